This design comes from an exercise in tuning for small area, a short achievable clock period and few clock cycles on the open sky130 flow, not from production work.
At most, simulation tests tie the RTL to the original design; equivalence was not proved.
Order is by start time. A run may have started before the one above it ended, and the first run may already hold edits.
The series may have gaps, and a smaller design here may also do less where the tests do not look.
For runs 2, 3, 8, 9, 16, 22 and 23, only the layout was checked, not whether the RTL still works.

==> flow/design.v <==
package esd_pkg;
  localparam int POS_BITS = 16;
  localparam int MAX_RESULTS = 4;
  localparam int RES_IDX_BITS = $clog2(MAX_RESULTS);
  localparam int RES_CNT_BITS = $clog2(MAX_RESULTS + 1);
  localparam int QUEUE_DEPTH = 4;
  localparam logic [1:0] KIND_CHAR  = 2'd0;
  localparam logic [1:0] KIND_SLICE = 2'd1;
  localparam logic [1:0] KIND_ERROR = 2'd2;
  localparam logic [1:0] KIND_DONE  = 2'd3;
  localparam logic [2:0] ERR_UNCLOSED_BRACE = 3'd0;
  localparam logic [2:0] ERR_TRAILING_BSL   = 3'd1;
  localparam logic [2:0] ERR_UNKNOWN_ESC    = 3'd2;
  localparam logic [2:0] ERR_BAD_NUMBER     = 3'd3;
  localparam logic [2:0] ERR_OCTAL_RANGE    = 3'd4;
  localparam logic [1:0] NUM_OCT = 2'd0;
  localparam logic [1:0] NUM_X   = 2'd1;
  localparam logic [1:0] NUM_U   = 2'd2;
  localparam logic [15:0] CH_0      = 16'h0030;
  localparam logic [15:0] CH_7      = 16'h0037;
  localparam logic [15:0] CH_9      = 16'h0039;
  localparam logic [15:0] CH_A_UP   = 16'h0041;
  localparam logic [15:0] CH_F_UP   = 16'h0046;
  localparam logic [15:0] CH_A_LO   = 16'h0061;
  localparam logic [15:0] CH_F_LO   = 16'h0066;
  localparam logic [15:0] CH_T      = 16'h0074;
  localparam logic [15:0] CH_N      = 16'h006E;
  localparam logic [15:0] CH_R      = 16'h0072;
  localparam logic [15:0] CH_X_LO   = 16'h0078;
  localparam logic [15:0] CH_X_UP   = 16'h0058;
  localparam logic [15:0] CH_U_LO   = 16'h0075;
  localparam logic [15:0] CH_U_UP   = 16'h0055;
  localparam logic [15:0] CH_QUOTE  = 16'h0022;
  localparam logic [15:0] CH_APOS   = 16'h0027;
  localparam logic [15:0] CH_LBRACE = 16'h007B;
  localparam logic [15:0] CH_RBRACE = 16'h007D;
  localparam logic [15:0] CH_BSLASH = 16'h005C;
  localparam logic [15:0] CH_TAB    = 16'h0009;
  localparam logic [15:0] CH_LF     = 16'h000A;
  localparam logic [15:0] CH_CR     = 16'h000D;
  localparam logic [15:0] OCT_LIMIT = 16'h00FF;
  localparam int RESULT_BITS = 53;
  localparam int BUNDLE_BITS = MAX_RESULTS * RESULT_BITS + RES_CNT_BITS;
endpackage
import esd_pkg::*;
module esd_front (
  input  logic             clk,
  input  logic             rst,
  input  logic             chars_valid,
  output logic             chars_ready,
  input  logic [15:0]      chars_char_code,
  input  logic             chars_end_of_string,
  input  logic             cfg_valid,
  output logic             cfg_ready,
  input  logic             cfg_interpolation_enable,
  output logic [esd_pkg::BUNDLE_BITS-1:0] bundle,
  output logic             bundle_valid,
  input  logic             bundle_ready
);
  localparam logic [2:0] MODE_NORMAL = 3'd0;
  localparam logic [2:0] MODE_ESCAPE = 3'd1;
  localparam logic [2:0] MODE_NUMBER = 3'd2;
  localparam logic [2:0] MODE_BRACE  = 3'd3;
  localparam logic [2:0] MODE_ERROR  = 3'd4;
  localparam logic [POS_BITS-1:0] POS_MAX = '1;
  logic                interpolation_enable;
  logic [2:0]          mode, mode_next;
  logic [1:0]          number_kind, number_kind_next;
  logic [2:0]          digit_count, digit_count_next;
  logic [15:0]         number_value, number_value_next;
  logic [POS_BITS-1:0] out_position, out_position_next;
  logic [POS_BITS-1:0] brace_start, brace_start_next;
  logic [POS_BITS-1:0] brace_length, brace_length_next;
  logic [MAX_RESULTS*RESULT_BITS-1:0] res;
  logic [RES_CNT_BITS-1:0]   cnt;
  logic [15:0]               c;
  logic [4:0]                dig;
  logic [2:0]                max_digits;
  logic                      do_normal;
  logic                      finish;
  logic                      resume;
  logic                      accept;
  assign cfg_ready = 1'b1;
  assign chars_ready = bundle_ready;
  assign accept = chars_valid && chars_ready;
  always_ff @(posedge clk) begin
    if (rst) begin
      interpolation_enable <= 1'b0;
    end else if (cfg_valid) begin
      interpolation_enable <= cfg_interpolation_enable;
    end
  end
  always_comb begin
    c = chars_char_code;
    dig = '0;
    if (number_kind == NUM_OCT) begin
      if (c >= CH_0 && c <= CH_7) dig = {1'b1, 4'(c - CH_0)};
    end else if (c >= CH_0 && c <= CH_9) begin
      dig = {1'b1, 4'(c - CH_0)};
    end else if (c >= CH_A_LO && c <= CH_F_LO) begin
      dig = {1'b1, 4'(c - CH_A_LO + 16'd10)};
    end else if (c >= CH_A_UP && c <= CH_F_UP) begin
      dig = {1'b1, 4'(c - CH_A_UP + 16'd10)};
    end
    max_digits = (number_kind == NUM_OCT) ? 3'd3 : ((number_kind == NUM_X) ? 3'd2 : 3'd4);
    mode_next = mode;
    number_kind_next = number_kind;
    digit_count_next = digit_count;
    number_value_next = number_value;
    out_position_next = out_position;
    brace_start_next = brace_start;
    brace_length_next = brace_length;
    res = '0;
    cnt = '0;
    do_normal = 1'b0;
    finish = 1'b0;
    resume = 1'b0;
    case (mode)
      MODE_NORMAL: begin
        do_normal = 1'b1;
      end
      MODE_ESCAPE: begin
        mode_next = MODE_NORMAL;
        case (c)
          CH_T, CH_N, CH_R, CH_QUOTE, CH_APOS, CH_LBRACE, CH_BSLASH: begin
            if (c == CH_T) begin
              res[cnt[RES_IDX_BITS-1:0]*RESULT_BITS +: RESULT_BITS] = {KIND_CHAR, CH_TAB, 16'd0, 16'd0, 3'd0};
            end else if (c == CH_N) begin
              res[cnt[RES_IDX_BITS-1:0]*RESULT_BITS +: RESULT_BITS] = {KIND_CHAR, CH_LF, 16'd0, 16'd0, 3'd0};
            end else if (c == CH_R) begin
              res[cnt[RES_IDX_BITS-1:0]*RESULT_BITS +: RESULT_BITS] = {KIND_CHAR, CH_CR, 16'd0, 16'd0, 3'd0};
            end else begin
              res[cnt[RES_IDX_BITS-1:0]*RESULT_BITS +: RESULT_BITS] = {KIND_CHAR, c, 16'd0, 16'd0, 3'd0};
            end
            cnt = cnt + 1'b1;
            if (out_position_next != POS_MAX) out_position_next = out_position_next + 1'b1;
          end
          CH_X_LO, CH_X_UP: begin
            mode_next = MODE_NUMBER;
            number_kind_next = NUM_X;
            digit_count_next = 3'd0;
            number_value_next = 16'd0;
          end
          CH_U_LO, CH_U_UP: begin
            mode_next = MODE_NUMBER;
            number_kind_next = NUM_U;
            digit_count_next = 3'd0;
            number_value_next = 16'd0;
          end
          default: begin
            if (c >= CH_0 && c <= CH_7) begin
              mode_next = MODE_NUMBER;
              number_kind_next = NUM_OCT;
              digit_count_next = 3'd1;
              number_value_next = c - CH_0;
            end else begin
              res[cnt[RES_IDX_BITS-1:0]*RESULT_BITS +: RESULT_BITS] = {KIND_ERROR, 16'd0, 16'd0, 16'd0, ERR_UNKNOWN_ESC};
              cnt = cnt + 1'b1;
              mode_next = MODE_ERROR;
            end
          end
        endcase
      end
      MODE_NUMBER: begin
        if (dig[4]) begin
          if (number_kind == NUM_OCT) begin
            number_value_next = {number_value[12:0], 3'b000} | {12'd0, dig[3:0]};
          end else begin
            number_value_next = {number_value[11:0], dig[3:0]};
          end
          digit_count_next = digit_count + 3'd1;
          finish = (digit_count_next >= max_digits);
        end else if (digit_count == 3'd0) begin
          res[cnt[RES_IDX_BITS-1:0]*RESULT_BITS +: RESULT_BITS] = {KIND_ERROR, 16'd0, 16'd0, 16'd0, ERR_BAD_NUMBER};
          cnt = cnt + 1'b1;
          mode_next = MODE_ERROR;
        end else begin
          finish = 1'b1;
          resume = 1'b1;
        end
        if (finish) begin
          if (number_kind == NUM_OCT && number_value_next > OCT_LIMIT) begin
            res[cnt[RES_IDX_BITS-1:0]*RESULT_BITS +: RESULT_BITS] = {KIND_ERROR, 16'd0, 16'd0, 16'd0, ERR_OCTAL_RANGE};
            cnt = cnt + 1'b1;
            mode_next = MODE_ERROR;
          end else begin
            res[cnt[RES_IDX_BITS-1:0]*RESULT_BITS +: RESULT_BITS] = {KIND_CHAR, number_value_next, 16'd0, 16'd0, 3'd0};
            cnt = cnt + 1'b1;
            if (out_position_next != POS_MAX) out_position_next = out_position_next + 1'b1;
            mode_next = MODE_NORMAL;
            digit_count_next = 3'd0;
            number_value_next = 16'd0;
          end
        end
        if (resume && mode_next == MODE_NORMAL) do_normal = 1'b1;
      end
      MODE_BRACE: begin
        res[cnt[RES_IDX_BITS-1:0]*RESULT_BITS +: RESULT_BITS] = {KIND_CHAR, c, 16'd0, 16'd0, 3'd0};
        cnt = cnt + 1'b1;
        if (out_position_next != POS_MAX) out_position_next = out_position_next + 1'b1;
        if (brace_length != POS_MAX) brace_length_next = brace_length + 1'b1;
        if (c == CH_RBRACE) begin
          res[cnt[RES_IDX_BITS-1:0]*RESULT_BITS +: RESULT_BITS] = {KIND_SLICE, 16'd0, 16'(brace_start), 16'(brace_length_next), 3'd0};
          cnt = cnt + 1'b1;
          mode_next = MODE_NORMAL;
        end
      end
      default: begin
      end
    endcase
    if (do_normal) begin
      if (c == CH_LBRACE && interpolation_enable) begin
        brace_start_next = out_position_next;
        brace_length_next = POS_BITS'(1);
        res[cnt[RES_IDX_BITS-1:0]*RESULT_BITS +: RESULT_BITS] = {KIND_CHAR, c, 16'd0, 16'd0, 3'd0};
        cnt = cnt + 1'b1;
        if (out_position_next != POS_MAX) out_position_next = out_position_next + 1'b1;
        mode_next = MODE_BRACE;
      end else if (c == CH_BSLASH) begin
        mode_next = MODE_ESCAPE;
      end else begin
        res[cnt[RES_IDX_BITS-1:0]*RESULT_BITS +: RESULT_BITS] = {KIND_CHAR, c, 16'd0, 16'd0, 3'd0};
        cnt = cnt + 1'b1;
        if (out_position_next != POS_MAX) out_position_next = out_position_next + 1'b1;
      end
    end
    if (chars_end_of_string) begin
      if (mode_next == MODE_ESCAPE) begin
        res[cnt[RES_IDX_BITS-1:0]*RESULT_BITS +: RESULT_BITS] = {KIND_ERROR, 16'd0, 16'd0, 16'd0, ERR_TRAILING_BSL};
        cnt = cnt + 1'b1;
      end else if (mode_next == MODE_NUMBER) begin
        res[cnt[RES_IDX_BITS-1:0]*RESULT_BITS +: RESULT_BITS] = {KIND_ERROR, 16'd0, 16'd0, 16'd0, ERR_BAD_NUMBER};
        cnt = cnt + 1'b1;
      end else if (mode_next == MODE_BRACE) begin
        res[cnt[RES_IDX_BITS-1:0]*RESULT_BITS +: RESULT_BITS] = {KIND_ERROR, 16'd0, 16'd0, 16'd0, ERR_UNCLOSED_BRACE};
        cnt = cnt + 1'b1;
      end
      res[cnt[RES_IDX_BITS-1:0]*RESULT_BITS +: RESULT_BITS] = {KIND_DONE, 16'd0, 16'd0, 16'd0, 3'd0};
      cnt = cnt + 1'b1;
      mode_next = MODE_NORMAL;
      number_kind_next = NUM_OCT;
      digit_count_next = 3'd0;
      number_value_next = 16'd0;
      out_position_next = '0;
      brace_start_next = '0;
      brace_length_next = '0;
    end
  end
  assign bundle = {res, cnt};
  assign bundle_valid = accept && (cnt != '0);
  always_ff @(posedge clk) begin
    if (rst) begin
      mode <= MODE_NORMAL;
      number_kind <= NUM_OCT;
      digit_count <= 3'd0;
      number_value <= 16'd0;
      out_position <= '0;
      brace_start <= '0;
      brace_length <= '0;
    end else if (accept) begin
      mode <= mode_next;
      number_kind <= number_kind_next;
      digit_count <= digit_count_next;
      number_value <= number_value_next;
      out_position <= out_position_next;
      brace_start <= brace_start_next;
      brace_length <= brace_length_next;
    end
  end
endmodule
import esd_pkg::*;
module esd_queue (
  input  logic             clk,
  input  logic             rst,
  input  logic [esd_pkg::BUNDLE_BITS-1:0] push_data,
  input  logic             push,
  output logic             not_full,
  output logic [esd_pkg::BUNDLE_BITS-1:0] head,
  output logic             not_empty,
  input  logic             pop
);
  localparam int PTR_BITS = $clog2(QUEUE_DEPTH);
  localparam int CNT_BITS = $clog2(QUEUE_DEPTH + 1);
  logic [BUNDLE_BITS-1:0] entries [QUEUE_DEPTH];
  logic [PTR_BITS-1:0] wr_ptr;
  logic [PTR_BITS-1:0] rd_ptr;
  logic [CNT_BITS-1:0] fill;
  assign not_full = (fill != CNT_BITS'(QUEUE_DEPTH));
  assign not_empty = (fill != '0);
  assign head = entries[rd_ptr];
  always_ff @(posedge clk) begin
    if (push) entries[wr_ptr] <= push_data;
  end
  always_ff @(posedge clk) begin
    if (rst) begin
      wr_ptr <= '0;
      rd_ptr <= '0;
      fill <= '0;
    end else begin
      if (push) wr_ptr <= (wr_ptr == PTR_BITS'(QUEUE_DEPTH - 1)) ? '0 : wr_ptr + 1'b1;
      if (pop) rd_ptr <= (rd_ptr == PTR_BITS'(QUEUE_DEPTH - 1)) ? '0 : rd_ptr + 1'b1;
      if (push && !pop) begin
        fill <= fill + 1'b1;
      end else if (pop && !push) begin
        fill <= fill - 1'b1;
      end
    end
  end
endmodule
import esd_pkg::*;
module esd_back (
  input  logic             clk,
  input  logic             rst,
  input  logic [esd_pkg::BUNDLE_BITS-1:0] head,
  input  logic             head_valid,
  output logic             pop,
  output logic             results_valid,
  input  logic             results_ready,
  output logic [1:0]       results_kind,
  output logic [15:0]      results_out_char,
  output logic [15:0]      results_slice_start,
  output logic [15:0]      results_slice_length,
  output logic [2:0]       results_error_code,
  output logic             results_last
);
  logic [RES_IDX_BITS-1:0] idx;
  logic                    is_last;
  logic [RESULT_BITS-1:0]  cur;
  assign cur = head[RES_CNT_BITS + idx*RESULT_BITS +: RESULT_BITS];
  assign is_last = (idx == RES_IDX_BITS'(head[RES_CNT_BITS-1:0] - 1'b1));
  assign results_valid = head_valid;
  assign results_kind = cur[52:51];
  assign results_out_char = cur[50:35];
  assign results_slice_start = cur[34:19];
  assign results_slice_length = cur[18:3];
  assign results_error_code = cur[2:0];
  assign results_last = is_last;
  assign pop = results_valid && results_ready && is_last;
  always_ff @(posedge clk) begin
    if (rst) begin
      idx <= '0;
    end else if (results_valid && results_ready) begin
      if (is_last) begin
        idx <= '0;
      end else begin
        idx <= idx + 1'b1;
      end
    end
  end
endmodule
import esd_pkg::*;
module escape_sequence_decoder (
  input  logic      clk,
  input  logic      rst,
  input  logic        chars_valid,
  output logic        chars_ready,
  input  logic [15:0] chars_char_code,
  input  logic        chars_end_of_string,
  output logic        results_valid,
  input  logic        results_ready,
  output logic [1:0]  results_kind,
  output logic [15:0] results_out_char,
  output logic [15:0] results_slice_start,
  output logic [15:0] results_slice_length,
  output logic [2:0]  results_error_code,
  output logic        results_last,
  input  logic        cfg_valid,
  output logic        cfg_ready,
  input  logic        cfg_interpolation_enable
);
  logic [BUNDLE_BITS-1:0] push_data;
  logic [BUNDLE_BITS-1:0] head;
  logic    push;
  logic    not_full;
  logic    not_empty;
  logic    pop;
  esd_front u_front (
    .clk          (clk),
    .rst          (rst),
    .chars_valid              (chars_valid),
    .chars_ready              (chars_ready),
    .chars_char_code          (chars_char_code),
    .chars_end_of_string      (chars_end_of_string),
    .cfg_valid                (cfg_valid),
    .cfg_ready                (cfg_ready),
    .cfg_interpolation_enable (cfg_interpolation_enable),
    .bundle       (push_data),
    .bundle_valid (push),
    .bundle_ready (not_full)
  );
  esd_queue u_queue (
    .clk       (clk),
    .rst       (rst),
    .push_data (push_data),
    .push      (push),
    .not_full  (not_full),
    .head      (head),
    .not_empty (not_empty),
    .pop       (pop)
  );
  esd_back u_back (
    .clk        (clk),
    .rst        (rst),
    .head       (head),
    .head_valid (not_empty),
    .pop        (pop),
    .results_valid        (results_valid),
    .results_ready        (results_ready),
    .results_kind         (results_kind),
    .results_out_char     (results_out_char),
    .results_slice_start  (results_slice_start),
    .results_slice_length (results_slice_length),
    .results_error_code   (results_error_code),
    .results_last         (results_last)
  );
endmodule
==> flow/run.sh <==
#!/bin/bash
# synth_recipe.tcl (not shown) runs the flow's synth.tcl, then flattens the netlist and writes it again
# the make line also repeats each setting of config.mk as NAME=value (left out here)
make -C /OpenROAD-flow-scripts/flow DESIGN_CONFIG=/design/flow/config.mk WORK_HOME=/design/flow/orfs CLKGATE_MAP_FILE= SYNTH_SCRIPT=/design/flow/synth_recipe.tcl finish
==> flow/config.mk <==
export PLATFORM = sky130hd
export DESIGN_NAME = escape_sequence_decoder
export DESIGN_NICKNAME = escape_sequence_decoder
export VERILOG_FILES = /design/flow/design.v
export SDC_FILE = /design/flow/constraint.sdc
export NUM_CORES = 4
export LEC_CHECK = 0
export CAP_MARGIN = 20
export CORE_MARGIN = 2
export CORE_UTILIZATION = 40
export SLEW_MARGIN = 20
==> flow/constraint.sdc <==
create_clock -name core_clock -period 7.5 [get_ports {clk}]
set_input_delay 1.5000 -clock core_clock [delete_from_list [all_inputs] [get_ports {clk}]]
set_output_delay 1.5000 -clock core_clock [all_outputs]
set_load 0.01 [all_outputs]
==> impl_results.md, run 1 <==
* Status: finished clean
* #FFs+latches synth at 552
* Mapped Area at 31,800 µm²
* CTS tree: done
* Post-synth cell types at 88
* Arr. time, crit path at 7560 ps
* Placed Cells incl. Taps at 4,086
* Crit end category: flop
* Die Area at 81,800 µm²
* GRT Resource Usage Total at 0.275
* Largest stage delay on the critical path at 610 ps
* WS Path Type: in2reg
* First-pass GRT wire length at 169 mm
* CTS Hold Bufs at 0
* CTS resizes at 0
* Hold EP: u_front.number_kind[0]
* Num CTS Buffers at 57
* Worst r2r src: u_front.number_kind[1]
* Number of H-tree levels at 2
* Final Hold Vio Count at 0
* Worst-path clk slew at 60 ps
* Max_slew headroom at 0.274
* Die Ht at 286 µm
* Initial drt markers at 2,867
* Share of cells above drive strength 1 at 0.144
* Min cycle time layout at 7050 ps
* Max_cap viols at 0
* Clock root buffer master: clkbuf_16
* Cell Rows at 103
* R2R cell count at 27
* Skew final at 41.8 ps
* Fill count at 7,313
* # IOs at 80
* Die width at 286 µm
* Critical Path Fanout Max at 4
* DRT Pass-1 Iters at 5
* CP delay by family, top: compound AO/OA/AOI/OAI gates
* DRT Wirelength at 114 mm
* Port Buffers at 78
* Setup crit start kind: input port
* Via count at 25,639
* WP buf/inv at 8
* Global route overflow at 0
* Clock sink total at 552
* Synth top area cells: edfxtp_1, mux4_2, nand2_1
* Largest net degree at the start of global routing at 173
* Top cell type's share of synthesized area at 0.442
* Worst Hold Class: reg2reg
* Postcts setup bufs at 0
* Routed len/inst at 27.3 µm
* RSZ-0062 raised after global routing: false
* Vias per cell at 6.12
* Worst r2r dst: u_queue.fill[2]
* Part of the Yosys area used for sequential elements at 0.495
* Cells after synthesis at 3,011
* EDFF count, synth at 468
* CP max stage cell: clkdlybuf4s50_1
* Initial core utilization at 0.403
* Register Area at 15,700 µm²
* Core area at 78,900 µm²
* Final period utilization at 0.940
* Yosys warning total at 3
* Fraction of registers with async set/reset at 0
* Initial antenna violation count at 2
* Slew Limit Fails at 0
* Detail Placement HPWL at 85.2 mm
* Number of global-route vias before repair at 24,878
* Finished Layout Cells at 4,188
* Top-count cell post-synth: edfxtp_1
* Post-synth top cells: edfxtp_1, nand2_1, nor2_1, o21ai_0, a21oi_1
* Number of remaining DRC errors at 0
* Syn Area/Cell at 10.6 µm²
* Worst-Skew Late Latency at 620 ps
* Hold Slack at 479 ps
* Worst-margin pin slew at 1080 ps
* Synth-to-layout area growth at 14.3%
* Count of final setup violators at 0
* Critical path depth at 29
* Hold_sp: u_front.number_kind[0]
* Antenna Nets Post-Route at 0
* Synth Flop Type: edfxtp_1
* Global placer's final weighted congestion at 1.01
* WP data required at 8010 ps
* Multi-input logic area at 15,100 µm²
* Final #Nets at 3,156
* Reg2reg setup slack at 1320 ps
* Hold-critical path depth at 2
* Largest buffer count on any clock path at 3
* Fmax at 142 MHz
* Cell taking the most area after synthesis: edfxtp_1
## worst register-to-register path: cells and delay by family (launching register included)
kind	cells	cell delay (ps)
AO/OA/AOI/OAI	7	1540
buffers and inverters	4	490
flip-flops	1	330
XOR/XNOR	2	360
AND/OR/NAND/NOR	8	1810
adder cells (fa/ha/maj)	6	1530
## area by class of cell
| cell class | instances | area share |
|---|---|---|
| sequential | 552 | 0.433 |
| multi-input combinational | 2194 | 0.416 |
| timing repair buffer | 245 | 0.0630 |
| clock buffer | 67 | 0.0403 |
| tap | 1050 | 0.0361 |
| clock inverter | 34 | 0.00619 |
| inverter | 45 | 0.00478 |
| antenna | 1 | 0.0000688 |
## layout by cell type, fill, tap and decap left out, types with 26 or more instances in the layout
cell type	count
ha_1	30
nor3_1	32
a211oi_1	28
a21oi_1	173
nand3_1	47
a31oi_1	41
o221ai_1	26
dfxtp_1	81
and2_1	61
clkbuf_16	57
mux4_2	139
a22oi_1	53
edfxtp_1	468
clkdlybuf4s50_1	77
mux2i_1	140
nand2_1	458
inv_1	39
o21ai_0	180
buf_4	146
and3_1	28
o22ai_1	63
nor2_1	325
## worst max path at each step
stage / slack (ps) / startpoint / end
after floorplan: 10 / chars_char_code[0] / u_queue.fill[2]
after global placement: -80 / chars_char_code[0] / u_queue.fill[2]
after detailed placement: -100 / chars_char_code[0] / u_queue.fill[2]
after CTS: 490 / chars_char_code[0] / u_queue.fill[2]
after global routing: 140 / chars_char_code[0] / u_queue.fill[2]
final: 450 / chars_char_code[0] / u_queue.fill[2]
## per-stage QoR
step	utilization	setup TNS [ps]	worst slack [ps]	instance area, µm²
after floorplan	-	0	12.8	31900
after global placement	0.440	-81.1	-81.1	34700
after detailed placement	0.440	-103	-103	34700
after CTS	0.461	0	494	36400
after global routing	0.461	0	142	36400
final	0.461	0	450	36400
## layer usage
metal,up-vias,wire [µm],track usage
li1,11547,-,-
met1,12838,48600,0.376
met2,1047,53900,0.446
met3,207,6660,0.0319
met4,0,5240,0.116
met5,-,0,0
## state kept, by name (all words and copies together), names as in the netlist, 2 cells and up, named ones only
signal / cells
u_front.brace_length: 16
u_queue.wr_ptr: 2
u_front.brace_start: 16
u_queue.fill: 3
u_front.digit_count: 3
u_queue.rd_ptr: 2
u_front.mode: 3
u_back.idx: 2
u_front.number_kind: 2
u_front.number_value: 16
u_queue.entries: 468
u_front.out_position: 16
## kinds of logic (layout without fill, tap and decap cells)
group	count (synthesis)	in the layout	synth area share
AOI/OAI and AO/OA	736	736	0.147
xor gates and xnor gates	36	36	0.0101
adders and majority gates	38	38	0.0152
buffers and inverters	268	391	0.0326
DFF	552	552	0.495
muxes	295	295	0.148
other	2	6	0.000236
and+or+nand+nor	1084	1084	0.152
Testbench counts, summed over its fixed seeds: cycles 29,001.
Power of run 1 is not shown: the default activity estimate is doubtful for this run.
==> run 2, diff against run 1 <==
==> flow/design.v (replaced) <==
package esd_pkg;
  localparam logic [1:0] KIND_CHAR  = 2'd0;
  localparam logic [1:0] KIND_SLICE = 2'd1;
  localparam logic [1:0] KIND_ERROR = 2'd2;
  localparam logic [1:0] KIND_DONE  = 2'd3;
  localparam logic [1:0] NUM_OCT = 2'd0;
  localparam logic [1:0] NUM_X   = 2'd1;
  localparam logic [1:0] NUM_U   = 2'd2;
endpackage
import esd_pkg::*;
module escape_sequence_decoder (
  input  logic        clk,
  input  logic        rst,
  input  logic        chars_valid,
  output logic        chars_ready,
  input  logic [15:0] chars_char_code,
  input  logic        chars_end_of_string,
  output logic        results_valid,
  input  logic        results_ready,
  output logic [1:0]  results_kind,
  output logic [15:0] results_out_char,
  output logic [15:0] results_slice_start,
  output logic [15:0] results_slice_length,
  output logic [2:0]  results_error_code,
  output logic        results_last,
  input  logic        cfg_valid,
  output logic        cfg_ready,
  input  logic        cfg_interpolation_enable
);
  logic        h_valid;
  logic [15:0] h_c;
  logic        h_eos;
  logic        s_valid;
  logic [15:0] s_c;
  logic        s_eos;
  logic        h_bs, h_lb, h_rb, h_oct, h_hex, h_esc, h_ex, h_eu;
  logic [15:0] in_c;
  logic        in_eos;
  logic        in_hi0;
  logic        accept;
  logic        consume;
  assign chars_ready = !s_valid;
  assign accept = chars_valid && !s_valid;
  assign in_c = s_valid ? s_c : chars_char_code;
  assign in_eos = s_valid ? s_eos : chars_end_of_string;
  assign in_hi0 = (in_c[15:7] == 9'd0);
  always_ff @(posedge clk) begin
    if (rst) begin
      h_valid <= 1'b0;
      s_valid <= 1'b0;
    end else if (consume) begin
      h_valid <= s_valid | accept;
      s_valid <= 1'b0;
    end else if (accept) begin
      h_valid <= 1'b1;
      s_valid <= h_valid;
    end
  end
  always_ff @(posedge clk) begin
    if (consume || !h_valid) begin
      h_c <= in_c;
      h_eos <= in_eos;
      h_bs <= in_hi0 && in_c[6:0] == 7'h5C;
      h_lb <= in_hi0 && in_c[6:0] == 7'h7B;
      h_rb <= in_hi0 && in_c[6:0] == 7'h7D;
      h_oct <= in_hi0 && in_c[6:3] == 4'b0110;
      h_hex <= in_hi0 && ((in_c[6:4] == 3'b011 && in_c[3:0] <= 4'd9) ||
                          (in_c[6] && in_c[4:3] == 2'b00 && in_c[2:0] != 3'd0 && in_c[2:0] != 3'd7));
      h_esc <= in_hi0 && (in_c[6:0] == 7'h74 || in_c[6:0] == 7'h6E || in_c[6:0] == 7'h72 ||
                          in_c[6:0] == 7'h22 || in_c[6:0] == 7'h27 || in_c[6:0] == 7'h7B ||
                          in_c[6:0] == 7'h5C);
      h_ex <= in_hi0 && in_c[6:0] == 7'h78 || in_hi0 && in_c[6:0] == 7'h58;
      h_eu <= in_hi0 && in_c[6:0] == 7'h75 || in_hi0 && in_c[6:0] == 7'h55;
    end
    if (accept && h_valid && !consume) begin
      s_c <= chars_char_code;
      s_eos <= chars_end_of_string;
    end
  end
  logic        interp;
  logic        m_nrm, m_esc, m_num, m_brc, m_err;
  logic        n_oct;
  logic [1:0]  n_rem;
  logic        n_seen;
  logic [15:0] nb;
  logic [15:0] pos;
  logic [15:0] blen;
  logic        r_valid;
  logic [1:0]  r_kind;
  logic [15:0] r_data;      
  logic [2:0]  r_err;       
  logic        r_slice;     
  logic        r_last;
  logic        p_char;     
  logic        p_slice;    
  logic        p_err;      
  logic [1:0]  p_code;
  logic        p_done;     
  logic        pend;
  logic        r_free;
  assign cfg_ready = 1'b1;
  assign pend = p_char | p_slice | p_err | p_done;
  assign r_free = !r_valid || results_ready;
  assign results_valid = r_valid;
  assign results_kind = r_kind;
  assign results_last = r_last;
  assign results_out_char = r_data;
  assign results_error_code = r_err;
  assign results_slice_start = r_slice ? nb : 16'd0;
  assign results_slice_length = r_slice ? blen : 16'd0;
  logic [3:0]  dig;
  logic        dg;
  logic [15:0] nshift;
  logic [15:0] pos1;
  logic [15:0] blen1;
  logic [15:0] map;
  logic        a_has, a_err;
  logic [15:0] a_data;
  logic [2:0]  a_code;
  logic        b_has, c_has, d_has;
  logic [1:0]  d_code;
  logic        resume;
  logic        zero;
  logic        to_nrm, to_esc, to_num, to_brc, to_err;
  logic        mode_esc, mode_num, mode_brc;
  always_comb begin
    dig = (h_c[6:4] == 3'b011) ? h_c[3:0] : {1'b0, h_c[2:0]} + 4'd9;
    dg = n_oct ? h_oct : h_hex;
    nshift = n_oct ? {nb[12:0], h_c[2:0]} : {nb[11:0], dig};
    pos1 = (pos == 16'hFFFF) ? pos : pos + 16'd1;
    blen1 = (blen == 16'hFFFF) ? blen : blen + 16'd1;
    map = h_c;
    if (h_c[6:0] == 7'h74) map = 16'h0009;
    else if (h_c[6:0] == 7'h6E) map = 16'h000A;
    else if (h_c[6:0] == 7'h72) map = 16'h000D;
    resume = m_num && !dg && n_seen;
    a_has = m_nrm && !h_bs || m_esc && !(h_ex || h_eu || h_oct) ||
            m_num && (!dg || n_rem == 2'd0) || m_brc;
    a_err = m_esc && !h_esc && !(h_ex || h_eu || h_oct) || m_num && !dg && !n_seen ||
            m_num && dg && n_rem == 2'd0 && n_oct && nb[5];
    if (m_esc) a_data = map;
    else if (m_num && dg) a_data = nshift;
    else if (m_num) a_data = nb;
    else a_data = h_c;
    a_code = m_esc ? 3'd2 : (dg ? 3'd4 : 3'd3);
    b_has = resume && !h_bs;
    c_has = m_brc && h_rb;
    to_esc = (m_nrm || resume) && h_bs;
    to_brc = (m_nrm || resume) && h_lb && interp || m_brc && !h_rb;
    to_num = m_esc && (h_ex || h_eu || h_oct) || m_num && dg && n_rem != 2'd0;
    to_err = m_err || a_err;
    to_nrm = !(to_esc || to_brc || to_num || to_err);
    d_has = h_eos && (to_esc || to_num || to_brc);
    d_code = to_esc ? 2'd1 : (to_num ? 2'd3 : 2'd0);
    zero = !(a_has || h_eos);
  end
  assign consume = h_valid && (r_free ? (!pend || zero && !p_slice)
                                      : (zero && !p_char && !p_slice && !r_slice));
  always_ff @(posedge clk) begin
    if (rst) begin
      interp <= 1'b0;
    end else if (cfg_valid) begin
      interp <= cfg_interpolation_enable;
    end
  end
  always_ff @(posedge clk) begin
    if (rst) begin
      m_nrm <= 1'b1;
      m_esc <= 1'b0;
      m_num <= 1'b0;
      m_brc <= 1'b0;
      m_err <= 1'b0;
      pos <= 16'd0;
    end else begin
      if (consume) begin
        m_nrm <= to_nrm || h_eos;
        m_esc <= to_esc && !h_eos;
        m_num <= to_num && !h_eos;
        m_brc <= to_brc && !h_eos;
        m_err <= to_err && !h_eos;
      end
      if (consume && h_eos) pos <= 16'd0;
      else if (consume && a_has && !a_err) pos <= pos1;
      else if (r_free && p_char && !p_done) pos <= pos1;
    end
  end
  always_ff @(posedge clk) begin
    if (consume) begin
      if (m_esc) begin
        n_oct <= h_oct;
        n_rem <= h_eu ? 2'd3 : 2'd1;
        n_seen <= h_oct;
      end else if (m_num) begin
        n_rem <= n_rem - 2'd1;
        n_seen <= 1'b1;
      end
      if (m_brc) blen <= blen1;
      else if (to_brc) blen <= 16'd1;
    end
  end
  always_ff @(posedge clk) begin
    if (consume && m_esc) nb <= {13'd0, h_oct ? h_c[2:0] : 3'd0};
    else if (consume && m_num && dg) nb <= nshift;
    else if (consume && b_has) nb <= h_c;
    else if (consume && m_nrm && to_brc) nb <= pos;
    else if (r_free && p_char && m_brc) nb <= pos;
  end
  logic        nx_valid;
  logic [1:0]  nx_kind;
  logic [15:0] nx_data;
  logic [2:0]  nx_err;
  logic        nx_slice;
  logic        nx_last;
  always_comb begin
    nx_valid = 1'b1;
    nx_kind = KIND_DONE;
    nx_data = 16'd0;
    nx_err = 3'd0;
    nx_slice = 1'b0;
    nx_last = 1'b1;
    if (p_char) begin
      nx_kind = KIND_CHAR;
      nx_data = nb;
      nx_last = !(p_err || p_done);
    end else if (p_slice) begin
      nx_kind = KIND_SLICE;
      nx_slice = 1'b1;
      nx_last = !(p_err || p_done);
    end else if (p_err) begin
      nx_kind = KIND_ERROR;
      nx_err = {1'b0, p_code};
      nx_last = 1'b0;
    end else if (p_done) begin
      nx_kind = KIND_DONE;
    end else if (!h_valid || zero) begin
      nx_valid = 1'b0;
    end else if (a_has && a_err) begin
      nx_kind = KIND_ERROR;
      nx_err = a_code;
      nx_last = !h_eos;
    end else if (a_has) begin
      nx_kind = KIND_CHAR;
      nx_data = a_data;
      nx_last = !(b_has || c_has || h_eos);
    end else if (d_has) begin
      nx_kind = KIND_ERROR;
      nx_err = {1'b0, d_code};
      nx_last = 1'b0;
    end
  end
  always_ff @(posedge clk) begin
    if (rst) begin
      r_valid <= 1'b0;
    end else if (r_free) begin
      r_valid <= nx_valid;
    end
  end
  always_ff @(posedge clk) begin
    if (r_free) begin
      r_kind <= nx_kind;
      r_data <= nx_data;
      r_err <= nx_err;
      r_slice <= nx_slice;
      r_last <= nx_last;
    end
  end
  always_ff @(posedge clk) begin
    if (rst) begin
      p_char <= 1'b0;
      p_slice <= 1'b0;
      p_err <= 1'b0;
      p_done <= 1'b0;
    end else if (r_free) begin
      if (p_char) begin
        p_char <= 1'b0;
      end else if (p_slice) begin
        p_slice <= 1'b0;
      end else if (p_err) begin
        p_err <= 1'b0;
      end else if (p_done) begin
        p_done <= 1'b0;
      end else if (h_valid && !zero) begin
        if (a_has) begin
          p_char <= b_has;
          p_slice <= c_has;
          p_err <= d_has;
          p_done <= h_eos;
        end else begin
          p_done <= d_has;
        end
      end
    end
  end
  always_ff @(posedge clk) begin
    if (r_free && !pend) p_code <= d_code;
  end
endmodule
--- a/flow/config.mk
+++ b/flow/config.mk
@@ -8,4 +8,5 @@
 export CAP_MARGIN = 20
 export CORE_MARGIN = 2
 export CORE_UTILIZATION = 40
+export SETUP_SLACK_MARGIN = 4.5
 export SLEW_MARGIN = 20
==> run 2 against run 1 <==
Via count fell by 74%. Final cell count down 74%. Die area decreased by 76%. Clock skew down 32 ps. Register-to-register slack improved by 3300 ps. Non-clock buffer count down 136.
==> impl_results.md, run 2 <==
* Post-synth cell types at 68
* Worst-path clk slew at 60 ps
* Slew Limit Fails at 0
* EDFF count, synth at 90
* GRT Resource Usage Total at 0.222
* Die Area at 19,400 µm²
* Core area at 18,000 µm²
* Largest net degree at the start of global routing at 31
* Final worst slack at 4280 ps
* Placed Cells incl. Taps at 1,026
* Final #Nets at 877
* Post-synth top cells: edfxtp_1, nand2_1, a21oi_1, nor2_1, o21ai_0
* Detail Placement HPWL at 13.9 mm
* Port Buffers at 78
* Cell taking the most area after synthesis: edfxtp_1
* Worst Hold Class: reg2reg
* Number of remaining DRC errors at 0
* Fmax at 311 MHz
* Most frequent cells in the layout: edfxtp_1, nand2_1, clkdlybuf4s50_1
* DRT Wirelength at 21.6 mm
* Finished Layout Cells at 1,090
* Dpl cell area at 8310 µm²
* Number of H-tree levels at 4
* Num CTS Buffers at 17
* CTS Hold Bufs at 0
* Share of cells above drive strength 1 at 0.137
* Count of final setup violators at 0
* # IOs at 80
* Worst-margin pin slew at 1110 ps
* Arr. time, crit path at 1720 ps
* Cells after synthesis at 763
* Initial drt markers at 606
* WP data required at 6000 ps
* WS Path Type: reg2out
* Crit end category: primary output
* Max_cap viols at 0
* DRT Pass-1 Iters at 5
* Yosys warning total at 1
* Design Area, Final at 9380 µm²
* Via count at 6,563
* Initial core utilization at 0.408
* Largest buffer count on any clock path at 2
* Final Hold Vio Count at 0
* Global route overflow at 0
* Status: finished clean
* Vias per cell at 6.02
* Routed len/inst at 19.8 µm
* CTS tree: done
* Syn Area/Cell at 9.61 µm²
* First-pass GRT wire length at 34.4 mm
* Antenna Nets Post-Route at 0
* Post-Route Setup TNS at 0 ps
* Part of the Yosys area used for sequential elements at 0.483
* Initial antenna violation count at 0
* Most common cell after layout, fill and taps aside: edfxtp_1
* Clock sink total at 132
* Clock root buffer master: clkbuf_16
* Post-Place Worst Slack at 2860 ps
* Die Ht at 139 µm
* Min cycle time layout at 3220 ps
* Fraction of registers with async set/reset at 0
* Synth top area cells: edfxtp_1, dfxtp_1, mux2i_1
* Skew final at 9.99 ps
* N_diodes at 0
* Final period utilization at 0.429
* Top-count cell post-synth: edfxtp_1
* Setup crit start kind: flop
* Worst-Skew Late Latency at 430 ps
* Die width at 139 µm
* Global placer's final weighted congestion at 0.876
* Max_slew headroom at 0.257
* Synth-to-layout area growth at 28.0%
* Number of global-route vias before repair at 6,255
* Cell Rows at 49
* #FFs+latches synth at 132
* Top cell type's share of synthesized area at 0.369
* Critical Path Fanout Max at 15
* Mapped Area at 7330 µm²
* Fill count at 1,582
* RSZ-0062 raised after global routing: true
* Synth Flop Type: edfxtp_1
## run 2: cell types whose count changed after synthesis, moves of 42 or more
| cell | previous run | this run |
|---|---|---|
| clkbuf_1 | 165 | 31 |
| o22ai_1 | 63 | 14 |
| mux2i_1 | 140 | 32 |
| nor2_1 | 327 | 54 |
| nand2_1 | 458 | 76 |
| a22oi_1 | 53 | 10 |
| dfxtp_1 | 84 | 42 |
| mux4_2 | 139 | 0 |
| a21oi_1 | 173 | 58 |
| o21ai_0 | 180 | 54 |
| edfxtp_1 | 468 | 90 |
## run 2: path summary, 6_finish.rpt
check	from	end	slack, ps	cells after the start
hold / removal	m_err	m_err	500	2
setup / recovery	r_slice	results_slice_length[1]	4280	3
setup reg to reg	n_oct	nb[9]	4600	7
hold reg to reg	m_err	m_err	500	2
## run 2: cell type report
class | instances | area [µm²] | area share
clock inverters | 13 | 159 | 0.0169
clock buffers | 19 | 433 | 0.0461
flip-flops and latches | 132 | 3540 | 0.378
repair inverters | 1 | 5.00 | 0.000533
inverters | 25 | 98.8 | 0.0105
well taps | 229 | 287 | 0.0305
multi-input cells | 562 | 3790 | 0.404
repair buffers | 109 | 1060 | 0.113
## run 2: through the flow
| stage | utilization | hold WS (ps) |
|---|---|---|
| after floorplan | - | 421 |
| after global placement | 0.462 | 465 |
| after detailed placement | 0.462 | 474 |
| after CTS | 0.512 | 492 |
| after global routing | 0.522 | 535 |
| final | 0.522 | 497 |
## run 2: repair_timing
item | 4_1_cts | 5_1_grt
setup buffers | 21 | 5
endpoints found under the setup margin | 164 | 118
gates resized for setup | 22 | 28
gates cloned | 5 | 1
pin swaps | 5 | 6
## run 2: cells by family after synthesis
group	count (synthesis)	share of synthesized area
DFF	132	0.483
buffers and inverters	74	0.0428
and+or+nand+nor	271	0.185
muxes	44	0.0637
AOI/OAI and AO/OA	223	0.200
adders and majority gates	6	0.0102
other	1	0.000511
xor gates and xnor gates	12	0.0143
## run 2: worst max-delay path: stages, from the launching register on
cell and delay [ps]:
edfxtp_1 430, buf_12 170, and2_1 150, clkdlybuf4s50_1 530
## run 2: routing by layer
layer | vias up | wire (µm) | GRT usage
met2 | 325 | 10200 | 0.349
met5 | - | 0 | 0
met4 | 0 | 488 | 0.0872
met3 | 36 | 1730 | 0.0389
met1 | 3135 | 9130 | 0.306
li1 | 3067 | - | -
Power of run 2 is not shown: the default activity estimate is doubtful for this run.
==> run 3, diff against run 2 <==
--- a/flow/config.mk
+++ b/flow/config.mk
@@ -8,5 +8,5 @@
 export CAP_MARGIN = 20
 export CORE_MARGIN = 2
 export CORE_UTILIZATION = 40
-export SETUP_SLACK_MARGIN = 4.5
+export SETUP_SLACK_MARGIN = 5.0
 export SLEW_MARGIN = 20
==> run 3 against run 2 <==
Final area grew 15%. First-iteration DRC count grew 18%. Largest cell class unchanged. Global-route usage grew 2.8 points. Synthesized cell count is the same. Final cell count grew 6.9%. Still clean on timing, DRC and antenna. Non-clock buffer count grew 67. Critical path depth grew 6. Utilization grew 8.0 points. Worst hold slack gained 10 ps. Via count grew 11%. Synthesized area is the same. Setup slack gained 290 ps.
==> impl_results.md, run 3 <==
* Largest buffer count on any clock path at 2
* DRT Pass-1 Iters at 6
* Post-Route Setup TNS at 0 ps
* Top cell by count, worst path: buf_6
* Crit end category: flop
* Post-synth top cells: edfxtp_1, nand2_1, a21oi_1, nor2_1, o21ai_0
* Setup crit start kind: input port
* Die Area at 19,400 µm²
* CTS tree: done
* Worst Hold Class: reg2reg
* Antenna Nets Post-Route at 0
* Top cell type's share of synthesized area at 0.369
* Initial core utilization at 0.408
* Count of final setup violators at 0
* Synth Flop Type: edfxtp_1
* Crit path cell chain: buf_6 > nor2b_4 > clkinvlp_4 > o211a_4 > a31oi_4 > buf_6 > buf_6 > a21oi_1 > o22a_1
* Worst-Skew Late Latency at 440 ps
* Number of global-route vias before repair at 6,786
* Mapped Area at 7330 µm²
* Die Ht at 139 µm
* Cell taking the most area after synthesis: edfxtp_1
* Initial antenna violation count at 0
* Fill count at 1,433
* Synth-to-layout area growth at 47.6%
* Share of cells above drive strength 1 at 0.385
* Synth top area cells: edfxtp_1, dfxtp_1, mux2i_1
* Min cycle time layout at 2920 ps
* Die width at 139 µm
* Vias per cell at 6.26
* GRT Resource Usage Total at 0.250
* RSZ-0062 raised after global routing: true
* Most frequent cells in the layout: edfxtp_1, nand2_1, buf_4
* N_diodes at 0
* Via count at 7,297
* Yosys warning total at 1
* Critical Path Fanout Max at 5
* First-pass GRT wire length at 38.2 mm
* CP max stage cell: o211a_4
* Post-synth cell types at 68
* Arr. time, crit path at 3100 ps
* Initial drt markers at 713
* EDFF count, synth at 90
* Fmax at 342 MHz
* # IOs at 80
* Routed len/inst at 22.4 µm
* Max_cap viols at 0
* Part of the Yosys area used for sequential elements at 0.483
* CP delay by family, top: compound AO/OA/AOI/OAI gates
* Top-count cell post-synth: edfxtp_1
* Final Hold Vio Count at 0
* Slew Limit Fails at 0
* Syn Area/Cell at 9.61 µm²
* Global placer's final weighted congestion at 0.874
* CTS Hold Bufs at 0
* Skew final at 14.8 ps
* Number of remaining DRC errors at 0
* Worst-margin pin slew at 715 ps
* Fraction of registers with async set/reset at 0
* Clock sink total at 132
* #FFs+latches synth at 132
* Cell Rows at 49
* WP data required at 7680 ps
* Num CTS Buffers at 17
* WP buf/inv at 4
* Cells after synthesis at 763
* Max_slew headroom at 0.523
* Final period utilization at 0.390
* Core area at 18,000 µm²
* Final #Nets at 952
* Most common cell after layout, fill and taps aside: edfxtp_1
* Worst-path clk slew at 60 ps
* WS Path Type: in2reg
* Global route overflow at 0
* Number of H-tree levels at 4
* Largest stage delay on the critical path at 300 ps
* DRT Wirelength at 26.1 mm
* Port Buffers at 78
* Largest net degree at the start of global routing at 31
* Status: finished clean
* Clock root buffer master: clkbuf_16
* Detail Placement HPWL at 13.9 mm
## run 3: cell counts after synthesis
Identical to the previous run, type by type.
## run 3: final timing paths
path,endpoint,cells past startpoint,startpoint,slack [ps]
setup reg to reg,nb[13],9,h_valid,4810
hold reg to reg,pos[10],2,pos[10],510
setup / recovery,nb[1],9,results_ready,4580
hold / removal,pos[10],2,pos[10],510
## run 3: cell families after synthesis
kind of cell / after synthesis / synth area share
XOR/XNOR: 12 / 0.0143
buffers and inverters: 74 / 0.0428
adder cells (fa/ha/maj): 6 / 0.0102
multiplexers: 44 / 0.0637
AND/OR/NAND/NOR: 271 / 0.185
other: 1 / 0.000511
AO/OA/AOI/OAI: 223 / 0.200
flip-flops: 132 / 0.483
## run 3: what timing repair did
item,CTS,global route
gates resized for setup,397,124
endpoints found under the setup margin,218,166
cloned,14,3
pin swaps,59,31
setup buffers,59,31
## run 3: final cells by class
class,instances,area [µm²],share of cell area
Multi-Input combinational cell,570,4600,0.425
Sequential cell,132,3550,0.328
Timing Repair Buffer,176,1620,0.150
Clock buffer,27,578,0.0534
Tap cell,229,287,0.0265
Inverter,25,105,0.00971
Clock inverter,5,78.8,0.00728
Timing Repair inverter,1,7.51,0.000693
## run 3: per-stage QoR
step | worst slack [ps] | instances | hold slack (ps) | area [µm²] | utilization
after floorplan | 4100 | 763 | 421 | 7540 | -
after global placement | 2990 | 1026 | 465 | 8390 | 0.467
after detailed placement | 2780 | 1026 | 492 | 8390 | 0.467
after CTS | 4580 | 1131 | 511 | 10000 | 0.557
after global routing | 4540 | 1165 | 535 | 10800 | 0.603
final | 4580 | 1165 | 507 | 10800 | 0.603
## run 3: worst register-to-register path: stages (launching register included)
cell      delay (ps)
dfxtp_1          770
nand2b_1         240
nor4_4           410
buf_4            200
a31oi_4           60
buf_6            200
o22ai_4          300
buf_6            190
nand2_8           80
o22ai_4          180
## run 3: per-layer routing
| layer | global-route usage | wire [µm] | vias up |
|---|---|---|---|
| met4 | 0.0994 | 939 | 0 |
| met1 | 0.325 | 9920 | 3490 |
| met2 | 0.405 | 12700 | 481 |
| met3 | 0.0575 | 2520 | 82 |
| met5 | 0 | 0 | - |
| li1 | - | - | 3244 |
Power of run 3 is not shown: the default activity estimate is doubtful for this run.
==> run 4, diff against run 3 <==
==> flow/design.v (replaced) <==
package esd_pkg;
  localparam logic [1:0] KIND_CHAR  = 2'd0;
  localparam logic [1:0] KIND_SLICE = 2'd1;
  localparam logic [1:0] KIND_ERROR = 2'd2;
  localparam logic [1:0] KIND_DONE  = 2'd3;
  localparam logic [1:0] NUM_OCT = 2'd0;
  localparam logic [1:0] NUM_X   = 2'd1;
  localparam logic [1:0] NUM_U   = 2'd2;
endpackage
import esd_pkg::*;
module escape_sequence_decoder (
  input  logic        clk,
  input  logic        rst,
  input  logic        chars_valid,
  output logic        chars_ready,
  input  logic [15:0] chars_char_code,
  input  logic        chars_end_of_string,
  output logic        results_valid,
  input  logic        results_ready,
  output logic [1:0]  results_kind,
  output logic [15:0] results_out_char,
  output logic [15:0] results_slice_start,
  output logic [15:0] results_slice_length,
  output logic [2:0]  results_error_code,
  output logic        results_last,
  input  logic        cfg_valid,
  output logic        cfg_ready,
  input  logic        cfg_interpolation_enable
);
  logic        h_valid;
  logic [15:0] h_c;
  logic        h_eos;
  logic        s_valid;
  logic [15:0] s_c;
  logic        s_eos;
  logic        interp;
  logic        m_nrm, m_esc, m_num, m_brc, m_err;
  logic        n_oct;
  logic [1:0]  n_rem;
  logic        n_seen;
  logic [15:0] nb;
  logic [15:0] pos;
  logic [15:0] blen;
  logic        r_valid;
  logic [1:0]  r_kind;
  logic [15:0] r_data;      
  logic [2:0]  r_err;       
  logic        r_slice;     
  logic        r_last;
  logic        p_char;      
  logic        p_slice;     
  logic        p_err;       
  logic [1:0]  p_code;
  logic        p_done;      
  assign cfg_ready = 1'b1;
  assign chars_ready = !s_valid;
  assign results_valid = r_valid;
  assign results_kind = r_kind;
  assign results_last = r_last;
  assign results_out_char = r_data;
  assign results_error_code = r_err;
  assign results_slice_start = r_slice ? nb : 16'd0;
  assign results_slice_length = r_slice ? blen : 16'd0;
  logic        hi0, k_bs, k_lb, k_rb, k_oct, k_hex, k_esc, k_ex, k_eu, k_tnr;
  logic [3:0]  dig;
  logic        dg;
  logic [15:0] nshift;
  logic [15:0] pos1;
  logic [15:0] blen1;
  logic [15:0] map;
  logic        pend;
  logic        resume;
  logic        a_has, a_err;
  logic [15:0] a_data;
  logic [2:0]  a_code;
  logic        b_has, c_has, d_has;
  logic [1:0]  d_code;
  logic        zero;
  logic        to_esc, to_num, to_brc, to_err, to_nrm;
  always_comb begin
    hi0 = (h_c[15:7] == 9'd0);
    k_bs = hi0 && h_c[6:0] == 7'h5C;
    k_lb = hi0 && h_c[6:0] == 7'h7B;
    k_rb = hi0 && h_c[6:0] == 7'h7D;
    k_oct = hi0 && h_c[6:3] == 4'b0110;
    k_hex = hi0 && ((h_c[6:4] == 3'b011 && h_c[3:0] <= 4'd9) ||
                    (h_c[6] && h_c[4:3] == 2'b00 && h_c[2:0] != 3'd0 && h_c[2:0] != 3'd7));
    k_tnr = hi0 && (h_c[6:0] == 7'h74 || h_c[6:0] == 7'h6E || h_c[6:0] == 7'h72);
    k_esc = k_tnr || hi0 && (h_c[6:0] == 7'h22 || h_c[6:0] == 7'h27 || h_c[6:0] == 7'h7B ||
                             h_c[6:0] == 7'h5C);
    k_ex = hi0 && (h_c[6:0] == 7'h78 || h_c[6:0] == 7'h58);
    k_eu = hi0 && (h_c[6:0] == 7'h75 || h_c[6:0] == 7'h55);
    dig = (h_c[6:4] == 3'b011) ? h_c[3:0] : {1'b0, h_c[2:0]} + 4'd9;
    dg = n_oct ? k_oct : k_hex;
    nshift = n_oct ? {nb[12:0], h_c[2:0]} : {nb[11:0], dig};
    pos1 = (pos == 16'hFFFF) ? pos : pos + 16'd1;
    blen1 = (blen == 16'hFFFF) ? blen : blen + 16'd1;
    map = h_c;
    if (h_c[6:0] == 7'h74) map = 16'h0009;
    else if (h_c[6:0] == 7'h6E) map = 16'h000A;
    else if (h_c[6:0] == 7'h72) map = 16'h000D;
    pend = p_char || p_slice || p_err || p_done;
    resume = m_num && !dg && n_seen;
    a_has = m_nrm && !k_bs || m_esc && !(k_ex || k_eu || k_oct) ||
            m_num && (!dg || n_rem == 2'd0) || m_brc;
    a_err = m_esc && !k_esc && !(k_ex || k_eu || k_oct) || m_num && !dg && !n_seen ||
            m_num && dg && n_rem == 2'd0 && n_oct && nb[5];
    if (m_esc) a_data = map;
    else if (m_num && dg) a_data = nshift;
    else if (m_num) a_data = nb;
    else a_data = h_c;
    a_code = m_esc ? 3'd2 : (dg ? 3'd4 : 3'd3);
    b_has = resume && !k_bs;
    c_has = m_brc && k_rb;
    to_esc = (m_nrm || resume) && k_bs;
    to_brc = (m_nrm || resume) && k_lb && interp || m_brc && !k_rb;
    to_num = m_esc && (k_ex || k_eu || k_oct) || m_num && dg && n_rem != 2'd0;
    to_err = m_err || a_err;
    to_nrm = !(to_esc || to_brc || to_num || to_err);
    d_has = h_eos && (to_esc || to_num || to_brc);
    d_code = to_esc ? 2'd1 : (to_num ? 2'd3 : 2'd0);
    zero = !(a_has || h_eos);
  end
  logic r_free;
  logic consume;
  logic accept;
  logic emit_b;
  assign r_free = !r_valid || results_ready;
  assign consume = h_valid && (r_free ? (!pend || zero && !p_slice)
                                      : (zero && !p_char && !p_slice && !r_slice));
  assign accept = chars_valid && !s_valid;
  assign emit_b = r_free && p_char;
  always_ff @(posedge clk) begin
    if (rst) begin
      h_valid <= 1'b0;
      s_valid <= 1'b0;
    end else if (consume) begin
      h_valid <= s_valid | accept;
      s_valid <= 1'b0;
    end else if (accept) begin
      h_valid <= 1'b1;
      s_valid <= h_valid;
    end
  end
  always_ff @(posedge clk) begin
    if (consume || !h_valid) begin
      h_c <= s_valid ? s_c : chars_char_code;
      h_eos <= s_valid ? s_eos : chars_end_of_string;
    end
    if (!s_valid) begin
      s_c <= chars_char_code;
      s_eos <= chars_end_of_string;
    end
  end
  always_ff @(posedge clk) begin
    if (rst) begin
      interp <= 1'b0;
    end else if (cfg_valid) begin
      interp <= cfg_interpolation_enable;
    end
  end
  always_ff @(posedge clk) begin
    if (rst) begin
      m_nrm <= 1'b1;
      m_esc <= 1'b0;
      m_num <= 1'b0;
      m_brc <= 1'b0;
      m_err <= 1'b0;
    end else if (consume) begin
      m_nrm <= to_nrm || h_eos;
      m_esc <= to_esc && !h_eos;
      m_num <= to_num && !h_eos;
      m_brc <= to_brc && !h_eos;
      m_err <= to_err && !h_eos;
    end
  end
  always_ff @(posedge clk) begin
    if (rst) begin
      pos <= 16'd0;
    end else if (consume && (h_eos || a_has && !a_err) || emit_b && !p_done) begin
      pos <= (h_eos && !p_char) ? 16'd0 : pos1;
    end
  end
  always_ff @(posedge clk) begin
    if (consume && (m_esc || m_num)) begin
      n_oct <= m_esc ? k_oct : n_oct;
      n_rem <= m_esc ? (k_eu ? 2'd3 : 2'd1) : n_rem - 2'd1;
      n_seen <= m_esc ? k_oct : 1'b1;
    end
    if (consume && (m_brc || to_brc)) begin
      blen <= m_brc ? blen1 : 16'd1;
    end
  end
  always_ff @(posedge clk) begin
    if (p_char ? (r_free && m_brc)
               : consume && (m_esc || m_num && (dg || b_has) || m_nrm && k_lb && interp)) begin
      if (p_char || m_nrm) nb <= pos;
      else if (m_esc) nb <= {13'd0, k_oct ? h_c[2:0] : 3'd0};
      else if (dg) nb <= nshift;
      else nb <= h_c;
    end
  end
  logic        nx_valid;
  logic [1:0]  nx_kind;
  logic [15:0] nx_data;
  logic [2:0]  nx_err;
  logic        nx_slice;
  logic        nx_last;
  always_comb begin
    nx_valid = 1'b1;
    nx_kind = KIND_DONE;
    nx_data = 16'd0;
    nx_err = 3'd0;
    nx_slice = 1'b0;
    nx_last = 1'b1;
    if (p_char) begin
      nx_kind = KIND_CHAR;
      nx_data = nb;
      nx_last = !(p_err || p_done);
    end else if (p_slice) begin
      nx_kind = KIND_SLICE;
      nx_slice = 1'b1;
      nx_last = !(p_err || p_done);
    end else if (p_err) begin
      nx_kind = KIND_ERROR;
      nx_err = {1'b0, p_code};
      nx_last = 1'b0;
    end else if (p_done) begin
      nx_kind = KIND_DONE;
    end else if (!h_valid || zero) begin
      nx_valid = 1'b0;
    end else if (a_has && a_err) begin
      nx_kind = KIND_ERROR;
      nx_err = a_code;
      nx_last = !h_eos;
    end else if (a_has) begin
      nx_kind = KIND_CHAR;
      nx_data = a_data;
      nx_last = !(b_has || c_has || h_eos);
    end else if (d_has) begin
      nx_kind = KIND_ERROR;
      nx_err = {1'b0, d_code};
      nx_last = 1'b0;
    end
  end
  always_ff @(posedge clk) begin
    if (rst) begin
      r_valid <= 1'b0;
    end else if (r_free) begin
      r_valid <= nx_valid;
    end
  end
  always_ff @(posedge clk) begin
    if (r_free) begin
      r_kind <= nx_kind;
      r_data <= nx_data;
      r_err <= nx_err;
      r_slice <= nx_slice;
      r_last <= nx_last;
    end
  end
  always_ff @(posedge clk) begin
    if (rst) begin
      p_char <= 1'b0;
      p_slice <= 1'b0;
      p_err <= 1'b0;
      p_done <= 1'b0;
    end else if (r_free) begin
      if (p_char) begin
        p_char <= 1'b0;
      end else if (p_slice) begin
        p_slice <= 1'b0;
      end else if (p_err) begin
        p_err <= 1'b0;
      end else if (p_done) begin
        p_done <= 1'b0;
      end else if (h_valid && !zero) begin
        if (a_has) begin
          p_char <= b_has;
          p_slice <= c_has;
          p_err <= d_has;
          p_done <= h_eos;
        end else begin
          p_done <= d_has;
        end
      end
    end
  end
  always_ff @(posedge clk) begin
    if (r_free && !pend) p_code <= d_code;
  end
endmodule
--- a/flow/config.mk
+++ b/flow/config.mk
@@ -8,5 +8,5 @@
 export CAP_MARGIN = 20
 export CORE_MARGIN = 2
 export CORE_UTILIZATION = 40
-export SETUP_SLACK_MARGIN = 5.0
+export SETUP_SLACK_MARGIN = 4.5
 export SLEW_MARGIN = 20
==> run 4 against run 3 <==
Synthesized area is 6.8% lower. Final area shrank 12%. Sequential share of layout area is 1.7 points higher. Critical path depth fell by 6. Critical path type is now reg2out. Clock skew grew 1.3 ps. Register-to-register slack got worse by 470 ps. Utilization decreased by 3.3 points. Die area fell by 6.6%. Via count shrank 15%. Worst hold slack got worse by 39 ps. Routed wire length decreased by 18%. Sequential cell count down 8.
==> impl_results.md, run 4 <==
* Largest buffer count on any clock path at 2
* Count of final setup violators at 0
* Post-synth cell types at 71
* Post-Place Worst Slack at 3030 ps
* Hold EP: s_c[6]
* Design Area, Final at 9490 µm²
* Antenna Nets Post-Route at 0
* Cells after synthesis at 710
* Register Area at 3270 µm²
* Num CTS Buffers at 17
* WP data required at 6000 ps
* First-pass GRT wire length at 33.4 mm
* Max_cap viols at 0
* Routed len/inst at 20.1 µm
* Final #Nets at 861
* Worst r2r src: h_c[0]
* Worst-Skew Late Latency at 430 ps
* Worst-margin pin slew at 1040 ps
* Reg2reg setup slack at 4340 ps
* Setup crit start kind: flop
* Critical Path Fanout Max at 16
* Syn Area/Cell at 9.63 µm²
* Fraction of registers with async set/reset at 0
* Number of H-tree levels at 4
* Cell Rows at 47
* Synth-to-layout area growth at 38.8%
* Skew final at 16.2 ps
* Die Ht at 135 µm
* Yosys warning total at 1
* Global placer's final weighted congestion at 0.875
* Share of cells above drive strength 1 at 0.272
* Top-count cell post-synth: edfxtp_1
* R2R cell count at 11
* Initial drt markers at 509
* Die Area at 18,100 µm²
* Most common cell after layout, fill and taps aside: edfxtp_1
* Hold-critical path depth at 1
* Largest net degree at the start of global routing at 40
* Via count at 6,234
* EDFF count, synth at 78
* Worst-path clk slew at 60 ps
* Number of global-route vias before repair at 6,063
* Min cycle time layout at 3170 ps
* Slew Limit Fails at 0
* Crit end category: primary output
* Initial core utilization at 0.411
* #FFs+latches synth at 124
* Final worst slack at 4330 ps
* DRT Pass-1 Iters at 5
* Mapped Area at 6830 µm²
* Final Hold Vio Count at 0
* Die width at 135 µm
* GRT Resource Usage Total at 0.238
* Synth top area cells: edfxtp_1, dfxtp_1, and2_1
* Vias per cell at 5.86
* Dpl cell area at 7770 µm²
* Detail Placement HPWL at 12.8 mm
* Core area at 16,600 µm²
* Global route overflow at 0
* Status: finished clean
* Clock root buffer master: clkbuf_16
* Post-Route Setup TNS at 0 ps
* Synth Flop Type: edfxtp_1
* Fill count at 1,387
* Port Buffers at 78
* Worst Hold Class: reg2reg
* RSZ-0062 raised after global routing: true
* Initial antenna violation count at 0
* Multi-input logic area at 3920 µm²
* Post-synth top cells: edfxtp_1, nand2_1, o21ai_0, and2_1, dfxtp_1
* # IOs at 80
* Most frequent cells in the layout: edfxtp_1, nand2_1, clkdlybuf4s50_1
* Finished Core Util at 0.570
* Largest stage delay on the critical path at 530 ps
* WS Path Type: reg2out
* Final period utilization at 0.422
* Top cell type's share of synthesized area at 0.343
* Arr. time, crit path at 1670 ps
* Fmax at 316 MHz
* CP delay by family, top: buffers and inverters
* Number of remaining DRC errors at 0
* Clock sink total at 124
* CTS Hold Bufs at 0
* CTS tree: done
* Crit path cell chain: buf_6 > and2_1 > clkdlybuf4s50_1
* N_diodes at 0
* Hold_sp: s_c[6]
* Cell taking the most area after synthesis: edfxtp_1
* Part of the Yosys area used for sequential elements at 0.477
* WP buf/inv at 2
* CP max stage cell: clkdlybuf4s50_1
* Worst r2r dst: blen[15]
* Max_slew headroom at 0.306
* DRT Wirelength at 21.3 mm
==> run 4: cell count changes after synthesis, sizes merged, moves of 13 or more <==
| cell | delta |
|---|---|
| nor2 | -18 |
| and2 | +17 |
| o21ai | +17 |
| mux2i | -16 |
| nand2 | -14 |
| a22o | -13 |
| o22ai | -13 |
==> run 4: worst max-delay path by stage <==
stage                       start                  endpoint  slack [ps]  cells after the start
global route               h_c[0]                   blen[2]        4240                     11
global placement    results_ready                     nb[8]        3080                      7
finish                    r_slice    results_slice_start[7]        4330                      3
CTS                       r_slice  results_slice_length[13]        4280                      3
floorplan                  h_c[0]                     nb[0]        4150                     10
detailed placement  results_ready                     nb[9]        3030                      7
==> run 4: stage by stage <==
stage / hold slack, ps / std cells
after global placement: 452 / 962
after global routing: 490 / 1063
after CTS: 472 / 1053
final: 468 / 1063
after floorplan: 433 / 710
after detailed placement: 455 / 962
==> run 4: cells by family (layout without fill, tap and decap cells) <==
| group | Yosys count | in the layout | synth area share |
|---|---|---|---|
| simple gates | 278 | 282 | 0.221 |
| buf+inv | 65 | 191 | 0.0417 |
| fa+ha+maj | 8 | 8 | 0.0146 |
| mux | 34 | 34 | 0.0529 |
| other cells | 1 | 1 | 0.000549 |
| flops | 124 | 124 | 0.477 |
| xor+xnor | 15 | 15 | 0.0192 |
| compound gates | 185 | 188 | 0.172 |
==> run 4: worst register-to-register path: cells and delay by family, from the launching register on <==
kind / cells / cell delay (ps)
AND/OR/NAND/NOR: 3 / 870
buffers and inverters: 2 / 390
AO/OA/AOI/OAI: 4 / 730
flip-flops: 1 / 470
adder cells (fa/ha/maj): 2 / 400
==> run 4: final cells by class <==
type                    instances  share of cell area
clock buffers                  23              0.0550
repair buffers                142               0.140
repair inverters                1            0.000528
inverters                      16             0.00712
flip-flops and latches        124               0.344
well taps                     220              0.0290
multi-input cells             528               0.413
clock inverters                 9              0.0107
==> run 4: per-layer routing <==
| layer | track usage | routed length, µm | share of wire | up-vias |
|---|---|---|---|---|
| li1 | - | - | - | 2879 |
| met4 | 0.0965 | 684 | 0.032 | 0 |
| met2 | 0.392 | 10100 | 0.47 | 310 |
| met1 | 0.307 | 8970 | 0.42 | 3004 |
| met5 | 0 | 0 | 0 | - |
| met3 | 0.0503 | 1570 | 0.074 | 41 |
==> run 4: what timing repair did <==
item / CTS / global route
gates cloned: 7 / 1
setup buffers: 52 / 9
pin swaps: 54 / 31
endpoints found under the hold margin: 0 / 0
resized for setup: 102 / 92
endpoints found under the setup margin: 149 / 141
Testbench counts for the RTL of run 4, summed over its fixed seeds: cycles 30,784.
Power of run 4 is not shown: the default activity estimate is doubtful for this run.
==> run 5, diff against run 4 <==
--- a/flow/config.mk
+++ b/flow/config.mk
@@ -8,5 +8,5 @@
 export CAP_MARGIN = 20
 export CORE_MARGIN = 2
 export CORE_UTILIZATION = 40
-export SETUP_SLACK_MARGIN = 4.5
+export SETUP_SLACK_MARGIN = 4.8
 export SLEW_MARGIN = 20
==> run 5 against run 4 <==
Non-clock buffer count increased by 27. Die area unchanged. Synthesized area is the same. Sequential cell count unchanged. Via count is 0.71% higher. Utilization increased by 2.4 points. Sequential share of layout area fell by 1.4 points. Highest routed layer unchanged.
==> impl_results.md, run 5 <==
* Status: finished clean
* Xor/xnor share of the synthesized area at 0.0192
* Number of H-tree levels at 4
* DRT Wirelength at 21.7 mm
* Synth-to-layout area growth at 44.7%
* Initial core utilization at 0.411
* CTS tree: done
* Largest net degree at the start of global routing at 40
* Skew final at 10.7 ps
* Cells after synthesis at 710
* Complex-gate fraction of the synthesized area at 0.172
* Mapped Area at 6830 µm²
* Crit end category: flop
* Global route overflow at 0
* Initial drt markers at 475
* Clock sink total at 124
* Post-synth top cells: edfxtp_1, nand2_1, o21ai_0, and2_1, dfxtp_1
* Vias per cell at 5.76
* Initial antenna violation count at 0
* Part of the Yosys area used for sequential elements at 0.477
* EDFF count, synth at 78
* Simple-Gate Fraction of Synth Area at 0.221
* Min cycle time layout at 3280 ps
* Die Ht at 135 µm
* Post-Route Setup TNS at 0 ps
* Top-count cell post-synth: edfxtp_1
* Worst-margin pin slew at 986 ps
* Critical Path Fanout Max at 8
* Yosys warning total at 1
* Max_slew headroom at 0.341
* Detail Placement HPWL at 12.9 mm
* CP delay by family, top: compound AO/OA/AOI/OAI gates
* Number of remaining DRC errors at 0
* Top cell by count, worst path: buf_6
* Worst-Skew Late Latency at 430 ps
* Mux cell area share after synthesis at 0.0529
* Most common cell after layout, fill and taps aside: edfxtp_1
* Port Buffers at 78
* Count of final setup violators at 0
* DRT Pass-1 Iters at 5
* #FFs+latches synth at 124
* Setup crit start kind: flop
* Synth top area cells: edfxtp_1, dfxtp_1, and2_1
* # IOs at 80
* Crit path cell chain: buf_4 > buf_6 > ha_2 > nor2_4 > o31ai_4 > a21oi_4 > o31ai_4 > and4b_2 > buf_6 > buf_6 > a2111oi_4 > buf_6 > nand3_4 > o21ai_2
* Largest stage delay on the critical path at 520 ps
* CTS Hold Bufs at 0
* Die Area at 18,100 µm²
* Fraction of registers with async set/reset at 0
* Slew Limit Fails at 0
* Max_cap viols at 0
* Core area at 16,600 µm²
* Top cell type's share of synthesized area at 0.343
* Largest family of logic cells by synthesized area: simple AND/OR/NAND/NOR gates
* Number of global-route vias before repair at 6,024
* Fmax at 305 MHz
* Syn Area/Cell at 9.63 µm²
* Final Hold Vio Count at 0
* Post-synth cell types at 71
* Num CTS Buffers at 17
* Antenna Nets Post-Route at 0
* WP data required at 7770 ps
* Worst-path clk slew at 60 ps
* GRT Resource Usage Total at 0.234
* Final #Nets at 887
* Arr. time, crit path at 3550 ps
* WP buf/inv at 5
* Most frequent cells in the layout: edfxtp_1, nand2_1, buf_4
* Clock root buffer master: clkbuf_16
* Share of cells above drive strength 1 at 0.325
* Global placer's final weighted congestion at 0.862
* RSZ-0062 raised after global routing: true
* CP max stage cell: edfxtp_1
* Synth Flop Type: edfxtp_1
* Fill count at 1,373
* N_diodes at 0
* Largest buffer count on any clock path at 2
* WS Path Type: reg2reg
* Cell Rows at 47
* Via count at 6,278
* Worst Hold Class: reg2reg
* Routed len/inst at 20.0 µm
* Final period utilization at 0.437
* First-pass GRT wire length at 32.6 mm
* Die width at 135 µm
* Cell taking the most area after synthesis: edfxtp_1
* Post-synthesis adder-cell area fraction at 0.0146
[run 5: cell counts after synthesis]
Identical to the previous run, type by type.
[run 5: per-layer routing]
metal / part of all wire / track usage / vias up
met2: 0.49 / 0.367 / 264
met1: 0.42 / 0.302 / 3048
met4: 0.027 / 0.112 / 0
li1: - / - / 2926
met5: 0 / 0 / -
met3: 0.068 / 0.0623 / 40
[run 5: final cells by class]
class | count | area, µm² | share of cell area
Multi-Input combinational cell | 527 | 4040 | 0.409
Sequential cell | 124 | 3270 | 0.330
Timing Repair Buffer | 169 | 1690 | 0.171
Clock buffer | 18 | 439 | 0.0444
Tap cell | 220 | 275 | 0.0278
Clock inverter | 14 | 104 | 0.0105
Inverter | 16 | 63.8 | 0.00645
Timing Repair inverter | 1 | 7.51 | 0.000759
[run 5: metrics by stage]
stage	setup slack, ps	util	instance area, µm²	std cells	hold slack, ps
3_3_place_gp	3090	0.467	7770	963	447
3_5_place_dp	3030	0.467	7770	963	460
4_1_cts	4260	0.558	9280	1063	475
6_report	4220	0.594	9890	1089	472
5_1_grt	4160	0.594	9890	1089	490
2_1_floorplan	4150	-	6930	710	433
[run 5: logic make-up after synthesis]
logic type                 after synthesis
xor gates and xnor gates                15
buffers and inverters                   65
DFF                                    124
muxes                                   34
AOI/OAI and AO/OA                      185
other                                    1
adders and majority gates                8
and+or+nand+nor                        278
[run 5: worst paths after layout]
path         cells past startpoint    start  slack, ps    endpoint
min                              1  s_c[10]        470     s_c[10]
max                             14   h_c[0]       4220  r_data[10]
min reg2reg                      1  s_c[10]        470     s_c[10]
max reg2reg                     14   h_c[0]       4220  r_data[10]
[run 5: timing repair]
| action | in CTS | in global routing |
|---|---|---|
| gates cloned | 6 | 3 |
| setup buffers | 62 | 23 |
| endpoints found under the setup margin | 199 | 151 |
| hold endpoints to repair | 0 | 0 |
| resized for setup | 147 | 148 |
| pin swaps | 48 | 47 |
[run 5: worst reg2reg max path, delay by kind of cell, from the launching register on]
family	cells	cell delay (ps)
flops	1	520
simple gates	3	590
compound gates	5	1050
buf+inv	5	750
fa+ha+maj	1	200
Power of run 5 is not shown: the default activity estimate is doubtful for this run.
==> run 6, diff against run 5 <==
==> flow/flow/run.sh (new file) <==
#!/bin/bash
# The standard layout, with every port buffered by a plain buffer (buf_4 on outputs and
# inputs) instead of the resizer's default pick, a slow delay cell.
set -euo pipefail
export BUFFER_PORTS_ARGS="-buffer_cell sky130_fd_sc_hd__buf_4"
bash standard.sh > standard.log 2>&1
==> flow/standard.sh (new file) <==
#!/bin/bash
# synth_recipe.tcl (not shown) runs the flow's synth.tcl, then flattens the netlist and writes it again
# the make line also repeats each setting of config.mk as NAME=value (left out here)
make -C /OpenROAD-flow-scripts/flow DESIGN_CONFIG=/design/flow/config.mk WORK_HOME=/design/flow/orfs CLKGATE_MAP_FILE= SYNTH_SCRIPT=/design/flow/synth_recipe.tcl "${@:-finish}"
--- a/flow/config.mk
+++ b/flow/config.mk
@@ -8,5 +8,5 @@
 export CAP_MARGIN = 20
 export CORE_MARGIN = 2
 export CORE_UTILIZATION = 40
-export SETUP_SLACK_MARGIN = 4.8
+export SETUP_SLACK_MARGIN = 4.5
 export SLEW_MARGIN = 20
removed: flow/run.sh
==> run 6 against run 5 <==
Final cell count fell by 1.6%. Sequential cell count unchanged. Clock skew about the same. Synthesized area is the same. Maximum frequency increased by 2.2%. Non-clock buffer count shrank 15. Synthesized cell count unchanged. Die area is the same. Routed wire length about the same. Clock-buffer cell count up 1. Largest cell class unchanged.
==> impl_results.md, run 6 <==
* Cell taking the most area after synthesis: edfxtp_1
* Die Ht at 135 µm
* Cell Rows at 47
* WS Path Type: reg2reg
* DRT Pass-1 Iters at 5
* Number of remaining DRC errors at 0
* Finished Layout Cells at 1,072
* Most common cell after layout, fill and taps aside: buf_4
* Initial core utilization at 0.411
* WP data required at 7650 ps
* Clock root buffer master: clkbuf_16
* DRT Wirelength at 21.8 mm
* Final Hold Vio Count at 0
* Synth-to-layout area growth at 37.7%
* Post-synth cell types at 71
* Clock sink total at 124
* CTS tree: done
* Slew Limit Fails at 0
* Post-Place Worst Slack at 3400 ps
* Top-count cell post-synth: edfxtp_1
* Antenna Nets Post-Route at 0
* Worst-margin pin slew at 1060 ps
* Most frequent cells in the layout: buf_4, edfxtp_1, nand2_1
* Final worst slack at 4300 ps
* Final #Nets at 870
* Reg2reg setup slack at 4300 ps
* Placed Cells incl. Taps at 961
* Top cell type's share of synthesized area at 0.343
* Worst Hold Class: reg2reg
* Vias per cell at 5.89
* Critical Path Source: h_c[0]
* First-pass GRT wire length at 32.6 mm
* Port Buffers at 78
* Mapped Area at 6830 µm²
* Setup crit start kind: flop
* Yosys warning total at 1
* Die width at 135 µm
* RSZ-0062 raised after global routing: true
* Arr. time, crit path at 3350 ps
* Fill count at 1,396
* Status: finished clean
* Post-synth top cells: edfxtp_1, nand2_1, o21ai_0, and2_1, dfxtp_1
* Skew final at 10.7 ps
* Max_cap viols at 0
* Max_slew headroom at 0.290
* Post-Route Setup TNS at 0 ps
* Initial drt markers at 623
* Min cycle time layout at 3200 ps
* Fraction of registers with async set/reset at 0
* GRT Resource Usage Total at 0.231
* EDFF count, synth at 78
* Detail Placement HPWL at 13.1 mm
* Cells after synthesis at 710
* Syn Area/Cell at 9.63 µm²
* Core area at 16,600 µm²
* Fmax at 312 MHz
* Share of cells above drive strength 1 at 0.356
* Critical Path Fanout Max at 8
* Synth Flop Type: edfxtp_1
* #FFs+latches synth at 124
* Number of global-route vias before repair at 5,955
* Largest buffer count on any clock path at 2
* Global route overflow at 0
* Die Area at 18,100 µm²
* Number of H-tree levels at 4
* Part of the Yosys area used for sequential elements at 0.477
* Largest net degree at the start of global routing at 40
* Worst-Skew Late Latency at 430 ps
* Initial antenna violation count at 0
* Via count at 6,319
* # IOs at 80
* Hold_sp: s_c[15]
* Count of final setup violators at 0
* Worst r2r src: h_c[0]
* Num CTS Buffers at 17
* Routed len/inst at 20.3 µm
* Synth top area cells: edfxtp_1, dfxtp_1, and2_1
* Global placer's final weighted congestion at 0.897
* Crit end category: flop
* Worst-path clk slew at 60 ps
* N_diodes at 0
* Final period utilization at 0.427
==> run 6: cell counts after synthesis <==
No cell type changed its count.
==> run 6: routing by layer <==
metal,GRT usage,part of all wire
met1,0.305,0.41
met2,0.375,0.47
met3,0.0432,0.080
met4,0.0953,0.033
met5,0,0
==> run 6: worst paths after layout <==
| kind | cells after the start | end |
|---|---|---|
| max | 12 | blen[13] |
| min | 1 | s_c[15] |
| max reg2reg | 12 | blen[13] |
| min reg2reg | 1 | s_c[15] |
==> run 6: final cells by class <==
type | instances | area [µm²] | share of cell area
flip-flops and latches | 124 | 3270 | 0.347
repair buffers | 154 | 1400 | 0.148
clock inverters | 13 | 103 | 0.0109
repair inverters | 1 | 5.00 | 0.000532
well taps | 220 | 275 | 0.0292
clock buffers | 19 | 454 | 0.0483
multi-input cells | 525 | 3850 | 0.409
inverters | 16 | 63.8 | 0.00678
==> run 6: stage by stage <==
step                cell area (µm²)  hold slack (ps)   util
floorplan                      6920              433      -
global placement               7560              454  0.454
detailed placement             7560              459  0.454
CTS                            8890              474  0.534
global route                   9410              486  0.566
finish                         9410              471  0.566
==> run 6: logic make-up after synthesis <==
kind of cell             Yosys count  synth area share
adder cells (fa/ha/maj)            8            0.0146
AO/OA/AOI/OAI                    185             0.172
other                              1          0.000549
flip-flops                       124             0.477
multiplexers                      34            0.0529
XOR/XNOR                          15            0.0192
buffers and inverters             65            0.0417
AND/OR/NAND/NOR                  278             0.221
==> run 6: what timing repair did <==
action | 4_1_cts | 5_1_grt
endpoints found under the setup margin | 147 | 100
hold buffers | 0 | 0
gates resized for setup | 52 | 88
setup buffers | 53 | 17
gates cloned | 5 | 4
pin swaps | 19 | 41
==> run 6: critical path, cell delays in order (launching register included) <==
cell and delay [ps]:
edfxtp_1 450, ha_2 240, ha_4 160, or4_4 430, a211oi_4 240, a21oi_4 80, o31ai_4 190, and4b_2 330
a41oi_4 210, buf_6 220, nor2_4 140, buf_12 120, buf_16 110
Power of run 6 is not shown: the default activity estimate is doubtful for this run.
==> run 7, diff against run 6 <==
--- a/flow/design.v
+++ b/flow/design.v
@@ -30,6 +30,7 @@
   logic        h_valid;
   logic [15:0] h_c;
   logic        h_eos;
+  logic        k_bs, k_lb, k_rb, k_oct, k_hex, k_esc, k_enum, k_eu;
   logic        s_valid;
   logic [15:0] s_c;
   logic        s_eos;
@@ -61,7 +62,6 @@
   assign results_error_code = r_err;
   assign results_slice_start = r_slice ? nb : 16'd0;
   assign results_slice_length = r_slice ? blen : 16'd0;
-  logic        hi0, k_bs, k_lb, k_rb, k_oct, k_hex, k_esc, k_ex, k_eu, k_tnr;
   logic [3:0]  dig;
   logic        dg;
   logic [15:0] nshift;
@@ -78,32 +78,33 @@
   logic        zero;
   logic        to_esc, to_num, to_brc, to_err, to_nrm;
   always_comb begin
-    hi0 = (h_c[15:7] == 9'd0);
-    k_bs = hi0 && h_c[6:0] == 7'h5C;
-    k_lb = hi0 && h_c[6:0] == 7'h7B;
-    k_rb = hi0 && h_c[6:0] == 7'h7D;
-    k_oct = hi0 && h_c[6:3] == 4'b0110;
-    k_hex = hi0 && ((h_c[6:4] == 3'b011 && h_c[3:0] <= 4'd9) ||
-                    (h_c[6] && h_c[4:3] == 2'b00 && h_c[2:0] != 3'd0 && h_c[2:0] != 3'd7));
-    k_tnr = hi0 && (h_c[6:0] == 7'h74 || h_c[6:0] == 7'h6E || h_c[6:0] == 7'h72);
-    k_esc = k_tnr || hi0 && (h_c[6:0] == 7'h22 || h_c[6:0] == 7'h27 || h_c[6:0] == 7'h7B ||
-                             h_c[6:0] == 7'h5C);
-    k_ex = hi0 && (h_c[6:0] == 7'h78 || h_c[6:0] == 7'h58);
-    k_eu = hi0 && (h_c[6:0] == 7'h75 || h_c[6:0] == 7'h55);
-    dig = (h_c[6:4] == 3'b011) ? h_c[3:0] : {1'b0, h_c[2:0]} + 4'd9;
+    if (!h_c[6]) begin
+      dig = h_c[3:0];
+    end else begin
+      case (h_c[2:0])
+        3'd1: dig = 4'd10;
+        3'd2: dig = 4'd11;
+        3'd3: dig = 4'd12;
+        3'd4: dig = 4'd13;
+        3'd5: dig = 4'd14;
+        default: dig = 4'd15;
+      endcase
+    end
     dg = n_oct ? k_oct : k_hex;
     nshift = n_oct ? {nb[12:0], h_c[2:0]} : {nb[11:0], dig};
-    pos1 = (pos == 16'hFFFF) ? pos : pos + 16'd1;
-    blen1 = (blen == 16'hFFFF) ? blen : blen + 16'd1;
+    for (int i = 0; i < 16; i++) begin
+      pos1[i] = pos[i] ^ (&(pos | ~(16'hFFFF >> (16 - i)))) | (&pos);
+      blen1[i] = blen[i] ^ (&(blen | ~(16'hFFFF >> (16 - i)))) | (&blen);
+    end
     map = h_c;
     if (h_c[6:0] == 7'h74) map = 16'h0009;
     else if (h_c[6:0] == 7'h6E) map = 16'h000A;
     else if (h_c[6:0] == 7'h72) map = 16'h000D;
     pend = p_char || p_slice || p_err || p_done;
     resume = m_num && !dg && n_seen;
-    a_has = m_nrm && !k_bs || m_esc && !(k_ex || k_eu || k_oct) ||
+    a_has = m_nrm && !k_bs || m_esc && !k_enum ||
             m_num && (!dg || n_rem == 2'd0) || m_brc;
-    a_err = m_esc && !k_esc && !(k_ex || k_eu || k_oct) || m_num && !dg && !n_seen ||
+    a_err = m_esc && !k_esc && !k_enum || m_num && !dg && !n_seen ||
             m_num && dg && n_rem == 2'd0 && n_oct && nb[5];
     if (m_esc) a_data = map;
     else if (m_num && dg) a_data = nshift;
@@ -114,7 +115,7 @@
     c_has = m_brc && k_rb;
     to_esc = (m_nrm || resume) && k_bs;
     to_brc = (m_nrm || resume) && k_lb && interp || m_brc && !k_rb;
-    to_num = m_esc && (k_ex || k_eu || k_oct) || m_num && dg && n_rem != 2'd0;
+    to_num = m_esc && k_enum || m_num && dg && n_rem != 2'd0;
     to_err = m_err || a_err;
     to_nrm = !(to_esc || to_brc || to_num || to_err);
     d_has = h_eos && (to_esc || to_num || to_brc);
@@ -130,6 +131,12 @@
                                       : (zero && !p_char && !p_slice && !r_slice));
   assign accept = chars_valid && !s_valid;
   assign emit_b = r_free && p_char;
+  logic [15:0] in_c;
+  logic        in_hi0;
+  logic        in_oct;
+  assign in_c = s_valid ? s_c : chars_char_code;
+  assign in_hi0 = (in_c[15:7] == 9'd0);
+  assign in_oct = in_hi0 && in_c[6:3] == 4'b0110;
   always_ff @(posedge clk) begin
     if (rst) begin
       h_valid <= 1'b0;
@@ -144,8 +151,20 @@
   end
   always_ff @(posedge clk) begin
     if (consume || !h_valid) begin
-      h_c <= s_valid ? s_c : chars_char_code;
+      h_c <= in_c;
       h_eos <= s_valid ? s_eos : chars_end_of_string;
+      k_bs <= in_hi0 && in_c[6:0] == 7'h5C;
+      k_lb <= in_hi0 && in_c[6:0] == 7'h7B;
+      k_rb <= in_hi0 && in_c[6:0] == 7'h7D;
+      k_oct <= in_oct;
+      k_hex <= in_hi0 && (in_c[6:4] == 3'b011 && (!in_c[3] || in_c[2:1] == 2'b00) ||
+                          in_c[6] && in_c[4:3] == 2'b00 && in_c[2:0] != 3'd0 && in_c[2:0] != 3'd7);
+      k_esc <= in_hi0 && (in_c[6:0] == 7'h74 || in_c[6:0] == 7'h6E || in_c[6:0] == 7'h72 ||
+                          in_c[6:0] == 7'h22 || in_c[6:0] == 7'h27 || in_c[6:0] == 7'h7B ||
+                          in_c[6:0] == 7'h5C);
+      k_enum <= in_oct || in_hi0 && (in_c[6:0] == 7'h78 || in_c[6:0] == 7'h58 ||
+                                     in_c[6:0] == 7'h75 || in_c[6:0] == 7'h55);
+      k_eu <= in_c[6:0] == 7'h75 || in_c[6:0] == 7'h55;
     end
     if (!s_valid) begin
       s_c <= chars_char_code;
@@ -187,14 +206,13 @@
       n_rem <= m_esc ? (k_eu ? 2'd3 : 2'd1) : n_rem - 2'd1;
       n_seen <= m_esc ? k_oct : 1'b1;
     end
-    if (consume && (m_brc || to_brc)) begin
+    if (consume) begin
       blen <= m_brc ? blen1 : 16'd1;
     end
   end
   always_ff @(posedge clk) begin
-    if (p_char ? (r_free && m_brc)
-               : consume && (m_esc || m_num && (dg || b_has) || m_nrm && k_lb && interp)) begin
-      if (p_char || m_nrm) nb <= pos;
+    if (p_char ? (r_free && m_brc) : (consume && !m_brc)) begin
+      if (p_char || !(m_esc || m_num)) nb <= pos;
       else if (m_esc) nb <= {13'd0, k_oct ? h_c[2:0] : 3'd0};
       else if (dg) nb <= nshift;
       else nb <= h_c;
==> run 7 against run 6 <==
Critical path depth fell by 9. Final area fell by 11%. Still clean on timing, DRC and antenna. Non-clock buffer count fell by 59. Sequential cell count rose by 8. First-iteration DRC count fell by 20%. Worst hold slack got worse by 2.3 ps. Clock-buffer cell count rose by 2. Clock skew fell by 0.52 ps. Maximum frequency rose by 9.7%.
==> impl_results.md, run 7 <==
* Worst r2r src: n_oct
* Cell taking the most area after synthesis: edfxtp_1
* Synth top area cells: edfxtp_1, dfxtp_1, a21oi_1
* Worst-Skew Late Latency at 420 ps
* Port Buffers at 78
* Initial antenna violation count at 0
* Arr. time, crit path at 1420 ps
* CTS Hold Bufs at 0
* Post-synth cell types at 69
* Largest stage delay on the critical path at 310 ps
* Number of global-route vias before repair at 5,399
* Mapped Area at 6920 µm²
* CTS tree: done
* Final Hold Vio Count at 0
* Critical Path Fanout Max at 23
* N_diodes at 0
* WS Path Type: reg2out
* Global route overflow at 0
* Yosys warning total at 1
* Multi-input logic area at 3180 µm²
* Final #Nets at 814
* Via count at 5,751
* Design Area, Final at 8370 µm²
* Part of the Yosys area used for sequential elements at 0.506
* Cell Rows at 48
* Min cycle time layout at 2920 ps
* Max_slew headroom at 0.368
* Clock sink total at 132
* Worst-path clk slew at 60 ps
* Dpl cell area at 7640 µm²
* Crit path cell chain: buf_4 > inv_1 > buf_4
* R2R cell count at 6
* Number of H-tree levels at 4
* Fmax at 342 MHz
* Count of final setup violators at 0
* Max_cap viols at 0
* #FFs+latches synth at 132
* Die Ht at 136 µm
* Hold-critical path depth at 1
* Die Area at 18,400 µm²
* Fraction of registers with async set/reset at 0
* Crit end category: primary output
* Detail Placement HPWL at 12.6 mm
* Cells after synthesis at 711
* Worst-margin pin slew at 945 ps
* Die width at 136 µm
* Hold EP: m_err
* Clock root buffer master: clkbuf_16
* # IOs at 80
* Share of cells above drive strength 1 at 0.211
* Worst Hold Class: reg2reg
* Synth-to-layout area growth at 21.0%
* Initial drt markers at 497
* Most frequent cells in the layout: buf_4, edfxtp_1, nand2_1
* Final period utilization at 0.390
* CP max stage cell: dfxtp_1
* Top cell type's share of synthesized area at 0.373
* DRT Wirelength at 18.2 mm
* Hold_sp: m_err
* Register Area at 3500 µm²
* WP data required at 6000 ps
* Status: finished clean
* Slew Limit Fails at 0
* RSZ-0062 raised after global routing: false
* Antenna Nets Post-Route at 0
* Top cell by count, worst path: buf_4
* Num CTS Buffers at 17
* Reg2reg setup slack at 4750 ps
* Setup crit start kind: flop
* Fill count at 1,592
* Post-Route Setup TNS at 0 ps
* Largest buffer count on any clock path at 2
* DRT Pass-1 Iters at 5
* Global placer's final weighted congestion at 0.882
* Post-synth top cells: edfxtp_1, nand2_1, a21oi_1, nor2_1, dfxtp_1
* Largest net degree at the start of global routing at 32
* First-pass GRT wire length at 29.1 mm
* Vias per cell at 5.64
* Most common cell after layout, fill and taps aside: buf_4
* Top-count cell post-synth: edfxtp_1
* GRT Resource Usage Total at 0.205
* Worst r2r dst: r_last
* Number of remaining DRC errors at 0
* Synth Flop Type: edfxtp_1
* Initial core utilization at 0.404
* Skew final at 10.2 ps
* Routed len/inst at 17.9 µm
* Core area at 17,100 µm²
* EDFF count, synth at 86
* Syn Area/Cell at 9.73 µm²
-- run 7: cell count changes in the layout (fill, tap and decap cells not counted), moves of 16 or more --
cell	delta
buf_4	-28
and2_1	-16
o21ai_2	-17
buf_6	-22
nor3_1	+27
a21oi_1	+20
nor2_1	+24
-- run 7: metrics by stage --
step	cells	setup slack (ps)	utilization	hold WS (ps)
6_report	1020	4580	0.489	469
2_1_floorplan	711	4110	-	442
3_5_place_dp	971	3220	0.446	458
5_1_grt	1020	4500	0.489	498
4_1_cts	1012	4550	0.485	472
3_3_place_gp	971	3310	0.446	449
-- run 7: logic make-up after synthesis --
kind of cell             after synthesis  synth area share
AO/OA/AOI/OAI                        189             0.182
other                                  1          0.000542
adder cells (fa/ha/maj)                9            0.0163
multiplexers                          19            0.0313
AND/OR/NAND/NOR                      281             0.207
XOR/XNOR                              10            0.0127
flip-flops                           132             0.506
buffers and inverters                 70            0.0441
-- run 7: area by class of cell --
class | count | area share
clock buffer | 21 | 0.0576
clock inverter | 11 | 0.00912
inverter | 25 | 0.0121
multi-input combinational | 510 | 0.380
sequential | 132 | 0.419
tap | 225 | 0.0336
timing repair buffer | 95 | 0.0887
timing repair inverter | 1 | 0.000598
-- run 7: routing by layer --
metal | up-vias | global-route usage | wire length (µm)
li1 | 2764 | - | -
met4 | 0 | 0.0694 | 233
met1 | 2744 | 0.287 | 8480
met2 | 220 | 0.318 | 8260
met3 | 23 | 0.0412 | 1240
met5 | - | 0 | 0
-- run 7: repair_timing --
item / 4_1_cts / 5_1_grt
setup buffers: 7 / 8
gates cloned: 2 / 0
pin swaps: 1 / 2
gates resized for setup: 2 / 1
setup endpoints to repair: 133 / 37
-- run 7: how the worst max path moves through the flow --
stage | slack [ps] | endpoint | start | cells after the start
2_1_floorplan | 4110 | nb[0] | results_ready | 7
3_3_place_gp | 3310 | blen[10] | results_ready | 7
3_5_place_dp | 3220 | blen[10] | results_ready | 7
4_1_cts | 4550 | r_data[8] | n_oct | 6
5_1_grt | 4500 | pos[3] | results_ready | 7
6_report | 4580 | chars_ready | s_valid | 3
-- run 7: critical path, delay by kind of cell (launching register included) --
family                 cells  cell delay, ps
buffers and inverters      3             680
DFF                        1             310
Testbench counts for the RTL of run 7, summed over its fixed seeds: cycles 30,784.
Power of run 7 is not shown: the default activity estimate is doubtful for this run.
==> run 8, diff against run 7 <==
--- a/flow/design.v
+++ b/flow/design.v
@@ -32,6 +32,7 @@
   logic        h_eos;
   logic        k_bs, k_lb, k_rb, k_oct, k_hex, k_esc, k_enum, k_eu;
   logic        s_valid;
+  logic        s_rdy;       
   logic [15:0] s_c;
   logic        s_eos;
   logic        interp;
@@ -47,6 +48,7 @@
   logic [15:0] r_data;      
   logic [2:0]  r_err;       
   logic        r_slice;     
+  logic        r_slice2;    
   logic        r_last;
   logic        p_char;      
   logic        p_slice;     
@@ -54,14 +56,14 @@
   logic [1:0]  p_code;
   logic        p_done;      
   assign cfg_ready = 1'b1;
-  assign chars_ready = !s_valid;
+  assign chars_ready = s_rdy;
   assign results_valid = r_valid;
   assign results_kind = r_kind;
   assign results_last = r_last;
   assign results_out_char = r_data;
   assign results_error_code = r_err;
   assign results_slice_start = r_slice ? nb : 16'd0;
-  assign results_slice_length = r_slice ? blen : 16'd0;
+  assign results_slice_length = r_slice2 ? blen : 16'd0;
   logic [3:0]  dig;
   logic        dg;
   logic [15:0] nshift;
@@ -127,9 +129,12 @@
   logic accept;
   logic emit_b;
   assign r_free = !r_valid || results_ready;
-  assign consume = h_valid && (r_free ? (!pend || zero && !p_slice)
-                                      : (zero && !p_char && !p_slice && !r_slice));
-  assign accept = chars_valid && !s_valid;
+  logic go_rdy, go_wait;
+  assign go_rdy = h_valid && (!pend || zero && !p_slice);
+  assign go_wait = h_valid && (r_valid ? (zero && !p_char && !p_slice && !r_slice)
+                                       : (!pend || zero && !p_slice));
+  assign consume = results_ready ? go_rdy : go_wait;
+  assign accept = chars_valid && s_rdy;
   assign emit_b = r_free && p_char;
   logic [15:0] in_c;
   logic        in_hi0;
@@ -141,12 +146,15 @@
     if (rst) begin
       h_valid <= 1'b0;
       s_valid <= 1'b0;
+      s_rdy <= 1'b1;
     end else if (consume) begin
       h_valid <= s_valid | accept;
       s_valid <= 1'b0;
+      s_rdy <= 1'b1;
     end else if (accept) begin
       h_valid <= 1'b1;
       s_valid <= h_valid;
+      s_rdy <= !h_valid;
     end
   end
   always_ff @(posedge clk) begin
@@ -269,6 +277,13 @@
     end
   end
   always_ff @(posedge clk) begin
+    if (rst) begin
+      r_slice2 <= 1'b0;
+    end else if (r_free) begin
+      r_slice2 <= nx_slice;
+    end
+  end
+  always_ff @(posedge clk) begin
     if (r_free) begin
       r_kind <= nx_kind;
       r_data <= nx_data;
==> run 8 against run 7 <==
Synthesized area increased by 1.4%. Register-to-register slack worse by 80 ps. Largest cell class unchanged. Sequential share of layout area fell by 0.51 points. Highest routed layer unchanged. Final area rose by 2.4%. Via count increased by 1.5%.
==> impl_results.md, run 8 <==
* # IOs at 80
* GRT Resource Usage Total at 0.201
* Core area at 17,200 µm²
* Cells after synthesis at 731
* Worst-path clk slew at 60 ps
* Via count at 5,838
* Fill count at 1,572
* Top cell type's share of synthesized area at 0.368
* First-pass GRT wire length at 28.8 mm
* Clock sink total at 134
* Synth top area cells: edfxtp_1, dfxtp_1, nand2_1
* Worst-Skew Late Latency at 420 ps
* Count of final setup violators at 0
* WS Path Type: in2reg
* DRT Wirelength at 18.4 mm
* Final #Nets at 832
* Detail Placement HPWL at 12.6 mm
* Port Buffers at 78
* Final period utilization at 0.387
* EDFF count, synth at 86
* Arr. time, crit path at 3070 ps
* Yosys warning total at 1
* Crit end category: flop
* Mapped Area at 7020 µm²
* Min cycle time layout at 2900 ps
* Largest net degree at the start of global routing at 32
* Routed len/inst at 17.7 µm
* Cell taking the most area after synthesis: edfxtp_1
* Synth Flop Type: edfxtp_1
* Status: finished clean
* WP data required at 7670 ps
* CTS tree: done
* Post-synth cell types at 69
* Finished Layout Cells at 1,038
* Syn Area/Cell at 9.60 µm²
* Global route overflow at 0
* Setup crit start kind: input port
* Synth-to-layout area growth at 22.1%
* Post-synth top cells: edfxtp_1, nand2_1, a21oi_1, nor2_1, dfxtp_1
* Worst Hold Class: reg2reg
* Fmax at 344 MHz
* Initial drt markers at 529
* DRT Pass-1 Iters at 6
* N_diodes at 0
* Post-Route Setup TNS at 0 ps
* RSZ-0062 raised after global routing: false
* Slew Limit Fails at 0
* Placed Cells incl. Taps at 990
* Antenna Nets Post-Route at 0
* Max_cap viols at 0
* Clock root buffer master: clkbuf_16
* Largest buffer count on any clock path at 2
* Most common cell after layout, fill and taps aside: buf_4
* Num CTS Buffers at 17
* CTS Hold Bufs at 0
* Worst-margin pin slew at 910 ps
* Vias per cell at 5.62
* Initial core utilization at 0.407
* Max_slew headroom at 0.392
* #FFs+latches synth at 134
* Fraction of registers with async set/reset at 0
* Part of the Yosys area used for sequential elements at 0.505
* Die width at 136 µm
* Critical Path Fanout Max at 16
* Global placer's final weighted congestion at 0.856
* Die Area at 18,600 µm²
* Most frequent cells in the layout: buf_4, edfxtp_1, nand2_1
* Initial antenna violation count at 0
* Final Hold Vio Count at 0
* Number of H-tree levels at 4
* Reg2reg setup slack at 4670 ps
* Number of remaining DRC errors at 0
* Skew final at 17.1 ps
* Share of cells above drive strength 1 at 0.203
* Number of global-route vias before repair at 5,380
* Die Ht at 136 µm
* Top-count cell post-synth: edfxtp_1
* Cell Rows at 48
==> run 8: cell count changes after synthesis, moves of 4 or more <==
cell      previous run  this run
o31ai_1             10        17
a211oi_1            12        16
nor3_1              33        28
o21ai_1              4        10
xor2_1               1         5
clkbuf_1            29        35
o21ai_2              0         4
a21oi_1             55        60
nand4_1              2         6
o21ai_0             44        28
nand2_1             70        82
xnor2_1              9         5
nor2_1              55        59
==> run 8: per-layer routing <==
layer  up-vias  track usage  wire [µm]
li1       2826            -          -
met1      2755        0.294       8420
met2       229        0.293       8210
met3        28       0.0403       1310
met4         0       0.0764        454
met5         -            0          0
==> run 8: kinds of logic (layout without fill, tap and decap cells) <==
group | count (synthesis) | in the layout | share of synthesized area
DFF | 134 | 134 | 0.505
muxes | 20 | 20 | 0.0307
AOI/OAI and AO/OA | 192 | 193 | 0.182
other | 1 | 1 | 0.000534
and+or+nand+nor | 293 | 293 | 0.210
adders and majority gates | 9 | 9 | 0.0160
buffers and inverters | 72 | 153 | 0.0433
xor gates and xnor gates | 10 | 10 | 0.0125
==> run 8: timing repair <==
item / CTS / global route
hold endpoints to repair: 0 / 0
gates cloned: 1 / 0
endpoints found under the setup margin: 92 / 62
setup buffers: 7 / 8
pin swaps: 3 / 1
gates resized for setup: 4 / 5
==> run 8: final cells by class <==
| type | count | area (µm²) | share of cell area |
|---|---|---|---|
| Clock buffer | 17 | 425 | 0.0496 |
| Clock inverter | 15 | 200 | 0.0234 |
| Inverter | 25 | 97.6 | 0.0114 |
| Multi-Input combinational cell | 526 | 3250 | 0.379 |
| Sequential cell | 134 | 3540 | 0.413 |
| Tap cell | 225 | 282 | 0.0329 |
| Timing Repair Buffer | 96 | 771 | 0.0899 |
==> run 8: worst paths after layout <==
| kind | end | from | depth (start not counted) |
|---|---|---|---|
| hold / removal | s_eos | s_eos | 1 |
| hold reg to reg | s_eos | s_eos | 1 |
| setup reg to reg | r_data[5] | m_brc | 6 |
| setup / recovery | nb[15] | results_ready | 8 |
==> run 8: per-stage QoR <==
stage | util | worst slack, ps | instance area, µm² | hold WS [ps]
after floorplan | - | 4290 | 7050 | 446
after detailed placement | 0.448 | 3390 | 7720 | 475
after global routing | 0.497 | 4520 | 8570 | 498
after global placement | 0.448 | 3430 | 7720 | 468
after CTS | 0.492 | 4520 | 8480 | 489
final | 0.497 | 4600 | 8570 | 485
==> run 8: critical path, cell delays in order <==
cell	delay (ps)
buf_4	110
nor2b_2	340
o21ai_0	150
and4_1	240
o21ai_4	290
buf_4	180
o31ai_4	70
buf_12	180
Power of run 8 is not shown: the default activity estimate is doubtful for this run.
==> run 9, diff against run 8 <==
--- a/flow/design.v
+++ b/flow/design.v
@@ -7,6 +7,16 @@
   localparam logic [1:0] NUM_X   = 2'd1;
   localparam logic [1:0] NUM_U   = 2'd2;
 endpackage
+module esd_back #(
+  parameter int N = 1
+) (
+  input  logic         sel,
+  input  logic [N-1:0] a,
+  input  logic [N-1:0] b,
+  output logic [N-1:0] y
+);
+  assign y = sel ? a : b;
+endmodule
 import esd_pkg::*;
 module escape_sequence_decoder (
   input  logic        clk,
@@ -127,15 +137,31 @@
   logic r_free;
   logic consume;
   logic accept;
-  logic emit_b;
-  assign r_free = !r_valid || results_ready;
-  logic go_rdy, go_wait;
-  assign go_rdy = h_valid && (!pend || zero && !p_slice);
-  assign go_wait = h_valid && (r_valid ? (zero && !p_char && !p_slice && !r_slice)
-                                       : (!pend || zero && !p_slice));
-  assign consume = results_ready ? go_rdy : go_wait;
+  logic go_r, go_w;
+  logic h_en, h_en_r, h_en_w;
+  logic n_en, n_en_r, n_en_w;
+  logic pos_en, pos_en_r, pos_en_w;
+  logic nb_en, nb_en_r, nb_en_w;
+  logic pos_chg;
+  assign go_r = h_valid && (!pend || zero && !p_slice);
+  assign go_w = h_valid && (r_valid ? (zero && !p_char && !p_slice && !r_slice)
+                                    : (!pend || zero && !p_slice));
+  assign h_en_r = go_r || !h_valid;
+  assign h_en_w = go_w || !h_valid;
+  assign n_en_r = go_r && (m_esc || m_num);
+  assign n_en_w = go_w && (m_esc || m_num);
+  assign pos_chg = h_eos || a_has && !a_err;
+  assign pos_en_r = go_r && pos_chg || p_char && !p_done;
+  assign pos_en_w = go_w && pos_chg || !r_valid && p_char && !p_done;
+  assign nb_en_r = p_char ? m_brc : (go_r && !m_brc);
+  assign nb_en_w = p_char ? (!r_valid && m_brc) : (go_w && !m_brc);
+  esd_back #(.N(6)) u_late (
+    .sel (results_ready),
+    .a   ({go_r, h_en_r, n_en_r, pos_en_r, nb_en_r, 1'b1}),
+    .b   ({go_w, h_en_w, n_en_w, pos_en_w, nb_en_w, !r_valid}),
+    .y   ({consume, h_en, n_en, pos_en, nb_en, r_free})
+  );
   assign accept = chars_valid && s_rdy;
-  assign emit_b = r_free && p_char;
   logic [15:0] in_c;
   logic        in_hi0;
   logic        in_oct;
@@ -158,7 +184,7 @@
     end
   end
   always_ff @(posedge clk) begin
-    if (consume || !h_valid) begin
+    if (h_en) begin
       h_c <= in_c;
       h_eos <= s_valid ? s_eos : chars_end_of_string;
       k_bs <= in_hi0 && in_c[6:0] == 7'h5C;
@@ -204,12 +230,12 @@
   always_ff @(posedge clk) begin
     if (rst) begin
       pos <= 16'd0;
-    end else if (consume && (h_eos || a_has && !a_err) || emit_b && !p_done) begin
+    end else if (pos_en) begin
       pos <= (h_eos && !p_char) ? 16'd0 : pos1;
     end
   end
   always_ff @(posedge clk) begin
-    if (consume && (m_esc || m_num)) begin
+    if (n_en) begin
       n_oct <= m_esc ? k_oct : n_oct;
       n_rem <= m_esc ? (k_eu ? 2'd3 : 2'd1) : n_rem - 2'd1;
       n_seen <= m_esc ? k_oct : 1'b1;
@@ -219,7 +245,7 @@
     end
   end
   always_ff @(posedge clk) begin
-    if (p_char ? (r_free && m_brc) : (consume && !m_brc)) begin
+    if (nb_en) begin
       if (p_char || !(m_esc || m_num)) nb <= pos;
       else if (m_esc) nb <= {13'd0, k_oct ? h_c[2:0] : 3'd0};
       else if (dg) nb <= nshift;
--- a/flow/config.mk
+++ b/flow/config.mk
@@ -10,3 +10,4 @@
 export CORE_UTILIZATION = 40
 export SETUP_SLACK_MARGIN = 4.5
 export SLEW_MARGIN = 20
+export SYNTH_HIERARCHICAL = 1
==> run 9 against run 8 <==
Maximum frequency increased by 2.2%. Worst hold slack gained 1.8 ps. Sequential cell count stayed put. Synthesized cell count up 2.5%. Setup slack better by 62 ps. Non-clock buffer count down 5. Clock-buffer cell count unchanged. Critical path type is now reg2out. Critical endpoint is now results_slice_start[1].
==> impl_results.md, run 9 <==
* Worst-margin pin slew at 809 ps
* Worst-path clk slew at 60 ps
* Fmax at 352 MHz
* Syn Area/Cell at 9.66 µm²
* Critical path depth at 3
* Part of the Yosys area used for sequential elements at 0.490
* Global route overflow at 0
* Die Area at 19,200 µm²
* Post-Route Setup TNS at 0 ps
* CP max stage cell: edfxtp_1
* Final period utilization at 0.379
* Num CTS Buffers at 17
* Post-synth cell types at 77
* Min cycle time layout at 2840 ps
* Via count at 6,014
* Status: finished clean
* Share of cells above drive strength 1 at 0.190
* Vias per cell at 5.70
* Hold-critical path depth at 1
* Mapped Area at 7240 µm²
* Count of final setup violators at 0
* Final #Nets at 845
* Yosys warning total at 7
* Top cell type's share of synthesized area at 0.357
* R2R cell count at 10
* Skew final at 6.74 ps
* Clock sink total at 134
* First-pass GRT wire length at 30.8 mm
* Placed Cells incl. Taps at 1,014
* Initial antenna violation count at 0
* Cell Rows at 49
* Crit end category: primary output
* Initial drt markers at 527
* Crit path cell chain: buf_4 > and2_1 > buf_4
* Die width at 139 µm
* Worst Hold Class: reg2reg
* CTS tree: done
* Port Buffers at 78
* Number of remaining DRC errors at 0
* Final Hold Vio Count at 0
* Top cell by count, worst path: buf_4
* Largest buffer count on any clock path at 2
* Die Ht at 139 µm
* RSZ-0062 raised after global routing: false
* Worst-Skew Late Latency at 420 ps
* Most frequent cells in the layout: buf_4, edfxtp_1, nand2_1
* WP data required at 6000 ps
* Number of H-tree levels at 4
* DRT Pass-1 Iters at 6
* CP delay by family, top: flip-flops
* Initial core utilization at 0.406
* GRT Resource Usage Total at 0.200
* Global placer's final weighted congestion at 0.959
* WS Path Type: reg2out
* N_diodes at 0
* Largest stage delay on the critical path at 400 ps
* Synth top area cells: edfxtp_1, dfxtp_1, o21ai_0
* WP buf/inv at 2
* Detail Placement HPWL at 13.4 mm
* Dpl cell area at 7930 µm²
* Arr. time, crit path at 1340 ps
* Most common cell after layout, fill and taps aside: buf_4
* Core area at 17,800 µm²
* Slew Limit Fails at 0
* Fraction of registers with async set/reset at 0
* Setup crit start kind: flop
* Post-synth top cells: edfxtp_1, nand2_1, nor2_1, o21ai_0, dfxtp_1
* Routed len/inst at 17.9 µm
* Antenna Nets Post-Route at 0
* Max_slew headroom at 0.456
* Critical Path Fanout Max at 4
* Synth-to-layout area growth at 19.4%
* Finished Layout Cells at 1,055
* Number of global-route vias before repair at 5,729
* Top-count cell post-synth: edfxtp_1
* #FFs+latches synth at 134
* DRT Wirelength at 18.9 mm
* Design Area, Final at 8640 µm²
* Cells after synthesis at 749
* Synth Flop Type: edfxtp_1
* Largest net degree at the start of global routing at 33
* CTS Hold Bufs at 0
* EDFF count, synth at 86
* Max_cap viols at 0
* Cell taking the most area after synthesis: edfxtp_1
* # IOs at 80
* Clock root buffer master: clkbuf_16
[run 9: cell count changes after synthesis, moves of 5 or more]
cell,before,now
buf_2,3,10
o21a_1,6,1
nand2_1,82,69
a211oi_1,16,7
clkbuf_1,35,28
o22ai_1,3,11
a21oi_1,60,43
o31ai_1,17,6
mux2i_1,8,20
a22oi_1,0,8
mux2_4,0,6
o21ai_0,28,56
nor2_1,59,66
[run 9: per-layer routing]
| layer | up-vias | wire (µm) | global-route usage |
|---|---|---|---|
| met2 | 262 | 8160 | 0.288 |
| met4 | 0 | 510 | 0.0865 |
| met1 | 2833 | 8700 | 0.291 |
| met5 | - | 0 | 0 |
| li1 | 2881 | - | - |
| met3 | 38 | 1520 | 0.0447 |
[run 9: logic make-up (layout without fill, tap and decap cells)]
group                    after synthesis  after routing  share of synthesized area
other                                  1              2                   0.000518
flip-flops                           134            134                      0.490
XOR/XNOR                              10             10                     0.0121
buffers and inverters                 72            148                     0.0427
AO/OA/AOI/OAI                        193            193                      0.170
multiplexers                          43             43                     0.0669
adder cells (fa/ha/maj)                9              9                     0.0156
AND/OR/NAND/NOR                      287            287                      0.202
[run 9: through the flow]
stage                     hold slack [ps]   util  setup slack (ps)
after CTS                             495  0.482              4610
final                                 487  0.484              4660
after global placement                462  0.444              4070
after detailed placement              482  0.444              3940
after floorplan                       421      -              4610
after global routing                  528  0.484              4520
[run 9: layout make-up]
cell class / instances / area [µm²]
flip-flops and latches: 134 / 3540
fillers: 1661 / 9200
inverters: 25 / 93.8
repair buffers: 91 / 683
clock buffers: 17 / 425
clock inverters: 15 / 201
multi-input cells: 544 / 3410
well taps: 229 / 287
[run 9: timing repair]
item                                    CTS  global route
setup buffers                             6             3
gates resized for setup                   1             3
endpoints found under the setup margin   88            13
[run 9: worst register-to-register path, stage by stage, from the launching register on]
cell and delay, ps:
edfxtp_1 520, mux2_4 460, nor2_1 310, nor3_4 120, o21ai_1 280, inv_1 70, mux2_4 410, nand2b_1 180
nor2_1 80, a32oi_1 210, nor2_1 50
[run 9: worst paths after layout]
kind | startpoint | to | slack (ps)
worst max register to register | k_hex | m_brc | 4700
worst max-delay path | r_slice | results_slice_start[1] | 4660
worst min-delay path | s_eos | s_eos | 490
worst min register to register | s_eos | s_eos | 490
Power of run 9 is not shown: the default activity estimate is doubtful for this run.
==> run 10, diff against run 9 <==
==> flow/design.v: back to that of run 7 <==
--- a/flow/config.mk
+++ b/flow/config.mk
@@ -7,7 +7,8 @@
 export LEC_CHECK = 0
 export CAP_MARGIN = 20
 export CORE_MARGIN = 2
-export CORE_UTILIZATION = 40
+export CORE_UTILIZATION = 65
+export CTS_BUF_LIST = sky130_fd_sc_hd__clkbuf_4 sky130_fd_sc_hd__clkbuf_8
+export CTS_CLUSTER_SIZE = 30
 export SETUP_SLACK_MARGIN = 4.5
 export SLEW_MARGIN = 20
-export SYNTH_HIERARCHICAL = 1
==> run 10 against run 9 <==
Still clean on timing, DRC and antenna. Setup slack worse by 72 ps. Sequential cell count shrank 2. Final cell count is 12% lower. Critical path depth grew 4. Synthesized cell count is 5.1% lower. Global-route usage up 11 points. Die area shrank 40%. Synthesized area decreased by 4.4%. Register-to-register slack lost 50 ps. Via count fell by 1.5%. Maximum frequency fell by 2.5%. Clock skew is 3.8 ps higher. Highest routed layer unchanged.
==> impl_results.md, run 10 <==
* Worst-margin pin slew at 944 ps
* Final worst slack at 4590 ps
* Finished Layout Cells at 925
* Cell taking the most area after synthesis: edfxtp_1
* EDFF count, synth at 86
* Part of the Yosys area used for sequential elements at 0.506
* Largest buffer count on any clock path at 2
* Mapped Area at 6920 µm²
* Global route overflow at 0
* Port Buffers at 78
* Final Hold Vio Count at 0
* Fraction of registers with async set/reset at 0
* Routed len/inst at 19.0 µm
* Arr. time, crit path at 3220 ps
* N_diodes at 0
* Num CTS Buffers at 17
* Initial core utilization at 0.670
* Global placer's final weighted congestion at 0.928
* Final #Nets at 808
* Count of final setup violators at 0
* Largest net degree at the start of global routing at 32
* Vias per cell at 6.40
* Synth top area cells: edfxtp_1, dfxtp_1, a21oi_1
* Status: finished clean
* Reg2reg setup slack at 4650 ps
* CTS tree: done
* Post-synth cell types at 69
* Die width at 107 µm
* Max_cap viols at 0
* Post-Place Worst Slack at 3260 ps
* Syn Area/Cell at 9.73 µm²
* Post-synth top cells: edfxtp_1, nand2_1, a21oi_1, nor2_1, dfxtp_1
* Placed Cells incl. Taps at 882
* #FFs+latches synth at 132
* Post-Route Setup TNS at 0 ps
* Fmax at 343 MHz
* Final period utilization at 0.389
* WP data required at 7800 ps
* Detail Placement HPWL at 11.9 mm
* WS Path Type: in2reg
* Min cycle time layout at 2910 ps
* Number of H-tree levels at 4
* Synth Flop Type: edfxtp_1
* DRT Pass-1 Iters at 5
* Synth-to-layout area growth at 16.5%
* Skew final at 10.5 ps
* Initial drt markers at 787
* Number of remaining DRC errors at 0
* Top cell type's share of synthesized area at 0.373
* Most frequent cells in the layout: edfxtp_1, buf_4, nand2_1
* Worst-path clk slew at 70 ps
* First-pass GRT wire length at 27.8 mm
* Slew Limit Fails at 0
* Clock sink total at 132
* Critical Path Fanout Max at 11
* # IOs at 80
* Die Ht at 107 µm
* Clock root buffer master: clkbuf_8
* Core area at 10,300 µm²
* Cells after synthesis at 711
* Cell Rows at 37
* Crit end category: flop
* DRT Wirelength at 17.6 mm
* Max_slew headroom at 0.369
* RSZ-0062 raised after global routing: false
* Setup crit start kind: input port
* Via count at 5,922
* Die Area at 11,500 µm²
* Worst Hold Class: reg2reg
* Antenna Nets Post-Route at 0
* Number of global-route vias before repair at 5,420
* Initial antenna violation count at 0
* Share of cells above drive strength 1 at 0.205
* GRT Resource Usage Total at 0.315
* Yosys warning total at 1
* Worst-Skew Late Latency at 460 ps
* Top-count cell post-synth: edfxtp_1
[run 10: cell types whose count changed in the layout (fill, tap and decap cells not counted), sizes merged, moves of 7 or more]
cell	previous run	this run
mux2i	21	9
o21ai	62	48
nor2	66	55
mux2	22	11
a21oi	43	55
a211oi	7	14
[run 10: worst paths after layout]
check	from	endpoint	depth (start not counted)
worst min register to register	s_eos	s_eos	1
worst max-delay path	chars_char_code[3]	k_esc	7
worst max register to register	n_oct	r_last	6
worst min-delay path	s_eos	s_eos	1
[run 10: routing by layer]
layer	global-route usage	wire length, µm	share of wire
met3	0.0772	1650	0.094
met1	0.428	7220	0.41
met5	0	0	0
met2	0.501	8340	0.47
met4	0.0993	379	0.022
[run 10: repair_timing]
action                                  CTS  global route
setup buffers                             6             3
endpoints found under the setup margin  131            36
pin swaps                                 1             1
gates resized for setup                   2             1
hold buffers                              0             0
gates cloned                              2             0
[run 10: cell type report]
type | count | area, µm²
Sequential cell | 132 | 3500
Timing Repair inverter | 1 | 5.00
Clock buffer | 20 | 275
Fill cell | 712 | 2260
Clock inverter | 12 | 128
Timing Repair Buffer | 89 | 697
Tap cell | 136 | 170
Multi-Input combinational cell | 510 | 3180
Inverter | 25 | 101
[run 10: cell families (layout without fill, tap and decap cells)]
| logic type | after synthesis | after routing | share of synthesized area |
|---|---|---|---|
| buffers and inverters | 70 | 147 | 0.0441 |
| flip-flops | 132 | 132 | 0.506 |
| AO/OA/AOI/OAI | 189 | 189 | 0.182 |
| XOR/XNOR | 10 | 10 | 0.0127 |
| adder cells (fa/ha/maj) | 9 | 9 | 0.0163 |
| multiplexers | 19 | 20 | 0.0313 |
| other | 1 | 1 | 0.000542 |
| AND/OR/NAND/NOR | 281 | 281 | 0.207 |
[run 10: stage by stage]
step                cell area (µm²)   util  hold slack, ps
finish                         8060  0.781             487
floorplan                      6970      -             442
detailed placement             7530  0.729             461
global placement               7520  0.729             458
global route                   8060  0.781             503
CTS                            8020  0.777             495
[run 10: critical path, stage by stage]
cell	delay [ps]
buf_4	110
mux2i_1	410
inv_2	220
or4_1	570
a21oi_1	160
o21ai_1	100
a21oi_1	140
Testbench counts for the RTL of run 10, summed over its fixed seeds: cycles 30,784.
Power of run 10 is not shown: the default activity estimate is doubtful for this run.
==> run 11, diff against run 10 <==
==> flow/flow/run.sh (replaced) <==
#!/bin/bash
# The standard layout, with every port buffered by a plain buffer (buf_2 on outputs and
# inputs) instead of the resizer's default pick, a slow delay cell.
set -euo pipefail
export BUFFER_PORTS_ARGS="-buffer_cell sky130_fd_sc_hd__buf_2"
bash standard.sh > standard.log 2>&1
==> run 11 against run 10 <==
Sequential cell count is the same. Sequential share of layout area grew 0.61 points. Critical path depth is the same. Clock-buffer cell count shrank 2. Die area is the same. Non-clock buffer count grew 3. Register-to-register slack gained 70 ps. Critical endpoint is now pos[14]. Highest routed layer unchanged.
==> impl_results.md, run 11 <==
* Status: finished clean
* Post-Route Setup TNS at 0 ps
* Detail Placement HPWL at 11.7 mm
* Reg2reg setup slack at 4720 ps
* Max_cap viols at 0
* Die Ht at 107 µm
* # IOs at 80
* Cell Rows at 37
* Mapped Area at 6920 µm²
* Routed len/inst at 18.9 µm
* Synth-to-layout area growth at 15.0%
* Most frequent cells in the layout: edfxtp_1, buf_2, nand2_1
* Vias per cell at 6.38
* Final period utilization at 0.394
* Count of final setup violators at 0
* Arr. time, crit path at 3320 ps
* CTS tree: done
* Mux cell area share after synthesis at 0.0313
* CP delay by family, top: simple AND/OR/NAND/NOR gates
* Syn Area/Cell at 9.73 µm²
* Worst r2r src: n_oct
* Min cycle time layout at 2950 ps
* GRT Resource Usage Total at 0.319
* WS Path Type: in2reg
* R2R cell count at 7
* Critical Path Fanout Max at 21
* Simple-Gate Fraction of Synth Area at 0.207
* Num CTS Buffers at 17
* Hold_sp: s_eos
* Worst-Skew Late Latency at 460 ps
* Number of H-tree levels at 4
* Setup crit start kind: input port
* Worst Hold Class: reg2reg
* DRT Pass-1 Iters at 6
* Final Hold Vio Count at 0
* Initial drt markers at 866
* Worst setup path end: pos[14]
* #FFs+latches synth at 132
* Port Buffers at 78
* Post-synth cell types at 69
* First-pass GRT wire length at 28.0 mm
* Top cell type's share of synthesized area at 0.373
* Initial antenna violation count at 0
* Share of cells above drive strength 1 at 0.207
* CP max stage cell: and2_1
* Initial core utilization at 0.670
* Yosys warning total at 1
* Global placer's final weighted congestion at 0.989
* Via count at 5,917
* Worst r2r dst: r_data[13]
* Slew Limit Fails at 0
* Core area at 10,300 µm²
* WP data required at 7860 ps
* Clock sink total at 132
* EDFF count, synth at 86
* Synth top area cells: edfxtp_1, dfxtp_1, a21oi_1
* Complex-gate fraction of the synthesized area at 0.182
* Crit path cell chain: buf_2 > nor2b_4 > nor4_4 > and2_1 > a311o_4 > a31oi_1 > nor3_1
* DRT Wirelength at 17.5 mm
* Die Area at 11,500 µm²
* Largest net degree at the start of global routing at 32
* Most common cell after layout, fill and taps aside: edfxtp_1
* Top-count cell post-synth: edfxtp_1
* Clock root buffer master: clkbuf_8
* Post-synthesis adder-cell area fraction at 0.0163
* Hold-critical path depth at 1
* Xor/xnor share of the synthesized area at 0.0127
* Finished Layout Cells at 928
* Antenna Nets Post-Route at 0
* Crit end category: flop
* Placed Cells incl. Taps at 882
* N_diodes at 0
* Cell taking the most area after synthesis: edfxtp_1
* Number of remaining DRC errors at 0
* Synth Flop Type: edfxtp_1
* Global route overflow at 0
* Number of global-route vias before repair at 5,440
* Largest family of logic cells by synthesized area: simple AND/OR/NAND/NOR gates
* Design Area, Final at 7960 µm²
* Cells after synthesis at 711
* Post-synth top cells: edfxtp_1, nand2_1, a21oi_1, nor2_1, dfxtp_1
* Max_slew headroom at 0.363
* Worst-margin pin slew at 954 ps
* WP buf/inv at 1
* Fraction of registers with async set/reset at 0
* Part of the Yosys area used for sequential elements at 0.506
* Critical Path Source: results_ready
* Worst-path clk slew at 70 ps
* Final #Nets at 811
* Skew final at 11.8 ps
* RSZ-0062 raised after global routing: false
* Dpl cell area at 7330 µm²
* Largest buffer count on any clock path at 2
* Die width at 107 µm
* Critical path depth at 7
* Fmax at 338 MHz
* Largest stage delay on the critical path at 500 ps
-- run 11: changes by cell type in the layout (fill, tap and decap cells not counted), sizes merged --
cell	before	now
buf	89	92
bufinv	2	6
clkbuf	20	18
clkinv	4	5
clkinvlp	7	6
inv	25	23
-- run 11: layout make-up --
type	count	area [µm²]
Clock buffer	18	241
Clock inverter	14	234
Fill cell	706	2370
Inverter	25	101
Multi-Input combinational cell	510	3170
Sequential cell	132	3510
Tap cell	136	170
Timing Repair Buffer	92	524
Timing Repair inverter	1	5.00
-- run 11: timing repair --
| action | in CTS | in global routing |
|---|---|---|
| resized for setup | 4 | 0 |
| setup buffers | 7 | 5 |
| setup endpoints to repair | 132 | 14 |
| cloned | 2 | 0 |
| pin swaps | 1 | 1 |
| hold buffers | 0 | 0 |
-- run 11: how the worst min path moves through the flow --
stage            end  slack, ps
2_1_floorplan  m_err        440
3_3_place_gp   m_err        450
3_5_place_dp   m_err        460
4_1_cts        m_err        490
5_1_grt        m_err        510
6_report       s_eos        490
-- run 11: through the flow --
step / setup WS, ps / utilization / hold slack [ps]
global route: 4500 / 0.771 / 510
global placement: 3370 / 0.710 / 448
CTS: 4560 / 0.767 / 489
floorplan: 4110 / - / 442
detailed placement: 3230 / 0.710 / 463
finish: 4550 / 0.771 / 487
-- run 11: cell families after synthesis --
| logic type | Yosys count |
|---|---|
| AO/OA/AOI/OAI | 189 |
| XOR/XNOR | 10 |
| adder cells (fa/ha/maj) | 9 |
| buffers and inverters | 70 |
| flip-flops | 132 |
| multiplexers | 19 |
| other | 1 |
| AND/OR/NAND/NOR | 281 |
-- run 11: per-layer routing --
layer | wire, µm | vias to the layer above | track usage
li1 | - | 2755 | -
met1 | 7450 | 2791 | 0.446
met2 | 8080 | 330 | 0.490
met3 | 1580 | 41 | 0.0687
met4 | 425 | 0 | 0.118
met5 | 0 | - | 0
Power of run 11 is not shown: the default activity estimate is doubtful for this run.
==> run 12, diff against run 11 <==
==> flow/flow/run.sh (replaced) <==
#!/bin/bash
# The standard layout, with every port buffered by a plain buffer (buf_4 on outputs and
# inputs) instead of the resizer's default pick, a slow delay cell.
set -euo pipefail
export BUFFER_PORTS_ARGS="-buffer_cell sky130_fd_sc_hd__buf_4"
bash standard.sh > standard.log 2>&1
--- a/flow/config.mk
+++ b/flow/config.mk
@@ -10,5 +10,5 @@
 export CORE_UTILIZATION = 65
 export CTS_BUF_LIST = sky130_fd_sc_hd__clkbuf_4 sky130_fd_sc_hd__clkbuf_8
 export CTS_CLUSTER_SIZE = 30
-export SETUP_SLACK_MARGIN = 4.5
+export SETUP_SLACK_MARGIN = 4.7
 export SLEW_MARGIN = 20
==> run 12 against run 11 <==
Still clean. Worst hold slack gained 1.7 ps. First-iteration DRC count fell by 23%. Routed wire length up 9.3%. Register-to-register slack better by 30 ps. Synthesized area stayed put. Final area is 4.2% higher. Clock-buffer cell count increased by 1. Utilization grew 3.2 points. Sequential share of layout area shrank 1.8 points. Via count increased by 4.2%. Critical path depth fell by 4. Critical path type is now reg2out.
==> impl_results.md, run 12 <==
* Status: finished clean
* Number of global-route vias before repair at 5,811
* Largest net degree at the start of global routing at 32
* Cell taking the most area after synthesis: edfxtp_1
* Fill count at 642
* Initial drt markers at 663
* Hold-critical path depth at 2
* Skew final at 13.2 ps
* Finished Layout Cells at 935
* Clock root buffer master: clkbuf_8
* CP max stage cell: edfxtp_1
* Arr. time, crit path at 1400 ps
* Crit end category: primary output
* Most common cell after layout, fill and taps aside: buf_4
* #FFs+latches synth at 132
* Synth top area cells: edfxtp_1, dfxtp_1, a21oi_1
* Hold EP: pos[1]
* Synth-to-layout area growth at 19.8%
* CP delay by family, top: flip-flops
* Largest stage delay on the critical path at 450 ps
* Cell Rows at 37
* Final Hold Vio Count at 0
* Slew Limit Fails at 0
* Synth Flop Type: edfxtp_1
* Worst-Skew Late Latency at 450 ps
* DRT Pass-1 Iters at 6
* First-pass GRT wire length at 29.2 mm
* Crit path cell chain: buf_6 > and2_1 > buf_4
* Max_slew headroom at 0.411
* Critical Path Fanout Max at 16
* Share of cells above drive strength 1 at 0.233
* N_diodes at 0
* Hold_sp: pos[1]
* Top-count cell post-synth: edfxtp_1
* Final #Nets at 818
* Placed Cells incl. Taps at 882
* R2R cell count at 6
* Yosys warning total at 1
* WS Path Type: reg2out
* Worst r2r src: k_oct
* Final period utilization at 0.387
* Detail Placement HPWL at 12.2 mm
* Critical path depth at 3
* Worst-path clk slew at 80 ps
* Count of final setup violators at 0
* Die Area at 11,500 µm²
* Post-Place Worst Slack at 3350 ps
* Part of the Yosys area used for sequential elements at 0.506
* Post-Route Setup TNS at 0 ps
* Port Buffers at 78
* Max_cap viols at 0
* CTS tree: done
* Hold Slack at 489 ps
* Reg2reg setup slack at 4750 ps
* # IOs at 80
* Number of remaining DRC errors at 0
* RSZ-0062 raised after global routing: true
* Number of H-tree levels at 4
* Min cycle time layout at 2900 ps
* Die Ht at 107 µm
* Largest buffer count on any clock path at 2
* Most frequent cells in the layout: buf_4, edfxtp_1, nand2_1
* EDFF count, synth at 86
* Num CTS Buffers at 17
* Fraction of registers with async set/reset at 0
* Antenna Nets Post-Route at 0
* Post-synth top cells: edfxtp_1, nand2_1, a21oi_1, nor2_1, dfxtp_1
* Worst-margin pin slew at 881 ps
* Global placer's final weighted congestion at 0.970
* Clock sink total at 132
* Top cell type's share of synthesized area at 0.373
* Die width at 107 µm
* GRT Resource Usage Total at 0.334
* Core area at 10,300 µm²
* Via count at 6,163
* Setup crit start kind: flop
* Mapped Area at 6920 µm²
* Final worst slack at 4600 ps
* Fmax at 345 MHz
* Worst Hold Class: reg2reg
* Initial core utilization at 0.670
* Worst r2r dst: r_data[6]
* Global route overflow at 0
* Vias per cell at 6.59
* WP data required at 6000 ps
* Post-synth cell types at 69
* Cells after synthesis at 711
* Initial antenna violation count at 0
* DRT Wirelength at 19.2 mm
* Syn Area/Cell at 9.73 µm²
* Routed len/inst at 20.5 µm
* WP buf/inv at 2
==> run 12: changes by cell type in the layout (fill, tap and decap cells not counted), moves of 3 or more <==
cell        change
mux2i_1         -3
a21oi_1         -3
clkinvlp_4      -3
a21oi_2         +3
buf_2          -78
inv_4           +3
buf_4          +82
==> run 12: kinds of logic (layout without fill, tap and decap cells) <==
logic type | Yosys count | count (layout) | synth area share
AO/OA/AOI/OAI | 189 | 190 | 0.182
XOR/XNOR | 10 | 10 | 0.0127
adder cells (fa/ha/maj) | 9 | 9 | 0.0163
buffers and inverters | 70 | 156 | 0.0441
flip-flops | 132 | 132 | 0.506
multiplexers | 19 | 20 | 0.0313
other | 1 | 1 | 0.000542
AND/OR/NAND/NOR | 281 | 281 | 0.207
==> run 12: stage by stage <==
stage	instance area [µm²]	util
global route	8290	0.803
finish	8290	0.803
global placement	7560	0.732
detailed placement	7560	0.732
floorplan	7010	-
CTS	8190	0.793
==> run 12: area by class of cell <==
cell class	count	area, µm²	share of cell area
tap	136	170	0.0205
clock buffer	19	255	0.0308
clock inverter	13	201	0.0243
sequential	132	3510	0.423
timing repair buffer	98	802	0.0967
inverter	25	101	0.0122
multi-input combinational	511	3250	0.392
timing repair inverter	1	5.00	0.000604
==> run 12: worst max-delay path by stage <==
stage | slack [ps] | start | end
floorplan | 4110 | results_ready | nb[0]
global placement | 3430 | results_ready | blen[5]
detailed placement | 3350 | results_ready | blen[6]
CTS | 4600 | r_slice | results_slice_start[9]
global route | 4550 | r_slice | results_slice_start[1]
finish | 4600 | r_slice | results_slice_start[9]
==> run 12: worst reg2reg max path: stages (launching register included) <==
cell	delay (ps)
edfxtp_1	590
mux2i_4	250
nand2_2	170
o221a_2	420
nor3b_4	430
nand2_1	330
o21ai_0	360
==> run 12: routing by layer <==
metal  up-vias  track usage  part of all wire
met2       396        0.533              0.48
met1      2929        0.440              0.39
met5         -            0                 0
met3        75       0.0626             0.097
met4         0        0.161             0.038
li1       2763            -                 -
==> run 12: timing repair <==
item,in CTS,in global routing
hold buffers,0,0
pin swaps,2,5
endpoints found under the setup margin,135,91
resized for setup,9,7
setup buffers,8,9
gates cloned,3,1
Power of run 12 is not shown: the default activity estimate is doubtful for this run.
==> run 13, diff against run 12 <==
--- a/flow/config.mk
+++ b/flow/config.mk
@@ -9,6 +9,7 @@
 export CORE_MARGIN = 2
 export CORE_UTILIZATION = 65
 export CTS_BUF_LIST = sky130_fd_sc_hd__clkbuf_4 sky130_fd_sc_hd__clkbuf_8
-export CTS_CLUSTER_SIZE = 30
-export SETUP_SLACK_MARGIN = 4.7
+export CTS_CLUSTER_DIAMETER = 100
+export CTS_CLUSTER_SIZE = 50
+export SETUP_SLACK_MARGIN = 4.5
 export SLEW_MARGIN = 20
==> run 13 against run 12 <==
Sequential cell count stayed put. Maximum frequency down 0.51%. Worst hold slack worse by 1.9 ps. Critical endpoint is now k_esc. Synthesized cell count stayed put. Setup slack got worse by 15 ps. Critical path depth rose by 4. Routed wire length shrank 8.3%.
==> impl_results.md, run 13 <==
* EDFF count, synth at 86
* R2R cell count at 6
* Top cell type's share of synthesized area at 0.373
* Initial core utilization at 0.670
* Via count at 5,922
* Slew Limit Fails at 0
* Num CTS Buffers at 17
* Syn Area/Cell at 9.73 µm²
* Worst r2r dst: r_last
* CTS tree: done
* Routed len/inst at 19.0 µm
* Number of global-route vias before repair at 5,420
* DRT Pass-1 Iters at 5
* Port Buffers at 78
* WS Path Type: in2reg
* GR met2 Demand/Resource at 0.501
* Synth Flop Type: edfxtp_1
* Final period utilization at 0.389
* Max_slew headroom at 0.369
* Worst-margin pin slew at 944 ps
* Worst-path clk slew at 70 ps
* Initial drt markers at 787
* Worst Hold Class: reg2reg
* N_diodes at 0
* Mapped Area at 6920 µm²
* Hold-critical path depth at 1
* DRT Wirelength at 17.6 mm
* Antenna Nets Post-Route at 0
* GRT Resource Usage Total at 0.315
* Hold EP: s_eos
* Hold Slack at 487 ps
* Largest net degree at the start of global routing at 32
* Arr. time, crit path at 3220 ps
* GRT busiest layer: met2
* Count of final setup violators at 0
* RSZ-0062 raised after global routing: false
* First-pass GRT wire length at 27.8 mm
* Initial antenna violation count at 0
* Yosys warning total at 1
* Post-Route Setup TNS at 0 ps
* Part of the Yosys area used for sequential elements at 0.506
* Die Area at 11,500 µm²
* Die width at 107 µm
* Most frequent cells in the layout: edfxtp_1, buf_4, nand2_1
* # IOs at 80
* Die Ht at 107 µm
* Final Hold Vio Count at 0
* Skew final at 10.5 ps
* Fill count at 712
* Vias per cell at 6.40
* Fraction of registers with async set/reset at 0
* Met3 Resource Use GR at 0.0772
* Largest buffer count on any clock path at 2
* Status: finished clean
* Clock sink total at 132
* Cell Rows at 37
* Cell taking the most area after synthesis: edfxtp_1
* Fmax at 343 MHz
* Clock root buffer master: clkbuf_8
* Share of cells above drive strength 1 at 0.205
* Min cycle time layout at 2910 ps
* Final #Nets at 808
* Crit end category: flop
* Worst r2r src: n_oct
* Synth-to-layout area growth at 16.5%
* Worst-Skew Late Latency at 460 ps
* Critical Path Fanout Max at 11
* Setup crit start kind: input port
* Global route overflow at 0
* #FFs+latches synth at 132
* Number of remaining DRC errors at 0
* Post-synth cell types at 69
* Reg2reg setup slack at 4650 ps
* Post-synth top cells: edfxtp_1, nand2_1, a21oi_1, nor2_1, dfxtp_1
* Cells after synthesis at 711
* Synth top area cells: edfxtp_1, dfxtp_1, a21oi_1
* WP data required at 7800 ps
* Number of H-tree levels at 4
* Hold_sp: s_eos
* Critical Path Source: chars_char_code[3]
* Grt met1 use at 0.428
* Multi-input logic area at 3180 µm²
* Global placer's final weighted congestion at 0.928
* Register Area at 3500 µm²
* Detail Placement HPWL at 11.9 mm
* Core area at 10,300 µm²
* Top-count cell post-synth: edfxtp_1
* Max_cap viols at 0
run 13: worst max path at each step:
stage          slack [ps]         to
6_report             4590      k_esc
5_1_grt              4530     pos[9]
4_1_cts              4560  r_data[5]
3_5_place_dp         3260   blen[10]
3_3_place_gp         3340   blen[10]
2_1_floorplan        4110      nb[0]
run 13: stage by stage:
step / instances / setup WS [ps] / cell area [µm²] / utilization
final: 925 / 4590 / 8060 / 0.781
after global routing: 925 / 4530 / 8060 / 0.781
after CTS: 922 / 4560 / 8020 / 0.777
after detailed placement: 882 / 3260 / 7530 / 0.729
after global placement: 882 / 3340 / 7520 / 0.729
after floorplan: 711 / 4110 / 6970 / -
run 13: cell families after synthesis:
kind of cell / Yosys count / synth area share
muxes: 19 / 0.0313
other: 1 / 0.000542
DFF: 132 / 0.506
xor gates and xnor gates: 10 / 0.0127
and+or+nand+nor: 281 / 0.207
AOI/OAI and AO/OA: 189 / 0.182
buffers and inverters: 70 / 0.0441
adders and majority gates: 9 / 0.0163
run 13: metal layers:
| layer | vias up | part of all wire |
|---|---|---|
| met3 | 44 | 0.094 |
| met5 | - | 0 |
| li1 | 2743 | - |
| met4 | 0 | 0.022 |
| met1 | 2791 | 0.41 |
| met2 | 344 | 0.47 |
run 13: layout make-up:
type,instances,area share
timing repair inverter,1,0.000621
sequential,132,0.435
multi-input combinational,510,0.395
inverter,25,0.0126
timing repair buffer,89,0.0865
tap,136,0.0211
clock buffer,20,0.0342
clock inverter,12,0.0158
run 13: worst max-delay path: stages:
cell     delay, ps
buf_4          110
mux2i_1        410
inv_2          220
or4_1          570
a21oi_1        160
o21ai_1        100
a21oi_1        140
run 13: what timing repair did:
item                       CTS  global route
pin swaps                    1             1
cloned                       2             0
hold buffers                 0             0
setup endpoints to repair  131            36
setup buffers                6             3
resized for setup            2             1
Power of run 13 is not shown: the default activity estimate is doubtful for this run.
==> run 14, diff against run 13 <==
--- a/flow/config.mk
+++ b/flow/config.mk
@@ -7,9 +7,8 @@
 export LEC_CHECK = 0
 export CAP_MARGIN = 20
 export CORE_MARGIN = 2
-export CORE_UTILIZATION = 65
+export CORE_UTILIZATION = 75
 export CTS_BUF_LIST = sky130_fd_sc_hd__clkbuf_4 sky130_fd_sc_hd__clkbuf_8
-export CTS_CLUSTER_DIAMETER = 100
-export CTS_CLUSTER_SIZE = 50
+export CTS_CLUSTER_SIZE = 30
 export SETUP_SLACK_MARGIN = 4.5
 export SLEW_MARGIN = 20
==> run 14 against run 13 <==
Synthesized cell count unchanged. Critical path type is now reg2reg. Register-to-register slack worse by 120 ps. Critical path depth down 1. Utilization up 10 points. Critical endpoint is now r_data[4]. First-iteration DRC count down 3.3%. Sequential cell count unchanged. Sequential share of layout area up 0.13 points. Worst hold slack worse by 5.6 ps. Maximum frequency down 1.8%.
==> impl_results.md, run 14 <==
* Status: finished clean
* Mapped Area at 6920 µm²
* Worst-path clk slew at 80 ps
* Slew Limit Fails at 0
* Fill count at 441
* Detail Placement HPWL at 12.1 mm
* N_diodes at 0
* Most frequent cells in the layout: buf_4, edfxtp_1, nand2_1
* Multi-input logic area at 3180 µm²
* Synth Flop Type: edfxtp_1
* RSZ-0062 raised after global routing: true
* Final period utilization at 0.396
* Worst Hold Class: reg2reg
* Port Buffers at 78
* CTS Hold Bufs at 0
* Num CTS Buffers at 17
* Crit end category: flop
* Worst-margin pin slew at 910 ps
* Final Hold Vio Count at 0
* Clock sink total at 132
* Arr. time, crit path at 3200 ps
* Antenna Nets Post-Route at 0
* CTS tree: done
* Setup crit start kind: flop
* Vias per cell at 6.78
* Initial drt markers at 761
* Count of final setup violators at 0
* Max_cap viols at 0
* Min cycle time layout at 2970 ps
* WS Path Type: reg2reg
* Skew final at 12.4 ps
* Routed len/inst at 20.5 µm
* Initial antenna violation count at 0
* Synth top area cells: edfxtp_1, dfxtp_1, a21oi_1
* Post-synth top cells: edfxtp_1, nand2_1, a21oi_1, nor2_1, dfxtp_1
* Largest stage delay on the critical path at 580 ps
* Critical Path Fanout Max at 13
* DRT Wirelength at 18.4 mm
* Cell Rows at 35
* Fraction of registers with async set/reset at 0
* Global placer's final weighted congestion at 0.981
* Largest buffer count on any clock path at 2
* EDFF count, synth at 86
* # IOs at 80
* Worst-Skew Late Latency at 430 ps
* DRT Pass-1 Iters at 6
* Share of cells above drive strength 1 at 0.209
* CP max stage cell: edfxtp_1
* Largest net degree at the start of global routing at 32
* Number of global-route vias before repair at 5,572
* Register Area at 3500 µm²
* Number of H-tree levels at 4
* Core area at 9110 µm²
* Final #Nets at 810
* Clock root buffer master: clkbuf_8
* Via count at 6,115
* Synth-to-layout area growth at 16.2%
* Yosys warning total at 1
* Fmax at 337 MHz
* GRT Resource Usage Total at 0.372
* Max_slew headroom at 0.392
* First-pass GRT wire length at 28.8 mm
* Post-Route Setup TNS at 0 ps
* Die width at 100 µm
* Syn Area/Cell at 9.73 µm²
* Global route overflow at 0
* Crit path cell chain: mux2i_4 > nand2_2 > o221a_1 > nor3b_4 > nand2_1 > o21ai_0
* Top cell type's share of synthesized area at 0.373
* Number of remaining DRC errors at 0
* #FFs+latches synth at 132
* Die Ht at 100 µm
* Most common cell after layout, fill and taps aside: buf_4
* Initial core utilization at 0.760
* WP data required at 7730 ps
* Part of the Yosys area used for sequential elements at 0.506
* Cell taking the most area after synthesis: edfxtp_1
* Die Area at 10,000 µm²
* Cells after synthesis at 711
* Top-count cell post-synth: edfxtp_1
* Post-synth cell types at 69
==> run 14: routing by layer <==
metal / vias up / routed length [µm] / global-route usage / part of all wire
met5: - / 0 / 0 / 0
met4: 0 / 399 / 0.107 / 0.022
met3: 64 / 1940 / 0.0710 / 0.11
met2: 454 / 9130 / 0.628 / 0.49
met1: 2852 / 6970 / 0.496 / 0.38
li1: 2745 / - / - / -
==> run 14: final cells by class <==
type / instances / area share
clock inverter: 12 / 0.0190
clock buffer: 20 / 0.0327
tap: 111 / 0.0173
sequential: 132 / 0.436
multi-input combinational: 510 / 0.395
inverter: 25 / 0.0126
timing repair inverter: 1 / 0.000623
timing repair buffer: 91 / 0.0865
==> run 14: path summary, 6_finish.rpt <==
| check | startpoint | cells after the start | slack (ps) | end |
|---|---|---|---|---|
| max | n_oct | 6 | 4530 | r_data[4] |
| min | m_err | 1 | 480 | m_err |
| max reg2reg | n_oct | 6 | 4530 | r_data[4] |
| min reg2reg | m_err | 1 | 480 | m_err |
==> run 14: per-stage QoR <==
stage	util	area (µm²)	hold WS, ps	setup WS, ps	std cells
global placement	0.822	7490	448	3420	856
finish	0.883	8040	481	4530	902
global route	0.883	8040	495	4430	902
floorplan	-	6970	442	4110	711
CTS	0.877	7990	484	4510	896
detailed placement	0.822	7490	463	3290	856
==> run 14: timing repair <==
item                                    in CTS  in global routing
cloned                                       2                  0
setup buffers                                6                  6
pin swaps                                    1                  1
endpoints found under the setup margin     132                 42
gates resized for setup                      2                  0
==> run 14: critical path: cells and delay by family, from the launching register on <==
kind	cells	cell delay, ps
flip-flops	1	580
AND/OR/NAND/NOR	3	930
AO/OA/AOI/OAI	2	880
multiplexers	1	360
==> run 14: logic make-up (layout without fill, tap and decap cells) <==
logic type,Yosys count,in the layout,share of synthesized area
AOI/OAI and AO/OA,189,189,0.182
xor gates and xnor gates,10,10,0.0127
adders and majority gates,9,9,0.0163
buffers and inverters,70,149,0.0441
DFF,132,132,0.506
muxes,19,20,0.0313
other,1,1,0.000542
and+or+nand+nor,281,281,0.207
Power of run 14 is not shown: the default activity estimate is doubtful for this run.
==> run 15, diff against run 14 <==
--- a/flow/config.mk
+++ b/flow/config.mk
@@ -7,8 +7,8 @@
 export LEC_CHECK = 0
 export CAP_MARGIN = 20
 export CORE_MARGIN = 2
-export CORE_UTILIZATION = 75
+export CORE_UTILIZATION = 65
 export CTS_BUF_LIST = sky130_fd_sc_hd__clkbuf_4 sky130_fd_sc_hd__clkbuf_8
 export CTS_CLUSTER_SIZE = 30
-export SETUP_SLACK_MARGIN = 4.5
+export SETUP_SLACK_MARGIN = 4.2
 export SLEW_MARGIN = 20
==> run 15 against run 14 <==
Critical path depth up 2. Final cell count up 2.0%. Maximum frequency down 7.5%. Clock-buffer cell count down 3. Worst hold slack worse by 1.6 ps. Non-clock buffer count down 7. Die area up 15%. Largest cell class unchanged.
==> impl_results.md, run 15 <==
* Synth Flop Type: edfxtp_1
* CTS tree: done
* Initial core utilization at 0.670
* Part of the Yosys area used for sequential elements at 0.506
* Post-Route Setup TNS at 0 ps
* Final Hold Vio Count at 0
* Critical Path Source: results_ready
* Max_cap viols at 0
* Most common cell after layout, fill and taps aside: edfxtp_1
* Reg2reg setup slack at 4440 ps
* Clock sink total at 132
* Share of cells above drive strength 1 at 0.200
* # IOs at 80
* N_diodes at 0
* CTS Hold Bufs at 0
* Cell taking the most area after synthesis: edfxtp_1
* Worst-Skew Late Latency at 450 ps
* Vias per cell at 6.40
* Crit path cell chain: buf_4 > nor2b_4 > clkinvlp_4 > nand2_2 > nor3_4 > o21ai_4 > clkinvlp_4 > buf_4
* Post-synth cell types at 69
* Worst-path clk slew at 70 ps
* EDFF count, synth at 86
* Synth-to-layout area growth at 15.6%
* Cells after synthesis at 711
* Number of global-route vias before repair at 5,113
* R2R cell count at 6
* Top cell type's share of synthesized area at 0.373
* Syn Area/Cell at 9.73 µm²
* Die Area at 11,500 µm²
* Initial antenna violation count at 0
* Largest net degree at the start of global routing at 34
* Fmax at 312 MHz
* Initial drt markers at 686
* Slew Limit Fails at 0
* Max_slew headroom at 0.345
* Global route overflow at 0
* Die width at 107 µm
* Number of remaining DRC errors at 0
* Via count at 5,891
* Final period utilization at 0.428
* Detail Placement HPWL at 11.4 mm
* Worst-margin pin slew at 981 ps
* WS Path Type: in2reg
* Largest buffer count on any clock path at 2
* Final #Nets at 803
* GRT Resource Usage Total at 0.301
* Register Area at 3500 µm²
* DRT Pass-1 Iters at 5
* Fill count at 728
* Worst Hold Class: reg2reg
* Mapped Area at 6920 µm²
* Hold_sp: s_eos
* Most frequent cells in the layout: edfxtp_1, buf_4, nand2_1
* Min cycle time layout at 3210 ps
* Port Buffers at 78
* Post-Place Worst Slack at 3240 ps
* Worst r2r src: n_oct
* Final worst slack at 4290 ps
* Worst r2r dst: r_data[13]
* Die Ht at 107 µm
* Core area at 10,300 µm²
* WP data required at 7680 ps
* Hold-critical path depth at 1
* Status: finished clean
* Antenna Nets Post-Route at 0
* Arr. time, crit path at 3390 ps
* Routed len/inst at 18.7 µm
* Largest stage delay on the critical path at 420 ps
* Num CTS Buffers at 17
* #FFs+latches synth at 132
* Clock root buffer master: clkbuf_8
* Finished Core Util at 0.775
* Yosys warning total at 1
* Setup crit start kind: input port
* Post-synth top cells: edfxtp_1, nand2_1, a21oi_1, nor2_1, dfxtp_1
* DRT Wirelength at 17.2 mm
* Critical Path Fanout Max at 17
* Hold EP: s_eos
* Synth top area cells: edfxtp_1, dfxtp_1, a21oi_1
* Top-count cell post-synth: edfxtp_1
* RSZ-0062 raised after global routing: false
* Crit end category: flop
* Multi-input logic area at 3180 µm²
* Count of final setup violators at 0
* Fraction of registers with async set/reset at 0
* Finished Layout Cells at 920
* Cell Rows at 37
* Skew final at 13.2 ps
* Number of H-tree levels at 4
* Global placer's final weighted congestion at 0.903
* First-pass GRT wire length at 26.5 mm
* Placed Cells incl. Taps at 882
* CP max stage cell: clkinvlp_4
## run 15: cell counts after synthesis
Identical to the previous run, type by type.
## run 15: cell type report
type                       count  share of cell area
sequential                   132               0.438
multi-input combinational    510               0.397
timing repair buffer          84              0.0809
clock buffer                  17              0.0293
tap                          136              0.0213
clock inverter                15              0.0197
inverter                      25              0.0127
timing repair inverter         1            0.000626
## run 15: what timing repair did
action                                  CTS  global route
setup buffers                             2             2
cloned                                    1             1
pin swaps                                 0             1
gates resized for setup                   2             0
endpoints found under the setup margin   67            57
## run 15: stage by stage
step | hold WS (ps) | instance area [µm²]
6_report | 480 | 8000
2_1_floorplan | 442 | 6970
4_1_cts | 483 | 7950
3_5_place_dp | 466 | 7520
3_3_place_gp | 451 | 7520
5_1_grt | 506 | 8000
## run 15: how the worst max path moves through the flow
stage,to,slack (ps),depth (start not counted)
2_1_floorplan,nb[0],4110,7
3_3_place_gp,blen[4],3360,7
3_5_place_dp,s_valid,3240,8
4_1_cts,nb[2],4260,7
5_1_grt,results_slice_start[12],4190,3
6_report,blen[3],4290,8
## run 15: cell families after synthesis
family,share of synthesized area
fa+ha+maj,0.0163
xor+xnor,0.0127
other cells,0.000542
simple gates,0.207
flops,0.506
buf+inv,0.0441
compound gates,0.182
mux,0.0313
## run 15: metal layers
metal	GRT usage	up-vias	part of all wire
met5	0	-	0
li1	-	2735	-
met2	0.459	340	0.47
met3	0.0650	27	0.094
met1	0.427	2789	0.42
met4	0.103	0	0.018
## run 15: critical path: cells and delay by family
family	cells	cell delay, ps
buffers and inverters	4	900
AOI/OAI and AO/OA	1	390
and+or+nand+nor	3	580
Power of run 15 is not shown: the default activity estimate is doubtful for this run.
==> run 16, diff against run 15 <==
==> flow/design.v: back to that of run 9 <==
--- a/flow/config.mk
+++ b/flow/config.mk
@@ -10,5 +10,6 @@
 export CORE_UTILIZATION = 65
 export CTS_BUF_LIST = sky130_fd_sc_hd__clkbuf_4 sky130_fd_sc_hd__clkbuf_8
 export CTS_CLUSTER_SIZE = 30
-export SETUP_SLACK_MARGIN = 4.2
+export SETUP_SLACK_MARGIN = 4.5
 export SLEW_MARGIN = 20
+export SYNTH_HIERARCHICAL = 1
==> run 16 against run 15 <==
Still clean on timing, DRC and antenna. Critical path depth is 6 lower. Clock-buffer cell count increased by 2. Final area rose by 3.6%. Sequential cell count increased by 2. Utilization is 1.0 points lower. Die area grew 4.4%. First-iteration DRC count shrank 0.58%. Sequential share of layout area decreased by 1.0 points. Setup slack improved by 300 ps. Global-route usage up 0.68 points. Routed wire length increased by 2.9%. Worst hold slack gained 1.7 ps.
==> impl_results.md, run 16 <==
* Status: finished clean
* Die Ht at 110 µm
* Synth Flop Type: edfxtp_1
* Cells after synthesis at 749
* Register Area at 3550 µm²
* Placed Cells incl. Taps at 923
* Max_cap viols at 0
* Final period utilization at 0.388
* GRT Resource Usage Total at 0.307
* Die width at 110 µm
* Mapped Area at 7240 µm²
* Num CTS Buffers at 17
* Finished Layout Cells at 962
* Initial core utilization at 0.668
* Worst-path clk slew at 80 ps
* Worst Hold Class: reg2reg
* Slew Limit Fails at 0
* First-pass GRT wire length at 28.0 mm
* Xor/xnor share of the synthesized area at 0.0121
* Largest stage delay on the critical path at 570 ps
* Top-count cell post-synth: edfxtp_1
* Yosys warning total at 7
* Initial drt markers at 682
* Worst-margin pin slew at 1040 ps
* Top cell type's share of synthesized area at 0.357
* RSZ-0062 raised after global routing: false
* Number of global-route vias before repair at 5,437
* Largest family of logic cells by synthesized area: simple AND/OR/NAND/NOR gates
* Count of final setup violators at 0
* CTS tree: done
* Clock sink total at 134
* Crit end category: primary output
* Complex-gate fraction of the synthesized area at 0.170
* Skew final at 14.7 ps
* WP data required at 6000 ps
* Vias per cell at 6.31
* # IOs at 80
* Min cycle time layout at 2910 ps
* Core area at 10,800 µm²
* Initial antenna violation count at 0
* Syn Area/Cell at 9.66 µm²
* CP delay by family, top: flip-flops
* CP max stage cell: edfxtp_1
* Post-Route Setup TNS at 0 ps
* N_diodes at 0
* Post-synthesis adder-cell area fraction at 0.0156
* WS Path Type: reg2out
* Detail Placement HPWL at 12.6 mm
* CTS Hold Bufs at 0
* DRT Pass-1 Iters at 5
* Number of H-tree levels at 4
* Synth top area cells: edfxtp_1, dfxtp_1, o21ai_0
* EDFF count, synth at 86
* Fill count at 755
* DRT Wirelength at 17.7 mm
* Critical Path Fanout Max at 17
* Setup crit start kind: flop
* Global placer's final weighted congestion at 0.937
* Most frequent cells in the layout: buf_4, edfxtp_1, nand2_1
* Worst-Skew Late Latency at 450 ps
* Cell Rows at 38
* Post-synth cell types at 77
* Global route overflow at 0
* Fraction of registers with async set/reset at 0
* Clock root buffer master: clkbuf_8
* Largest net degree at the start of global routing at 33
* Final #Nets at 841
* Die Area at 12,000 µm²
* Port Buffers at 78
* #FFs+latches synth at 134
* Multi-input logic area at 3420 µm²
* Arr. time, crit path at 1410 ps
* Most common cell after layout, fill and taps aside: buf_4
* Part of the Yosys area used for sequential elements at 0.490
* Via count at 6,069
* Antenna Nets Post-Route at 0
* Max_slew headroom at 0.309
* Synth-to-layout area growth at 14.5%
* Share of cells above drive strength 1 at 0.191
* Final Hold Vio Count at 0
* Post-synth top cells: edfxtp_1, nand2_1, nor2_1, o21ai_0, dfxtp_1
* Cell taking the most area after synthesis: edfxtp_1
* Crit path cell chain: and2_1 > buf_4
* WP buf/inv at 1
* Largest buffer count on any clock path at 2
* Mux cell area share after synthesis at 0.0669
* Fmax at 344 MHz
* Number of remaining DRC errors at 0
* Routed len/inst at 18.4 µm
* Simple-Gate Fraction of Synth Area at 0.202
run 16: layer usage:
layer | GRT usage | routed length (µm) | vias to the layer above | part of all wire
met5 | 0 | 0 | - | 0
met4 | 0.0949 | 318 | 0 | 0.018
met3 | 0.0717 | 1580 | 34 | 0.089
met2 | 0.457 | 7860 | 324 | 0.44
met1 | 0.449 | 7960 | 2842 | 0.45
li1 | - | - | 2869 | -
run 16: layout make-up:
type / instances / area share
sequential: 134 / 0.428
multi-input combinational: 544 / 0.412
timing repair buffer: 87 / 0.0788
clock buffer: 19 / 0.0308
tap: 140 / 0.0211
clock inverter: 13 / 0.0175
inverter: 25 / 0.0113
run 16: cell families (layout without fill, tap and decap cells):
kind of cell,count (synthesis),in the layout
muxes,43,43
buffers and inverters,72,144
adders and majority gates,9,9
xor gates and xnor gates,10,10
other,1,2
AOI/OAI and AO/OA,193,193
DFF,134,134
and+or+nand+nor,287,287
run 16: through the flow:
| stage | utilization | setup slack [ps] | hold WS (ps) | area, µm² |
|---|---|---|---|---|
| finish | 0.764 | 4590 | 482 | 8290 |
| global route | 0.764 | 4510 | 512 | 8290 |
| CTS | 0.761 | 4550 | 489 | 8250 |
| detailed placement | 0.720 | 4030 | 470 | 7800 |
| global placement | 0.720 | 4190 | 469 | 7800 |
| floorplan | - | 4610 | 421 | 7240 |
run 16: final timing paths:
| kind | startpoint | end | slack (ps) | cells past startpoint |
|---|---|---|---|---|
| worst min-delay path | s_eos | s_eos | 480 | 1 |
| worst min register to register | s_eos | s_eos | 480 | 1 |
| worst max register to register | k_oct | m_brc | 4690 | 10 |
| worst max-delay path | r_slice | results_slice_start[8] | 4590 | 2 |
run 16: repair_timing:
| action | 4_1_cts | 5_1_grt |
|---|---|---|
| setup buffers | 5 | 2 |
| gates resized for setup | 2 | 6 |
| setup endpoints to repair | 87 | 13 |
run 16: worst register-to-register path, stage by stage (launching register included):
cell	delay [ps]
edfxtp_1	540
mux2_4	460
nor2_1	300
nor3_4	110
o21ai_1	290
inv_1	70
mux2_4	410
nand2b_1	180
nor2_1	70
a32oi_1	190
nor2_1	60
Power of run 16 is not shown: the default activity estimate is doubtful for this run.
==> run 17, diff against run 16 <==
==> flow/design.v: back to that of run 7 <==
--- a/flow/config.mk
+++ b/flow/config.mk
@@ -10,6 +10,5 @@
 export CORE_UTILIZATION = 65
 export CTS_BUF_LIST = sky130_fd_sc_hd__clkbuf_4 sky130_fd_sc_hd__clkbuf_8
 export CTS_CLUSTER_SIZE = 30
-export SETUP_SLACK_MARGIN = 4.5
+export SETUP_SLACK_MARGIN = 4.9
 export SLEW_MARGIN = 20
-export SYNTH_HIERARCHICAL = 1
==> run 17 against run 16 <==
Non-clock buffer count increased by 36. Final cell count unchanged. Routed wire length increased by 7.2%. Via count increased by 4.3%. Sequential share of layout area decreased by 1.8 points. Still clean. Critical path depth increased by 1. Global-route usage increased by 1.6 points. Largest cell class unchanged.
==> impl_results.md, run 17 <==
* Number of global-route vias before repair at 5,518
* Cells after synthesis at 711
* Most frequent cells in the layout: buf_4, edfxtp_1, nand2_1
* Synth top area cells: edfxtp_1, dfxtp_1, a21oi_1
* # IOs at 80
* Clock sink total at 132
* DRT Wirelength at 19.0 mm
* Worst-path clk slew at 70 ps
* Arr. time, crit path at 1350 ps
* Worst-Skew Late Latency at 450 ps
* CTS tree: done
* Post-synth cell types at 69
* Die Area at 11,500 µm²
* GRT Resource Usage Total at 0.323
* Syn Area/Cell at 9.73 µm²
* Number of remaining DRC errors at 0
* Die width at 107 µm
* Post-synth top cells: edfxtp_1, nand2_1, a21oi_1, nor2_1, dfxtp_1
* Share of cells above drive strength 1 at 0.277
* Initial core utilization at 0.670
* Crit path cell chain: buf_6 > and2_1 > buf_4
* Synth-to-layout area growth at 23.8%
* Clock root buffer master: clkbuf_8
* Num CTS Buffers at 17
* Number of H-tree levels at 4
* Post-Place Worst Slack at 3350 ps
* WS Path Type: reg2out
* Worst-margin pin slew at 859 ps
* Part of the Yosys area used for sequential elements at 0.506
* Largest net degree at the start of global routing at 32
* Die Ht at 107 µm
* Yosys warning total at 1
* Via count at 6,329
* EDFF count, synth at 86
* RSZ-0062 raised after global routing: true
* Skew final at 11.1 ps
* Setup crit start kind: flop
* Largest stage delay on the critical path at 420 ps
* Most common cell after layout, fill and taps aside: buf_4
* Fraction of registers with async set/reset at 0
* N_diodes at 0
* Min cycle time layout at 2850 ps
* Post-Route Setup TNS at 0 ps
* Largest buffer count on any clock path at 2
* Top-count cell post-synth: edfxtp_1
* Initial drt markers at 779
* Max_slew headroom at 0.413
* Max_cap viols at 0
* Vias per cell at 6.58
* Antenna Nets Post-Route at 0
* Global route overflow at 0
* Final #Nets at 845
* Cell Rows at 37
* Status: finished clean
* WP buf/inv at 2
* Cell taking the most area after synthesis: edfxtp_1
* DRT Pass-1 Iters at 7
* WP data required at 6000 ps
* CP max stage cell: edfxtp_1
* Routed len/inst at 19.7 µm
* Global placer's final weighted congestion at 0.938
* Initial antenna violation count at 0
* Design Area, Final at 8570 µm²
* Final Hold Vio Count at 0
* Mapped Area at 6920 µm²
* Slew Limit Fails at 0
* CP delay by family, top: flip-flops
* Worst Hold Class: reg2reg
* Critical Path Fanout Max at 17
* Core area at 10,300 µm²
* #FFs+latches synth at 132
* Port Buffers at 78
* Top cell type's share of synthesized area at 0.373
* Fill count at 622
* Fmax at 351 MHz
* Final period utilization at 0.380
* CTS Hold Bufs at 0
* Count of final setup violators at 0
* First-pass GRT wire length at 28.5 mm
* Dpl cell area at 7610 µm²
* Final worst slack at 4650 ps
* Synth Flop Type: edfxtp_1
* Crit end category: primary output
* Detail Placement HPWL at 11.9 mm
run 17: cell count changes after synthesis, sizes merged, moves of 7 or more:
| cell | delta |
|---|---|
| nor2 | -11 |
| o21ai | -14 |
| a211oi | +7 |
| mux2i | -13 |
| mux2 | -11 |
| a21oi | +12 |
run 17: cell type report:
class / instances / area [µm²] / area share
flip-flops and latches: 132 / 3510 / 0.410
clock buffers: 17 / 234 / 0.0273
multi-input cells: 513 / 3370 / 0.394
repair buffers: 123 / 1050 / 0.123
clock inverters: 15 / 116 / 0.0136
repair inverters: 1 / 7.51 / 0.000876
inverters: 25 / 106 / 0.0124
well taps: 136 / 170 / 0.0199
run 17: kinds of logic after synthesis:
logic type                 synth area share
DFF                                   0.506
xor gates and xnor gates             0.0127
buffers and inverters                0.0441
and+or+nand+nor                       0.207
muxes                                0.0313
AOI/OAI and AO/OA                     0.182
other                              0.000542
adders and majority gates            0.0163
run 17: per-layer routing:
| layer | up-vias | global-route usage | wire length (µm) |
|---|---|---|---|
| met5 | - | 0 | 0 |
| met4 | 0 | 0.138 | 772 |
| met3 | 84 | 0.0657 | 2090 |
| met2 | 464 | 0.500 | 8730 |
| met1 | 2949 | 0.445 | 7390 |
| li1 | 2832 | - | - |
run 17: worst paths after layout:
| kind | startpoint | to | slack (ps) | cells after the start |
|---|---|---|---|---|
| worst max register to register | n_oct | r_data[2] | 5010 | 7 |
| worst max-delay path | r_slice | results_slice_start[3] | 4650 | 3 |
| worst min-delay path | m_err | m_err | 480 | 1 |
| worst min register to register | m_err | m_err | 480 | 1 |
run 17: per-stage QoR:
stage / std cells / util / hold WS (ps)
2_1_floorplan: 711 / - / 442
3_3_place_gp: 882 / 0.737 / 450
3_5_place_dp: 882 / 0.737 / 454
4_1_cts: 939 / 0.802 / 470
5_1_grt: 962 / 0.830 / 507
6_report: 962 / 0.830 / 482
run 17: what timing repair did:
action | CTS | global route
gates cloned | 5 | 2
setup buffers | 20 | 21
gates resized for setup | 24 | 24
setup endpoints to repair | 145 | 164
pin swaps | 8 | 8
hold endpoints to repair | 0 | 0
Testbench counts for the RTL of run 17, summed over its fixed seeds: cycles 30,784.
Power of run 17 is not shown: the default activity estimate is doubtful for this run.
==> run 18, diff against run 17 <==
--- a/flow/design.v
+++ b/flow/design.v
@@ -127,8 +127,7 @@
   logic accept;
   logic emit_b;
   assign r_free = !r_valid || results_ready;
-  assign consume = h_valid && (r_free ? (!pend || zero && !p_slice)
-                                      : (zero && !p_char && !p_slice && !r_slice));
+  assign consume = r_free && h_valid && (!pend || zero && !p_slice);
   assign accept = chars_valid && !s_valid;
   assign emit_b = r_free && p_char;
   logic [15:0] in_c;
--- a/flow/config.mk
+++ b/flow/config.mk
@@ -10,5 +10,5 @@
 export CORE_UTILIZATION = 65
 export CTS_BUF_LIST = sky130_fd_sc_hd__clkbuf_4 sky130_fd_sc_hd__clkbuf_8
 export CTS_CLUSTER_SIZE = 30
-export SETUP_SLACK_MARGIN = 4.9
+export SETUP_SLACK_MARGIN = 4.5
 export SLEW_MARGIN = 20
==> run 18 against run 17 <==
Still clean on timing, DRC and antenna. Critical path depth did not move. First-iteration DRC count fell by 3.2%. Sequential cell count is the same. Utilization shrank 6.5 points. Final area decreased by 3.2%. Final cell count grew 1.4%. Register-to-register slack worse by 250 ps. Non-clock buffer count down 30. Clock-buffer cell count unchanged. Global-route usage increased by 1.7 points. Via count up 2.1%. Sequential share of layout area increased by 1.3 points. Largest cell class unchanged.
==> impl_results.md, run 18 <==
* Crit end category: primary output
* Cell taking the most area after synthesis: edfxtp_1
* EDFF count, synth at 86
* Slew Limit Fails at 0
* Critical Path Source: r_slice
* Synth Flop Type: edfxtp_1
* Synth-to-layout area growth at 14.9%
* Count of final setup violators at 0
* Final Hold Vio Count at 0
* Vias per cell at 6.63
* Worst Hold Class: reg2reg
* DRT Pass-1 Iters at 6
* N_diodes at 0
* Post-Route Setup TNS at 0 ps
* Initial core utilization at 0.666
* Global route overflow at 0
* Most common cell after layout, fill and taps aside: buf_4
* CP max stage cell: edfxtp_1
* Global placer's final weighted congestion at 0.930
* Final #Nets at 854
* Worst r2r src: p_char
* Largest stage delay on the critical path at 390 ps
* Number of remaining DRC errors at 0
* GRT Resource Usage Total at 0.340
* Die width at 109 µm
* Core area at 10,800 µm²
* Hold EP: m_err
* # IOs at 80
* Most frequent cells in the layout: buf_4, edfxtp_1, nand2_1
* Min cycle time layout at 2870 ps
* Worst-Skew Late Latency at 460 ps
* Yosys warning total at 1
* Routed len/inst at 20.2 µm
* CTS resizes at 0
* Largest net degree at the start of global routing at 32
* Port Buffers at 78
* Top cell by count, worst path: buf_4
* Max_cap viols at 0
* Initial drt markers at 754
* Via count at 6,465
* Post-synth top cells: edfxtp_1, nand2_1, nor2_1, a21oi_1, o21ai_0
* Met3 Resource Use GR at 0.0907
* Arr. time, crit path at 1370 ps
* Part of the Yosys area used for sequential elements at 0.486
* Clock sink total at 132
* Detail Placement HPWL at 13.5 mm
* WP data required at 6000 ps
* Top-count cell post-synth: edfxtp_1
* Critical Path Fanout Max at 16
* Largest buffer count on any clock path at 2
* RSZ-0062 raised after global routing: false
* Die Area at 12,000 µm²
* Post-synth cell types at 81
* GRT busiest layer: met2
* Top cell type's share of synthesized area at 0.358
* Multi-input logic area at 3450 µm²
* Status: finished clean
* Initial antenna violation count at 0
* Syn Area/Cell at 9.57 µm²
* Register Area at 3500 µm²
* Worst-margin pin slew at 1060 ps
* Antenna Nets Post-Route at 0
* Crit path cell chain: buf_4 > and2_1 > buf_4
* Cell Rows at 38
* Share of cells above drive strength 1 at 0.204
* Reg2reg setup slack at 4760 ps
* Final period utilization at 0.383
* First-pass GRT wire length at 30.4 mm
* GR met2 Demand/Resource at 0.545
* Number of global-route vias before repair at 5,779
* #FFs+latches synth at 132
* Mapped Area at 7220 µm²
* Grt met1 use at 0.441
* Fraction of registers with async set/reset at 0
* Num CTS Buffers at 17
* Hold-critical path depth at 1
* Fmax at 348 MHz
* Worst-path clk slew at 70 ps
* CTS tree: done
* Cells after synthesis at 754
* Worst r2r dst: pos[1]
* DRT Wirelength at 19.7 mm
* Max_slew headroom at 0.291
* Clock root buffer master: clkbuf_8
* Number of H-tree levels at 4
* Synth top area cells: edfxtp_1, dfxtp_1, nand2_1
* CTS Hold Bufs at 0
* WS Path Type: reg2out
* Fill count at 762
* Die Ht at 109 µm
* Skew final at 11.8 ps
* R2R cell count at 5
* Hold_sp: m_err
* Setup crit start kind: flop
==> run 18: cell types whose count changed after synthesis, moves of 5 or more <==
cell / delta
nor3_1: -5
nand4_1: +8
o21ai_0: +5
a21oi_1: -5
mux2_2: +6
nor2b_1: +5
a32oi_1: +5
==> run 18: what timing repair did <==
item | 4_1_cts | 5_1_grt
cloned | 2 | 0
setup buffers | 6 | 5
endpoints found under the hold margin | 0 | 0
setup endpoints to repair | 110 | 16
==> run 18: metal layers <==
layer	up-vias	wire, µm
met2	404	9410
met1	3057	7600
met3	67	2110
met5	-	0
met4	0	619
li1	2937	-
==> run 18: final cells by class <==
| type | instances | share of cell area |
|---|---|---|
| timing repair inverter | 1 | 0.000604 |
| clock buffer | 17 | 0.0282 |
| sequential | 132 | 0.423 |
| inverter | 28 | 0.0131 |
| tap | 140 | 0.0211 |
| timing repair buffer | 93 | 0.0842 |
| clock inverter | 15 | 0.0142 |
| multi-input combinational | 549 | 0.416 |
==> run 18: cells by family after synthesis <==
group                    share of synthesized area
adder cells (fa/ha/maj)                     0.0156
other                                     0.000520
buffers and inverters                       0.0425
AND/OR/NAND/NOR                              0.214
XOR/XNOR                                    0.0134
AO/OA/AOI/OAI                                0.188
multiplexers                                0.0409
flip-flops                                   0.486
==> run 18: how the worst max path moves through the flow <==
stage                                   endpoint  slack [ps]  depth (start not counted)
after floorplan                           h_c[0]        4340                          5
after global placement                    pos[2]        3800                          6
after detailed placement                  pos[2]        3700                          6
after CTS                             r_data[14]        4570                          5
after global routing      results_slice_start[4]        4570                          3
final                     results_slice_start[0]        4630                          3
==> run 18: metrics by stage <==
step | instances | hold WS, ps | worst slack [ps] | instance area (µm²) | util
5_1_grt | 975 | 507 | 4570 | 8290 | 0.765
4_1_cts | 970 | 474 | 4570 | 8250 | 0.761
3_3_place_gp | 930 | 460 | 3800 | 7830 | 0.723
3_5_place_dp | 930 | 455 | 3700 | 7830 | 0.723
2_1_floorplan | 754 | 442 | 4340 | 7250 | -
6_report | 975 | 474 | 4630 | 8290 | 0.765
==> run 18: worst max-delay path, delay by kind of cell, from the launching register on <==
kind / cells / cell delay, ps
buffers and inverters: 2 / 350
and+or+nand+nor: 1 / 180
DFF: 1 / 390
Testbench counts for the RTL of run 18, summed over its fixed seeds: cycles 30,784.
Power of run 18 is not shown: the default activity estimate is doubtful for this run.
==> run 19, diff against run 18 <==
--- a/flow/config.mk
+++ b/flow/config.mk
@@ -10,5 +10,5 @@
 export CORE_UTILIZATION = 65
 export CTS_BUF_LIST = sky130_fd_sc_hd__clkbuf_4 sky130_fd_sc_hd__clkbuf_8
 export CTS_CLUSTER_SIZE = 30
-export SETUP_SLACK_MARGIN = 4.5
+export SETUP_SLACK_MARGIN = 4.6
 export SLEW_MARGIN = 20
==> run 19 against run 18 <==
Still clean. Routed wire length shrank 0.55%. Global-route usage is 0.60 points lower. Non-clock buffer count is 1 lower. Utilization up 0.55 points. Register-to-register slack improved by 30 ps. Synthesized cell count unchanged.
==> impl_results.md, run 19 <==
* Worst-path clk slew at 70 ps
* Synth top area cells: edfxtp_1, dfxtp_1, nand2_1
* Antenna Nets Post-Route at 0
* EDFF count, synth at 86
* Arr. time, crit path at 1390 ps
* Top cell by count, worst path: buf_4
* Skew final at 14.0 ps
* Largest stage delay on the critical path at 420 ps
* Fraction of registers with async set/reset at 0
* Critical Path Fanout Max at 14
* N_diodes at 0
* CTS resizes at 0
* Global route overflow at 0
* Most frequent cells in the layout: buf_4, edfxtp_1, nand2_1
* Post-Place Worst Slack at 3690 ps
* Routed len/inst at 20.2 µm
* Number of global-route vias before repair at 5,832
* CP max stage cell: edfxtp_1
* Min cycle time layout at 2890 ps
* Worst-margin pin slew at 1120 ps
* WP data required at 6000 ps
* CTS tree: done
* Global placer's final weighted congestion at 0.907
* GRT Resource Usage Total at 0.334
* CTS Hold Bufs at 0
* Initial core utilization at 0.666
* DRT Pass-1 Iters at 6
* Detail Placement HPWL at 13.4 mm
* Cell taking the most area after synthesis: edfxtp_1
* Num CTS Buffers at 17
* Mapped Area at 7220 µm²
* R2R cell count at 7
* Critical Path Source: r_slice
* Initial drt markers at 798
* Die width at 109 µm
* Die Area at 12,000 µm²
* Port Buffers at 78
* #FFs+latches synth at 132
* Multi-input logic area at 3450 µm²
* Part of the Yosys area used for sequential elements at 0.486
* CP delay by family, top: flip-flops
* Post-synth top cells: edfxtp_1, nand2_1, nor2_1, a21oi_1, o21ai_0
* Yosys warning total at 1
* Final Hold Vio Count at 0
* DRT Wirelength at 19.6 mm
* Number of H-tree levels at 4
* Synth Flop Type: edfxtp_1
* Crit end category: primary output
* Vias per cell at 6.56
* Die Ht at 109 µm
* Fmax at 346 MHz
* WS Path Type: reg2out
* Most common cell after layout, fill and taps aside: buf_4
* Top cell type's share of synthesized area at 0.358
* First-pass GRT wire length at 30.0 mm
* Top-count cell post-synth: edfxtp_1
* RSZ-0062 raised after global routing: true
* Post-synth cell types at 81
* Initial antenna violation count at 0
* Critical path depth at 3
* Number of remaining DRC errors at 0
* Largest net degree at the start of global routing at 32
* Cell Rows at 38
* Core area at 10,800 µm²
* WP buf/inv at 2
* Worst r2r dst: r_data[8]
* Reg2reg setup slack at 4790 ps
* Share of cells above drive strength 1 at 0.204
* Register Area at 3500 µm²
* Count of final setup violators at 0
* Slew Limit Fails at 0
* Worst Hold Class: reg2reg
* Syn Area/Cell at 9.57 µm²
* Synth-to-layout area growth at 15.7%
* # IOs at 80
* Final period utilization at 0.386
* Fill count at 779
* Status: finished clean
* Clock root buffer master: clkbuf_8
* Max_slew headroom at 0.255
* Crit path cell chain: buf_4 > and2_1 > buf_4
* Worst-Skew Late Latency at 450 ps
* Via count at 6,391
* Largest buffer count on any clock path at 2
* Worst setup path end: results_slice_start[3]
* Setup crit start kind: flop
* Clock sink total at 132
* Worst r2r src: n_rem[0]
* Cells after synthesis at 754
* Final worst slack at 4610 ps
* Post-Route Setup TNS at 0 ps
* Final #Nets at 853
* Max_cap viols at 0
-- run 19: cell count changes in the layout (fill, tap and decap cells not counted), sizes merged --
cell,before,now
clkbuf,17,20
clkinv,9,6
bufinv,1,3
clkinvlp,8,6
buf,93,92
-- run 19: final cells by class --
type,instances,area share
Clock buffer,20,0.0315
Clock inverter,12,0.0187
Inverter,28,0.0130
Multi-Input combinational cell,549,0.413
Sequential cell,132,0.420
Tap cell,140,0.0210
Timing Repair Buffer,92,0.0827
Timing Repair inverter,1,0.000599
-- run 19: repair_timing --
item                                    in CTS  in global routing
pin swaps                                    0                  0
endpoints found under the setup margin     118                 47
setup buffers                                7                  3
cloned                                       2                  0
-- run 19: per-stage QoR --
step	hold WS (ps)	instances	utilization	instance area [µm²]
6_report	501	974	0.770	8350
4_1_cts	504	971	0.768	8320
3_3_place_gp	459	930	0.723	7830
2_1_floorplan	442	754	-	7250
5_1_grt	528	974	0.770	8350
3_5_place_dp	472	930	0.723	7830
-- run 19: layer usage --
metal  track usage  vias to the layer above  share of wire
li1              -                     2935              -
met2         0.529                      398           0.47
met1         0.436                     2987           0.39
met3        0.0735                       71           0.11
met5             0                        -              0
met4         0.163                        0          0.038
-- run 19: cell families after synthesis --
group                    share of synthesized area
AO/OA/AOI/OAI                                0.188
buffers and inverters                       0.0425
other                                     0.000520
adder cells (fa/ha/maj)                     0.0156
multiplexers                                0.0409
XOR/XNOR                                    0.0134
flip-flops                                   0.486
AND/OR/NAND/NOR                              0.214
-- run 19: how the worst min path moves through the flow --
| stage | start | end | cells past startpoint |
|---|---|---|---|
| final | s_eos | s_eos | 1 |
| after global routing | s_eos | s_eos | 1 |
| after CTS | s_eos | s_eos | 1 |
| after detailed placement | m_err | m_err | 1 |
| after global placement | s_eos | s_eos | 1 |
| after floorplan | m_err | m_err | 1 |
Power of run 19 is not shown: the default activity estimate is doubtful for this run.
==> run 20, diff against run 19 <==
--- a/flow/config.mk
+++ b/flow/config.mk
@@ -7,8 +7,8 @@
 export LEC_CHECK = 0
 export CAP_MARGIN = 20
 export CORE_MARGIN = 2
-export CORE_UTILIZATION = 65
+export CORE_UTILIZATION = 55
 export CTS_BUF_LIST = sky130_fd_sc_hd__clkbuf_4 sky130_fd_sc_hd__clkbuf_8
 export CTS_CLUSTER_SIZE = 30
-export SETUP_SLACK_MARGIN = 4.6
+export SETUP_SLACK_MARGIN = 4.5
 export SLEW_MARGIN = 20
==> run 20 against run 19 <==
Still clean on timing, DRC and antenna. Sequential share of layout area shrank 0.11 points. Global-route usage decreased by 4.8 points. Clock-buffer cell count shrank 2. First-iteration DRC count decreased by 21%. Highest routed layer unchanged.
==> impl_results.md, run 20 <==
* Antenna Nets Post-Route at 0
* Initial antenna violation count at 0
* Final period utilization at 0.385
* Synth-to-layout area growth at 16.0%
* Yosys warning total at 1
* Fraction of registers with async set/reset at 0
* Core area at 12,700 µm²
* Post-synth top cells: edfxtp_1, nand2_1, nor2_1, a21oi_1, o21ai_0
* Initial drt markers at 634
* Critical Path Fanout Max at 8
* Synth top area cells: edfxtp_1, dfxtp_1, nand2_1
* EDFF count, synth at 86
* Most common cell after layout, fill and taps aside: buf_4
* Status: finished clean
* Count of final setup violators at 0
* Clock root buffer master: clkbuf_8
* Min cycle time layout at 2880 ps
* Top cell type's share of synthesized area at 0.358
* Register Area at 3500 µm²
* #FFs+latches synth at 132
* Synth Flop Type: edfxtp_1
* WP data required at 6000 ps
* R2R cell count at 5
* Num CTS Buffers at 17
* GRT Resource Usage Total at 0.286
* DRT Wirelength at 19.7 mm
* Part of the Yosys area used for sequential elements at 0.486
* Number of global-route vias before repair at 5,884
* Setup crit start kind: flop
* RSZ-0062 raised after global routing: false
* Mapped Area at 7220 µm²
* N_diodes at 0
* Worst-path clk slew at 80 ps
* Slew Limit Fails at 0
* Design Area, Final at 8370 µm²
* Cell taking the most area after synthesis: edfxtp_1
* Die Ht at 119 µm
* Worst Hold Class: reg2reg
* Port Buffers at 78
* Cell Rows at 41
* Top-count cell post-synth: edfxtp_1
* # IOs at 80
* Fill count at 1,084
* Global placer's final weighted congestion at 0.933
* Arr. time, crit path at 1380 ps
* Number of H-tree levels at 4
* Via count at 6,306
* Die Area at 14,100 µm²
* Reg2reg setup slack at 4840 ps
* Largest buffer count on any clock path at 2
* Share of cells above drive strength 1 at 0.204
* Largest net degree at the start of global routing at 32
* Final #Nets at 854
* Post-synth cell types at 81
* Die width at 119 µm
* DRT Pass-1 Iters at 5
* Skew final at 13.2 ps
* Initial core utilization at 0.567
* Global route overflow at 0
* Number of remaining DRC errors at 0
* Max_cap viols at 0
* Post-Route Setup TNS at 0 ps
* Clock sink total at 132
* Final Hold Vio Count at 0
* WS Path Type: reg2out
* Detail Placement HPWL at 13.9 mm
* Worst-margin pin slew at 1040 ps
* Cells after synthesis at 754
* Crit end category: primary output
* Worst-Skew Late Latency at 460 ps
* Fmax at 347 MHz
* First-pass GRT wire length at 31.3 mm
* Hold-critical path depth at 1
* Vias per cell at 6.26
* Dpl cell area at 7870 µm²
* Most frequent cells in the layout: buf_4, edfxtp_1, nand2_1
* Max_slew headroom at 0.300
* Routed len/inst at 19.6 µm
* CTS tree: done
* Syn Area/Cell at 9.57 µm²
* Multi-input logic area at 3440 µm²
-- run 20: worst max-delay path, stage by stage (launching register included) --
cell and delay (ps):
edfxtp_1 420, buf_4 190, and2_1 180, buf_4 140
-- run 20: area by class of cell --
type | instances | share of cell area
tap | 172 | 0.0257
multi-input combinational | 549 | 0.411
timing repair buffer | 93 | 0.0834
inverter | 28 | 0.0130
clock inverter | 14 | 0.0179
clock buffer | 18 | 0.0296
sequential | 132 | 0.418
timing repair inverter | 1 | 0.000598
-- run 20: kinds of logic (layout without fill, tap and decap cells) --
| logic type | count (synthesis) | in the layout | share of synthesized area |
|---|---|---|---|
| other | 1 | 1 | 0.000520 |
| XOR/XNOR | 11 | 11 | 0.0134 |
| flip-flops | 132 | 132 | 0.486 |
| AO/OA/AOI/OAI | 204 | 204 | 0.188 |
| adder cells (fa/ha/maj) | 9 | 9 | 0.0156 |
| multiplexers | 26 | 27 | 0.0409 |
| AND/OR/NAND/NOR | 297 | 297 | 0.214 |
| buffers and inverters | 74 | 154 | 0.0425 |
-- run 20: metrics by stage --
step           cells  setup slack (ps)  hold WS, ps   util
2_1_floorplan    754              4340          442      -
3_3_place_gp     962              3760          458  0.619
3_5_place_dp     962              3700          464  0.619
4_1_cts         1004              4620          482  0.656
5_1_grt         1007              4530          507  0.658
6_report        1007              4620          479  0.658
-- run 20: final timing paths --
check,startpoint,to
hold / removal,s_eos,s_eos
setup reg to reg,n_oct,r_data[14]
hold reg to reg,s_eos,s_eos
setup / recovery,r_slice,results_slice_start[14]
-- run 20: metal layers --
layer | share of wire | global-route usage | vias to the layer above
met5 | 0 | 0 | -
met4 | 0.031 | 0.126 | 0
met3 | 0.072 | 0.0536 | 54
met2 | 0.48 | 0.453 | 311
met1 | 0.42 | 0.382 | 3010
li1 | - | - | 2931
-- run 20: repair_timing --
| item | 4_1_cts | 5_1_grt |
|---|---|---|
| resized for setup | 0 | 0 |
| cloned | 2 | 0 |
| endpoints found under the setup margin | 113 | 12 |
| pin swaps | 0 | 0 |
| hold buffers | 0 | 0 |
| setup buffers | 8 | 3 |
Power of run 20 is not shown: the default activity estimate is doubtful for this run.
==> run 21, diff against run 20 <==
--- a/flow/design.v
+++ b/flow/design.v
@@ -47,6 +47,7 @@
   logic [15:0] r_data;      
   logic [2:0]  r_err;       
   logic        r_slice;     
+  logic        r_slice2;    
   logic        r_last;
   logic        p_char;      
   logic        p_slice;     
@@ -61,7 +62,7 @@
   assign results_out_char = r_data;
   assign results_error_code = r_err;
   assign results_slice_start = r_slice ? nb : 16'd0;
-  assign results_slice_length = r_slice ? blen : 16'd0;
+  assign results_slice_length = r_slice2 ? blen : 16'd0;
   logic [3:0]  dig;
   logic        dg;
   logic [15:0] nshift;
@@ -268,6 +269,13 @@
     end
   end
   always_ff @(posedge clk) begin
+    if (rst) begin
+      r_slice2 <= 1'b0;
+    end else if (r_free) begin
+      r_slice2 <= nx_slice;
+    end
+  end
+  always_ff @(posedge clk) begin
     if (r_free) begin
       r_kind <= nx_kind;
       r_data <= nx_data;
--- a/flow/config.mk
+++ b/flow/config.mk
@@ -7,8 +7,8 @@
 export LEC_CHECK = 0
 export CAP_MARGIN = 20
 export CORE_MARGIN = 2
-export CORE_UTILIZATION = 55
+export CORE_UTILIZATION = 65
 export CTS_BUF_LIST = sky130_fd_sc_hd__clkbuf_4 sky130_fd_sc_hd__clkbuf_8
 export CTS_CLUSTER_SIZE = 30
-export SETUP_SLACK_MARGIN = 4.5
+export SETUP_SLACK_MARGIN = 4.6
 export SLEW_MARGIN = 20
==> run 21 against run 20 <==
Highest routed layer unchanged. Worst hold slack about the same. Final area decreased by 4.0%. Critical endpoint is now results_slice_start[10]. Final cell count fell by 7.1%. Clock skew decreased by 2.3 ps. Utilization is 12 points higher. Sequential share of layout area grew 2.0 points.
==> impl_results.md, run 21 <==
* Syn Area/Cell at 9.59 µm²
* Cell Rows at 37
* GRT Resource Usage Total at 0.307
* Worst-margin pin slew at 1050 ps
* Min cycle time layout at 2840 ps
* Worst-Skew Late Latency at 440 ps
* Initial drt markers at 644
* Post-Route Setup TNS at 0 ps
* Slew Limit Fails at 0
* Die width at 107 µm
* Clock root buffer master: clkbuf_8
* Fmax at 352 MHz
* Final #Nets at 818
* Critical Path Fanout Max at 8
* Synth-to-layout area growth at 15.7%
* Top cell type's share of synthesized area at 0.372
* CTS Hold Bufs at 0
* RSZ-0062 raised after global routing: false
* Final worst slack at 4660 ps
* Yosys warning total at 1
* Port Buffers at 78
* Number of remaining DRC errors at 0
* WP data required at 6000 ps
* Worst Hold Class: reg2reg
* # IOs at 80
* Post-synth cell types at 73
* Number of H-tree levels at 4
* Skew final at 10.9 ps
* EDFF count, synth at 86
* Global route overflow at 0
* Initial core utilization at 0.670
* Arr. time, crit path at 1340 ps
* Status: finished clean
* DRT Wirelength at 16.9 mm
* Cells after synthesis at 725
* Count of final setup violators at 0
* Synth top area cells: edfxtp_1, dfxtp_1, a21oi_1
* Final Hold Vio Count at 0
* Post-Place Worst Slack at 3560 ps
* CTS tree: done
* Final period utilization at 0.379
* Via count at 5,828
* Fraction of registers with async set/reset at 0
* #FFs+latches synth at 133
* Num CTS Buffers at 17
* Max_slew headroom at 0.301
* Vias per cell at 6.23
* Antenna Nets Post-Route at 0
* Crit end category: primary output
* Clock sink total at 133
* Max_cap viols at 0
* Setup crit start kind: flop
* Die Ht at 107 µm
* WS Path Type: reg2out
* Mapped Area at 6950 µm²
* Finished Core Util at 0.775
* Die Area at 11,500 µm²
* Global placer's final weighted congestion at 0.908
* Most common cell after layout, fill and taps aside: edfxtp_1
* Detail Placement HPWL at 11.9 mm
* First-pass GRT wire length at 27.3 mm
* Most frequent cells in the layout: edfxtp_1, buf_4, nand2_1
* Synth Flop Type: edfxtp_1
* Initial antenna violation count at 0
* Routed len/inst at 18.1 µm
* Top-count cell post-synth: edfxtp_1
* Number of global-route vias before repair at 5,434
* Core area at 10,400 µm²
* N_diodes at 0
* Cell taking the most area after synthesis: edfxtp_1
* DRT Pass-1 Iters at 5
* Post-synth top cells: edfxtp_1, nand2_1, a21oi_1, nor2_1, dfxtp_1
* Part of the Yosys area used for sequential elements at 0.507
* Largest buffer count on any clock path at 2
* Largest net degree at the start of global routing at 31
* Share of cells above drive strength 1 at 0.198
* Worst-path clk slew at 70 ps
==> run 21: routing by layer <==
layer	up-vias	GRT usage	wire [µm]
li1	2759	-	-
met1	2704	0.427	7240
met2	328	0.464	7720
met3	37	0.0648	1420
met4	0	0.142	554
met5	-	0	0
==> run 21: path summary, 6_finish.rpt <==
| check | slack [ps] | to | start | cells after the start |
|---|---|---|---|---|
| max | 4660 | results_slice_start[10] | r_slice | 3 |
| min | 480 | m_err | m_err | 2 |
| max reg2reg | 4800 | r_last | n_oct | 7 |
| min reg2reg | 480 | m_err | m_err | 2 |
==> run 21: cell type report <==
cell class | instances | area (µm²)
fill | 730 | 2330
timing repair inverter | 1 | 7.51
tap | 136 | 170
sequential | 133 | 3520
clock buffer | 17 | 234
clock inverter | 15 | 159
multi-input combinational | 525 | 3200
timing repair buffer | 86 | 647
inverter | 22 | 93.8
==> run 21: worst max-delay path, stage by stage, from the launching register on <==
cell	delay [ps]
edfxtp_1	420
buf_2	190
and2_1	160
buf_4	140
==> run 21: what timing repair did <==
item	in CTS	in global routing
setup buffers	4	2
endpoints found under the setup margin	92	41
pin swaps	0	0
cloned	1	0
hold endpoints to repair	0	0
gates resized for setup	9	5
==> run 21: stage by stage <==
stage                     hold slack [ps]  instances  area [µm²]
after global routing                  514        935        8040
after global placement                451        896        7540
final                                 479        935        8040
after detailed placement              463        896        7540
after floorplan                       437        725        6990
after CTS                             481        933        8000
==> run 21: logic make-up (layout without fill, tap and decap cells) <==
| family | after synthesis | after routing | share of synthesized area |
|---|---|---|---|
| AND/OR/NAND/NOR | 298 | 298 | 0.218 |
| AO/OA/AOI/OAI | 188 | 188 | 0.175 |
| flip-flops | 133 | 133 | 0.507 |
| buffers and inverters | 67 | 141 | 0.0405 |
| multiplexers | 20 | 20 | 0.0315 |
| adder cells (fa/ha/maj) | 9 | 9 | 0.0162 |
| XOR/XNOR | 9 | 9 | 0.0113 |
| other | 1 | 1 | 0.000540 |
Testbench counts for the RTL of run 21, summed over its fixed seeds: cycles 30,784.
Power of run 21 is not shown: the default activity estimate is doubtful for this run.
==> run 22, diff against run 21 <==
--- a/flow/design.v
+++ b/flow/design.v
@@ -128,7 +128,9 @@
   logic accept;
   logic emit_b;
   assign r_free = !r_valid || results_ready;
-  assign consume = r_free && h_valid && (!pend || zero && !p_slice);
+  logic go;
+  assign go = h_valid && (!pend || zero && !p_slice);
+  assign consume = r_free && go;
   assign accept = chars_valid && !s_valid;
   assign emit_b = r_free && p_char;
   logic [15:0] in_c;
@@ -196,7 +198,7 @@
   always_ff @(posedge clk) begin
     if (rst) begin
       pos <= 16'd0;
-    end else if (consume && (h_eos || a_has && !a_err) || emit_b && !p_done) begin
+    end else if (r_free && (go && (h_eos || a_has && !a_err) || p_char && !p_done)) begin
       pos <= (h_eos && !p_char) ? 16'd0 : pos1;
     end
   end
@@ -211,7 +213,7 @@
     end
   end
   always_ff @(posedge clk) begin
-    if (p_char ? (r_free && m_brc) : (consume && !m_brc)) begin
+    if (r_free && (p_char ? m_brc : go && !m_brc)) begin
       if (p_char || !(m_esc || m_num)) nb <= pos;
       else if (m_esc) nb <= {13'd0, k_oct ? h_c[2:0] : 3'd0};
       else if (dg) nb <= nshift;
==> run 22 against run 21 <==
Still clean. Final area rose by 1.0%. Maximum frequency up 0.45%. Worst hold slack better by 5.4 ps. Sequential cell count unchanged. Routed wire length up 4.9%. Critical path depth unchanged. Setup slack gained 13 ps. Sequential share of layout area decreased by 0.42 points. Critical path type unchanged. Critical endpoint is now results_slice_start[13]. Highest routed layer unchanged.
==> impl_results.md, run 22 <==
* #FFs+latches synth at 133
* CP max stage cell: edfxtp_1
* Largest net degree at the start of global routing at 33
* Slew Limit Fails at 0
* WP data required at 6000 ps
* Number of remaining DRC errors at 0
* Setup crit start kind: flop
* Number of H-tree levels at 4
* Worst-Skew Late Latency at 450 ps
* Hold_sp: s_eos
* Initial drt markers at 582
* Crit path cell chain: buf_4 > and2_1 > buf_4
* Syn Area/Cell at 9.85 µm²
* Largest buffer count on any clock path at 2
* CTS tree: done
* Global route overflow at 0
* Crit end category: primary output
* Synth top area cells: edfxtp_1, dfxtp_1, a21oi_1
* Die Ht at 108 µm
* Port Buffers at 78
* Clock root buffer master: clkbuf_8
* Top-count cell post-synth: edfxtp_1
* Cell Rows at 38
* Final #Nets at 811
* Finished Layout Cells at 932
* Top cell type's share of synthesized area at 0.365
* Max_slew headroom at 0.330
* Number of global-route vias before repair at 5,686
* Worst r2r dst: n_oct
* Num CTS Buffers at 17
* Core area at 10,700 µm²
* Register Area at 3530 µm²
* EDFF count, synth at 86
* Part of the Yosys area used for sequential elements at 0.498
* Cells after synthesis at 718
* Mapped Area at 7070 µm²
* Min cycle time layout at 2830 ps
* Global placer's final weighted congestion at 0.885
* Worst Hold Class: reg2reg
* Most frequent cells in the layout: edfxtp_1, buf_4, nand2_1
* Synth Flop Type: edfxtp_1
* Detail Placement HPWL at 12.2 mm
* Multi-input logic area at 3280 µm²
* Critical Path Fanout Max at 16
* Max_cap viols at 0
* WP buf/inv at 2
* Worst-margin pin slew at 1000 ps
* N_diodes at 0
* Fill count at 779
* Top cell by count, worst path: buf_4
* Share of cells above drive strength 1 at 0.207
* Final period utilization at 0.377
* Initial antenna violation count at 0
* DRT Pass-1 Iters at 6
* Worst-path clk slew at 80 ps
* Reg2reg setup slack at 4770 ps
* Hold EP: s_eos
* Cell taking the most area after synthesis: edfxtp_1
* Worst r2r src: k_oct
* Die Area at 11,700 µm²
* Fraction of registers with async set/reset at 0
* Skew final at 15.1 ps
* Placed Cells incl. Taps at 893
* Hold-critical path depth at 1
* Antenna Nets Post-Route at 0
* Synth-to-layout area growth at 14.8%
* Yosys warning total at 1
* Initial core utilization at 0.658
* Finished Core Util at 0.756
* Vias per cell at 6.42
* Final Hold Vio Count at 0
* Largest stage delay on the critical path at 370 ps
* First-pass GRT wire length at 28.1 mm
* Arr. time, crit path at 1330 ps
* Routed len/inst at 19.1 µm
* RSZ-0062 raised after global routing: false
* Post-synth top cells: edfxtp_1, nand2_1, a21oi_1, nor2_1, dfxtp_1
* Count of final setup violators at 0
* Die width at 108 µm
* Fmax at 354 MHz
* Post-synth cell types at 83
* Clock sink total at 133
* Most common cell after layout, fill and taps aside: edfxtp_1
* DRT Wirelength at 17.8 mm
* Via count at 5,981
* Post-Route Setup TNS at 0 ps
* GRT Resource Usage Total at 0.313
* CTS Hold Bufs at 0
* Status: finished clean
* # IOs at 80
* WS Path Type: reg2out
* CP delay by family, top: flip-flops
* R2R cell count at 6
* Hold Slack at 484 ps
==> run 22: changes by cell type after synthesis, sizes merged, moves of 6 or more <==
cell / delta
a211oi: +6
nand2: -6
o21ai: +11
nor2: -9
a21boi: -9
==> run 22: worst register-to-register path, stage by stage (launching register included) <==
cell	delay (ps)
edfxtp_1	570
mux2i_4	480
and2_4	250
nor3_1	60
o21ai_2	500
inv_2	370
and2_1	280
==> run 22: logic make-up (layout without fill, tap and decap cells) <==
group / count (synthesis) / in the layout / share of synthesized area
multiplexers: 21 / 22 / 0.0343
buffers and inverters: 67 / 139 / 0.0463
XOR/XNOR: 12 / 12 / 0.0149
AND/OR/NAND/NOR: 279 / 279 / 0.210
adder cells (fa/ha/maj): 9 / 9 / 0.0159
other: 1 / 1 / 0.000530
flip-flops: 133 / 133 / 0.498
AO/OA/AOI/OAI: 196 / 197 / 0.180
==> run 22: worst max path at each step <==
stage                        from  slack (ps)  cells after the start                 endpoint
floorplan           results_ready        4590                      6                    nb[0]
global placement            n_oct        3990                      6                    n_oct
detailed placement          n_oct        3850                      6                    n_oct
CTS                      r_slice2        4620                      2  results_slice_length[0]
global route                m_brc        4600                      6                    n_oct
finish                    r_slice        4670                      3  results_slice_start[13]
==> run 22: timing repair <==
| item | CTS | global route |
|---|---|---|
| setup buffers | 3 | 1 |
| resized for setup | 2 | 4 |
| cloned | 2 | 1 |
| endpoints found under the setup margin | 112 | 69 |
| pin swaps | 0 | 2 |
==> run 22: routing by layer <==
layer  up-vias  GRT usage  wire [µm]  part of all wire
met5         -          0          0                 0
met4         0      0.118        394             0.022
met3        46     0.0645       1560             0.088
met2       340      0.494       8340              0.47
met1      2836      0.431       7460              0.42
li1       2759          -          -                 -
==> run 22: cell type report <==
cell class | count | area share
timing repair inverter | 1 | 0.000616
multi-input combinational | 520 | 0.404
timing repair buffer | 84 | 0.0792
clock buffer | 19 | 0.0314
tap | 140 | 0.0216
inverter | 22 | 0.0106
clock inverter | 13 | 0.0179
sequential | 133 | 0.434
==> run 22: metrics by stage <==
| step | worst slack, ps | instance area [µm²] |
|---|---|---|
| detailed placement | 3850 | 7630 |
| global route | 4600 | 8120 |
| floorplan | 4590 | 7100 |
| finish | 4670 | 8120 |
| CTS | 4620 | 8080 |
| global placement | 3990 | 7630 |
Power of run 22 is not shown: the default activity estimate is doubtful for this run.
==> run 23, diff against run 22 <==
--- a/flow/design.v
+++ b/flow/design.v
@@ -48,6 +48,7 @@
   logic [2:0]  r_err;       
   logic        r_slice;     
   logic        r_slice2;    
+  logic        r_slice3;    
   logic        r_last;
   logic        p_char;      
   logic        p_slice;     
@@ -61,7 +62,7 @@
   assign results_last = r_last;
   assign results_out_char = r_data;
   assign results_error_code = r_err;
-  assign results_slice_start = r_slice ? nb : 16'd0;
+  assign results_slice_start = {r_slice3 ? nb[15:8] : 8'd0, r_slice ? nb[7:0] : 8'd0};
   assign results_slice_length = r_slice2 ? blen : 16'd0;
   logic [3:0]  dig;
   logic        dg;
@@ -128,9 +129,7 @@
   logic accept;
   logic emit_b;
   assign r_free = !r_valid || results_ready;
-  logic go;
-  assign go = h_valid && (!pend || zero && !p_slice);
-  assign consume = r_free && go;
+  assign consume = r_free && h_valid && (!pend || zero && !p_slice);
   assign accept = chars_valid && !s_valid;
   assign emit_b = r_free && p_char;
   logic [15:0] in_c;
@@ -198,7 +197,7 @@
   always_ff @(posedge clk) begin
     if (rst) begin
       pos <= 16'd0;
-    end else if (r_free && (go && (h_eos || a_has && !a_err) || p_char && !p_done)) begin
+    end else if (consume && (h_eos || a_has && !a_err) || emit_b && !p_done) begin
       pos <= (h_eos && !p_char) ? 16'd0 : pos1;
     end
   end
@@ -213,7 +212,7 @@
     end
   end
   always_ff @(posedge clk) begin
-    if (r_free && (p_char ? m_brc : go && !m_brc)) begin
+    if (p_char ? (r_free && m_brc) : (consume && !m_brc)) begin
       if (p_char || !(m_esc || m_num)) nb <= pos;
       else if (m_esc) nb <= {13'd0, k_oct ? h_c[2:0] : 3'd0};
       else if (dg) nb <= nshift;
@@ -273,8 +272,10 @@
   always_ff @(posedge clk) begin
     if (rst) begin
       r_slice2 <= 1'b0;
+      r_slice3 <= 1'b1;
     end else if (r_free) begin
       r_slice2 <= nx_slice;
+      r_slice3 <= nx_slice;
     end
   end
   always_ff @(posedge clk) begin
==> run 23 against run 22 <==
Final area is 0.25% lower. First-iteration DRC count is 57% higher. Clock-buffer cell count decreased by 1. Synthesized area fell by 1.2%. Synthesized cell count rose by 2.2%. Maximum frequency is 1.3% lower. Worst hold slack better by 2.2 ps. Routed wire length is 2.1% lower. Via count grew 1.1%. Clock skew is 2.7 ps lower.
==> impl_results.md, run 23 <==
* Part of the Yosys area used for sequential elements at 0.507
* Initial core utilization at 0.674
* RSZ-0062 raised after global routing: false
* Hold Slack at 486 ps
* Vias per cell at 6.37
* Most frequent cells in the layout: edfxtp_1, buf_4, nand2_1
* First-pass GRT wire length at 28.0 mm
* Global route overflow at 0
* Fmax at 349 MHz
* Largest net degree at the start of global routing at 33
* Die Area at 11,600 µm²
* Global placer's final weighted congestion at 0.915
* Crit end category: primary output
* Synth-to-layout area growth at 15.9%
* WS Path Type: reg2out
* Routed len/inst at 18.3 µm
* Number of H-tree levels at 4
* Synth Flop Type: edfxtp_1
* CTS Hold Bufs at 0
* Worst-Skew Late Latency at 460 ps
* Largest buffer count on any clock path at 2
* Post-synth cell types at 66
* Post-Route Setup TNS at 0 ps
* DRT Pass-1 Iters at 5
* Core area at 10,400 µm²
* Cell taking the most area after synthesis: edfxtp_1
* Fill count at 725
* Min cycle time layout at 2860 ps
* Via count at 6,048
* Initial drt markers at 912
* Clock root buffer master: clkbuf_8
* Final Hold Vio Count at 0
* Max_cap viols at 0
* WP data required at 6000 ps
* Critical Path Fanout Max at 8
* Mapped Area at 6990 µm²
* Yosys warning total at 1
* Worst-path clk slew at 70 ps
* Finished Core Util at 0.781
* EDFF count, synth at 86
* Worst Hold Class: reg2reg
* Slew Limit Fails at 0
* Synth top area cells: edfxtp_1, dfxtp_1, a21oi_1
* Arr. time, crit path at 1360 ps
* DRT Wirelength at 17.4 mm
* Final period utilization at 0.382
* # IOs at 80
* Final #Nets at 832
* Most common cell after layout, fill and taps aside: edfxtp_1
* Initial antenna violation count at 0
* Skew final at 12.4 ps
* #FFs+latches synth at 134
* Status: finished clean
* Max_slew headroom at 0.341
* Die width at 108 µm
* Num CTS Buffers at 17
* Fraction of registers with async set/reset at 0
* Cell Rows at 37
* Number of global-route vias before repair at 5,580
* Top cell type's share of synthesized area at 0.370
* Number of remaining DRC errors at 0
* Clock sink total at 134
* Share of cells above drive strength 1 at 0.186
* Cells after synthesis at 734
* Setup crit start kind: flop
* Detail Placement HPWL at 11.9 mm
* Syn Area/Cell at 9.52 µm²
* GRT Resource Usage Total at 0.314
* CTS tree: done
* Count of final setup violators at 0
* N_diodes at 0
* Top-count cell post-synth: edfxtp_1
* Antenna Nets Post-Route at 0
* Port Buffers at 78
* Worst-margin pin slew at 988 ps
* Post-synth top cells: edfxtp_1, nand2_1, a21oi_1, nor2_1, o21ai_0
* Die Ht at 108 µm
run 23: changes by cell type after synthesis, moves of 6 or more:
cell,delta
a211oi_1,-6
inv_1,+6
nand4_1,+8
nor2_1,+10
nor3_1,-7
o21ai_0,+7
run 23: kinds of logic after synthesis:
logic type,after synthesis,synth area share
flip-flops,134,0.507
multiplexers,21,0.0340
AO/OA/AOI/OAI,202,0.183
XOR/XNOR,11,0.0138
other,1,0.000537
adder cells (fa/ha/maj),9,0.0161
AND/OR/NAND/NOR,287,0.204
buffers and inverters,69,0.0417
run 23: critical path, cell delays in order (launching register included):
cell and delay [ps]:
edfxtp_1 510, and2_1 250, buf_4 150
run 23: stage by stage:
step | area (µm²) | setup WS [ps] | cells
6_report | 8100 | 4640 | 949
2_1_floorplan | 7050 | 4590 | 734
3_3_place_gp | 7630 | 3560 | 909
3_5_place_dp | 7630 | 3410 | 909
4_1_cts | 8050 | 4600 | 946
5_1_grt | 8100 | 4610 | 949
run 23: layout make-up:
cell class              count  area [µm²]  share of cell area
repair buffers             86         666              0.0822
clock buffers              18         241              0.0298
flip-flops and latches    134        3550               0.438
well taps                 136         170              0.0210
multi-input cells         531        3230               0.399
repair inverters            1        5.00            0.000618
inverters                  29         125              0.0154
clock inverters            14         116              0.0144
run 23: metal layers:
layer,vias to the layer above,track usage,share of wire
met2,337,0.492,0.47
met3,42,0.0684,0.086
met1,2842,0.432,0.42
met5,-,0,0
li1,2827,-,-
met4,0,0.118,0.024
run 23: final timing paths:
| check | slack, ps | endpoint | startpoint | cells past startpoint |
|---|---|---|---|---|
| setup / recovery | 4640 | results_slice_start[3] | r_slice | 2 |
| hold / removal | 490 | s_eos | s_eos | 1 |
| hold reg to reg | 490 | s_eos | s_eos | 1 |
| setup reg to reg | 4780 | h_c[2] | m_brc | 5 |
run 23: timing repair:
| item | in CTS | in global routing |
|---|---|---|
| gates resized for setup | 6 | 4 |
| endpoints found under the hold margin | 0 | 0 |
| gates cloned | 0 | 1 |
| setup endpoints to repair | 97 | 54 |
| setup buffers | 5 | 2 |
| pin swaps | 0 | 1 |
Power of run 23 is not shown: the default activity estimate is doubtful for this run.
==> run 24, diff against run 23 <==
--- a/flow/design.v
+++ b/flow/design.v
@@ -48,7 +48,6 @@
   logic [2:0]  r_err;       
   logic        r_slice;     
   logic        r_slice2;    
-  logic        r_slice3;    
   logic        r_last;
   logic        p_char;      
   logic        p_slice;     
@@ -62,7 +61,7 @@
   assign results_last = r_last;
   assign results_out_char = r_data;
   assign results_error_code = r_err;
-  assign results_slice_start = {r_slice3 ? nb[15:8] : 8'd0, r_slice ? nb[7:0] : 8'd0};
+  assign results_slice_start = r_slice ? nb : 16'd0;
   assign results_slice_length = r_slice2 ? blen : 16'd0;
   logic [3:0]  dig;
   logic        dg;
@@ -272,10 +271,8 @@
   always_ff @(posedge clk) begin
     if (rst) begin
       r_slice2 <= 1'b0;
-      r_slice3 <= 1'b1;
     end else if (r_free) begin
       r_slice2 <= nx_slice;
-      r_slice3 <= nx_slice;
     end
   end
   always_ff @(posedge clk) begin
--- a/flow/config.mk
+++ b/flow/config.mk
@@ -10,5 +10,5 @@
 export CORE_UTILIZATION = 65
 export CTS_BUF_LIST = sky130_fd_sc_hd__clkbuf_4 sky130_fd_sc_hd__clkbuf_8
 export CTS_CLUSTER_SIZE = 30
-export SETUP_SLACK_MARGIN = 4.6
+export SETUP_SLACK_MARGIN = 4.7
 export SLEW_MARGIN = 20
==> run 24 against run 23 <==
Setup slack better by 76 ps. Non-clock buffer count down 2. Clock-buffer cell count rose by 1. First-iteration DRC count shrank 6.1%. Critical endpoint is now results_slice_start[5].
==> impl_results.md, run 24 <==
* Top-count cell post-synth: edfxtp_1
* #FFs+latches synth at 133
* Number of global-route vias before repair at 5,216
* Skew final at 8.99 ps
* DRT Wirelength at 16.7 mm
* Share of cells above drive strength 1 at 0.197
* WP data required at 6000 ps
* Post-synth cell types at 73
* Vias per cell at 6.18
* CTS tree: done
* Worst r2r src: k_oct
* CP delay by family, top: flip-flops
* WP buf/inv at 1
* Synth top area cells: edfxtp_1, dfxtp_1, a21oi_1
* Syn Area/Cell at 9.59 µm²
* R2R cell count at 6
* Synth Flop Type: edfxtp_1
* Fraction of registers with async set/reset at 0
* Cell Rows at 37
* First-pass GRT wire length at 26.8 mm
* # IOs at 80
* Worst-path clk slew at 70 ps
* Hold-critical path depth at 1
* Post-Route Setup TNS at 0 ps
* Number of remaining DRC errors at 0
* Initial drt markers at 856
* Crit path cell chain: and2_1 > buf_4
* Most frequent cells in the layout: edfxtp_1, buf_4, nand2_1
* Status: finished clean
* Clock sink total at 133
* Reg2reg setup slack at 4840 ps
* Min cycle time layout at 2790 ps
* Worst-Skew Late Latency at 440 ps
* Number of H-tree levels at 4
* Count of final setup violators at 0
* Final period utilization at 0.372
* Die Area at 11,500 µm²
* Port Buffers at 78
* Detail Placement HPWL at 11.5 mm
* Die Ht at 107 µm
* DRT Pass-1 Iters at 5
* Worst-margin pin slew at 831 ps
* Die width at 107 µm
* Mapped Area at 6950 µm²
* Largest net degree at the start of global routing at 31
* Antenna Nets Post-Route at 0
* Num CTS Buffers at 17
* Cell taking the most area after synthesis: edfxtp_1
* RSZ-0062 raised after global routing: true
* Hold Slack at 491 ps
* Arr. time, crit path at 1290 ps
* Top cell type's share of synthesized area at 0.372
* Global route overflow at 0
* Via count at 5,769
* Cells after synthesis at 725
* Yosys warning total at 1
* Worst Hold Class: reg2reg
* Setup crit start kind: flop
* CP max stage cell: edfxtp_1
* Synth-to-layout area growth at 15.4%
* Final Hold Vio Count at 0
* GRT Resource Usage Total at 0.302
* WS Path Type: reg2out
* Hold_sp: s_eos
* Largest buffer count on any clock path at 2
* Hold EP: s_eos
* Core area at 10,400 µm²
* Final #Nets at 816
* Initial antenna violation count at 0
* Worst r2r dst: r_last
* Part of the Yosys area used for sequential elements at 0.507
* Largest stage delay on the critical path at 500 ps
* Slew Limit Fails at 0
* Max_slew headroom at 0.432
* Finished Core Util at 0.774
* Clock root buffer master: clkbuf_8
* Max_cap viols at 0
* Global placer's final weighted congestion at 0.944
* Post-synth top cells: edfxtp_1, nand2_1, a21oi_1, nor2_1, dfxtp_1
* Routed len/inst at 17.9 µm
* Critical path depth at 2
* Initial core utilization at 0.670
* N_diodes at 0
* Fmax at 359 MHz
* Most common cell after layout, fill and taps aside: edfxtp_1
* Crit end category: primary output
* EDFF count, synth at 86
* Critical Path Fanout Max at 6
[run 24: worst max-delay path by stage]
stage	slack (ps)	start	endpoint
2_1_floorplan	4700	results_ready	pos[6]
3_3_place_gp	3750	results_ready	pos[14]
3_5_place_dp	3600	results_ready	pos[14]
4_1_cts	4690	r_slice	results_slice_start[5]
5_1_grt	4660	r_slice	results_slice_start[5]
6_report	4710	nb[5]	results_slice_start[5]
[run 24: kinds of logic after synthesis]
kind of cell | share of synthesized area
AND/OR/NAND/NOR | 0.218
AO/OA/AOI/OAI | 0.175
flip-flops | 0.507
buffers and inverters | 0.0405
multiplexers | 0.0315
adder cells (fa/ha/maj) | 0.0162
XOR/XNOR | 0.0113
other | 0.000540
[run 24: metrics by stage]
stage / setup slack (ps) / cells / cell area, µm²
after detailed placement: 3600 / 897 / 7560
final: 4710 / 933 / 8020
after global routing: 4660 / 933 / 8020
after global placement: 3750 / 897 / 7560
after floorplan: 4700 / 725 / 7000
after CTS: 4690 / 933 / 7980
[run 24: area by class of cell]
cell class	count	area (µm²)
Sequential cell	133	3520
Tap cell	136	170
Inverter	22	93.8
Timing Repair Buffer	84	647
Fill cell	712	2350
Clock buffer	19	255
Multi-Input combinational cell	525	3210
Clock inverter	13	109
Timing Repair inverter	1	7.51
[run 24: routing by layer]
| metal | global-route usage | up-vias | routed length (µm) |
|---|---|---|---|
| met5 | 0 | - | 0 |
| met4 | 0.102 | 0 | 305 |
| met3 | 0.0557 | 34 | 1340 |
| met2 | 0.462 | 300 | 7750 |
| met1 | 0.438 | 2680 | 7300 |
| li1 | - | 2755 | - |
[run 24: repair_timing]
| item | CTS | global route |
|---|---|---|
| setup buffers | 3 | 0 |
| cloned | 1 | 0 |
| resized for setup | 9 | 7 |
| hold buffers | 0 | 0 |
| setup endpoints to repair | 127 | 86 |
| hold endpoints to repair | 0 | 0 |
Testbench counts for the RTL of run 24, summed over its fixed seeds: cycles 30,784.
Power of run 24 is not shown: the default activity estimate is doubtful for this run.
==> run 25, diff against run 24 <==
--- a/flow/config.mk
+++ b/flow/config.mk
@@ -10,5 +10,5 @@
 export CORE_UTILIZATION = 65
 export CTS_BUF_LIST = sky130_fd_sc_hd__clkbuf_4 sky130_fd_sc_hd__clkbuf_8
 export CTS_CLUSTER_SIZE = 30
-export SETUP_SLACK_MARGIN = 4.7
+export SETUP_SLACK_MARGIN = 4.85
 export SLEW_MARGIN = 20
==> run 25 against run 24 <==
Utilization up 4.9 points. Maximum frequency is 0.31% higher. Synthesized area is the same. Worst hold slack better by 13 ps. Final cell count rose by 3.1%. Via count rose by 7.6%.
==> impl_results.md, run 25 <==
* Simple-Gate Fraction of Synth Area at 0.218
* Hold-critical path depth at 1
* Critical Path Fanout Max at 16
* Routed len/inst at 19.7 µm
* Slew Limit Fails at 0
* Port Buffers at 78
* Number of global-route vias before repair at 5,493
* Mapped Area at 6950 µm²
* Share of cells above drive strength 1 at 0.258
* Worst-Skew Late Latency at 450 ps
* Crit path cell chain: buf_6 > and2_1 > buf_4
* Worst r2r src: n_oct
* Reg2reg setup slack at 4940 ps
* Initial antenna violation count at 0
* Complex-gate fraction of the synthesized area at 0.175
* Finished Core Util at 0.823
* Fmax at 360 MHz
* Number of H-tree levels at 4
* Number of remaining DRC errors at 0
* Detail Placement HPWL at 11.8 mm
* Num CTS Buffers at 17
* Crit end category: primary output
* Initial drt markers at 719
* Initial core utilization at 0.670
* Dpl cell area at 7600 µm²
* Arr. time, crit path at 1280 ps
* Global route overflow at 0
* Hold_sp: s_eos
* Min cycle time layout at 2780 ps
* #FFs+latches synth at 133
* Largest stage delay on the critical path at 380 ps
* Worst r2r dst: r_data[11]
* CTS tree: done
* Yosys warning total at 1
* Largest net degree at the start of global routing at 31
* Cells after synthesis at 725
* Post-synth top cells: edfxtp_1, nand2_1, a21oi_1, nor2_1, dfxtp_1
* Worst Hold Class: reg2reg
* Clock sink total at 133
* Mux cell area share after synthesis at 0.0315
* Die Ht at 107 µm
* Synth Flop Type: edfxtp_1
* Post-Route Setup TNS at 0 ps
* Synth top area cells: edfxtp_1, dfxtp_1, a21oi_1
* Worst-path clk slew at 80 ps
* N_diodes at 0
* CP delay by family, top: flip-flops
* R2R cell count at 7
* GRT Resource Usage Total at 0.322
* DRT Wirelength at 18.9 mm
* # IOs at 80
* Skew final at 13.6 ps
* Count of final setup violators at 0
* Antenna Nets Post-Route at 0
* WP buf/inv at 2
* Most common cell after layout, fill and taps aside: buf_4
* Xor/xnor share of the synthesized area at 0.0113
* WP data required at 6000 ps
* Status: finished clean
* Design Area, Final at 8530 µm²
* RSZ-0062 raised after global routing: true
* Max_slew headroom at 0.457
* Cell taking the most area after synthesis: edfxtp_1
* Top cell type's share of synthesized area at 0.372
* Final #Nets at 846
* EDFF count, synth at 86
* Die width at 107 µm
* Via count at 6,206
* Final Hold Vio Count at 0
* Max_cap viols at 0
* Hold EP: s_eos
* CP max stage cell: edfxtp_1
* Part of the Yosys area used for sequential elements at 0.507
* Die Area at 11,500 µm²
* CTS Hold Bufs at 0
* Cell Rows at 37
* Setup crit start kind: flop
* Fraction of registers with async set/reset at 0
* Synth-to-layout area growth at 22.8%
* Worst-margin pin slew at 793 ps
* Global placer's final weighted congestion at 0.911
* Post-synthesis adder-cell area fraction at 0.0162
* Post-synth cell types at 73
* First-pass GRT wire length at 28.5 mm
* Top-count cell post-synth: edfxtp_1
* Syn Area/Cell at 9.59 µm²
* DRT Pass-1 Iters at 6
* WS Path Type: reg2out
* Core area at 10,400 µm²
* Largest family of logic cells by synthesized area: simple AND/OR/NAND/NOR gates
* Clock root buffer master: clkbuf_8
* Vias per cell at 6.45
* Final period utilization at 0.371
* Largest buffer count on any clock path at 2
* Most frequent cells in the layout: buf_4, edfxtp_1, nand2_1
[run 25: kinds of logic (layout without fill, tap and decap cells)]
family / Yosys count / after routing
AO/OA/AOI/OAI: 188 / 188
other: 1 / 1
multiplexers: 20 / 20
adder cells (fa/ha/maj): 9 / 9
XOR/XNOR: 9 / 9
AND/OR/NAND/NOR: 298 / 298
flip-flops: 133 / 133
buffers and inverters: 67 / 168
[run 25: worst register-to-register path: stages, from the launching register on]
cell	delay [ps]
edfxtp_1	460
mux2i_2	180
buf_4	220
and2_4	210
a221o_2	510
nor3_4	360
nand2b_2	230
o21ai_1	230
[run 25: area by class of cell]
cell class,instances,area (µm²)
fill,619,1840
clock inverter,14,176
inverter,22,98.8
clock buffer,17,234
timing repair buffer,114,1010
tap,136,170
multi-input combinational,525,3300
timing repair inverter,1,7.51
sequential,133,3530
[run 25: per-layer routing]
metal | vias to the layer above | track usage | wire length, µm
li1 | 2822 | - | -
met2 | 416 | 0.486 | 8600
met5 | - | 0 | 0
met4 | 0 | 0.148 | 767
met3 | 78 | 0.0726 | 1870
met1 | 2890 | 0.447 | 7690
[run 25: worst max path at each step]
stage	slack, ps	end	from	cells past startpoint
floorplan	4730	h_valid	results_ready	8
global placement	3900	h_valid	results_ready	7
detailed placement	3920	h_valid	results_ready	7
CTS	4710	results_slice_start[5]	r_slice	3
global route	4630	results_slice_start[5]	r_slice	3
finish	4720	results_slice_start[3]	r_slice	3
[run 25: through the flow]
step | setup WS (ps) | std cells | hold slack, ps
after global routing | 4630 | 962 | 521
after floorplan | 4730 | 725 | 437
after global placement | 3900 | 896 | 450
after detailed placement | 3920 | 896 | 475
after CTS | 4710 | 949 | 507
final | 4720 | 962 | 504
[run 25: what timing repair did]
action / 4_1_cts / 5_1_grt
gates cloned: 2 / 0
endpoints found under the setup margin: 138 / 113
setup buffers: 20 / 13
resized for setup: 15 / 42
pin swaps: 2 / 7
hold endpoints to repair: 0 / 0
Power of run 25 is not shown: the default activity estimate is doubtful for this run.
==> run 26, diff against run 25 <==
--- a/flow/config.mk
+++ b/flow/config.mk
@@ -7,8 +7,8 @@
 export LEC_CHECK = 0
 export CAP_MARGIN = 20
 export CORE_MARGIN = 2
-export CORE_UTILIZATION = 65
+export CORE_UTILIZATION = 60
 export CTS_BUF_LIST = sky130_fd_sc_hd__clkbuf_4 sky130_fd_sc_hd__clkbuf_8
 export CTS_CLUSTER_SIZE = 30
-export SETUP_SLACK_MARGIN = 4.85
+export SETUP_SLACK_MARGIN = 4.7
 export SLEW_MARGIN = 20
==> run 26 against run 25 <==
Still clean. Via count decreased by 6.1%. Final area decreased by 3.7%. Synthesized cell count unchanged. Maximum frequency decreased by 1.3%. Clock skew decreased by 3.0 ps. First-iteration DRC count decreased by 11%. Die area increased by 8.0%. Critical path depth unchanged. Register-to-register slack got worse by 90 ps. Worst hold slack got worse by 13 ps. Global-route usage decreased by 4.3 points. Critical path type unchanged. Largest cell class unchanged.
==> impl_results.md, run 26 <==
* Status: finished clean
* Final #Nets at 820
* Initial antenna violation count at 0
* Fmax at 355 MHz
* Cell Rows at 39
* Final Hold Vio Count at 0
* Detail Placement HPWL at 11.9 mm
* Top-count cell post-synth: edfxtp_1
* Setup crit start kind: flop
* Global placer's final weighted congestion at 0.917
* N_diodes at 0
* Most frequent cells in the layout: edfxtp_1, nand2_1, buf_4
* WP data required at 6000 ps
* Max_slew headroom at 0.303
* Grt met1 use at 0.399
* Worst-margin pin slew at 1050 ps
* Antenna Nets Post-Route at 0
* Min cycle time layout at 2820 ps
* Core area at 11,400 µm²
* Critical Path Fanout Max at 8
* Fraction of registers with async set/reset at 0
* Die Area at 12,500 µm²
* Placed Cells incl. Taps at 903
* Arr. time, crit path at 1320 ps
* #FFs+latches synth at 133
* CTS Hold Bufs at 0
* DRT Pass-1 Iters at 5
* Number of H-tree levels at 4
* Share of cells above drive strength 1 at 0.217
* Top cell type's share of synthesized area at 0.372
* Number of remaining DRC errors at 0
* First-pass GRT wire length at 27.6 mm
* Worst-path clk slew at 70 ps
* WS Path Type: reg2out
* Crit end category: primary output
* Largest buffer count on any clock path at 2
* Slew Limit Fails at 0
* GRT busiest layer: met2
* EDFF count, synth at 86
* Final period utilization at 0.376
* Cell taking the most area after synthesis: edfxtp_1
* Post-synth cell types at 73
* Skew final at 10.6 ps
* Worst-Skew Late Latency at 440 ps
* Vias per cell at 6.17
* Clock root buffer master: clkbuf_8
* Fill count at 845
* RSZ-0062 raised after global routing: true
* Die width at 112 µm
* Cells after synthesis at 725
* Worst Hold Class: reg2reg
* # IOs at 80
* Finished Core Util at 0.723
* Finished Layout Cells at 944
* Yosys warning total at 1
* Synth Flop Type: edfxtp_1
* Syn Area/Cell at 9.59 µm²
* Via count at 5,826
* Global route overflow at 0
* Port Buffers at 78
* Initial core utilization at 0.611
* CTS tree: done
* GRT Resource Usage Total at 0.280
* Number of global-route vias before repair at 5,300
* Die Ht at 112 µm
* Post-synth top cells: edfxtp_1, nand2_1, a21oi_1, nor2_1, dfxtp_1
* Post-Route Setup TNS at 0 ps
* Most common cell after layout, fill and taps aside: edfxtp_1
* Clock sink total at 133
* Synth top area cells: edfxtp_1, dfxtp_1, a21oi_1
* Synth-to-layout area growth at 18.2%
* Initial drt markers at 641
* Part of the Yosys area used for sequential elements at 0.507
* GR met2 Demand/Resource at 0.400
* Mapped Area at 6950 µm²
* Num CTS Buffers at 17
* Max_cap viols at 0
* Met3 Resource Use GR at 0.0653
* Largest net degree at the start of global routing at 31
* Routed len/inst at 18.2 µm
* DRT Wirelength at 17.2 mm
* Count of final setup violators at 0
[run 26: timing repair]
item | CTS | global route
resized for setup | 11 | 37
cloned | 1 | 0
setup buffers | 5 | 3
setup endpoints to repair | 129 | 92
[run 26: worst paths after layout]
path         startpoint                 endpoint  slack, ps  depth (start not counted)
min              pos[1]                   pos[1]        490                          2
max             r_slice  results_slice_start[10]       4680                          3
max reg2reg    n_rem[0]                    nb[2]       4850                          7
min reg2reg      pos[1]                   pos[1]        490                          2
[run 26: final cells by class]
type / count / area, µm² / area share
flip-flops and latches: 133 / 3530 / 0.430
multi-input cells: 525 / 3230 / 0.393
repair buffers: 88 / 737 / 0.0897
clock buffers: 22 / 284 / 0.0346
well taps: 143 / 179 / 0.0218
clock inverters: 10 / 151 / 0.0184
inverters: 22 / 93.8 / 0.0114
repair inverters: 1 / 7.51 / 0.000914
[run 26: metal layers]
metal	routed length, µm	part of all wire	up-vias
li1	-	-	2769
met3	1590	0.092	41
met5	0	0	-
met2	7530	0.44	330
met4	701	0.041	0
met1	7360	0.43	2686
[run 26: worst max-delay path, stage by stage (launching register included)]
cell      delay (ps)
edfxtp_1         430
buf_6            160
and2_1           170
buf_6            120
[run 26: logic make-up after synthesis]
| logic type | count (synthesis) | synth area share |
|---|---|---|
| buf+inv | 67 | 0.0405 |
| xor+xnor | 9 | 0.0113 |
| mux | 20 | 0.0315 |
| other cells | 1 | 0.000540 |
| compound gates | 188 | 0.175 |
| simple gates | 298 | 0.218 |
| flops | 133 | 0.507 |
| fa+ha+maj | 9 | 0.0162 |
[run 26: stage by stage]
step	setup slack, ps	cell area (µm²)	hold slack, ps
CTS	4660	8070	478
global route	4640	8220	507
floorplan	4700	7000	437
detailed placement	3650	7560	460
finish	4680	8220	491
global placement	3730	7560	452
Power of run 26 is not shown: the default activity estimate is doubtful for this run.
==> run 27, diff against run 26 <==
==> flow/flow/run.sh (replaced) <==
#!/bin/bash
# The standard layout, with every port buffered by a plain buffer (buf_2 on outputs and
# inputs) instead of the resizer's default pick, a slow delay cell.
set -euo pipefail
export BUFFER_PORTS_ARGS="-buffer_cell sky130_fd_sc_hd__buf_2"
bash standard.sh > standard.log 2>&1
--- a/flow/config.mk
+++ b/flow/config.mk
@@ -7,7 +7,7 @@
 export LEC_CHECK = 0
 export CAP_MARGIN = 20
 export CORE_MARGIN = 2
-export CORE_UTILIZATION = 60
+export CORE_UTILIZATION = 65
 export CTS_BUF_LIST = sky130_fd_sc_hd__clkbuf_4 sky130_fd_sc_hd__clkbuf_8
 export CTS_CLUSTER_SIZE = 30
 export SETUP_SLACK_MARGIN = 4.7
==> run 27 against run 26 <==
Utilization up 3.4 points. Clock skew shrank 3.9 ps. Routed wire length fell by 3.4%. Die area down 7.4%. Clock-buffer cell count decreased by 4. Via count decreased by 0.41%. First-iteration DRC count up 0.94%. Critical path type unchanged.
==> impl_results.md, run 27 <==
* Global placer's final weighted congestion at 0.932
* CP delay by family, top: flip-flops
* Most common cell after layout, fill and taps aside: edfxtp_1
* Critical Path Fanout Max at 16
* Reg2reg setup slack at 4930 ps
* Hold-critical path depth at 1
* Worst r2r src: n_oct
* Post-Route Setup TNS at 0 ps
* Num CTS Buffers at 17
* EDFF count, synth at 86
* Routed len/inst at 17.7 µm
* Skew final at 6.76 ps
* Met3 routed WL at 1.37 mm
* Die width at 107 µm
* Clock sink total at 133
* Synth top area cells: edfxtp_1, dfxtp_1, a21oi_1
* Clock root buffer master: clkbuf_8
* Crit path cell chain: buf_6 > and2_1 > buf_2
* Cell taking the most area after synthesis: edfxtp_1
* Final period utilization at 0.369
* Fraction of registers with async set/reset at 0
* Initial core utilization at 0.670
* Post-synth cell types at 73
* Hold_sp: s_eos
* Top-count cell post-synth: edfxtp_1
* Max_slew headroom at 0.417
* Number of H-tree levels at 4
* Worst-margin pin slew at 872 ps
* Met1 wire length at 7.27 mm
* Vias per cell at 6.21
* Final Hold Vio Count at 0
* First-pass GRT wire length at 26.5 mm
* DRT Pass-1 Iters at 6
* Highest routed layer: met4
* Cell Rows at 37
* Hold EP: s_eos
* Port Buffers at 78
* CTS tree: done
* Synth-to-layout area growth at 13.0%
* Synth Flop Type: edfxtp_1
* Syn Area/Cell at 9.59 µm²
* Cells after synthesis at 725
* Core area at 10,400 µm²
* Arr. time, crit path at 1270 ps
* Largest stage delay on the critical path at 380 ps
* Top cell type's share of synthesized area at 0.372
* DRT Wirelength at 16.6 mm
* Via count at 5,802
* Critical path depth at 3
* Antenna Nets Post-Route at 0
* Metal2 WL at 7.42 mm
* Die Ht at 107 µm
* Fill count at 762
* Mapped Area at 6950 µm²
* Slew Limit Fails at 0
* Status: finished clean
* Crit end category: primary output
* Largest net degree at the start of global routing at 31
* Count of final setup violators at 0
* Die Area at 11,500 µm²
* Final #Nets at 818
* Share of cells above drive strength 1 at 0.203
* # IOs at 80
* CP max stage cell: edfxtp_1
* Worst Hold Class: reg2reg
* R2R cell count at 7
* Number of global-route vias before repair at 5,222
* GRT Resource Usage Total at 0.298
* Yosys warning total at 1
* Worst r2r dst: r_data[9]
* Global route overflow at 0
* Post-synth top cells: edfxtp_1, nand2_1, a21oi_1, nor2_1, dfxtp_1
* WP buf/inv at 2
* Setup crit start kind: flop
* Part of the Yosys area used for sequential elements at 0.507
* Number of remaining DRC errors at 0
* Min cycle time layout at 2770 ps
* Max_cap viols at 0
* Worst-path clk slew at 80 ps
* WS Path Type: reg2out
* Initial antenna violation count at 0
* WP data required at 6000 ps
* RSZ-0062 raised after global routing: true
* N_diodes at 0
* Fmax at 361 MHz
* Initial drt markers at 647
* Most frequent cells in the layout: edfxtp_1, nand2_1, buf_2
* Largest buffer count on any clock path at 2
* Detail Placement HPWL at 11.8 mm
* Worst-Skew Late Latency at 440 ps
* #FFs+latches synth at 133
[run 27: worst max-delay path by stage]
stage,endpoint,startpoint
floorplan,pos[6],results_ready
global placement,h_valid,results_ready
detailed placement,pos[14],results_ready
CTS,results_slice_start[14],r_slice
global route,results_slice_start[14],r_slice
finish,results_slice_start[14],r_slice
[run 27: worst reg2reg max path, cell delays in order, from the launching register on]
cell	delay (ps)
edfxtp_1	450
buf_4	170
mux2i_2	140
and2_4	200
a221o_1	540
nor3_4	360
nand2b_1	300
o21ai_1	250
[run 27: cell families after synthesis]
group,count (synthesis),synth area share
flops,133,0.507
compound gates,188,0.175
simple gates,298,0.218
fa+ha+maj,9,0.0162
xor+xnor,9,0.0113
other cells,1,0.000540
buf+inv,67,0.0405
mux,20,0.0315
[run 27: routing by layer]
layer / track usage / vias to the layer above
met5: 0 / -
met4: 0.129 / 0
met3: 0.0472 / 37
met2: 0.451 / 310
met1: 0.429 / 2690
li1: - / 2765
[run 27: per-stage QoR]
step | std cells | cell area [µm²] | hold slack, ps | util | worst slack (ps)
final | 935 | 7850 | 495 | 0.757 | 4730
after global routing | 935 | 7850 | 509 | 0.757 | 4650
after CTS | 935 | 7810 | 498 | 0.753 | 4710
after detailed placement | 896 | 7360 | 481 | 0.710 | 3670
after global placement | 896 | 7360 | 451 | 0.710 | 3750
after floorplan | 725 | 7000 | 437 | - | 4700
[run 27: area by class of cell]
type,instances,area (µm²),share of cell area
Sequential cell,133,3530,0.449
Multi-Input combinational cell,525,3220,0.410
Timing Repair Buffer,86,462,0.0588
Clock buffer,18,241,0.0308
Tap cell,136,170,0.0217
Clock inverter,14,130,0.0166
Inverter,22,93.8,0.0120
Timing Repair inverter,1,7.51,0.000956
[run 27: timing repair]
item	in CTS	in global routing
gates cloned	1	0
resized for setup	9	10
setup endpoints to repair	121	86
setup buffers	6	0
hold buffers	0	0
Power of run 27 is not shown: the default activity estimate is doubtful for this run.
==> run 28, diff against run 27 <==
==> flow/flow/run.sh (replaced) <==
#!/bin/bash
# The standard layout, with every port buffered by a plain buffer (buf_1 on outputs and
# inputs) instead of the resizer's default pick, a slow delay cell.
set -euo pipefail
export BUFFER_PORTS_ARGS="-buffer_cell sky130_fd_sc_hd__buf_1"
bash standard.sh > standard.log 2>&1
==> run 28 against run 27 <==
Final cell count up 0.21%. Synthesized cell count is the same. Die area stayed put. Via count increased by 0.69%. Routed wire length rose by 3.1%. Synthesized area unchanged. Utilization is 2.0 points higher. Register-to-register slack worse by 40 ps. Maximum frequency is 0.98% lower.
==> impl_results.md, run 28 <==
* Status: finished clean
* Worst Hold Class: reg2reg
* Number of remaining DRC errors at 0
* Mapped Area at 6950 µm²
* Top-count cell post-synth: edfxtp_1
* Final Hold Vio Count at 0
* CP max stage cell: edfxtp_1
* Max_slew headroom at 0.492
* Arr. time, crit path at 1300 ps
* Most frequent cells in the layout: edfxtp_1, nand2_1, buf_1
* GRT Resource Usage Total at 0.305
* Cell Rows at 37
* Yosys warning total at 1
* R2R cell count at 6
* Global placer's final weighted congestion at 0.933
* Crit path cell chain: and2_1 > clkbuf_2
* Clock sink total at 133
* Max_cap viols at 0
* CP delay by family, top: flip-flops
* Synth top area cells: edfxtp_1, dfxtp_1, a21oi_1
* Final period utilization at 0.373
* Syn Area/Cell at 9.59 µm²
* Num CTS Buffers at 17
* Cells after synthesis at 725
* Post-Route Setup TNS at 0 ps
* Initial drt markers at 555
* WP data required at 6000 ps
* Cell taking the most area after synthesis: edfxtp_1
* WP buf/inv at 1
* Most common cell after layout, fill and taps aside: edfxtp_1
* Vias per cell at 6.23
* CTS tree: done
* GRT busiest layer: met2
* Final #Nets at 820
* WS Path Type: reg2out
* Post-synth top cells: edfxtp_1, nand2_1, a21oi_1, nor2_1, dfxtp_1
* Synth Flop Type: edfxtp_1
* Part of the Yosys area used for sequential elements at 0.507
* #FFs+latches synth at 133
* Critical Path Fanout Max at 6
* Detail Placement HPWL at 11.6 mm
* Share of cells above drive strength 1 at 0.141
* Count of final setup violators at 0
* Via count at 5,842
* Initial antenna violation count at 1
* Post-synth cell types at 73
* Worst-Skew Late Latency at 440 ps
* Top cell type's share of synthesized area at 0.372
* Largest stage delay on the critical path at 540 ps
* Setup crit start kind: flop
* Core area at 10,400 µm²
* Clock root buffer master: clkbuf_8
* Routed len/inst at 18.3 µm
* Die Area at 11,500 µm²
* Skew final at 11.8 ps
* DRT Pass-1 Iters at 5
* Fraction of registers with async set/reset at 0
* Slew Limit Fails at 0
* Die Ht at 107 µm
* Met3 Resource Use GR at 0.0823
* Global route overflow at 0
* DRT Wirelength at 17.1 mm
* RSZ-0062 raised after global routing: true
* Hold-critical path depth at 1
* # IOs at 80
* First-pass GRT wire length at 27.0 mm
* Initial core utilization at 0.670
* Antenna Nets Post-Route at 0
* EDFF count, synth at 86
* Largest buffer count on any clock path at 2
* Fmax at 357 MHz
* Number of H-tree levels at 4
* Crit end category: primary output
* Worst-margin pin slew at 743 ps
* Min cycle time layout at 2800 ps
* Worst-path clk slew at 80 ps
* N_diodes at 0
* Largest net degree at the start of global routing at 31
* Port Buffers at 78
* Grt met1 use at 0.424
* Critical path depth at 2
* Synth-to-layout area growth at 15.9%
* Number of global-route vias before repair at 5,210
* GR met2 Demand/Resource at 0.453
* Die width at 107 µm
-- run 28: area by class of cell --
cell class | instances | area [µm²]
Tap cell | 136 | 170
Clock inverter | 12 | 248
Inverter | 22 | 93.8
Multi-Input combinational cell | 525 | 3250
Sequential cell | 133 | 3520
Timing Repair inverter | 1 | 7.51
Fill cell | 707 | 2320
Clock buffer | 20 | 269
Timing Repair Buffer | 88 | 490
-- run 28: metrics by stage --
stage	hold slack [ps]	setup WS, ps	cell area (µm²)	util	std cells
after floorplan	437	4700	7000	-	725
after global placement	451	3760	7280	0.702	898
after detailed placement	475	3680	7280	0.702	898
after CTS	493	4700	7870	0.758	937
after global routing	514	4660	8050	0.777	937
final	488	4700	8050	0.777	937
-- run 28: cell families (layout without fill, tap and decap cells) --
kind of cell               count (synthesis)  in the layout  share of synthesized area
and+or+nand+nor                          298            298                      0.218
AOI/OAI and AO/OA                        188            188                      0.175
DFF                                      133            133                      0.507
buffers and inverters                     67            143                     0.0405
muxes                                     20             20                     0.0315
adders and majority gates                  9              9                     0.0162
xor gates and xnor gates                   9              9                     0.0113
other                                      1              1                   0.000540
-- run 28: worst paths after layout --
path,end,startpoint,slack (ps)
worst min-delay path,s_eos,s_eos,490
worst max-delay path,results_slice_start[5],nb[5],4700
worst max register to register,r_last,k_oct,4890
worst min register to register,s_eos,s_eos,490
-- run 28: per-layer routing --
metal,up-vias,wire length (µm)
li1,2777,-
met1,2696,7170
met2,328,7800
met3,41,1580
met4,0,556
met5,-,0
-- run 28: timing repair --
| item | CTS | global route |
|---|---|---|
| hold buffers | 0 | 0 |
| endpoints found under the setup margin | 124 | 88 |
| setup buffers | 6 | 0 |
| pin swaps | 0 | 0 |
| cloned | 1 | 0 |
| resized for setup | 8 | 69 |
Power of run 28 is not shown: the default activity estimate is doubtful for this run.
==> run 29, diff against run 28 <==
==> flow/flow/run.sh (replaced) <==
#!/bin/bash
# The standard layout, with every port buffered by a plain buffer (buf_2 on outputs and
# inputs) instead of the resizer's default pick, a slow delay cell.
set -euo pipefail
export BUFFER_PORTS_ARGS="-buffer_cell sky130_fd_sc_hd__buf_2"
bash standard.sh > standard.log 2>&1
--- a/flow/config.mk
+++ b/flow/config.mk
@@ -10,5 +10,5 @@
 export CORE_UTILIZATION = 65
 export CTS_BUF_LIST = sky130_fd_sc_hd__clkbuf_4 sky130_fd_sc_hd__clkbuf_8
 export CTS_CLUSTER_SIZE = 30
-export SETUP_SLACK_MARGIN = 4.7
+export SETUP_SLACK_MARGIN = 4.8
 export SLEW_MARGIN = 20
==> run 29 against run 28 <==
Synthesized area did not move. Critical path depth rose by 1. Still clean. Maximum frequency fell by 0.28%. Setup slack got worse by 7.9 ps. Worst hold slack got worse by 1.1 ps. Clock skew fell by 3.0 ps. Sequential cell count did not move. Final area rose by 2.5%. Highest routed layer unchanged.
==> impl_results.md, run 29 <==
* Cell taking the most area after synthesis: edfxtp_1
* Post-synth cell types at 73
* Critical Path Fanout Max at 10
* Yosys warning total at 1
* Most frequent cells in the layout: edfxtp_1, buf_2, nand2_1
* Port Buffers at 78
* Finished Layout Cells at 968
* Synth Flop Type: edfxtp_1
* Count of final setup violators at 0
* Reg2reg setup slack at 4930 ps
* CTS Hold Bufs at 0
* Global placer's final weighted congestion at 0.898
* Design Area, Final at 8260 µm²
* Post-synth top cells: edfxtp_1, nand2_1, a21oi_1, nor2_1, dfxtp_1
* R2R cell count at 6
* Final #Nets at 851
* Worst-Skew Late Latency at 460 ps
* Max_cap viols at 0
* Fraction of registers with async set/reset at 0
* Share of cells above drive strength 1 at 0.239
* DRT Wirelength at 18.5 mm
* # IOs at 80
* Hold EP: m_err
* Dpl cell area at 7390 µm²
* Worst r2r src: k_oct
* Worst-path clk slew at 70 ps
* CP max stage cell: dfxtp_4
* Cells after synthesis at 725
* Top cell type's share of synthesized area at 0.372
* Worst Hold Class: reg2reg
* CP delay by family, top: flip-flops
* Antenna Nets Post-Route at 0
* Final Hold Vio Count at 0
* Clock root buffer master: clkbuf_8
* Num CTS Buffers at 17
* Initial core utilization at 0.670
* Min cycle time layout at 2810 ps
* Initial antenna violation count at 0
* Number of global-route vias before repair at 5,373
* Number of H-tree levels at 4
* Crit path cell chain: buf_2 > and2_1 > buf_2
* Top-count cell post-synth: edfxtp_1
* DRT Pass-1 Iters at 7
* Largest stage delay on the critical path at 390 ps
* Hold_sp: m_err
* Register Area at 3530 µm²
* Arr. time, crit path at 1310 ps
* Via count at 6,135
* Worst r2r dst: nb[2]
* Skew final at 8.75 ps
* Hold-critical path depth at 2
* Critical path depth at 3
* WP data required at 6000 ps
* EDFF count, synth at 86
* Final period utilization at 0.374
* Synth top area cells: edfxtp_1, dfxtp_1, a21oi_1
* Syn Area/Cell at 9.59 µm²
* Placed Cells incl. Taps at 896
* Routed len/inst at 19.1 µm
* Die Area at 11,500 µm²
* WP buf/inv at 2
* Cell Rows at 37
* WS Path Type: reg2out
* Vias per cell at 6.34
* Initial drt markers at 848
* Crit end category: primary output
* Global route overflow at 0
* Fmax at 356 MHz
* Part of the Yosys area used for sequential elements at 0.507
* GRT Resource Usage Total at 0.318
* Largest net degree at the start of global routing at 31
* Top cell by count, worst path: buf_2
* Post-Route Setup TNS at 0 ps
* Max_slew headroom at 0.325
* Worst-margin pin slew at 1010 ps
* Multi-input logic area at 3280 µm²
* Clock sink total at 133
* Number of remaining DRC errors at 0
* Slew Limit Fails at 0
* Core area at 10,400 µm²
* N_diodes at 0
* RSZ-0062 raised after global routing: true
* First-pass GRT wire length at 28.1 mm
* Die width at 107 µm
* Detail Placement HPWL at 11.9 mm
* Largest buffer count on any clock path at 2
* Die Ht at 107 µm
* Status: finished clean
* #FFs+latches synth at 133
* Mapped Area at 6950 µm²
* CTS tree: done
* Synth-to-layout area growth at 18.9%
* Fill count at 661
* Most common cell after layout, fill and taps aside: edfxtp_1
* Setup crit start kind: flop
==> run 29: cell counts after synthesis <==
Identical to the previous run, type by type.
==> run 29: timing repair <==
action | 4_1_cts | 5_1_grt
pin swaps | 0 | 6
endpoints found under the setup margin | 134 | 89
gates resized for setup | 14 | 11
setup buffers | 19 | 16
cloned | 2 | 3
==> run 29: cells by family (layout without fill, tap and decap cells) <==
group,Yosys count,in the layout,share of synthesized area
AOI/OAI and AO/OA,188,190,0.175
xor gates and xnor gates,9,9,0.0113
adders and majority gates,9,9,0.0162
buffers and inverters,67,172,0.0405
DFF,133,133,0.507
muxes,20,20,0.0315
other,1,1,0.000540
and+or+nand+nor,298,298,0.218
==> run 29: cell type report <==
cell class / count / share of cell area
inverters: 22 / 0.0120
repair inverters: 2 / 0.00197
flip-flops and latches: 133 / 0.428
clock buffers: 19 / 0.0309
multi-input cells: 527 / 0.397
clock inverters: 13 / 0.0218
well taps: 136 / 0.0206
repair buffers: 116 / 0.0880
==> run 29: how the worst max path moves through the flow <==
| stage | start | endpoint | slack (ps) |
|---|---|---|---|
| global placement | results_ready | h_valid | 3890 |
| finish | r_slice2 | results_slice_length[13] | 4690 |
| detailed placement | results_ready | h_valid | 3850 |
| floorplan | results_ready | h_valid | 4730 |
| CTS | r_slice | results_slice_start[1] | 4680 |
| global route | r_slice2 | results_slice_length[13] | 4640 |
==> run 29: tightest hold or removal path, stage by stage, from the launching register on <==
cell and delay (ps):
dfxtp_1 340, a21oi_1 40, nor2_1 70
==> run 29: metrics by stage <==
stage	worst slack, ps	utilization	hold slack [ps]
global route	4640	0.796	511
finish	4690	0.796	487
global placement	3890	0.712	450
detailed placement	3850	0.712	461
floorplan	4730	-	437
CTS	4680	0.777	479
==> run 29: routing by layer <==
| metal | global-route usage | routed length (µm) | vias to the layer above |
|---|---|---|---|
| li1 | - | - | 2838 |
| met1 | 0.445 | 7620 | 2876 |
| met2 | 0.484 | 8570 | 361 |
| met3 | 0.0708 | 1670 | 60 |
| met4 | 0.130 | 612 | 0 |
| met5 | 0 | 0 | - |
Power of run 29 is not shown: the default activity estimate is doubtful for this run.
==> run 30, diff against run 29 <==
--- a/flow/config.mk
+++ b/flow/config.mk
@@ -10,5 +10,5 @@
 export CORE_UTILIZATION = 65
 export CTS_BUF_LIST = sky130_fd_sc_hd__clkbuf_4 sky130_fd_sc_hd__clkbuf_8
 export CTS_CLUSTER_SIZE = 30
-export SETUP_SLACK_MARGIN = 4.8
+export SETUP_SLACK_MARGIN = 4.6
 export SLEW_MARGIN = 20
==> run 30 against run 29 <==
Highest routed layer unchanged. Synthesized cell count did not move. Register-to-register slack got worse by 80 ps. First-iteration DRC count fell by 23%. Sequential cell count did not move. Sequential share of layout area rose by 2.1 points. Still clean on timing, DRC and antenna. Non-clock buffer count fell by 28.
==> impl_results.md, run 30 <==
* Final worst slack at 4700 ps
* RSZ-0062 raised after global routing: false
* Arr. time, crit path at 1300 ps
* Count of final setup violators at 0
* Post-synth cell types at 73
* Top cell type's share of synthesized area at 0.372
* Slew Limit Fails at 0
* Status: finished clean
* Crit end category: primary output
* DRT Pass-1 Iters at 5
* Largest buffer count on any clock path at 2
* CTS tree: done
* Design Area, Final at 7870 µm²
* #FFs+latches synth at 133
* # IOs at 80
* Worst Hold Class: reg2reg
* Vias per cell at 6.26
* Register Area at 3530 µm²
* Global route overflow at 0
* Most common cell after layout, fill and taps aside: edfxtp_1
* Fraction of registers with async set/reset at 0
* CTS Hold Bufs at 0
* Final period utilization at 0.373
* Reg2reg setup slack at 4850 ps
* Synth top area cells: edfxtp_1, dfxtp_1, a21oi_1
* Worst-Skew Late Latency at 440 ps
* Worst-margin pin slew at 794 ps
* Mapped Area at 6950 µm²
* Hold EP: m_err
* Max_slew headroom at 0.457
* Clock sink total at 133
* GRT Resource Usage Total at 0.300
* Multi-input logic area at 3190 µm²
* WP data required at 6000 ps
* Most frequent cells in the layout: edfxtp_1, buf_2, nand2_1
* Syn Area/Cell at 9.59 µm²
* Worst r2r dst: r_last
* Yosys warning total at 1
* Critical Path Source: r_slice
* Setup crit start kind: flop
* R2R cell count at 6
* Die Area at 11,500 µm²
* WS Path Type: reg2out
* Initial antenna violation count at 0
* Worst-path clk slew at 80 ps
* Die width at 107 µm
* Num CTS Buffers at 17
* Via count at 5,863
* Placed Cells incl. Taps at 896
* Synth-to-layout area growth at 13.2%
* Largest net degree at the start of global routing at 31
* Cells after synthesis at 725
* Post-Place Worst Slack at 3480 ps
* Critical Path Fanout Max at 8
* Worst r2r src: k_oct
* EDFF count, synth at 86
* Fill count at 751
* Max_cap viols at 0
* Part of the Yosys area used for sequential elements at 0.507
* Skew final at 11.3 ps
* Core area at 10,400 µm²
* Post-synth top cells: edfxtp_1, nand2_1, a21oi_1, nor2_1, dfxtp_1
* Fmax at 358 MHz
* Dpl cell area at 7350 µm²
* Initial drt markers at 652
* Number of global-route vias before repair at 5,209
* Hold_sp: m_err
* Detail Placement HPWL at 11.7 mm
* Final #Nets at 820
* First-pass GRT wire length at 26.8 mm
* Antenna Nets Post-Route at 0
* Cell taking the most area after synthesis: edfxtp_1
* N_diodes at 0
* Number of H-tree levels at 4
* Global placer's final weighted congestion at 0.933
* Cell Rows at 37
* Port Buffers at 78
* Synth Flop Type: edfxtp_1
* DRT Wirelength at 16.9 mm
* Die Ht at 107 µm
* Number of remaining DRC errors at 0
* Initial core utilization at 0.670
* Post-Route Setup TNS at 0 ps
* Clock root buffer master: clkbuf_8
* Share of cells above drive strength 1 at 0.200
* Finished Layout Cells at 937
* Min cycle time layout at 2800 ps
* Routed len/inst at 18.1 µm
* Final Hold Vio Count at 0
* Hold-critical path depth at 2
* Top-count cell post-synth: edfxtp_1
-- run 30: cell counts after synthesis --
No cell type changed its count.
-- run 30: cell families (layout without fill, tap and decap cells) --
logic type	after synthesis	after routing	share of synthesized area
other cells	1	1	0.000540
simple gates	298	298	0.218
flops	133	133	0.507
mux	20	20	0.0315
xor+xnor	9	9	0.0113
compound gates	188	188	0.175
buf+inv	67	143	0.0405
fa+ha+maj	9	9	0.0162
-- run 30: critical path, stage by stage, from the launching register on --
cell and delay [ps]:
edfxtp_1 380, buf_2 180, and2_1 170, buf_2 140
-- run 30: layout make-up --
type                            instances  share of cell area
Timing Repair Buffer                   88              0.0593
Multi-Input combinational cell        525               0.406
Clock buffer                           19              0.0332
Timing Repair inverter                  1            0.000954
Tap cell                              136              0.0216
Sequential cell                       133               0.448
Clock inverter                         13              0.0189
Inverter                               22              0.0119
-- run 30: worst max-delay path by stage --
stage	end	cells after the start	slack, ps
after global placement	pos[14]	8	3640
after detailed placement	pos[14]	8	3480
final	results_slice_start[2]	3	4700
after CTS	pos[14]	8	4610
after floorplan	pos[8]	9	4610
after global routing	pos[14]	8	4620
-- run 30: metal layers --
metal | track usage | part of all wire | up-vias
met4 | 0.0888 | 0.018 | 0
met2 | 0.466 | 0.46 | 303
met3 | 0.0515 | 0.089 | 28
met5 | 0 | 0 | -
li1 | - | - | 2767
met1 | 0.435 | 0.43 | 2765
-- run 30: timing repair --
item                       CTS  global route
setup endpoints to repair   88            71
resized for setup            7             6
setup buffers                1             7
cloned                       1             0
-- run 30: through the flow --
| step | util | hold WS, ps |
|---|---|---|
| after global routing | 0.759 | 524 |
| final | 0.759 | 497 |
| after floorplan | - | 437 |
| after global placement | 0.708 | 452 |
| after detailed placement | 0.708 | 471 |
| after CTS | 0.751 | 492 |
Power of run 30 is not shown: the default activity estimate is doubtful for this run.

-- what the ideal ports hide --
The flow's constraints put no driver on any port. The routed layouts listed below were extracted and timed again, unchanged, in two steps. Step 1, drivers: a clkbuf_16 drives clk and a buf_2 each remaining input, both assumed. Step 2 adds t to the input delays and takes it off the output delays; t is the mean of the earliest and latest rising clock arrival at the registers after step 1. Input paths then give back, and output paths get back, about the clock's delay inside the block. Slacks: ideal ports / drivers / drivers and shift; pairs: ideal ports / drivers.
| run | shift t [ns] | slack for setup (ns) | latest minus earliest clock arrival (ns) | worst data-port slew with drivers (ns) |
|---|---|---|---|---|
| run 1 | 0.664 | 0.450 / 0.488 / -0.176 | 0.042 / 0.042 | 0.14 |
| run 2 | 0.466 | 4.283 / 4.238 / 4.085 | 0.011 / 0.010 | 0.03 |
| run 3 | 0.481 | 4.577 / 4.549 / 4.108 | 0.018 / 0.018 | 0.05 |
| run 4 | 0.471 | 4.334 / 4.289 / 4.012 | 0.017 / 0.017 | 0.04 |
| run 5 | 0.466 | 4.225 / 4.225 / 3.846 | 0.013 / 0.013 | 0.04 |
| run 6 | 0.466 | 4.295 / 4.295 / 3.934 | 0.011 / 0.011 | 0.04 |
| run 7 | 0.452 | 4.578 / 4.540 / 4.207 | 0.011 / 0.010 | 0.03 |
| run 8 | 0.452 | 4.596 / 4.608 / 4.156 | 0.017 / 0.018 | 0.03 |
| run 9 | 0.456 | 4.658 / 4.618 / 4.420 | 0.007 / 0.007 | 0.04 |
| run 10 | 0.485 | 4.586 / 4.562 / 4.110 | 0.011 / 0.011 | 0.04 |
| run 11 | 0.487 | 4.545 / 4.549 / 4.063 | 0.013 / 0.013 | 0.03 |
| run 12 | 0.481 | 4.601 / 4.566 / 4.285 | 0.014 / 0.014 | 0.06 |
| run 13 | 0.485 | 4.586 / 4.562 / 4.110 | 0.011 / 0.011 | 0.04 |
| run 14 | 0.463 | 4.533 / 4.533 / 4.121 | 0.012 / 0.012 | 0.04 |
| run 15 | 0.476 | 4.291 / 4.277 / 3.827 | 0.013 / 0.013 | 0.04 |
| run 16 | 0.473 | 4.589 / 4.555 / 4.377 | 0.014 / 0.015 | 0.04 |
| run 17 | 0.477 | 4.648 / 4.614 / 4.349 | 0.012 / 0.012 | 0.04 |
| run 18 | 0.489 | 4.630 / 4.594 / 4.191 | 0.011 / 0.012 | 0.04 |
| run 19 | 0.482 | 4.607 / 4.569 / 4.179 | 0.014 / 0.014 | 0.03 |
| run 20 | 0.486 | 4.616 / 4.580 / 4.239 | 0.013 / 0.013 | 0.04 |
| run 21 | 0.471 | 4.659 / 4.625 / 4.226 | 0.011 / 0.011 | 0.04 |
| run 22 | 0.481 | 4.672 / 4.637 / 4.212 | 0.015 / 0.015 | 0.03 |
| run 23 | 0.482 | 4.636 / 4.603 / 4.247 | 0.012 / 0.012 | 0.04 |
| run 24 | 0.475 | 4.712 / 4.676 / 4.328 | 0.010 / 0.009 | 0.04 |
| run 25 | 0.479 | 4.720 / 4.684 / 4.450 | 0.014 / 0.014 | 0.03 |
| run 26 | 0.474 | 4.682 / 4.647 / 4.375 | 0.011 / 0.011 | 0.04 |
| run 27 | 0.475 | 4.729 / 4.691 / 4.370 | 0.007 / 0.008 | 0.03 |
| run 28 | 0.473 | 4.701 / 4.666 / 4.355 | 0.011 / 0.012 | 0.03 |
| run 29 | 0.486 | 4.694 / 4.658 / 4.428 | 0.009 / 0.009 | 0.03 |
| run 30 | 0.466 | 4.703 / 4.669 / 4.306 | 0.011 / 0.011 | 0.03 |
With both steps, setup timing fails in run 1, where it was met with ideal ports. The setup slack of run 1, which loses most, moves by +0.038 ns with the drivers and by -0.626 ns with both steps.
